Context: an optimization exercise on an open-source flow, tuned for small area, a short achievable clock period and few clock cycles per item. The choices shown serve that exercise and are no tape-out recipe.
Only simulation tests tie the RTL to the original design; equivalence was not proved.
The runs stand in the order in which they began. Some may have run side by side, so a run need not build on the results above it, and the first need not be the original design.
Not every run is shown, and edits may drop behaviour that the tests do not exercise.

`flow/design.v`:
```
`timescale 1ns / 1ps
package jlbl_pkg;
	localparam int unsigned WORD_W    = 32;
	localparam int unsigned MODE_W    = 2;
	localparam int unsigned CFG_IDX_W = 2;
	localparam int unsigned IN_DATA_W = 3 * WORD_W;
	localparam int unsigned SQRT_STEPS = WORD_W;
	localparam int unsigned SQRT_CNT_W = $clog2(SQRT_STEPS);
	localparam logic [MODE_W-1:0] MODE_VELOCITY = 2'd1;
	localparam logic [WORD_W-1:0] SPEED_COEFF_RST = 32'd65536;
	localparam logic signed [WORD_W-1:0] INT_MAX = 32'sh7fff_ffff;
	localparam logic signed [WORD_W-1:0] INT_MIN = 32'sh8000_0000;
	typedef enum logic [CFG_IDX_W-1:0] {
		REG_LOWER_LIMIT    = 2'd0,
		REG_UPPER_LIMIT    = 2'd1,
		REG_DISTANCE_COEFF = 2'd2,
		REG_SPEED_COEFF    = 2'd3
	} cfg_reg_t;
	typedef enum logic [1:0] {
		MUL_SQUARE = 2'd0,
		MUL_LO     = 2'd1,
		MUL_HI     = 2'd2,
		MUL_BRAKE  = 2'd3
	} mul_sel_t;
	typedef struct packed {
		logic     load_in;
		logic     mul_en;
		mul_sel_t mul_sel;
		logic     dist_en;
		logic     thr_en;
		logic     decide_en;
		logic     sqrt_step;
		logic     round_en;
		logic     out_load;
	} jlbl_cmd_t;
	typedef struct packed {
		logic velocity;
		logic update;
		logic need_sqrt;
		logic sqrt_done;
		logic out_free;
	} jlbl_status_t;
	function automatic logic signed [WORD_W-1:0] sat33(input logic signed [WORD_W:0] s);
		if (s[WORD_W] != s[WORD_W-1]) begin
			sat33 = s[WORD_W] ? INT_MIN : INT_MAX;
		end else begin
			sat33 = s[WORD_W-1:0];
		end
	endfunction
endpackage
`timescale 1ns / 1ps
module jlbl_ctrl (
	input  logic                  clk,
	input  logic                  arst_n,
	input  logic                  s_tvalid,
	output logic                  s_tready,
	input  jlbl_pkg::jlbl_status_t status,
	output jlbl_pkg::jlbl_cmd_t    cmd
);
	typedef enum logic [11:0] {
		ST_IDLE    = 12'b0000_0000_0001,
		ST_CHECK   = 12'b0000_0000_0010,
		ST_SQUARE  = 12'b0000_0000_0100,
		ST_MUL_LO  = 12'b0000_0000_1000,
		ST_MUL_HI  = 12'b0000_0001_0000,
		ST_DIST    = 12'b0000_0010_0000,
		ST_THRESH  = 12'b0000_0100_0000,
		ST_DECIDE  = 12'b0000_1000_0000,
		ST_BRK_MUL = 12'b0001_0000_0000,
		ST_SQRT    = 12'b0010_0000_0000,
		ST_ROUND   = 12'b0100_0000_0000,
		ST_OUT     = 12'b1000_0000_0000
	} state_t;
	state_t state_q;
	state_t state_nxt;
	assign s_tready = (state_q == ST_IDLE);
	always_comb begin
		state_nxt     = state_q;
		cmd           = '0;
		cmd.mul_sel   = jlbl_pkg::MUL_SQUARE;
		case (state_q)
			ST_IDLE: begin
				if (s_tvalid) begin
					cmd.load_in = 1'b1;
					state_nxt   = ST_CHECK;
				end
			end
			ST_CHECK: begin
				if (!status.velocity) begin
					state_nxt = ST_OUT;
				end else if (status.update) begin
					state_nxt = ST_SQUARE;
				end else begin
					state_nxt = ST_DECIDE;
				end
			end
			ST_SQUARE: begin
				cmd.mul_en  = 1'b1;
				cmd.mul_sel = jlbl_pkg::MUL_SQUARE;
				state_nxt   = ST_MUL_LO;
			end
			ST_MUL_LO: begin
				cmd.mul_en  = 1'b1;
				cmd.mul_sel = jlbl_pkg::MUL_LO;
				state_nxt   = ST_MUL_HI;
			end
			ST_MUL_HI: begin
				cmd.mul_en  = 1'b1;
				cmd.mul_sel = jlbl_pkg::MUL_HI;
				state_nxt   = ST_DIST;
			end
			ST_DIST: begin
				cmd.dist_en = 1'b1;
				state_nxt   = ST_THRESH;
			end
			ST_THRESH: begin
				cmd.thr_en = 1'b1;
				state_nxt  = ST_DECIDE;
			end
			ST_DECIDE: begin
				cmd.decide_en = 1'b1;
				state_nxt     = status.need_sqrt ? ST_BRK_MUL : ST_OUT;
			end
			ST_BRK_MUL: begin
				cmd.mul_en  = 1'b1;
				cmd.mul_sel = jlbl_pkg::MUL_BRAKE;
				state_nxt   = ST_SQRT;
			end
			ST_SQRT: begin
				cmd.sqrt_step = 1'b1;
				if (status.sqrt_done) begin
					state_nxt = ST_ROUND;
				end
			end
			ST_ROUND: begin
				cmd.round_en = 1'b1;
				state_nxt    = ST_OUT;
			end
			ST_OUT: begin
				if (status.out_free) begin
					cmd.out_load = 1'b1;
					state_nxt    = ST_IDLE;
				end
			end
			default: begin
				state_nxt = ST_IDLE;
			end
		endcase
	end
	always_ff @(posedge clk or negedge arst_n) begin
		if (!arst_n) begin
			state_q <= ST_IDLE;
		end else begin
			state_q <= state_nxt;
		end
	end
endmodule
`timescale 1ns / 1ps
module jlbl_dp (
	input  logic                                    clk,
	input  logic                                    arst_n,
	input  logic                                    cfg_valid,
	input  logic [jlbl_pkg::CFG_IDX_W-1:0]          cfg_index,
	input  logic [jlbl_pkg::WORD_W-1:0]             cfg_data,
	input  logic [jlbl_pkg::IN_DATA_W-1:0]          s_tdata,
	input  logic [jlbl_pkg::MODE_W-1:0]             s_tuser,
	output logic [jlbl_pkg::WORD_W-1:0]             m_tdata,
	output logic                                    m_tuser,
	output logic                                    m_tvalid,
	input  logic                                    m_tready,
	input  jlbl_pkg::jlbl_cmd_t                     cmd,
	output jlbl_pkg::jlbl_status_t                  status
);
	localparam int unsigned W = jlbl_pkg::WORD_W;
	logic signed [W-1:0] lower_limit_q;
	logic signed [W-1:0] upper_limit_q;
	logic [W-1:0]        distance_coeff_q;
	logic [W-1:0]        speed_coeff_q;
	logic signed [W-1:0]            pos_q;
	logic signed [W-1:0]            cmd_q;
	logic [W-1:0]                   mag_q;
	logic [jlbl_pkg::MODE_W-1:0]    mode_q;
	logic                braking_active_q;
	logic signed [W-1:0] lower_thr_q;
	logic signed [W-1:0] upper_thr_q;
	logic [2*W-1:0] sq_q;
	logic [2*W-1:0] p0_q;
	logic [2*W-1:0] p1_q;
	logic [W-2:0]   dist_q;
	logic [W-1:0]   d_q;
	logic           neg_q;
	logic [2*W-1:0] rad_q;
	logic [W+1:0]   rem_q;
	logic [W-1:0]   root_q;
	logic [jlbl_pkg::SQRT_CNT_W-1:0] cnt_q;
	logic signed [W-1:0] drive_q;
	logic                brk_q;
	logic                m_valid_q;
	logic [W-1:0]   mul_a;
	logic [W-1:0]   mul_b;
	logic [2*W-1:0] prod;
	always_comb begin
		case (cmd.mul_sel)
			jlbl_pkg::MUL_SQUARE: begin
				mul_a = mag_q;
				mul_b = mag_q;
			end
			jlbl_pkg::MUL_LO: begin
				mul_a = sq_q[W-1:0];
				mul_b = distance_coeff_q;
			end
			jlbl_pkg::MUL_HI: begin
				mul_a = sq_q[2*W-1:W];
				mul_b = distance_coeff_q;
			end
			jlbl_pkg::MUL_BRAKE: begin
				mul_a = d_q;
				mul_b = speed_coeff_q;
			end
			default: begin
				mul_a = '0;
				mul_b = '0;
			end
		endcase
	end
	assign prod = (2*W)'(mul_a) * (2*W)'(mul_b);
	logic [3*W-1:0] dist_sum;
	logic [W-2:0]   dist_nxt;
	assign dist_sum = {{W{1'b0}}, p0_q} + {p1_q, {W{1'b0}}};
	assign dist_nxt = (|dist_sum[3*W-1:W+W/2-1]) ? {(W-1){1'b1}} :
		dist_sum[W+W/2-2:W/2];
	logic signed [W:0] lt_sum;
	logic signed [W:0] ut_sum;
	assign lt_sum = {lower_limit_q[W-1], lower_limit_q} + {2'b00, dist_q};
	assign ut_sum = {upper_limit_q[W-1], upper_limit_q} - {2'b00, dist_q};
	logic cmd_pos;
	logic cmd_neg;
	logic below_thr;
	logic above_thr;
	logic brake_cond;
	logic outside;
	logic brake_zero;
	assign cmd_neg    = cmd_q[W-1];
	assign cmd_pos    = !cmd_q[W-1] && (cmd_q != '0);
	assign below_thr  = pos_q < lower_thr_q;
	assign above_thr  = pos_q > upper_thr_q;
	assign brake_cond = (below_thr && !cmd_pos) || (above_thr && !cmd_neg);
	assign outside    = (pos_q <= lower_limit_q) || (pos_q >= upper_limit_q);
	assign brake_zero = outside || (!below_thr && !above_thr);
	logic [W+3:0] sq_r2;
	logic [W+3:0] sq_trial;
	logic [W+3:0] sq_diff;
	assign sq_r2    = {rem_q, rad_q[2*W-1:2*W-2]};
	assign sq_trial = {2'b00, root_q, 2'b01};
	assign sq_diff  = sq_r2 - sq_trial;
	logic [W:0]     round_sum;
	logic [W-8:0]   round_v;
	logic [W-1:0]   round_ext;
	assign round_sum = {1'b0, root_q} + (W+1)'(128);
	assign round_v   = round_sum[W:8];
	assign round_ext = {7'b0, round_v};
	assign status.velocity  = (mode_q == jlbl_pkg::MODE_VELOCITY);
	assign status.update    = !braking_active_q;
	assign status.need_sqrt = brake_cond && !brake_zero;
	assign status.sqrt_done = (cnt_q == jlbl_pkg::SQRT_CNT_W'(jlbl_pkg::SQRT_STEPS - 1));
	assign status.out_free  = !m_valid_q || m_tready;
	always_ff @(posedge clk or negedge arst_n) begin
		if (!arst_n) begin
			lower_limit_q    <= '0;
			upper_limit_q    <= '0;
			distance_coeff_q <= '0;
			speed_coeff_q    <= jlbl_pkg::SPEED_COEFF_RST;
			braking_active_q <= 1'b0;
			lower_thr_q      <= '0;
			upper_thr_q      <= '0;
			m_valid_q        <= 1'b0;
		end else begin
			if (cfg_valid) begin
				case (cfg_index)
					jlbl_pkg::REG_LOWER_LIMIT:    lower_limit_q    <= cfg_data;
					jlbl_pkg::REG_UPPER_LIMIT:    upper_limit_q    <= cfg_data;
					jlbl_pkg::REG_DISTANCE_COEFF: distance_coeff_q <= cfg_data;
					jlbl_pkg::REG_SPEED_COEFF:    speed_coeff_q    <= cfg_data;
					default: begin
					end
				endcase
			end
			if (cmd.thr_en) begin
				lower_thr_q <= jlbl_pkg::sat33(lt_sum);
				upper_thr_q <= jlbl_pkg::sat33(ut_sum);
			end
			if (cmd.decide_en) begin
				braking_active_q <= brake_cond;
			end
			if (cmd.out_load) begin
				m_valid_q <= 1'b1;
			end else if (m_tready) begin
				m_valid_q <= 1'b0;
			end
		end
	end
	always_ff @(posedge clk) begin
		if (cmd.load_in) begin
			pos_q   <= s_tdata[W-1:0];
			cmd_q   <= s_tdata[3*W-1:2*W];
			mode_q  <= s_tuser;
			mag_q   <= s_tdata[2*W-1] ? (W'(0) - s_tdata[2*W-1:W]) : s_tdata[2*W-1:W];
			drive_q <= s_tdata[3*W-1:2*W];
			brk_q   <= 1'b0;
		end
		if (cmd.mul_en) begin
			case (cmd.mul_sel)
				jlbl_pkg::MUL_SQUARE: sq_q <= prod;
				jlbl_pkg::MUL_LO:     p0_q <= prod;
				jlbl_pkg::MUL_HI:     p1_q <= prod;
				jlbl_pkg::MUL_BRAKE: begin
					rad_q  <= prod;
					rem_q  <= '0;
					root_q <= '0;
					cnt_q  <= '0;
				end
				default: begin
				end
			endcase
		end
		if (cmd.dist_en) begin
			dist_q <= dist_nxt;
		end
		if (cmd.decide_en) begin
			if (brake_cond) begin
				brk_q   <= 1'b1;
				drive_q <= '0;
			end
			neg_q <= below_thr;
			d_q   <= below_thr ? W'(pos_q - lower_limit_q) : W'(upper_limit_q - pos_q);
		end
		if (cmd.sqrt_step) begin
			rad_q <= {rad_q[2*W-3:0], 2'b00};
			cnt_q <= cnt_q + 1'b1;
			if (!sq_diff[W+3]) begin
				rem_q  <= sq_diff[W+1:0];
				root_q <= {root_q[W-2:0], 1'b1};
			end else begin
				rem_q  <= sq_r2[W+1:0];
				root_q <= {root_q[W-2:0], 1'b0};
			end
		end
		if (cmd.round_en) begin
			drive_q <= neg_q ? (W'(0) - round_ext) : round_ext;
		end
		if (cmd.out_load) begin
			m_tdata <= drive_q;
			m_tuser <= brk_q;
		end
	end
	assign m_tvalid = m_valid_q;
endmodule
`timescale 1ns / 1ps
module joint_limit_braking_limiter (
	input  logic                               clk,
	input  logic                               arst_n,
	input  logic                               cfg_valid,
	output logic                               cfg_ready,
	input  logic [jlbl_pkg::CFG_IDX_W-1:0]     cfg_index,
	input  logic [jlbl_pkg::WORD_W-1:0]        cfg_data,
	input  logic                               s_tvalid,
	output logic                               s_tready,
	input  logic [jlbl_pkg::IN_DATA_W-1:0]     s_tdata,   
	input  logic [jlbl_pkg::MODE_W-1:0]        s_tuser,   
	output logic                               m_tvalid,
	input  logic                               m_tready,
	output logic [jlbl_pkg::WORD_W-1:0]        m_tdata,   
	output logic                               m_tuser    
);
	jlbl_pkg::jlbl_cmd_t    cmd;
	jlbl_pkg::jlbl_status_t status;
	logic                   cfg_write;
	assign cfg_ready = 1'b1;
	assign cfg_write = cfg_valid & cfg_ready;
	jlbl_ctrl u_ctrl (
		.clk      (clk),
		.arst_n   (arst_n),
		.s_tvalid (s_tvalid),
		.s_tready (s_tready),
		.status   (status),
		.cmd      (cmd)
	);
	jlbl_dp u_dp (
		.clk       (clk),
		.arst_n    (arst_n),
		.cfg_valid (cfg_write),
		.cfg_index (cfg_index),
		.cfg_data  (cfg_data),
		.s_tdata   (s_tdata),
		.s_tuser   (s_tuser),
		.m_tdata   (m_tdata),
		.m_tuser   (m_tuser),
		.m_tvalid  (m_tvalid),
		.m_tready  (m_tready),
		.cmd       (cmd),
		.status    (status)
	);
endmodule
```
`flow/run.sh`:
```
#!/bin/bash
# synth_recipe.tcl (not shown) runs the flow's synth.tcl, then flattens the netlist and writes it again
# the make line also repeats each setting of config.mk as NAME=value (left out here)
make -C /OpenROAD-flow-scripts/flow DESIGN_CONFIG=/design/flow/config.mk WORK_HOME=/design/flow/orfs CLKGATE_MAP_FILE= SYNTH_SCRIPT=/design/flow/synth_recipe.tcl finish
```
`flow/config.mk`:
```
export PLATFORM = sky130hd
export DESIGN_NAME = joint_limit_braking_limiter
export DESIGN_NICKNAME = joint_limit_braking_limiter
export VERILOG_FILES = /design/flow/design.v
export SDC_FILE = /design/flow/constraint.sdc
export NUM_CORES = 4
export LEC_CHECK = 0
export CAP_MARGIN = 20
export CORE_MARGIN = 2
export CORE_UTILIZATION = 40
export SLEW_MARGIN = 20
```
`flow/constraint.sdc`:
```
create_clock -name core_clock -period 12.0 [get_ports {clk}]
set_input_delay 2.4000 -clock core_clock [delete_from_list [all_inputs] [get_ports {clk}]]
set_output_delay 2.4000 -clock core_clock [all_outputs]
set_load 0.01 [all_outputs]
```
==> notes.md, run 1 <==
* Status: timing/DRC/antenna clean
* Clock Latency Late Sink at just under 0.7 ns
* Overall Global Routing Usage at 0.2701
* Cell area after layout at 0.08327 mm^2
* WS Path Type: register to register
* Layout area overhead at 11.48%
* Clock sink total at 745
* Slowest stage cell, crit path: o31ai_1
* Min-delay src: u_dp.drive_q[4]
* CTS Hold Bufs at 0
* Synthesis Warnings at 2
* Synthesized netlist cell count at 7774
* Post-Layout Cell Count at roughly 11000
* Placer congestion estimate at 0.9847
* Synth cell types at 97
* Vias in the first global route at ~59000
* First-pass GRT wire length at between 300000 and 400000 um
* Antenna violations before repair at 11
* Fmax at 86.16 MHz
* Setup TNS at 0 ns
* CP dominant cell by count: fa_1
* Tmin final at ~12 ns
* FF+latch count, synth at about 750
* Starting DRT DRC Count at between 5000 and 6000
* Critical Path Start: u_ctrl.state_q[4]
* Max stage delay on crit path at ~0.63 ns
* I/O Pins at ~170
* Die area at 0.1902 mm^2
* Kind of end point of the critical path: register
* CP arrival at approximately 12 ns
* Seq/Total Area, Yosys at 0.2810
* Final hold vios at 0
* Die width at between 400 and 500 um
* Dpl cell area at roughly 0.081 mm^2
* DRT Pass-1 Iters at 6
* Worst EP required at around 13 ns
* CTS tree: done
* # DRC at 0
* Via density per instance at 5.616
* Fin util at 0.4490
* Max FO, Critical Path at between 70 and 80
* Share of layout cells above drive strength 1 at 0.08095
* H-Tree Depth at 3
* Max-cap viol count at 0
* Setup Buffers After CTS at 0
* Post-cts gate resize count at 0
* Synthesized area per cell at 9.608 um^2
* Largest net degree at the start of global routing at 80
* Starting density of the core at 0.4028
* Max-slew headroom at 0.2845
* Hpwl dp at approximately 210000 um
* Clk slew on worst S/H paths at 0.06 ns
* Final Skew at ~0.019 ns
* Core area at about 0.19 mm^2
* Fin crit share at 0.9672
* Layout net count at between 9000 and 10000
* Worst min-delay path category: register to register
* Crit path launch type: register
* Total CTS buffers at 77
* Setup violators final at 0
* Std-Cell Rows at ~160
* Grt total ovfl at 0
* Commonest non-fill, non-tap cell in the layout: inv_1
* Buffers on Ports at 171
* Worst Max-Slew Pin Slew at between 1 and 1.5 ns
* DR WL/cell at 24.64 um
* Number of synthesized flops with an enable pin at approximately 500
* Inst Count DP at 10370
* Post-Route WL at roughly 260000 um
* Die height at between 400 and 500 um
* Clock tree buffer depth at 3
* Top_reg_cell synth: edfxtp_1
* Clock Tree Root: clkbuf_16
* Ys async rst share at 0.2765
* Critical R2R Launch: u_ctrl.state_q[4]
* Remaining antenna violation count at 0
* Final Max Slew Viols at 0
* Most frequent cells in the layout: inv_1, fa_1, nor2_1, nand2_1, ha_1
* Synthesized cell area at 0.07470 mm^2
* DR vias at between 50000 and 60000
## flip-flops by register name, summed over array words and instances (netlist names), 34 cells and up
| name | flops |
|---|---|
| u_dp.p1_q | 64 |
| u_dp.rad_q | 64 |
| u_dp.rem_q | 34 |
| u_dp.sq_q | 64 |
| u_dp.p0_q | 48 |
## routing by layer
| metal | wire (um) | GRT usage | share of wire | vias to the layer above |
|---|---|---|---|---|
| li1 | - | - | - | 26110 |
| met1 | 108300 | 0.3707 | 0.42 | 30010 |
| met2 | 118400 | 0.4291 | 0.46 | 2399 |
| met3 | 19140 | 0.03921 | 0.074 | 518 |
| met4 | 13090 | 0.1089 | 0.051 | 6 |
| met5 | 41 | 0 | 0.00016 | - |
## worst max-delay path: cells and delay by family, from the launching register on
kind,cells,cell delay [ns]
fa+ha+maj,10,4.99
xor+xnor,1,0.42
flops,1,0.41
compound gates,7,2.66
buf+inv,4,0.73
simple gates,11,2.17
## stage by stage
step	hold slack, ns	worst slack, ns
global placement	0.4095	0.3047
detailed placement	0.4131	0.2780
CTS	0.4294	0.2118
floorplan	0.4076	1.989
finish	0.4289	0.3940
global route	0.4306	-0.001830
## area by class of cell
cell class                      count  area (um^2)
Clock inverter                     41        462.9
Antenna cell                        3        7.507
Timing Repair Buffer              454         3875
Fill cell                       17890       102200
Multi-Input combinational cell   5542        48330
Sequential cell                   745        20990
Clock buffer                      103         2197
Inverter                         1145         4300
Tap cell                         2480         3103
## logic make-up (layout without fill, tap and decap cells)
family,after synthesis,in the layout,synth area share
DFF,745,745,0.2810
adders and majority gates,1437,1437,0.3310
and+or+nand+nor,2306,2306,0.1356
buffers and inverters,1487,1743,0.07541
AOI/OAI and AO/OA,1313,1313,0.1155
xor gates and xnor gates,312,312,0.03658
muxes,173,173,0.02484
other,1,4,0.00005020
## path summary, 6_finish.rpt
kind / endpoint / slack, ns / depth (start not counted)
max: u_dp.rad_q[55] / 0.39 / 33
min: u_dp.m_tdata[4] / 0.43 / 0
max reg2reg: u_dp.rad_q[55] / 0.39 / 33
min reg2reg: u_dp.m_tdata[4] / 0.43 / 0
max in group asynchronous: u_dp.distance_coeff_q[27] / 7.90 / 3
min in group asynchronous: u_dp.upper_thr_q[28] / 1.75 / 1
## synth_stat cells (36+ instances only)
cell type  number  share of area
a31o_2         40         0.0047
mux2_2         99          0.015
a21o_1        166          0.017
ha_1          527          0.088
dfrtp_1       204          0.068
nor2_1        876          0.044
a211oi_1       36         0.0036
o21bai_1       47         0.0047
mux2i_1        74         0.0099
nand4_1        72         0.0060
a22o_1         63         0.0074
xor2_1         88          0.010
nand2_1       832          0.042
nand3_1        83         0.0056
a31oi_1        61         0.0051
nand2b_1       67         0.0056
nor2b_1        60         0.0050
clkbuf_1      302          0.015
nor3_1         99         0.0066
o21ai_0       235          0.016
edfxtp_1      504           0.20
o21a_1         43         0.0043
inv_1        1142          0.057
a21oi_1       356          0.024
xnor2_1       224          0.026
fa_1          901           0.24
a22oi_1        36         0.0036
Testbench counts, summed over its fixed seeds: cycles 24,224, items 2,400.
Power of run 1 is not shown: default switching activity piles up to over one toggle a cycle in this logic, so the estimate is an artifact.
==> inputs of run 2 (changes only) <==
==> flow/design.v (replaced) <==
`timescale 1ns / 1ps
package jlbl_pkg;
	localparam int unsigned WORD_W    = 32;
	localparam int unsigned MODE_W    = 2;
	localparam int unsigned CFG_IDX_W = 2;
	localparam int unsigned IN_DATA_W = 3 * WORD_W;
	localparam logic [MODE_W-1:0] MODE_VELOCITY = 2'd1;
	localparam logic [WORD_W-1:0] SPEED_COEFF_RST = 32'd65536;
endpackage
`timescale 1ns / 1ps
module jlbl_ctrl (
	input  logic [31:0] x,
	output logic [5:0]  len
);
	always_comb begin
		len = 6'd0;
		for (int i = 0; i < 32; i++) begin
			if (x[i]) len = 6'(i + 1);
		end
	end
endmodule
`timescale 1ns / 1ps
module jlbl_dp (
	input  logic        clk,
	input  logic        arst_n,
	input  logic        cfg_valid,
	input  logic [1:0]  cfg_index,
	input  logic [31:0] cfg_data,
	input  logic        s_tvalid,
	output logic        s_tready,
	input  logic [95:0] s_tdata,
	input  logic [1:0]  s_tuser,
	output logic        m_tvalid,
	input  logic        m_tready,
	output logic [31:0] m_tdata,
	output logic        m_tuser
);
	localparam logic [3:0] S_LOOK  = 4'd0;
	localparam logic [3:0] S_ACC   = 4'd1;
	localparam logic [3:0] S_PRIME = 4'd2;
	localparam logic [3:0] S_STEP  = 4'd3;
	localparam logic [3:0] S_DEC   = 4'd4;
	localparam logic [3:0] S_PROD0 = 4'd5;
	localparam logic [3:0] S_PROD  = 4'd6;
	localparam logic [3:0] S_SQRT  = 4'd7;
	localparam logic [3:0] S_ROUND = 4'd8;
	logic signed [31:0] lo_q, hi_q;
	logic [31:0]        dc_q, sc_q;
	logic               b_q;
	logic signed [31:0] lt_q, ut_q;
	logic [3:0]  st_q;
	logic [51:0] r1_q;     
	logic [49:0] r2_q;     
	logic [4:0]  idx_q;
	logic [2:0]  dg_q;     
	logic        sat_q;
	logic        neg_q;
	logic        brk_q;
	logic        pass_q;
	logic        mv_q;
	logic [31:0] md_q;
	logic        mu_q;
	assign m_tvalid = mv_q;
	assign m_tdata  = md_q;
	assign m_tuser  = mu_q;
	logic signed [31:0] pos, spd, cmdv;
	logic               vel;
	assign pos  = s_tdata[31:0];
	assign spd  = s_tdata[63:32];
	assign cmdv = s_tdata[95:64];
	assign vel  = (s_tuser == jlbl_pkg::MODE_VELOCITY);
	logic cmd_le0, cmd_ge0;
	assign cmd_le0 = cmdv[31] | (cmdv == 32'sd0);
	assign cmd_ge0 = ~cmdv[31];
	logic [30:0]        dthr;
	logic signed [32:0] lt_sum, ut_sum;
	logic signed [31:0] lt_n, ut_n, lt_s, ut_s;
	assign dthr   = sat_q ? 31'h7fff_ffff : r2_q[46:16];
	assign lt_sum = {lo_q[31], lo_q} + {2'b00, dthr};
	assign ut_sum = {hi_q[31], hi_q} - {2'b00, dthr};
	assign lt_n   = (lt_sum[32] != lt_sum[31]) ? 32'sh7fff_ffff : lt_sum[31:0];
	assign ut_n   = (ut_sum[32] != ut_sum[31]) ? 32'sh8000_0000 : ut_sum[31:0];
	assign lt_s   = b_q ? lt_q : lt_n;
	assign ut_s   = b_q ? ut_q : ut_n;
	logic below, above, brake, outside, need_sq;
	assign below   = pos < lt_s;
	assign above   = pos > ut_s;
	assign brake   = (below & cmd_le0) | (above & cmd_ge0);
	assign outside = (pos <= lo_q) | (pos >= hi_q);
	assign need_sq = brake & ~outside;
	logic [31:0] gap;
	assign gap = below ? 32'(pos - lo_q) : 32'(hi_q - pos);
	logic [31:0] spd_abs, spd_u;
	logic [5:0]  spd_len;
	assign spd_abs = spd[31] ? 32'(-spd) : spd;
	assign spd_u   = spd ^ {32{spd[31]}};
	jlbl_ctrl u_len_spd (.x(spd_u), .len(spd_len));
	logic [4:0] top_digit;
	assign top_digit = 5'((spd_len + 6'(spd[31])) >> 1);
	logic [36:0] mext;
	logic [4:0]  win;
	assign mext = {2'b00, md_q, 3'b000};
	assign win  = mext[{idx_q, 1'b0} +: 5];
	logic [46:0] t_init, q_init;
	always_comb begin
		case (win[3:2])
			2'b00:   begin t_init = '0;                  q_init = '0;                  end
			2'b11:   begin t_init = 47'({dc_q, 1'b0});   q_init = 47'({dc_q, 2'b00});  end
			default: begin t_init = 47'(dc_q);           q_init = 47'(dc_q);           end
		endcase
	end
	logic        b_one, b_two, b_neg;
	assign b_one = dg_q[1] ^ dg_q[0];
	assign b_two = dg_q[2] ? ~(dg_q[1] | dg_q[0]) : (dg_q[1] & dg_q[0]);
	assign b_neg = dg_q[2] & ~(dg_q[1] & dg_q[0]);
	logic [46:0] t_cur, q_cur;
	assign t_cur = r1_q[46:0];
	assign q_cur = r2_q[46:0];
	logic [49:0] t_add;
	logic [52:0] q_add, q_dc;
	logic [49:0] t_nxt;
	logic [52:0] q_nxt;
	always_comb begin
		t_add = b_two ? 50'({dc_q, 1'b0}) : (b_one ? 50'(dc_q) : 50'd0);
		q_add = b_two ? 53'({t_cur, 4'b0000}) : (b_one ? 53'({t_cur, 3'b000}) : 53'd0);
		q_dc  = b_two ? 53'({dc_q, 2'b00}) : (b_one ? 53'(dc_q) : 53'd0);
		if (b_neg) begin
			t_add = -t_add;
			q_add = -q_add;
		end
		t_nxt = {t_cur, 2'b00} + t_add;
		q_nxt = {q_cur, 4'b0000} + q_add + q_dc;
	end
	logic sat_nxt;
	assign sat_nxt = (|t_nxt[49:47]) | (|q_nxt[52:47]);
	logic [5:0] sc_len;
	jlbl_ctrl u_len_sc (.x(sc_q), .len(sc_len));
	logic [4:0] np;       
	assign np = (sc_len == 6'd0) ? 5'd1 : 5'((sc_len + 6'd1) >> 1);
	logic [1:0]  sd;
	logic [33:0] p_sum;
	logic        p_last;
	assign sd     = sc_q[{idx_q[3:0], 1'b0} +: 2];
	assign p_sum  = 34'(r2_q[49:18]) + (sd[0] ? 34'(r1_q[31:0]) : 34'd0)
		+ (sd[1] ? {1'b0, r1_q[31:0], 1'b0} : 34'd0);
	assign p_last = (idx_q == (np - 5'd1));
	logic [5:0] g_len;
	jlbl_ctrl u_len_g (.x(r1_q[31:0]), .len(g_len));
	logic [4:0] sq_top, sq_end;
	assign sq_top = 5'((g_len + 6'd17) >> 1);
	assign sq_end = 5'd16 - np;
	logic [1:0]  pair;
	logic [24:0] root;
	logic [26:0] rem;
	logic [29:0] sq_try;
	assign pair   = r2_q[{idx_q, 1'b0} +: 2];
	assign root   = r1_q[51:27];
	assign rem    = r1_q[26:0];
	assign sq_try = {1'b0, rem, pair} - {3'b000, root, 2'b01};
	logic [24:0] rnd;
	assign rnd = 25'((26'(root) + 26'd1) >> 1);
	logic out_free;
	assign out_free = ~mv_q | m_tready;
	always_comb begin
		s_tready = 1'b0;
		case (st_q)
			S_ACC:   s_tready = ~mv_q;
			S_DEC:   s_tready = ~mv_q;
			S_PROD0: s_tready = 1'b1;
			default: s_tready = 1'b0;
		endcase
	end
	always_ff @(posedge clk or negedge arst_n) begin
		if (!arst_n) begin
			lo_q <= '0;
			hi_q <= '0;
			dc_q <= '0;
			sc_q <= jlbl_pkg::SPEED_COEFF_RST;
		end else if (cfg_valid) begin
			case (cfg_index)
				2'd0: lo_q <= cfg_data;
				2'd1: hi_q <= cfg_data;
				2'd2: dc_q <= cfg_data;
				default: sc_q <= cfg_data;
			endcase
		end
	end
	always_ff @(posedge clk or negedge arst_n) begin
		if (!arst_n) begin
			st_q <= S_LOOK;
			b_q  <= 1'b0;
			mv_q <= 1'b0;
		end else begin
			if (mv_q && m_tready) mv_q <= 1'b0;
			case (st_q)
				S_LOOK: begin
					if (s_tvalid) begin
						if (!vel) begin
							st_q <= S_ACC;
						end else if (b_q) begin
							b_q  <= brake;
							st_q <= need_sq ? S_PROD0 : S_ACC;
						end else if (out_free) begin
							st_q <= S_PRIME;
						end
					end
				end
				S_ACC: begin
					if (!mv_q) begin
						mv_q <= 1'b1;
						st_q <= S_LOOK;
					end
				end
				S_PRIME: begin
					st_q <= (idx_q == 5'd0) ? S_DEC : S_STEP;
				end
				S_STEP: begin
					if (idx_q == 5'd0 || sat_nxt) st_q <= S_DEC;
				end
				S_DEC: begin
					if (!mv_q) begin
						b_q <= brake;
						if (need_sq) begin
							st_q <= S_PROD;
						end else begin
							mv_q <= 1'b1;
							st_q <= S_LOOK;
						end
					end
				end
				S_PROD0, S_PROD: begin
					if (p_last) begin
						st_q <= (sq_top >= sq_end) ? S_SQRT : S_ROUND;
					end else begin
						st_q <= S_PROD;
					end
				end
				S_SQRT: begin
					if (idx_q == sq_end) st_q <= S_ROUND;
				end
				S_ROUND: begin
					if (!mv_q) begin
						mv_q <= 1'b1;
						st_q <= S_LOOK;
					end
				end
				default: st_q <= S_LOOK;
			endcase
		end
	end
	always_ff @(posedge clk) begin
		case (st_q)
			S_LOOK: begin
				if (s_tvalid) begin
					if (!vel) begin
						pass_q <= 1'b1;
						brk_q  <= 1'b0;
					end else if (b_q) begin
						pass_q <= ~brake;
						brk_q  <= brake;
						neg_q  <= below;
						r1_q   <= 52'(gap);
						r2_q   <= '0;
						idx_q  <= '0;
					end else if (out_free) begin
						md_q  <= spd_abs;
						idx_q <= top_digit;
						sat_q <= 1'b0;
					end
				end
			end
			S_ACC: begin
				if (!mv_q) begin
					md_q <= pass_q ? cmdv : 32'd0;
					mu_q <= brk_q;
				end
			end
			S_PRIME: begin
				r1_q[46:0] <= t_init;
				r2_q[46:0] <= q_init;
				dg_q       <= win[2:0];
				idx_q      <= idx_q - 5'd1;
			end
			S_STEP: begin
				r1_q[46:0] <= t_nxt[46:0];
				r2_q[46:0] <= q_nxt[46:0];
				sat_q      <= sat_nxt;
				dg_q       <= win[2:0];
				idx_q      <= idx_q - 5'd1;
			end
			S_DEC: begin
				if (!mv_q) begin
					lt_q  <= lt_n;
					ut_q  <= ut_n;
					neg_q <= below;
					if (need_sq) begin
						r1_q  <= 52'(gap);
						r2_q  <= '0;
						idx_q <= '0;
					end else begin
						md_q <= brake ? 32'd0 : cmdv;
						mu_q <= brake;
					end
				end
			end
			S_PROD0, S_PROD: begin
				r2_q <= {p_sum[33:2], p_sum[1:0], r2_q[17:2]};
				if (p_last) begin
					r1_q  <= '0;
					idx_q <= sq_top;
				end else begin
					idx_q <= idx_q + 5'd1;
				end
			end
			S_SQRT: begin
				if (!sq_try[29]) begin
					r1_q <= {root[23:0], 1'b1, sq_try[26:0]};
				end else begin
					r1_q <= {root[23:0], 1'b0, rem[24:0], pair};
				end
				idx_q <= idx_q - 5'd1;
			end
			S_ROUND: begin
				if (!mv_q) begin
					md_q <= neg_q ? 32'(-rnd) : 32'(rnd);
					mu_q <= 1'b1;
				end
			end
			default: begin
			end
		endcase
	end
endmodule
`timescale 1ns / 1ps
module joint_limit_braking_limiter (
	input  logic                               clk,
	input  logic                               arst_n,
	input  logic                               cfg_valid,
	output logic                               cfg_ready,
	input  logic [jlbl_pkg::CFG_IDX_W-1:0]     cfg_index,
	input  logic [jlbl_pkg::WORD_W-1:0]        cfg_data,
	input  logic                               s_tvalid,
	output logic                               s_tready,
	input  logic [jlbl_pkg::IN_DATA_W-1:0]     s_tdata,   
	input  logic [jlbl_pkg::MODE_W-1:0]        s_tuser,   
	output logic                               m_tvalid,
	input  logic                               m_tready,
	output logic [jlbl_pkg::WORD_W-1:0]        m_tdata,   
	output logic                               m_tuser    
);
	assign cfg_ready = 1'b1;
	jlbl_dp u_dp (
		.clk       (clk),
		.arst_n    (arst_n),
		.cfg_valid (cfg_valid),
		.cfg_index (cfg_index),
		.cfg_data  (cfg_data),
		.s_tvalid  (s_tvalid),
		.s_tready  (s_tready),
		.s_tdata   (s_tdata),
		.s_tuser   (s_tuser),
		.m_tvalid  (m_tvalid),
		.m_tready  (m_tready),
		.m_tdata   (m_tdata),
		.m_tuser   (m_tuser)
	);
endmodule
==> notes.md, run 2 <==
* Status: timing/DRC/antenna clean
* Final Max Slew Viols at 0 (unchanged)
* Synthesized cell area at 0.04275 mm^2 (-43%)
* FF+latch count, synth at 345 (-54%)
* Biggest regs: u_dp.r1_q: 52 flops, u_dp.r2_q: 50 flops
* Max-cap viol count at 0 (unchanged)
* # DRC at 0 (unchanged)
* Antenna violations before repair at 10 (-1)
* Total CTS buffers at 46 (-40%)
* DRT Pass-1 Iters at 7 (+1)
* Post-synth top area cell: edfxtp_1
* Post-Route WL at 169100 um (-35%)
* CTS tree: done
* Max stage delay on crit path at 0.90 ns (+0.27 ns)
* Number of synthesized flops with an enable pin at 211 (-58%)
* Synthesis Warnings at 2 (unchanged)
* Kind of end point of the critical path: register
* Met2 Use GR at 0.4724 (+0.04330)
* Seq/Total Area, Yosys at 0.2267 (-0.05434)
* Synth cell types at 106 (+9.3%)
* Std-Cell Rows at 119 (-25%)
* Max-slew headroom at 0.1619 (-0.1226)
* Hpwl dp at 133400 um (-36%)
* DR vias at 41780 (-29%)
* Crit path launch type: register
* Met3 GRT Util at 0.06186 (+0.02265)
* Placer congestion estimate at 0.9840 (about the same)
* Tmin final at 11.04 ns (-0.5688 ns)
* Gr busiest metal: met2
* Setup violators final at 0 (unchanged)
* Fmax at 90.60 MHz (+5.2%)
* Synthesized area per cell at 8.056 um^2 (-16%)
* Share of layout cells above drive strength 1 at 0.07575 (-0.005192)
* Setup TNS at 0 ns (unchanged)
* I/O Pins at 173 (unchanged)
* Overall Global Routing Usage at 0.3016 (+0.03156)
* Synth area leaders: edfxtp_1, ha_1, dfrtp_1
* Synthesized netlist cell count at 5306 (-32%)
* Largest Register: u_dp.r1_q
* Max reg flops at 52
* Clock sink total at 345 (-54%)
* Worst Max-Slew Pin Slew at 1.246 ns (+0.1745 ns)
* Via density per instance at 6.212 (+11%)
* Clock Tree Root: clkbuf_16
* Post-synth top area share at 0.1482 (-0.09325)
* Critical R2R Launch: u_dp.sat_q
* H-Tree Depth at 2 (-1)
* Setup Buffers After CTS at 0 (unchanged)
* Commonest non-fill, non-tap cell in the layout: nand2_1
* Remaining antenna violation count at 0 (unchanged)
* Slowest stage cell, crit path: edfxtp_1
* Die height at 330.9 um (-24%)
* Min-delay src: u_dp.hi_q[0]
* Critical Path Start: u_dp.sat_q
* Grt total ovfl at 0 (unchanged)
* WS Path Type: register to register
* Final hold vios at 0 (unchanged)
* Max FO, Critical Path at 42 (-42%)
* Layout area overhead at 10.39%
* Most frequent cells in the layout: nand2_1, a21oi_1, ha_1, o21ai_0, nor2_1
* Clock Latency Late Sink at 0.63 ns (-0.06 ns)
* Clk slew on worst S/H paths at 0.06 ns (about the same)
* RSZ-0062 raised after global routing: false
* Final Skew at 0.02063 ns (+0.001173 ns)
* Most instantiated library cell after synthesis: nand2_1
* Fin crit share at 0.9198 (-0.04740)
* Starting DRT DRC Count at 4275 (-26%)
* Buffers on Ports at 171 (unchanged)
* Most frequent cells after synthesis: nand2_1, a21oi_1, ha_1, nor2_1, o21ai_0
* Layout net count at 5885 (-38%)
* Clock tree buffer depth at 3 (unchanged)
* Vias in the first global route at 38910 (-34%)
* Die area at 0.1095 mm^2 (-42%)
* First-pass GRT wire length at 250000 um (-35%)
* Ys async rst share at 0.3884 (+0.1119)
* Largest net degree at the start of global routing at 98 (+23%)
* CP arrival at 11.32 ns (-0.84 ns)
* Worst EP required at 12.28 ns (-0.27 ns)
* Starting density of the core at 0.4044 (+0.001539)
* Top_reg_cell synth: edfxtp_1
* Worst min-delay path category: register to register
* M1 GR Usage at 0.4058 (+0.03513)
* Die width at 330.9 um (-24%)
* DR WL/cell at 25.13 um (+2.0%)
* Core area at 0.1057 mm^2 (-43%)
* Filler instances at 10680 (-40%)
run 2: changes by cell type after synthesis, sizes merged, moves of 91 or more:
| cell | before | now |
|---|---|---|
| nand2 | 832 | 583 |
| xor2 | 88 | 179 |
| nor2 | 877 | 360 |
| edfxtp | 504 | 211 |
| a21oi | 359 | 459 |
| fa | 901 | 68 |
| ha | 527 | 385 |
| o21ai | 244 | 360 |
| inv | 1142 | 338 |
run 2: layout make-up:
cell class,instances,area [um^2],share of cell area
diodes,2,5.005,0.0001061
clock buffers,56,1294,0.02742
clock inverters,30,244.0,0.005171
inverters,339,1272,0.02697
multi-input cells,4330,30750,0.6517
flip-flops and latches,345,9696,0.2055
well taps,1391,1740,0.03688
repair buffers,233,2186,0.04632
run 2: path summary, 6_finish.rpt:
check                                to  slack, ns  cells past startpoint
min                        u_dp.hi_q[0]       0.53                      1
min reg2reg                u_dp.hi_q[0]       0.53                      1
max in group asynchronous      u_dp.b_q       8.88                      2
max reg2reg                u_dp.r2_q[5]       0.96                     32
max                        u_dp.r2_q[5]       0.96                     32
min in group asynchronous  u_dp.lo_q[3]       1.76                      1
run 2: timing repair:
action	CTS	global route
hold buffers	0	0
setup endpoints to repair	0	26
gates resized for setup	0	1
run 2: metal layers:
layer	part of all wire	routed length [um]	vias to the layer above
met3	0.091	15350	341
met4	0.046	7843	0
met5	0	0	-
met2	0.44	74310	1910
met1	0.42	71550	20160
li1	-	-	19370
run 2: per-stage QoR:
step / cell area [um^2] / util / setup WS (ns) / cells / hold WS (ns)
6_report: 47190 / 0.4464 / 0.9627 / 6726 / 0.5284
5_1_grt: 47180 / 0.4463 / 0.2958 / 6724 / 0.5490
4_1_cts: 47170 / 0.4462 / 1.002 / 6724 / 0.5336
3_5_place_dp: 45640 / 0.4317 / 1.073 / 6638 / 0.5104
3_3_place_gp: 45640 / 0.4317 / 1.374 / 6638 / 0.4951
2_1_floorplan: 42750 / - / 2.163 / 5306 / 0.4794
run 2: cell families after synthesis:
logic type,count (synthesis),synth area share
AO/OA/AOI/OAI,1611,0.2414
adder cells (fa/ha/maj),454,0.1448
AND/OR/NAND/NOR,1652,0.1846
XOR/XNOR,393,0.08102
other,1,0.00008773
multiplexers,219,0.06519
flip-flops,345,0.2267
buffers and inverters,631,0.05623
run 2: worst max-delay path: cells and delay by family, from the launching register on:
kind                       cells  cell delay (ns)
DFF                            1             0.90
muxes                          1             0.12
buffers and inverters          5             1.01
and+or+nand+nor               12             3.47
AOI/OAI and AO/OA             11             4.23
adders and majority gates      3             0.91
Testbench counts for the RTL of run 2, summed over its fixed seeds: cycles 14,041, items 2,400.
Power of run 2 is left out for the same reason.
==> inputs of run 3 (changes only) <==
--- a/flow/design.v
+++ b/flow/design.v
@@ -84,2 +84,5 @@
 	assign ut_s   = b_q ? ut_q : ut_n;
+	logic [32:0] gl, gu;
+	assign gl = {pos[31], pos} + {~lo_q[31], ~lo_q};
+	assign gu = {hi_q[31], hi_q} + {~pos[31], ~pos};
 	logic below, above, brake, outside, need_sq;
@@ -88,16 +91,15 @@
 	assign brake   = (below & cmd_le0) | (above & cmd_ge0);
-	assign outside = (pos <= lo_q) | (pos >= hi_q);
+	assign outside = gl[32] | gu[32];
 	assign need_sq = brake & ~outside;
-	logic [31:0] gap;
-	assign gap = below ? 32'(pos - lo_q) : 32'(hi_q - pos);
-	logic [31:0] spd_abs, spd_u;
+	logic [31:0] gap1;     
+	assign gap1 = below ? gl[31:0] : gu[31:0];
+	logic [31:0] spd_u;
 	logic [5:0]  spd_len;
-	assign spd_abs = spd[31] ? 32'(-spd) : spd;
-	assign spd_u   = spd ^ {32{spd[31]}};
+	assign spd_u = spd ^ {32{spd[31]}};
 	jlbl_ctrl u_len_spd (.x(spd_u), .len(spd_len));
 	logic [4:0] top_digit;
-	assign top_digit = 5'((spd_len + 6'(spd[31])) >> 1);
+	assign top_digit = 5'(spd_len >> 1);
 	logic [36:0] mext;
 	logic [4:0]  win;
-	assign mext = {2'b00, md_q, 3'b000};
+	assign mext = {3'b000, md_q[30:0], md_q[31], 2'b00};
 	assign win  = mext[{idx_q, 1'b0} +: 5];
@@ -118,19 +120,2 @@
 	assign q_cur = r2_q[46:0];
-	logic [49:0] t_add;
-	logic [52:0] q_add, q_dc;
-	logic [49:0] t_nxt;
-	logic [52:0] q_nxt;
-	always_comb begin
-		t_add = b_two ? 50'({dc_q, 1'b0}) : (b_one ? 50'(dc_q) : 50'd0);
-		q_add = b_two ? 53'({t_cur, 4'b0000}) : (b_one ? 53'({t_cur, 3'b000}) : 53'd0);
-		q_dc  = b_two ? 53'({dc_q, 2'b00}) : (b_one ? 53'(dc_q) : 53'd0);
-		if (b_neg) begin
-			t_add = -t_add;
-			q_add = -q_add;
-		end
-		t_nxt = {t_cur, 2'b00} + t_add;
-		q_nxt = {q_cur, 4'b0000} + q_add + q_dc;
-	end
-	logic sat_nxt;
-	assign sat_nxt = (|t_nxt[49:47]) | (|q_nxt[52:47]);
 	logic [5:0] sc_len;
@@ -140,7 +125,4 @@
 	logic [1:0]  sd;
-	logic [33:0] p_sum;
 	logic        p_last;
 	assign sd     = sc_q[{idx_q[3:0], 1'b0} +: 2];
-	assign p_sum  = 34'(r2_q[49:18]) + (sd[0] ? 34'(r1_q[31:0]) : 34'd0)
-		+ (sd[1] ? {1'b0, r1_q[31:0], 1'b0} : 34'd0);
 	assign p_last = (idx_q == (np - 5'd1));
@@ -149,3 +131,3 @@
 	logic [4:0] sq_top, sq_end;
-	assign sq_top = 5'((g_len + 6'd17) >> 1);
+	assign sq_top = (g_len >= 6'd31) ? 5'd24 : 5'((g_len + 6'd18) >> 1);
 	assign sq_end = 5'd16 - np;
@@ -154,9 +136,36 @@
 	logic [26:0] rem;
-	logic [29:0] sq_try;
-	assign pair   = r2_q[{idx_q, 1'b0} +: 2];
-	assign root   = r1_q[51:27];
-	assign rem    = r1_q[26:0];
-	assign sq_try = {1'b0, rem, pair} - {3'b000, root, 2'b01};
-	logic [24:0] rnd;
-	assign rnd = 25'((26'(root) + 26'd1) >> 1);
+	assign pair = r2_q[{idx_q, 1'b0} +: 2];
+	assign root = r1_q[51:27];
+	assign rem  = r1_q[26:0];
+	logic [49:0] a2_x, a2_y, add2;
+	logic [52:0] a3_x, a3_y, a3_z, add3;
+	always_comb begin
+		case (st_q)
+			S_SQRT: begin
+				a2_x = 50'({1'b0, rem, pair});
+				a2_y = {23'h7f_ffff, ~root, 2'b11};
+			end
+			S_ROUND: begin
+				a2_x = 50'({8'h00, root[24:1]} ^ {32{neg_q}});
+				a2_y = 50'(root[0] ^ neg_q);
+			end
+			default: begin
+				a2_x = {1'b0, t_cur, 1'b0, b_neg};
+				a2_y = (b_two ? 50'({dc_q, 1'b0}) : (b_one ? 50'(dc_q) : 50'd0)) ^ {50{b_neg}};
+			end
+		endcase
+		if (st_q == S_STEP) begin
+			a3_x = {2'b00, q_cur, 3'b000, b_neg};
+			a3_y = (b_two ? {2'b00, t_cur, 4'b0000} : (b_one ? {3'b000, t_cur, 3'b000} : 53'd0)) ^ {53{b_neg}};
+			a3_z = b_two ? 53'({dc_q, 2'b00}) : (b_one ? 53'(dc_q) : 53'd0);
+		end else begin
+			a3_x = 53'(r2_q[49:18]);
+			a3_y = sd[0] ? 53'(r1_q[31:0]) : 53'd0;
+			a3_z = sd[1] ? 53'({r1_q[31:0], 1'b0}) : 53'd0;
+		end
+		add2 = a2_x + a2_y;
+		add3 = a3_x + a3_y + a3_z;
+	end
+	logic sat_nxt;
+	assign sat_nxt = (|add2[49:47]) | (|add3[52:47]);
 	logic out_free;
@@ -261,7 +270,7 @@
 						neg_q  <= below;
-						r1_q   <= 52'(gap);
-						r2_q   <= '0;
+						r1_q   <= 52'(gap1);
+						r2_q   <= {sc_q, 18'd0};
 						idx_q  <= '0;
 					end else if (out_free) begin
-						md_q  <= spd_abs;
+						md_q  <= {spd[31], spd_u[30:0]};
 						idx_q <= top_digit;
@@ -284,4 +293,4 @@
 			S_STEP: begin
-				r1_q[46:0] <= t_nxt[46:0];
-				r2_q[46:0] <= q_nxt[46:0];
+				r1_q[46:0] <= add2[46:0];
+				r2_q[46:0] <= add3[46:0];
 				sat_q      <= sat_nxt;
@@ -296,4 +305,4 @@
 					if (need_sq) begin
-						r1_q  <= 52'(gap);
-						r2_q  <= '0;
+						r1_q  <= 52'(gap1);
+						r2_q  <= {sc_q, 18'd0};
 						idx_q <= '0;
@@ -306,3 +315,3 @@
 			S_PROD0, S_PROD: begin
-				r2_q <= {p_sum[33:2], p_sum[1:0], r2_q[17:2]};
+				r2_q <= {add3[33:2], add3[1:0], r2_q[17:2]};
 				if (p_last) begin
@@ -315,4 +324,4 @@
 			S_SQRT: begin
-				if (!sq_try[29]) begin
-					r1_q <= {root[23:0], 1'b1, sq_try[26:0]};
+				if (!add2[29]) begin
+					r1_q <= {root[23:0], 1'b1, add2[26:0]};
 				end else begin
@@ -324,3 +333,3 @@
 				if (!mv_q) begin
-					md_q <= neg_q ? 32'(-rnd) : 32'(rnd);
+					md_q <= add2[31:0];
 					mu_q <= 1'b1;
--- a/flow/config.mk
+++ b/flow/config.mk
@@ -9,3 +9,4 @@
 export CORE_MARGIN = 2
-export CORE_UTILIZATION = 40
+export CORE_UTILIZATION = 55
+export SETUP_SLACK_MARGIN = 5
 export SLEW_MARGIN = 20
==> notes.md, run 3 <==
* Most frequent cells after synthesis: nand2_1, a21oi_1, nor2_1, ha_1, xnor2_1
* Hpwl dp at 117400 um (-12%)
* Kind of end point of the critical path: register
* CTS tree: done
* Most frequent cells in the layout: nand2_1, a21oi_1, nor2_1, ha_1, xnor2_1
* Remaining antenna violation count at 0 (unchanged)
* Synthesized area per cell at 8.345 um^2 (+3.6%)
* Layout net count at 5086 (-14%)
* Number of synthesized flops with an enable pin at 211 (unchanged)
* Final hold vios at 0 (unchanged)
* First-pass GRT wire length at 226600 um (-9.3%)
* Max-slew headroom at 0.07436 (-0.08750)
* CP arrival at 8.33 ns (-2.99 ns)
* Status: timing/DRC/antenna clean
* Synth area leaders: edfxtp_1, ha_1, dfrtp_1
* Synthesized netlist cell count at 4491 (-15%)
* Buffers on Ports at 171 (unchanged)
* Multi-input gate area at 0.02717 mm^2 (-12%)
* Final Skew at 0.02950 ns (+0.008874 ns)
* Largest Register: u_dp.r1_q
* Clk slew on worst S/H paths at 0.06 ns (about the same)
* Setup TNS at 0 ns (unchanged)
* Final Max Slew Viols at 0 (unchanged)
* RSZ-0062 raised after global routing: true
* Core area at 0.06728 mm^2 (-36%)
* Synthesis Warnings at 2 (unchanged)
* Fmax at 124.7 MHz (+38%)
* Die area at 0.07024 mm^2 (-36%)
* Vias in the first global route at 34240 (-12%)
* DR WL/cell at 28.63 um (+14%)
* Die height at 265.0 um (-20%)
* Starting DRT DRC Count at 5290 (+24%)
* Ys async rst share at 0.3884 (unchanged)
* Share of layout cells above drive strength 1 at 0.1242 (+0.04849)
* I/O Pins at 173 (unchanged)
* Clock sink total at 345 (unchanged)
* Starting density of the core at 0.5570 (+0.1527)
* Seq/Total Area, Yosys at 0.2586 (+0.03188)
* Setup violators final at 0 (unchanged)
* Tmin final at 8.018 ns (-3.019 ns)
* Clock Latency Late Sink at 0.62 ns (about the same)
* Max reg flops at 52 (unchanged)
* Inst Count DP at 5344 (-19%)
* Synth cell types at 89 (-16%)
* Worst Max-Slew Pin Slew at 1.383 ns (+0.1376 ns)
* Biggest regs: u_dp.r1_q: 52 flops, u_dp.r2_q: 50 flops
* Antenna violations before repair at 8 (-2)
* Top_reg_cell synth: edfxtp_1
* Post-synth top area share at 0.1691 (+0.02084)
* Most instantiated library cell after synthesis: nand2_1
* Overall Global Routing Usage at 0.4326 (+0.1309)
* DR vias at 37420 (-10%)
* Total area of sequential cells at 0.009696 mm^2 (unchanged)
* Post-Route WL at 157700 um (-6.7%)
* Layout area overhead at 16.47%
* Placer congestion estimate at 1.137 (+16%)
* Total CTS buffers at 44 (-4.3%)
* Max stage delay on crit path at 0.45 ns (-0.45 ns)
* Setup ws final at 3.982 ns (+3.019 ns)
* Std-Cell Rows at 95 (-20%)
* Grt total ovfl at 0 (unchanged)
* Fin crit share at 0.6682 (-0.2516)
* Die width at 265.0 um (-20%)
* FF+latch count, synth at 345 (unchanged)
* Filler instances at 5833 (-45%)
* Via density per instance at 6.794 (+9.4%)
* DRT Pass-1 Iters at 8 (+1)
* WS Path Type: register to register
* Synthesized cell area at 0.03748 mm^2 (-12%)
* Clock tree buffer depth at 3 (unchanged)
* Max FO, Critical Path at 23 (-45%)
* Max-cap viol count at 0 (unchanged)
* Largest net degree at the start of global routing at 108 (+10%)
* H-Tree Depth at 2 (unchanged)
* Commonest non-fill, non-tap cell in the layout: nand2_1
* # DRC at 0 (unchanged)
* Worst EP required at 12.31 ns (+0.03 ns)
* Post-synth top area cell: edfxtp_1
* Clock Tree Root: clkbuf_16
* Setup WS pre-CTS at 2.480 ns (+1.406 ns)
* Post-Layout Cell Count at 5507 (-18%)
* Slowest stage cell, crit path: or4_4
* Worst min-delay path category: register to register
* Crit path launch type: register
run 3: cell count changes in the layout (fill, tap and decap cells not counted), sizes merged, moves of 50 or more:
| cell | before | now |
|---|---|---|
| nand2 | 583 | 446 |
| buf | 64 | 114 |
| ha | 385 | 324 |
| nor3 | 128 | 73 |
| inv | 345 | 240 |
| and3 | 35 | 94 |
| o21ai | 360 | 278 |
| xor2 | 179 | 84 |
run 3: cell type report:
| cell class | instances | share of cell area |
|---|---|---|
| sequential | 345 | 0.2221 |
| antenna | 14 | 0.0008026 |
| inverter | 240 | 0.02064 |
| clock buffer | 61 | 0.02975 |
| clock inverter | 20 | 0.005647 |
| tap | 873 | 0.02502 |
| multi-input combinational | 3662 | 0.6224 |
| timing repair buffer | 292 | 0.07361 |
run 3: kinds of logic after synthesis:
kind of cell    count (synthesis)  synth area share
flops                         345            0.2586
buf+inv                       489           0.04928
fa+ha+maj                     364            0.1295
xor+xnor                      345           0.08063
other cells                     1         0.0001001
simple gates                 1347            0.1684
compound gates               1357            0.2334
mux                           243           0.08013
run 3: path summary, 6_finish.rpt:
| check | start | to | slack [ns] | cells after the start |
|---|---|---|---|---|
| setup / recovery | u_dp.sat_q | u_dp.r1_q[8] | 3.98 | 34 |
| hold / removal | u_dp.hi_q[0] | u_dp.hi_q[0] | 0.57 | 1 |
| setup reg to reg | u_dp.sat_q | u_dp.r1_q[8] | 3.98 | 34 |
| hold reg to reg | u_dp.hi_q[0] | u_dp.hi_q[0] | 0.57 | 1 |
| max in group asynchronous | arst_n | u_dp.hi_q[3] | 8.81 | 2 |
| min in group asynchronous | arst_n | u_dp.mv_q | 1.82 | 1 |
run 3: metal layers:
metal | track usage | routed length [um] | up-vias
met5 | 0.02287 | 297 | -
met2 | 0.6220 | 64330 | 2299
met3 | 0.1363 | 19960 | 537
met1 | 0.5762 | 62540 | 17890
met4 | 0.2341 | 10550 | 10
li1 | - | - | 16680
run 3: through the flow:
step                      cell area [um^2]  utilization  hold slack, ns
final                                43650       0.6488          0.5734
after CTS                            42800       0.6362          0.5688
after global routing                 43620       0.6484          0.5813
after global placement               40000       0.5946          0.5375
after detailed placement             40020       0.5948          0.5450
after floorplan                      37630            -          0.5063
run 3: what timing repair did:
item,CTS,global route
resized for setup,152,119
endpoints found under the setup margin,221,219
hold buffers,0,0
cloned,15,8
setup buffers,28,17
pin swaps,28,24
run 3: worst max-delay path, delay by kind of cell (launching register included):
| kind | cells | cell delay [ns] |
|---|---|---|
| muxes | 2 | 0.41 |
| adders and majority gates | 3 | 0.82 |
| DFF | 1 | 0.40 |
| and+or+nand+nor | 8 | 1.57 |
| AOI/OAI and AO/OA | 15 | 3.60 |
| buffers and inverters | 6 | 0.86 |
Testbench counts for the RTL of run 3, summed over its fixed seeds: cycles 13,881, items 2,400.
Power of run 3 is left out for the same reason.
==> inputs of run 4 (changes only) <==
--- a/flow/design.v
+++ b/flow/design.v
@@ -21,2 +21,61 @@
 endmodule
+module jlbl_add #(
+	parameter int W = 32
+) (
+	input  logic [W-1:0] a,
+	input  logic [W-1:0] b,
+	input  logic         cin,
+	output logic [W-1:0] s
+);
+	logic [W-1:0] p, g, gg, pp;
+	always_comb begin
+		p  = a ^ b;
+		g  = a & b;
+		g[0] = g[0] | (p[0] & cin);
+		gg = g;
+		pp = p;
+		for (int d = 1; d < W; d = d * 2) begin
+			for (int i = 2 * d - 1; i < W; i = i + 2 * d) begin
+				gg[i] = gg[i] | (pp[i] & gg[i-d]);
+				pp[i] = pp[i] & pp[i-d];
+			end
+		end
+		for (int d = 2 ** ($clog2(W) - 1); d >= 1; d = d / 2) begin
+			for (int i = 3 * d - 1; i < W; i = i + 2 * d) begin
+				gg[i] = gg[i] | (pp[i] & gg[i-d]);
+				pp[i] = pp[i] & pp[i-d];
+			end
+		end
+		s[0] = p[0] ^ cin;
+		for (int i = 1; i < W; i++) s[i] = p[i] ^ gg[i-1];
+	end
+endmodule
+module jlbl_ltu #(
+	parameter int W = 32
+) (
+	input  logic [W-1:0] a,
+	input  logic [W-1:0] b,
+	output logic         lt
+);
+	localparam int L = $clog2(W);
+	logic [L:0][W-1:0] g, p;
+	always_comb begin
+		g = '0;
+		p = '0;
+		g[0] = a & ~b;
+		p[0] = a | ~b;
+		g[0][0] = g[0][0] | p[0][0];
+		for (int k = 0; k < L; k++) begin
+			for (int i = 0; i < ((W + (1 << k) - 1) >> k) / 2; i++) begin
+				g[k+1][i] = g[k][2*i+1] | (p[k][2*i+1] & g[k][2*i]);
+				p[k+1][i] = p[k][2*i+1] & p[k][2*i];
+			end
+			if ((((W + (1 << k) - 1) >> k) % 2) == 1) begin
+				g[k+1][((W + (1 << k) - 1) >> k) / 2] = g[k][((W + (1 << k) - 1) >> k) - 1];
+				p[k+1][((W + (1 << k) - 1) >> k) / 2] = p[k][((W + (1 << k) - 1) >> k) - 1];
+			end
+		end
+		lt = ~g[L][0];
+	end
+endmodule
 `timescale 1ns / 1ps
@@ -37,11 +96,9 @@
 );
-	localparam logic [3:0] S_LOOK  = 4'd0;
-	localparam logic [3:0] S_ACC   = 4'd1;
-	localparam logic [3:0] S_PRIME = 4'd2;
-	localparam logic [3:0] S_STEP  = 4'd3;
-	localparam logic [3:0] S_DEC   = 4'd4;
-	localparam logic [3:0] S_PROD0 = 4'd5;
-	localparam logic [3:0] S_PROD  = 4'd6;
-	localparam logic [3:0] S_SQRT  = 4'd7;
-	localparam logic [3:0] S_ROUND = 4'd8;
+	localparam logic [2:0] S_LOOK  = 3'd0;
+	localparam logic [2:0] S_STEP  = 3'd1;
+	localparam logic [2:0] S_DEC   = 3'd2;
+	localparam logic [2:0] S_PROD  = 3'd3;
+	localparam logic [2:0] S_SQRT  = 3'd4;
+	localparam logic [2:0] S_ROUND = 3'd5;
+	localparam logic [2:0] S_SAT   = 3'd6;
 	logic signed [31:0] lo_q, hi_q;
@@ -50,3 +107,3 @@
 	logic signed [31:0] lt_q, ut_q;
-	logic [3:0]  st_q;
+	logic [2:0]  st_q;
 	logic [51:0] r1_q;     
@@ -55,6 +112,4 @@
 	logic [2:0]  dg_q;     
-	logic        sat_q;
+	logic [1:0]  sd_q;     
 	logic        neg_q;
-	logic        brk_q;
-	logic        pass_q;
 	logic        mv_q;
@@ -74,18 +129,22 @@
 	assign cmd_ge0 = ~cmdv[31];
-	logic [30:0]        dthr;
-	logic signed [32:0] lt_sum, ut_sum;
-	logic signed [31:0] lt_n, ut_n, lt_s, ut_s;
-	assign dthr   = sat_q ? 31'h7fff_ffff : r2_q[46:16];
-	assign lt_sum = {lo_q[31], lo_q} + {2'b00, dthr};
-	assign ut_sum = {hi_q[31], hi_q} - {2'b00, dthr};
+	logic signed [32:0] lt_sum, ut_sum, lt_c, ut_c;
+	logic signed [31:0] lt_n, ut_n;
+	jlbl_add #(.W(33)) u_lt_sum (.a({lo_q[31], lo_q}), .b({2'b00, r2_q[46:16]}), .cin(1'b0), .s(lt_sum));
+	jlbl_add #(.W(33)) u_ut_sum (.a({hi_q[31], hi_q}), .b(~{2'b00, r2_q[46:16]}), .cin(1'b1), .s(ut_sum));
 	assign lt_n   = (lt_sum[32] != lt_sum[31]) ? 32'sh7fff_ffff : lt_sum[31:0];
 	assign ut_n   = (ut_sum[32] != ut_sum[31]) ? 32'sh8000_0000 : ut_sum[31:0];
-	assign lt_s   = b_q ? lt_q : lt_n;
-	assign ut_s   = b_q ? ut_q : ut_n;
+	assign lt_c   = b_q ? {lt_q[31], lt_q} : lt_sum;
+	assign ut_c   = b_q ? {ut_q[31], ut_q} : ut_sum;
+	logic pos_max, pos_min;
+	assign pos_max = (pos == 32'sh7fff_ffff);
+	assign pos_min = (pos == 32'sh8000_0000);
 	logic [32:0] gl, gu;
-	assign gl = {pos[31], pos} + {~lo_q[31], ~lo_q};
-	assign gu = {hi_q[31], hi_q} + {~pos[31], ~pos};
+	jlbl_add #(.W(33)) u_gl (.a({pos[31], pos}), .b({~lo_q[31], ~lo_q}), .cin(1'b0), .s(gl));
+	jlbl_add #(.W(33)) u_gu (.a({hi_q[31], hi_q}), .b({~pos[31], ~pos}), .cin(1'b0), .s(gu));
+	logic below_raw, above_raw;
+	jlbl_ltu #(.W(33)) u_below (.a({~pos[31], pos}), .b({~lt_c[32], lt_c[31:0]}), .lt(below_raw));
+	jlbl_ltu #(.W(33)) u_above (.a({~ut_c[32], ut_c[31:0]}), .b({~pos[31], pos}), .lt(above_raw));
 	logic below, above, brake, outside, need_sq;
-	assign below   = pos < lt_s;
-	assign above   = pos > ut_s;
+	assign below   = below_raw & ~pos_max;
+	assign above   = above_raw & ~pos_min;
 	assign brake   = (below & cmd_le0) | (above & cmd_ge0);
@@ -96,14 +155,40 @@
 	logic [31:0] spd_u;
-	logic [5:0]  spd_len;
+	logic [35:0] ue;       
 	assign spd_u = spd ^ {32{spd[31]}};
-	jlbl_ctrl u_len_spd (.x(spd_u), .len(spd_len));
-	logic [4:0] top_digit;
-	assign top_digit = 5'(spd_len >> 1);
-	logic [36:0] mext;
-	logic [4:0]  win;
-	assign mext = {3'b000, md_q[30:0], md_q[31], 2'b00};
-	assign win  = mext[{idx_q, 1'b0} +: 5];
+	assign ue    = {2'b00, spd_u, spd[31], 1'b0};
+	logic [31:0] above_or;    
+	always_comb begin
+		above_or[31] = 1'b0;
+		for (int k = 30; k >= 0; k--) above_or[k] = above_or[k+1] | spd_u[k+1];
+	end
+	logic [16:0] topd;
+	logic [4:0]  top_idx;
+	always_comb begin
+		topd[0] = ~above_or[0];
+		for (int i = 1; i < 16; i++) begin
+			topd[i] = (spd_u[2*i] & ~above_or[2*i]) | (spd_u[2*i-1] & ~above_or[2*i-1]);
+		end
+		topd[16] = spd_u[31];
+		top_idx = '0;
+		for (int i = 0; i < 17; i++) begin
+			if (topd[i]) top_idx = top_idx | 5'(i);
+		end
+	end
+	logic       tb, tc;
+	logic [2:0] nwin;
+	always_comb begin
+		tb   = 1'b0;
+		tc   = 1'b0;
+		nwin = '0;
+		for (int i = 0; i < 17; i++) begin
+			if (topd[i]) begin
+				tb   = tb | ue[2*i+2];
+				tc   = tc | ue[2*i+1];
+				if (i > 0) nwin = nwin | ue[2*i+1 -: 3];
+			end
+		end
+	end
 	logic [46:0] t_init, q_init;
 	always_comb begin
-		case (win[3:2])
+		case ({tb, tc})
 			2'b00:   begin t_init = '0;                  q_init = '0;                  end
@@ -113,2 +198,6 @@
 	end
+	logic [36:0] mext;
+	logic [2:0]  win;
+	assign mext = {3'b000, md_q[30:0], md_q[31], 2'b00};
+	assign win  = mext[{idx_q, 1'b0} +: 3];
 	logic        b_one, b_two, b_neg;
@@ -124,5 +213,5 @@
 	assign np = (sc_len == 6'd0) ? 5'd1 : 5'((sc_len + 6'd1) >> 1);
-	logic [1:0]  sd;
+	logic [1:0]  sd_nxt;
 	logic        p_last;
-	assign sd     = sc_q[{idx_q[3:0], 1'b0} +: 2];
+	assign sd_nxt = sc_q[{idx_q[3:0] + 4'd1, 1'b0} +: 2];
 	assign p_last = (idx_q == (np - 5'd1));
@@ -162,18 +251,20 @@
 			a3_x = 53'(r2_q[49:18]);
-			a3_y = sd[0] ? 53'(r1_q[31:0]) : 53'd0;
-			a3_z = sd[1] ? 53'({r1_q[31:0], 1'b0}) : 53'd0;
+			a3_y = sd_q[0] ? 53'(r1_q[31:0]) : 53'd0;
+			a3_z = sd_q[1] ? 53'({r1_q[31:0], 1'b0}) : 53'd0;
 		end
-		add2 = a2_x + a2_y;
-		add3 = a3_x + a3_y + a3_z;
 	end
+	logic [52:0] c3_s, c3_c;
+	assign c3_s = a3_x ^ a3_y ^ a3_z;
+	assign c3_c = {(a3_x[51:0] & a3_y[51:0]) | (a3_x[51:0] & a3_z[51:0]) | (a3_y[51:0] & a3_z[51:0]), 1'b0};
+	jlbl_add #(.W(50)) u_add2 (.a(a2_x), .b(a2_y), .cin(1'b0), .s(add2));
+	jlbl_add #(.W(53)) u_add3 (.a(c3_s), .b(c3_c), .cin(1'b0), .s(add3));
 	logic sat_nxt;
 	assign sat_nxt = (|add2[49:47]) | (|add3[52:47]);
-	logic out_free;
-	assign out_free = ~mv_q | m_tready;
+	logic out_free, look_take;
+	assign out_free  = ~mv_q | m_tready;
+	assign look_take = (~vel | b_q) & out_free;
 	always_comb begin
-		s_tready = 1'b0;
 		case (st_q)
-			S_ACC:   s_tready = ~mv_q;
+			S_LOOK:  s_tready = look_take;
 			S_DEC:   s_tready = ~mv_q;
-			S_PROD0: s_tready = 1'b1;
 			default: s_tready = 1'b0;
@@ -205,10 +296,11 @@
 				S_LOOK: begin
-					if (s_tvalid) begin
+					if (s_tvalid && out_free) begin
 						if (!vel) begin
-							st_q <= S_ACC;
+							mv_q <= 1'b1;
 						end else if (b_q) begin
-							b_q  <= brake;
-							st_q <= need_sq ? S_PROD0 : S_ACC;
-						end else if (out_free) begin
-							st_q <= S_PRIME;
+							b_q <= brake;
+							if (need_sq) st_q <= S_PROD;
+							else         mv_q <= 1'b1;
+						end else begin
+							st_q <= (top_idx == 5'd0) ? S_DEC : S_STEP;
 						end
@@ -216,13 +308,5 @@
 				end
-				S_ACC: begin
-					if (!mv_q) begin
-						mv_q <= 1'b1;
-						st_q <= S_LOOK;
-					end
-				end
-				S_PRIME: begin
-					st_q <= (idx_q == 5'd0) ? S_DEC : S_STEP;
-				end
 				S_STEP: begin
-					if (idx_q == 5'd0 || sat_nxt) st_q <= S_DEC;
+					if (sat_nxt)              st_q <= S_SAT;
+				else if (idx_q == 5'd0)   st_q <= S_DEC;
 				end
@@ -239,8 +323,4 @@
 				end
-				S_PROD0, S_PROD: begin
-					if (p_last) begin
-						st_q <= (sq_top >= sq_end) ? S_SQRT : S_ROUND;
-					end else begin
-						st_q <= S_PROD;
-					end
+				S_PROD: begin
+					if (p_last) st_q <= (sq_top >= sq_end) ? S_SQRT : S_ROUND;
 				end
@@ -255,2 +335,3 @@
 				end
+				S_SAT:   st_q <= S_DEC;
 				default: st_q <= S_LOOK;
@@ -262,32 +343,19 @@
 			S_LOOK: begin
-				if (s_tvalid) begin
-					if (!vel) begin
-						pass_q <= 1'b1;
-						brk_q  <= 1'b0;
-					end else if (b_q) begin
-						pass_q <= ~brake;
-						brk_q  <= brake;
-						neg_q  <= below;
-						r1_q   <= 52'(gap1);
-						r2_q   <= {sc_q, 18'd0};
-						idx_q  <= '0;
-					end else if (out_free) begin
-						md_q  <= {spd[31], spd_u[30:0]};
-						idx_q <= top_digit;
-						sat_q <= 1'b0;
-					end
-				end
-			end
-			S_ACC: begin
-				if (!mv_q) begin
-					md_q <= pass_q ? cmdv : 32'd0;
-					mu_q <= brk_q;
+				if (b_q) begin
+					r1_q  <= 52'(gap1);
+					r2_q  <= {sc_q, 18'd0};
+					idx_q <= '0;
+				end else begin
+					r1_q[46:0] <= t_init;
+					r2_q[46:0] <= q_init;
+					dg_q       <= nwin;
+					idx_q      <= top_idx - 5'd1;
+				end
+				neg_q <= below;
+				sd_q  <= sc_q[1:0];
+				if (s_tvalid && out_free) begin
+					md_q <= (vel && !b_q) ? {spd[31], spd_u[30:0]} : ((vel && brake) ? 32'd0 : cmdv);
+					mu_q <= vel & brake;
 				end
 			end
-			S_PRIME: begin
-				r1_q[46:0] <= t_init;
-				r2_q[46:0] <= q_init;
-				dg_q       <= win[2:0];
-				idx_q      <= idx_q - 5'd1;
-			end
 			S_STEP: begin
@@ -295,4 +363,3 @@
 				r2_q[46:0] <= add3[46:0];
-				sat_q      <= sat_nxt;
-				dg_q       <= win[2:0];
+				dg_q       <= win;
 				idx_q      <= idx_q - 5'd1;
@@ -300,18 +367,17 @@
 			S_DEC: begin
+				lt_q  <= lt_n;
+				ut_q  <= ut_n;
+				neg_q <= below;
+				r1_q  <= 52'(gap1);
+				r2_q  <= {sc_q, 18'd0};
+				idx_q <= '0;
+				sd_q  <= sc_q[1:0];
 				if (!mv_q) begin
-					lt_q  <= lt_n;
-					ut_q  <= ut_n;
-					neg_q <= below;
-					if (need_sq) begin
-						r1_q  <= 52'(gap1);
-						r2_q  <= {sc_q, 18'd0};
-						idx_q <= '0;
-					end else begin
-						md_q <= brake ? 32'd0 : cmdv;
-						mu_q <= brake;
-					end
+					md_q <= brake ? 32'd0 : cmdv;
+					mu_q <= brake;
 				end
 			end
-			S_PROD0, S_PROD: begin
+			S_PROD: begin
 				r2_q <= {add3[33:2], add3[1:0], r2_q[17:2]};
+				sd_q <= sd_nxt;
 				if (p_last) begin
@@ -337,2 +403,5 @@
 			end
+			S_SAT: begin
+				r2_q[46:16] <= 31'h7fff_ffff;
+			end
 			default: begin
==> notes.md, run 4 <==
* Status: timing/DRC/antenna clean
* Share of layout cells above drive strength 1 at 0.1024 (-0.02182)
* Clock Latency Late Sink at 0.62 ns (about the same)
* Fin util at 0.6261 (-0.02268)
* Slowest stage cell, crit path: edfxtp_1
* Grt total ovfl at 0 (unchanged)
* Post-synth top area cell: edfxtp_1
* Layout net count at 4787 (-5.9%)
* WS Path Type: register to register
* Layout area overhead at 12.68%
* Crit-path leading delay family: simple AND/OR/NAND/NOR gates
* Most instantiated library cell after synthesis: nand2_1
* Synthesis Warnings at 6 (+4)
* Die width at 262.0 um (-1.2%)
* Setup TNS at 0 ns (unchanged)
* Synthesized netlist cell count at 4205 (-6.4%)
* DR vias at 34890 (-6.8%)
* Total CTS buffers at 45 (+2.3%)
* Largest Register: u_dp.r1_q
* Placer congestion estimate at 1.065 (-6.3%)
* CP arrival at 7.26 ns (-1.07 ns)
* Setup violators final at 0 (unchanged)
* I/O Pins at 173 (unchanged)
* Biggest regs: u_dp.r1_q: 52 flops, u_dp.r2_q: 50 flops
* Clk slew on worst S/H paths at 0.06 ns (about the same)
* Starting density of the core at 0.5557 (-0.001378)
* Commonest non-fill, non-tap cell in the layout: nand2_1
* Critical path cell sequence: ha_1 -> inv_1 -> fa_1 -> nor2b_1 -> o31a_1 -> nor2_1 -> nor4_4 -> nor2_1 -> o21ai_0 -> a21o_1 -> a21o_1 -> fa_1 -> mux2i_1 -> o22ai_1 -> nor4_1 -> nand4_1 -> nand3b_1 -> nor4_4 -> a211oi_2 -> maj3_2 -> buf_12 -> clkbuf_16 -> a21oi_2 -> o21ai_0
* Filler instances at 5747 (-1.5%)
* Synthesized cell area at 0.03660 mm^2 (-2.3%)
* Max reg flops at 52 (unchanged)
* Synthesized area per cell at 8.703 um^2 (+4.3%)
* Fin crit share at 0.5763 (-0.09182)
* Buffers on Ports at 171 (unchanged)
* Starting DRT DRC Count at 4805 (-9.2%)
* CTS tree: done
* Post-Layout Cell Count at 5157 (-6.4%)
* Kind of end point of the critical path: register
* Std-Cell Rows at 94 (-1.1%)
* Fmax at 144.6 MHz (+16%)
* Ys async rst share at 0.3878 (-0.0006507)
* Synth cell types at 101 (+13%)
* Remaining antenna violation count at 0 (unchanged)
* Max stage delay on crit path at 0.51 ns (+0.06 ns)
* Die height at 262.0 um (-1.2%)
* Synth area leaders: edfxtp_1, dfrtp_1, ha_1
* Clock sink total at 343 (-0.58%)
* Most frequent cells after synthesis: nand2_1, nor2_1, a21oi_1, o21ai_0, ha_1
* Number of synthesized flops with an enable pin at 210 (-0.47%)
* Max-cap viol count at 0 (unchanged)
* # DRC at 0 (unchanged)
* Crit path launch type: register
* First-pass GRT wire length at 220100 um (-2.9%)
* RSZ-0062 raised after global routing: true
* Max-slew headroom at 0.3003 (+0.2259)
* CTS Hold Bufs at 0 (unchanged)
* Most frequent cells in the layout: nand2_1, nor2_1, a21oi_1, o21ai_0, ha_1
* Final Max Slew Viols at 0 (unchanged)
* Buffers and inverters on the worst path at 3 (-3)
* Overall Global Routing Usage at 0.4373 (+0.004703)
* Worst min-delay path category: register to register
* Final hold vios at 0 (unchanged)
* FF+latch count, synth at 343 (-0.58%)
* Max FO, Critical Path at 24 (+4.3%)
* Worst EP required at 12.34 ns (+0.03 ns)
* DR WL/cell at 29.53 um (+3.1%)
* Clock tree buffer depth at 3 (unchanged)
* Tmin final at 6.916 ns (-1.102 ns)
* Hpwl dp at 115600 um (-1.5%)
* DRT Pass-1 Iters at 8 (unchanged)
* Post-Route WL at 152300 um (-3.4%)
* Antenna violations before repair at 9 (+1)
* Post-synth top area share at 0.1723 (+0.003237)
* Largest net degree at the start of global routing at 103 (-4.6%)
* Via density per instance at 6.766 (-0.42%)
* H-Tree Depth at 2 (unchanged)
* Die area at 0.06862 mm^2 (-2.3%)
* Clock Tree Root: clkbuf_16
* Seq/Total Area, Yosys at 0.2633 (+0.004702)
* Core area at 0.06586 mm^2 (-2.1%)
* Final Skew at 0.02687 ns (-0.002628 ns)
* Vias in the first global route at 32870 (-4.0%)
* Inst Count DP at 5031 (-5.9%)
* Top_reg_cell synth: edfxtp_1
* Worst Max-Slew Pin Slew at 1.050 ns (-0.3338 ns)
==> run 4: cell count changes after synthesis, sizes merged, moves of 27 or more <==
cell,previous run,this run
buf,29,83
o21ai,278,310
a31oi,84,52
a21oi,417,315
clkbuf,220,182
a22oi,27,67
o22ai,23,55
o21a,47,20
ha,324,253
or2,45,16
mux2i,102,73
and3,94,54
xnor2,261,153
fa,40,148
==> run 4: cell type report <==
type,count,area (um^2),share of cell area
well taps,864,1081,0.02621
multi-input cells,3376,25550,0.6196
inverters,223,838.3,0.02033
clock buffers,60,1329,0.03222
repair buffers,260,2544,0.06168
flip-flops and latches,343,9642,0.2338
clock inverters,24,235.2,0.005704
diodes,7,17.52,0.0004248
==> run 4: worst reg2reg max path, cell delays in order, from the launching register on <==
cell,delay (ns)
edfxtp_1,0.51
ha_1,0.21
inv_1,0.06
fa_1,0.45
nor2b_1,0.16
o31a_1,0.18
nor2_1,0.11
nor4_4,0.45
nor2_1,0.14
o21ai_0,0.36
a21o_1,0.18
a21o_1,0.13
fa_1,0.43
mux2i_1,0.28
o22ai_1,0.12
nor4_1,0.28
nand4_1,0.32
nand3b_1,0.34
nor4_4,0.39
a211oi_2,0.12
maj3_2,0.39
buf_12,0.17
clkbuf_16,0.23
a21oi_2,0.47
o21ai_0,0.17
==> run 4: stage by stage <==
stage	hold WS (ns)	worst slack, ns	area [um^2]
5_1_grt	0.5340	4.871	41230
6_report	0.5074	5.084	41240
3_5_place_dp	0.4933	3.211	38780
3_3_place_gp	0.4872	3.346	38780
4_1_cts	0.5065	4.878	40800
2_1_floorplan	0.4794	5.202	36600
==> run 4: per-layer routing <==
layer / wire, um / GRT usage / vias up
met5: 24 / 0 / -
met4: 11980 / 0.2753 / 4
met3: 18840 / 0.1222 / 523
met2: 64230 / 0.6494 / 2237
met1: 57210 / 0.5637 / 16740
li1: - / - / 15390
==> run 4: kinds of logic after synthesis <==
family	synth area share
buffers and inverters	0.05313
AND/OR/NAND/NOR	0.1608
other	0.0001025
AO/OA/AOI/OAI	0.2174
flip-flops	0.2633
XOR/XNOR	0.06103
multiplexers	0.07289
adder cells (fa/ha/maj)	0.1714
==> run 4: what timing repair did <==
| item | 4_1_cts | 5_1_grt |
|---|---|---|
| pin swaps | 10 | 14 |
| resized for setup | 66 | 66 |
| cloned | 2 | 3 |
| setup buffers | 18 | 12 |
| setup endpoints to repair | 124 | 82 |
==> run 4: final timing paths <==
check | from | end | slack [ns] | cells past startpoint
worst min-delay path | u_dp.hi_q[1] | u_dp.hi_q[1] | 0.51 | 1
worst max register to register | u_dp.r2_q[16] | u_dp.r1_q[15] | 5.08 | 24
min in group asynchronous | arst_n | u_dp.lo_q[30] | 1.86 | 1
max in group asynchronous | arst_n | u_dp.hi_q[15] | 8.83 | 2
worst min register to register | u_dp.hi_q[1] | u_dp.hi_q[1] | 0.51 | 1
worst max-delay path | u_dp.r2_q[16] | u_dp.r1_q[15] | 5.08 | 24
Testbench counts for the RTL of run 4, summed over its fixed seeds: cycles 11,602, items 2,400.
Power of run 4 is left out for the same reason.
==> inputs of run 5 (changes only) <==
==> flow/flow/run.sh (new file) <==
#!/bin/bash
# The standard layout, with timing repair aiming further below the clock period.
set -euo pipefail
bash standard.sh SETUP_SLACK_MARGIN=6.5 finish > standard_flow.log 2>&1
==> flow/standard.sh (new file) <==
#!/bin/bash
# synth_recipe.tcl (not shown) runs the flow's synth.tcl, then flattens the netlist and writes it again
# the make line also repeats each setting of config.mk as NAME=value (left out here)
make -C /OpenROAD-flow-scripts/flow DESIGN_CONFIG=/design/flow/config.mk WORK_HOME=/design/flow/orfs CLKGATE_MAP_FILE= SYNTH_SCRIPT=/design/flow/synth_recipe.tcl "${@:-finish}"
--- a/flow/config.mk
+++ b/flow/config.mk
@@ -10,3 +10,2 @@
 export CORE_UTILIZATION = 55
-export SETUP_SLACK_MARGIN = 5
 export SLEW_MARGIN = 20
removed: flow/run.sh
==> notes.md, run 5 <==
* Tmin final at 6.476 ns (-0.4403 ns)
* Share of layout cells above drive strength 1 at 0.1894 (+0.08693)
* Layout net count at 4919 (+2.8%)
* Final hold vios at 0 (unchanged)
* Synth area leaders: edfxtp_1, dfrtp_1, ha_1
* Post-synth top area cell: edfxtp_1
* Post-synth top area share at 0.1723 (unchanged)
* Hold slack at 0.5120 ns (+0.004623 ns)
* First-pass GRT wire length at 235800 um (+7.2%)
* Biggest regs: u_dp.r1_q: 52 flops, u_dp.r2_q: 50 flops
* DRT Pass-1 Iters at 6 (-2)
* Setup WS pre-CTS at 3.856 ns (+0.6449 ns)
* Filler instances at 5407 (-5.9%)
* Remaining antenna violation count at 0 (unchanged)
* Starting density of the core at 0.5557 (unchanged)
* Setup violators final at 0 (unchanged)
* Starting DRT DRC Count at 5263 (+9.5%)
* Die width at 262.0 um (unchanged)
* Ys async rst share at 0.3878 (unchanged)
* Fin crit share at 0.5397 (-0.03669)
* FF+latch count, synth at 343 (unchanged)
* Clk slew on worst S/H paths at 0.07 ns (about the same)
* Inst Count DP at 5033 (+0.040%)
* Max reg flops at 52 (unchanged)
* Worst Max-Slew Pin Slew at 1.161 ns (+0.1116 ns)
* Largest net degree at the start of global routing at 83 (-19%)
* CP arrival at 6.95 ns (-0.31 ns)
* Buffers on Ports at 171 (unchanged)
* Final Skew at 0.04468 ns (+0.01780 ns)
* CP dominant cell by count: a21o_1
* Slowest stage cell, crit path: fa_1
* Synthesized area per cell at 8.703 um^2 (unchanged)
* I/O Pins at 173 (unchanged)
* Synthesized netlist cell count at 4205 (unchanged)
* Status: timing/DRC/antenna clean
* Clock tree buffer depth at 3 (unchanged)
* DR vias at 36650 (+5.0%)
* DR WL/cell at 31.57 um (+6.9%)
* Kind of end point of the critical path: register
* Layout area overhead at 21.60%
* Hpwl dp at 121100 um (+4.7%)
* Worst EP required at 12.48 ns (+0.14 ns)
* Post-Layout Cell Count at 5286 (+2.5%)
* Overall Global Routing Usage at 0.4760 (+0.03869)
* Most instantiated library cell after synthesis: nand2_1
* Top_reg_cell synth: edfxtp_1
* Clock Tree Root: clkbuf_16
* # DRC at 0 (unchanged)
* Clock sink total at 343 (unchanged)
* Synthesis Warnings at 6 (unchanged)
* Synthesized cell area at 0.03660 mm^2 (unchanged)
* Fmax at 154.4 MHz (+6.8%)
* Largest Register: u_dp.r1_q
* Max stage delay on crit path at 0.52 ns (about the same)
* H-Tree Depth at 2 (unchanged)
* Most frequent cells after synthesis: nand2_1, nor2_1, a21oi_1, o21ai_0, ha_1
* Synth cell types at 101 (unchanged)
* Via density per instance at 6.933 (+2.5%)
* Setup TNS at 0 ns (unchanged)
* CTS Hold Bufs at 0 (unchanged)
* Clock Latency Late Sink at 0.63 ns (about the same)
* Most frequent cells in the layout: nand2_1, nor2_1, a21oi_1, ha_1, o21ai_0
* WS Path Type: register to register
* Placer congestion estimate at 1.082 (+1.6%)
* Max-slew headroom at 0.2177 (-0.08258)
* Commonest non-fill, non-tap cell in the layout: nand2_1
* RSZ-0062 raised after global routing: true
* CTS tree: done
* Crit path launch type: register
* Max-cap viol count at 0 (unchanged)
* Core area at 0.06586 mm^2 (unchanged)
* Grt total ovfl at 0 (unchanged)
* Worst min-delay path category: register to register
* Final Max Slew Viols at 0 (unchanged)
* Max FO, Critical Path at 7 (-71%)
* Die area at 0.06862 mm^2 (unchanged)
* Die height at 262.0 um (unchanged)
* Std-Cell Rows at 94 (unchanged)
* Antenna violations before repair at 9 (unchanged)
* Total CTS buffers at 42 (-6.7%)
* Seq/Total Area, Yosys at 0.2633 (unchanged)
* Post-Route WL at 166900 um (+9.6%)
* Number of synthesized flops with an enable pin at 210 (unchanged)
* Vias in the first global route at 34210 (+4.1%)
* Setup ws final at 5.524 ns (+0.4403 ns)
-- run 5: cells by family (layout without fill, tap and decap cells) --
| logic type | count (synthesis) | in the layout | share of synthesized area |
|---|---|---|---|
| simple gates | 1266 | 1270 | 0.1608 |
| compound gates | 1230 | 1230 | 0.2174 |
| buf+inv | 488 | 694 | 0.05313 |
| fa+ha+maj | 415 | 415 | 0.1714 |
| flops | 343 | 343 | 0.2633 |
| xor+xnor | 251 | 251 | 0.06103 |
| mux | 211 | 211 | 0.07289 |
| other cells | 1 | 8 | 0.0001025 |
-- run 5: cell type report --
type                       instances  area [um^2]  area share
inverter                         223        843.3     0.01895
sequential                       343         9644      0.2167
multi-input combinational       3378        27170      0.6105
clock buffer                      59         1259     0.02828
tap                              864         1081     0.02429
antenna                            7        17.52   0.0003936
timing repair buffer             393         4161     0.09351
clock inverter                    19        325.3    0.007310
-- run 5: timing repair --
item / 4_1_cts / 5_1_grt
hold endpoints to repair: 0 / 0
endpoints found under the setup margin: 141 / 161
resized for setup: 329 / 246
setup buffers: 107 / 41
cloned: 16 / 4
pin swaps: 97 / 132
-- run 5: worst max-delay path, delay by kind of cell, from the launching register on --
family	cells	cell delay, ns
compound gates	13	2.05
xor+xnor	1	0.19
fa+ha+maj	4	1.37
buf+inv	3	0.47
flops	1	0.41
mux	1	0.17
simple gates	8	1.67
-- run 5: per-stage QoR --
step             util  instance area [um^2]
5_1_grt        0.6755                 44490
3_5_place_dp   0.5944                 39150
3_3_place_gp   0.5944                 39150
2_1_floorplan       -                 37160
6_report       0.6757                 44500
4_1_cts        0.6551                 43150
-- run 5: worst paths after layout --
path | start | slack (ns) | depth (start not counted) | to
worst max-delay path | u_dp.dg_q[0] | 5.52 | 30 | u_dp.st_q[1]
worst min register to register | u_dp.hi_q[1] | 0.51 | 1 | u_dp.hi_q[1]
min in group asynchronous | arst_n | 1.83 | 1 | u_dp.lo_q[30]
max in group asynchronous | arst_n | 8.74 | 2 | u_dp.hi_q[4]
worst max register to register | u_dp.dg_q[0] | 5.52 | 30 | u_dp.st_q[1]
worst min-delay path | u_dp.hi_q[1] | 0.51 | 1 | u_dp.hi_q[1]
-- run 5: layer usage --
layer,track usage,vias to the layer above,share of wire,routed length (um)
li1,-,15680,-,-
met1,0.5978,17610,0.37,61010
met3,0.1584,695,0.13,22030
met5,0,-,0.00035,58
met2,0.6922,2657,0.42,69420
met4,0.3297,8,0.086,14350
Power of run 5 is left out for the same reason.
==> inputs of run 6 (changes only) <==
--- a/flow/design.v
+++ b/flow/design.v
@@ -112,3 +112,3 @@
 	logic [2:0]  dg_q;     
-	logic [1:0]  sd_q;     
+	logic [3:0]  sd_q;     
 	logic        neg_q;
@@ -211,8 +211,17 @@
 	jlbl_ctrl u_len_sc (.x(sc_q), .len(sc_len));
-	logic [4:0] np;       
-	assign np = (sc_len == 6'd0) ? 5'd1 : 5'((sc_len + 6'd1) >> 1);
-	logic [1:0]  sd_nxt;
+	logic [3:0] np;       
+	assign np = (sc_len == 6'd0) ? 4'd1 : 4'((sc_len + 6'd3) >> 2);
+	logic [3:0]  sd_nxt;
 	logic        p_last;
-	assign sd_nxt = sc_q[{idx_q[3:0] + 4'd1, 1'b0} +: 2];
-	assign p_last = (idx_q == (np - 5'd1));
+	assign sd_nxt = sc_q[{idx_q[2:0] + 3'd1, 2'b00} +: 4];
+	assign p_last = (idx_q[3:0] == (np - 4'd1));
+	logic [35:0] pp0, pp1, pp2, pp3, ps1, pc1, ps2, pc2;
+	assign pp0 = sd_q[0] ? 36'(r1_q[31:0]) : 36'd0;
+	assign pp1 = sd_q[1] ? 36'({r1_q[31:0], 1'b0}) : 36'd0;
+	assign pp2 = sd_q[2] ? 36'({r1_q[31:0], 2'b00}) : 36'd0;
+	assign pp3 = sd_q[3] ? 36'({r1_q[31:0], 3'b000}) : 36'd0;
+	assign ps1 = 36'(r2_q[49:18]) ^ pp0 ^ pp1;
+	assign pc1 = {(36'(r2_q[49:18]) & pp0) | (36'(r2_q[49:18]) & pp1) | (pp0 & pp1), 1'b0};
+	assign ps2 = pp2 ^ pp3 ^ ps1;
+	assign pc2 = {(pp2 & pp3) | (pp2 & ps1) | (pp3 & ps1), 1'b0};
 	logic [5:0] g_len;
@@ -221,3 +230,3 @@
 	assign sq_top = (g_len >= 6'd31) ? 5'd24 : 5'((g_len + 6'd18) >> 1);
-	assign sq_end = 5'd16 - np;
+	assign sq_end = 5'd16 - 5'({np, 1'b0});
 	logic [1:0]  pair;
@@ -250,5 +259,5 @@
 		end else begin
-			a3_x = 53'(r2_q[49:18]);
-			a3_y = sd_q[0] ? 53'(r1_q[31:0]) : 53'd0;
-			a3_z = sd_q[1] ? 53'({r1_q[31:0], 1'b0}) : 53'd0;
+			a3_x = 53'(ps2);
+			a3_y = 53'(pc2);
+			a3_z = 53'(pc1);
 		end
@@ -260,3 +269,3 @@
 	jlbl_add #(.W(53)) u_add3 (.a(c3_s), .b(c3_c), .cin(1'b0), .s(add3));
-	logic sat_nxt;
+	logic sat_nxt, sat_q;
 	assign sat_nxt = (|add2[49:47]) | (|add3[52:47]);
@@ -268,3 +277,3 @@
 			S_LOOK:  s_tready = look_take;
-			S_DEC:   s_tready = ~mv_q;
+			S_DEC:   s_tready = ~mv_q & ~sat_q;
 			default: s_tready = 1'b0;
@@ -309,7 +318,9 @@
 				S_STEP: begin
-					if (sat_nxt)              st_q <= S_SAT;
-				else if (idx_q == 5'd0)   st_q <= S_DEC;
+					if (sat_q)                st_q <= S_SAT;
+					else if (idx_q == 5'd0)   st_q <= S_DEC;
 				end
 				S_DEC: begin
-					if (!mv_q) begin
+					if (sat_q) begin
+						st_q <= S_SAT;
+					end else if (!mv_q) begin
 						b_q <= brake;
@@ -354,3 +365,4 @@
 				neg_q <= below;
-				sd_q  <= sc_q[1:0];
+				sat_q <= 1'b0;
+				sd_q  <= sc_q[3:0];
 				if (s_tvalid && out_free) begin
@@ -365,2 +377,3 @@
 				idx_q      <= idx_q - 5'd1;
+				sat_q      <= sat_q | sat_nxt;
 			end
@@ -373,4 +386,4 @@
 				idx_q <= '0;
-				sd_q  <= sc_q[1:0];
-				if (!mv_q) begin
+				sd_q  <= sc_q[3:0];
+				if (!mv_q && !sat_q) begin
 					md_q <= brake ? 32'd0 : cmdv;
@@ -380,3 +393,3 @@
 			S_PROD: begin
-				r2_q <= {add3[33:2], add3[1:0], r2_q[17:2]};
+				r2_q <= {add3[35:4], add3[3:0], r2_q[17:4]};
 				sd_q <= sd_nxt;
@@ -405,2 +418,3 @@
 				r2_q[46:16] <= 31'h7fff_ffff;
+				sat_q       <= 1'b0;
 			end
==> flow/run.sh (new file) <==
#!/bin/bash
# synth_recipe.tcl (not shown) runs the flow's synth.tcl, then flattens the netlist and writes it again
# the make line also repeats each setting of config.mk as NAME=value (left out here)
make -C /OpenROAD-flow-scripts/flow DESIGN_CONFIG=/design/flow/config.mk WORK_HOME=/design/flow/orfs CLKGATE_MAP_FILE= SYNTH_SCRIPT=/design/flow/synth_recipe.tcl finish
--- a/flow/config.mk
+++ b/flow/config.mk
@@ -10,2 +10,3 @@
 export CORE_UTILIZATION = 55
+export SETUP_SLACK_MARGIN = 5
 export SLEW_MARGIN = 20
removed: flow/flow/run.sh
removed: flow/standard.sh
==> notes.md, run 6 <==
* Status: timing/DRC/antenna clean
* Clock Latency Late Sink at 0.62 ns (about the same)
* Final Max Slew Viols at 0 (unchanged)
* Die height at 269.0 um (+2.7%)
* Worst Max-Slew Pin Slew at 1.125 ns (-0.03611 ns)
* Most frequent cells in the layout: nand2_1, a21oi_1, nor2_1, inv_1, o21ai_0
* Commonest non-fill, non-tap cell in the layout: nand2_1
* Max-cap viol count at 0 (unchanged)
* DR vias at 36910 (+0.70%)
* FF+latch count, synth at 346 (+0.87%)
* Max reg flops at 52 (unchanged)
* Fin crit share at 0.5716 (+0.03196)
* Layout area overhead at 11.55%
* WS Path Type: primary input to register
* Setup TNS at 0 ns (unchanged)
* Clock sink total at 346 (+0.87%)
* Antenna violations before repair at 13 (+4)
* First-pass GRT wire length at 229600 um (-2.6%)
* Crit path launch type: primary input
* Largest net degree at the start of global routing at 82 (-1.2%)
* Post-synthesis simple-gate area fraction at 0.1631 (+0.002318)
* CTS tree: done
* Top_reg_cell synth: edfxtp_1
* Compound-Gate Fraction of Synth Area at 0.2052 (-0.01221)
* Die area at 0.07235 mm^2 (+5.4%)
* Most frequent cells after synthesis: nand2_1, a21oi_1, nor2_1, inv_1, o21ai_0
* Via density per instance at 6.736 (-2.8%)
* Remaining antenna violation count at 0 (unchanged)
* Ys async rst share at 0.3844 (-0.003362)
* Synthesis Warnings at 6 (unchanged)
* Synth cell types at 114 (+13%)
* Fmax at 145.8 MHz (-5.6%)
* Std-Cell Rows at 97 (+3.2%)
* Synthesized area per cell at 8.653 um^2 (-0.58%)
* Clock tree buffer depth at 3 (unchanged)
* Grt total ovfl at 0 (unchanged)
* Post-Layout Cell Count at 5479 (+3.7%)
* Biggest regs: u_dp.r1_q: 52 flops, u_dp.r2_q: 50 flops
* Placer congestion estimate at 1.071 (-1.0%)
* Fin util at 0.6173 (-0.05836)
* Total CTS buffers at 44 (+4.8%)
* Final hold vios at 0 (unchanged)
* Worst min-delay path category: register to register
* Post-Route WL at 160900 um (-3.6%)
* Synth area leaders: edfxtp_1, fa_1, dfrtp_1
* Clock Tree Root: clkbuf_16
* I/O Pins at 173 (unchanged)
* Vias in the first global route at 33500 (-2.1%)
* Max-slew headroom at 0.2430 (+0.02534)
* Inst Count DP at 5358 (+6.5%)
* CP arrival at 7.31 ns (+0.36 ns)
* Tmin final at 6.859 ns (+0.3835 ns)
* Seq/Total Area, Yosys at 0.2518 (-0.01144)
* Kind of end point of the critical path: register
* Core area at 0.06979 mm^2 (+6.0%)
* Number of synthesized flops with an enable pin at 213 (+1.4%)
* Clk slew on worst S/H paths at 0.06 ns (about the same)
* Largest family of logic cells by synthesized area: compound AO/OA/AOI/OAI gates
* Hold slack at 0.5071 ns (-0.004940 ns)
* Buffers on Ports at 171 (unchanged)
* Layout net count at 5094 (+3.6%)
* Synthesized cell area at 0.03862 mm^2 (+5.5%)
* XOR/XNOR Fraction of Synth Area at 0.06033 (-0.0006965)
* Setup violators final at 0 (unchanged)
* Max FO, Critical Path at 66 (+59)
* DR WL/cell at 29.37 um (-7.0%)
* Starting density of the core at 0.5534 (-0.002295)
* Total area of sequential cells at 0.009731 mm^2 (+0.90%)
* Post-synthesis mux area share at 0.06590 (-0.006987)
* Synthesized netlist cell count at 4463 (+6.1%)
* Starting DRT DRC Count at 5414 (+2.9%)
* Share of layout cells above drive strength 1 at 0.08955 (-0.09981)
* Post-synth top area share at 0.1656 (-0.006678)
* Post-synth top area cell: edfxtp_1
* Largest Register: u_dp.r1_q
* Final Skew at 0.03270 ns (-0.01198 ns)
* Adder-Cell Fraction of Synth Area at 0.1909 (+0.01948)
* # DRC at 0 (unchanged)
* RSZ-0062 raised after global routing: true
* Filler instances at 6227 (+15%)
* Hpwl dp at 123000 um (+1.5%)
* DRT Pass-1 Iters at 7 (+1)
* Overall Global Routing Usage at 0.4364 (-0.03951)
* Die width at 269.0 um (+2.7%)
* Multi-input gate area at 0.02672 mm^2 (-1.7%)
* H-Tree Depth at 2 (unchanged)
* Most instantiated library cell after synthesis: nand2_1
* Worst EP required at 12.45 ns (-0.03 ns)
[run 6: kinds of logic after synthesis]
family,Yosys count
muxes,199
AOI/OAI and AO/OA,1229
xor gates and xnor gates,266
adders and majority gates,467
DFF,346
other,1
and+or+nand+nor,1355
buffers and inverters,600
[run 6: path summary, 6_finish.rpt]
check | start | to | slack [ns] | cells past startpoint
min in group asynchronous | arst_n | u_dp.hi_q[8] | 1.82 | 1
worst max-delay path | s_tdata[63] | u_dp.r1_q[25] | 5.14 | 16
worst min-delay path | u_dp.hi_q[1] | u_dp.hi_q[1] | 0.51 | 1
max in group asynchronous | arst_n | u_dp.b_q | 8.77 | 2
worst max register to register | u_dp.st_q[0] | u_dp.sat_q | 5.16 | 24
worst min register to register | u_dp.hi_q[1] | u_dp.hi_q[1] | 0.51 | 1
[run 6: metrics by stage]
step                      setup slack, ns  area (um^2)
after detailed placement            4.011        40940
after CTS                           4.821        42710
after global placement              4.137        40920
final                               5.141        43080
after global routing                4.870        43070
after floorplan                     5.652        38620
[run 6: worst max-delay path, stage by stage]
cell and delay, ns:
buf_4 0.32, buf_6 0.49, and3_1 0.28, a22o_1 0.19, nand4_4 0.21, a21oi_1 0.47
o311ai_0 0.30, nand4_1 0.21, ha_1 0.25, buf_4 0.30, nor2b_4 0.19, buf_6 0.39
nand2_1 0.15, a31oi_1 0.54, o221ai_1 0.35, o21ai_0 0.17
[run 6: cell type report]
cell class / instances / area share
Clock inverter: 20 / 0.005809
Inverter: 305 / 0.02669
Clock buffer: 62 / 0.03151
Antenna cell: 5 / 0.0002904
Timing Repair Buffer: 281 / 0.06230
Tap cell: 940 / 0.02730
Multi-Input combinational cell: 3520 / 0.6202
Sequential cell: 346 / 0.2259
[run 6: per-layer routing]
metal | vias up | part of all wire | GRT usage
li1 | 16010 | - | -
met3 | 562 | 0.13 | 0.1332
met1 | 17830 | 0.38 | 0.5729
met2 | 2487 | 0.41 | 0.6262
met4 | 20 | 0.078 | 0.2748
met5 | - | 0.00080 | 0
[run 6: what timing repair did]
action | CTS | global route
pin swaps | 0 | 3
resized for setup | 15 | 31
cloned | 1 | 2
setup endpoints to repair | 80 | 84
setup buffers | 7 | 24
hold buffers | 0 | 0
Testbench counts for the RTL of run 6, summed over its fixed seeds: cycles 10,756, items 2,400.
Power of run 6 is left out for the same reason.
==> inputs of run 7 (changes only) <==
--- a/flow/config.mk
+++ b/flow/config.mk
@@ -7,2 +7,3 @@
 export LEC_CHECK = 0
+export ABC_AREA = 1
 export CAP_MARGIN = 20
==> notes.md, run 7 <==
* Status: timing/DRC/antenna clean
* Worst min-delay path category: register to register
* Gr busiest metal: met2
* Die height at 264.7 um (-1.6%)
* Reg2reg end: u_dp.r1_q[26]
* Fin crit share at 0.5791 (+0.007520)
* Critical R2R Launch: u_dp.idx_q[2]
* Post-synthesis mux area share at 0.001071 (-0.06483)
* Worst Hold Path Cells at 2 (+1)
* RSZ-0062 raised after global routing: true
* Buffers and inverters on the worst path at 7 (+3)
* Most frequent cells in the layout: nand2_1, inv_1, o21ai_0, nor2_1, a21oi_1
* Final hold vios at 0 (unchanged)
* First-pass GRT wire length at 241800 um (+5.3%)
* Min-delay src: u_dp.hi_q[1]
* Max stage delay on crit path at 0.48 ns (-0.06 ns)
* Clock Latency Late Sink at 0.63 ns (about the same)
* Final Skew at 0.04557 ns (+0.01288 ns)
* Vias in the first global route at 36330 (+8.5%)
* WS Path Type: primary input to output pin
* Buffers on Ports at 171 (unchanged)
* Synthesized cell area at 0.03738 mm^2 (-3.2%)
* Post-synthesis simple-gate area fraction at 0.1892 (+0.02617)
* CP arrival at 4.55 ns (-2.76 ns)
* Max reg flops at 52 (unchanged)
* Fmax at 143.9 MHz (-1.3%)
* CTS Hold Bufs at 0 (unchanged)
* Ys async rst share at 0.3844 (unchanged)
* Met2 Use GR at 0.6642 (+0.03793)
* Remaining antenna violation count at 0 (unchanged)
* Met3 GRT Util at 0.1690 (+0.03573)
* Post-synth top area share at 0.1711 (+0.005500)
* Starting DRT DRC Count at 6179 (+14%)
* Hold Crit Endpoint: u_dp.hi_q[1]
* Final Max Slew Viols at 0 (unchanged)
* Worst reg2reg setup slack at 5.12 ns (-0.04 ns)
* Max-slew headroom at 0.1050 (-0.1380)
* Post-Route WL at 166800 um (+3.7%)
* Grt total ovfl at 0 (unchanged)
* Worst Max-Slew Pin Slew at 1.333 ns (+0.2078 ns)
* Setup TNS at 0 ns (unchanged)
* Crit path launch type: primary input
* Top_reg_cell synth: edfxtp_1
* XOR/XNOR Fraction of Synth Area at 0.04536 (-0.01497)
* I/O Pins at 173 (unchanged)
* Number of synthesized flops with an enable pin at 213 (unchanged)
* Largest net degree at the start of global routing at 139 (+70%)
* Most instantiated library cell after synthesis: nand2_1
* Largest family of logic cells by synthesized area: compound AO/OA/AOI/OAI gates
* Clock Tree Root: clkbuf_16
* Compound-Gate Fraction of Synth Area at 0.2093 (+0.004069)
* Hpwl dp at 126300 um (+2.7%)
* Synthesis Warnings at 6 (unchanged)
* Antenna violations before repair at 18 (+5)
* FF+latch count, synth at 346 (unchanged)
* Share of layout cells above drive strength 1 at 0.06943 (-0.02011)
* Synth area leaders: edfxtp_1, fa_1, nand2_1
* Clock tree buffer depth at 3 (unchanged)
* Overall Global Routing Usage at 0.4674 (+0.03096)
* Most frequent cells after synthesis: nand2_1, inv_1, o21ai_0, nor2_1, a21oi_1
* Total CTS buffers at 44 (unchanged)
* DR WL/cell at 27.61 um (-6.0%)
* Synth cell types at 72 (-37%)
* H-Tree Depth at 2 (unchanged)
* Biggest regs: u_dp.r1_q: 52 flops, u_dp.r2_q: 50 flops
* Crit-path leading delay family: buffers and inverters
* Max-cap viol count at 0 (unchanged)
* Die width at 264.7 um (-1.6%)
* CTS tree: done
* Reg2reg path depth at 37 (+54%)
* Worst EP required at 9.60 ns (-2.85 ns)
* Placer congestion estimate at 1.096 (+2.3%)
* Layout net count at 5717 (+12%)
* Critical Path Start: s_tuser[0]
* Starting density of the core at 0.5556 (+0.002185)
* # DRC at 0 (unchanged)
* Kind of end point of the critical path: output pin
* Commonest non-fill, non-tap cell in the layout: nand2_1
* DR vias at 39360 (+6.7%)
* Tmin final at 6.950 ns (+0.09024 ns)
* Clk slew on worst S/H paths at 0.06 ns (about the same)
* Seq/Total Area, Yosys at 0.2602 (+0.008363)
* Setup violators final at 0 (unchanged)
* Via density per instance at 6.516 (-3.3%)
* Largest Register: u_dp.r1_q
* Layout area overhead at 13.58%
* Std-Cell Rows at 95 (-2.1%)
* DRT Pass-1 Iters at 8 (+1)
* Slowest stage cell, crit path: clkdlybuf4s50_1
* Post-Layout Cell Count at 6041 (+10%)
* Post-synth top area cell: edfxtp_1
* Max FO, Critical Path at 33 (-50%)
* Critical path cell sequence: clkdlybuf4s50_1 -> inv_1 -> nor2_4 -> inv_4 -> nor2_4 -> buf_12 -> inv_1 -> buf_6 -> a31o_2 -> clkdlybuf4s50_1
* Die area at 0.07006 mm^2 (-3.2%)
* Clock sink total at 346 (unchanged)
* Adder-Cell Fraction of Synth Area at 0.1956 (+0.004666)
* Synthesized area per cell at 7.451 um^2 (-14%)
* Core area at 0.06728 mm^2 (-3.6%)
* Inst Count DP at 5888 (+9.9%)
* M1 GR Usage at 0.5970 (+0.02409)
* Synthesized netlist cell count at 5016 (+12%)
run 7: changes by cell type in the layout (fill, tap and decap cells not counted), moves of 65 or more:
cell | previous run | this run
o21ai_0 | 260 | 546
mux2_2 | 102 | 0
xnor2_1 | 191 | 86
o211ai_1 | 20 | 104
nand3_1 | 65 | 161
a21oi_1 | 382 | 253
and3_1 | 66 | 1
a21o_1 | 101 | 31
and2_1 | 94 | 0
inv_1 | 300 | 706
nand2_1 | 522 | 1051
run 7: timing repair:
| action | CTS | global route |
|---|---|---|
| pin swaps | 5 | 32 |
| gates resized for setup | 45 | 119 |
| endpoints found under the setup margin | 103 | 99 |
| gates cloned | 3 | 5 |
| setup buffers | 14 | 38 |
| hold endpoints to repair | 0 | 0 |
run 7: worst max path at each step:
stage / end / slack [ns] / cells past startpoint
finish: s_tready / 5.05 / 10
global route: u_dp.sat_q / 4.92 / 36
CTS: u_dp.sat_q / 4.91 / 36
detailed placement: u_dp.r1_q[19] / 3.83 / 34
global placement: u_dp.r1_q[19] / 4.03 / 34
floorplan: u_dp.r2_q[18] / 5.66 / 34
run 7: logic make-up (layout without fill, tap and decap cells):
logic type	count (synthesis)	in the layout
AOI/OAI and AO/OA	1320	1320
xor gates and xnor gates	191	191
adders and majority gates	461	461
buffers and inverters	974	1111
DFF	346	346
muxes	4	4
other	1	14
and+or+nand+nor	1719	1721
run 7: per-stage QoR:
| stage | utilization | area [um^2] | hold slack (ns) | worst slack (ns) |
|---|---|---|---|---|
| 5_1_grt | 0.6307 | 42430 | 0.5208 | 4.915 |
| 4_1_cts | 0.6182 | 41590 | 0.4959 | 4.913 |
| 3_3_place_gp | 0.5921 | 39840 | 0.4659 | 4.032 |
| 2_1_floorplan | - | 37380 | 0.4530 | 5.658 |
| 6_report | 0.6310 | 42450 | 0.4946 | 5.050 |
| 3_5_place_dp | 0.5922 | 39840 | 0.4807 | 3.827 |
run 7: cell type report:
type                            count  area, um^2
Fill cell                        6182       24830
Multi-Input combinational cell   3699       24470
Sequential cell                   346        9731
Timing Repair Buffer              291        2904
Inverter                          736        2813
Clock buffer                       64        1267
Tap cell                          873        1092
Clock inverter                     17       133.9
Antenna cell                       12       30.03
Timing Repair inverter              3       15.01
run 7: metal layers:
layer  share of wire  wire length, um
met1            0.36            60220
met2            0.40            67340
met3            0.15            24910
met4           0.085            14100
met5          0.0012              203
run 7: tightest hold or removal path, stage by stage, from the launching register on:
cell and delay (ns):
dfrtp_1 0.34, nand2_1 0.05, o21ai_0 0.07
Power of run 7 is left out for the same reason.
==> inputs of run 8 (changes only) <==
--- a/flow/design.v
+++ b/flow/design.v
@@ -96,9 +96,16 @@
 );
-	localparam logic [2:0] S_LOOK  = 3'd0;
-	localparam logic [2:0] S_STEP  = 3'd1;
-	localparam logic [2:0] S_DEC   = 3'd2;
-	localparam logic [2:0] S_PROD  = 3'd3;
-	localparam logic [2:0] S_SQRT  = 3'd4;
-	localparam logic [2:0] S_ROUND = 3'd5;
-	localparam logic [2:0] S_SAT   = 3'd6;
+	localparam int P_LOOK  = 0;
+	localparam int P_STEP  = 1;
+	localparam int P_DEC   = 2;
+	localparam int P_PROD  = 3;
+	localparam int P_SQRT  = 4;
+	localparam int P_ROUND = 5;
+	localparam int P_SAT   = 6;
+	localparam logic [6:0] S_LOOK  = 7'b1 << P_LOOK;
+	localparam logic [6:0] S_STEP  = 7'b1 << P_STEP;
+	localparam logic [6:0] S_DEC   = 7'b1 << P_DEC;
+	localparam logic [6:0] S_PROD  = 7'b1 << P_PROD;
+	localparam logic [6:0] S_SQRT  = 7'b1 << P_SQRT;
+	localparam logic [6:0] S_ROUND = 7'b1 << P_ROUND;
+	localparam logic [6:0] S_SAT   = 7'b1 << P_SAT;
 	logic signed [31:0] lo_q, hi_q;
@@ -107,3 +114,3 @@
 	logic signed [31:0] lt_q, ut_q;
-	logic [2:0]  st_q;
+	logic [6:0]  st_q;
 	logic [51:0] r1_q;     
@@ -229,3 +236,5 @@
 	logic [4:0] sq_top, sq_end;
-	assign sq_top = (g_len >= 6'd31) ? 5'd24 : 5'((g_len + 6'd18) >> 1);
+	logic [6:0] sq_top_x;
+	assign sq_top_x = (7'(g_len) + 7'(sc_len) + 7'd18 - 7'({np, 2'b00})) >> 1;
+	assign sq_top   = (sq_top_x > 7'd24) ? 5'd24 : sq_top_x[4:0];
 	assign sq_end = 5'd16 - 5'({np, 1'b0});
@@ -240,4 +249,4 @@
 	always_comb begin
-		case (st_q)
-			S_SQRT: begin
+		case (1'b1)
+			st_q[P_SQRT]: begin
 				a2_x = 50'({1'b0, rem, pair});
@@ -245,3 +254,3 @@
 			end
-			S_ROUND: begin
+			st_q[P_ROUND]: begin
 				a2_x = 50'({8'h00, root[24:1]} ^ {32{neg_q}});
@@ -254,3 +263,3 @@
 		endcase
-		if (st_q == S_STEP) begin
+		if (st_q[P_STEP]) begin
 			a3_x = {2'b00, q_cur, 3'b000, b_neg};
@@ -269,4 +278,5 @@
 	jlbl_add #(.W(53)) u_add3 (.a(c3_s), .b(c3_c), .cin(1'b0), .s(add3));
-	logic sat_nxt, sat_q;
-	assign sat_nxt = (|add2[49:47]) | (|add3[52:47]);
+	logic       sat_q, sat;
+	logic [8:0] ovf_q;
+	assign sat = sat_q | (|ovf_q);
 	logic out_free, look_take;
@@ -275,5 +285,5 @@
 	always_comb begin
-		case (st_q)
-			S_LOOK:  s_tready = look_take;
-			S_DEC:   s_tready = ~mv_q & ~sat_q;
+		case (1'b1)
+			st_q[P_LOOK]:  s_tready = look_take;
+			st_q[P_DEC]:   s_tready = ~mv_q & ~sat;
 			default: s_tready = 1'b0;
@@ -303,4 +313,4 @@
 			if (mv_q && m_tready) mv_q <= 1'b0;
-			case (st_q)
-				S_LOOK: begin
+			case (1'b1)
+				st_q[P_LOOK]: begin
 					if (s_tvalid && out_free) begin
@@ -317,8 +327,8 @@
 				end
-				S_STEP: begin
-					if (sat_q)                st_q <= S_SAT;
+				st_q[P_STEP]: begin
+					if (sat)                  st_q <= S_SAT;
 					else if (idx_q == 5'd0)   st_q <= S_DEC;
 				end
-				S_DEC: begin
-					if (sat_q) begin
+				st_q[P_DEC]: begin
+					if (sat) begin
 						st_q <= S_SAT;
@@ -334,9 +344,9 @@
 				end
-				S_PROD: begin
+				st_q[P_PROD]: begin
 					if (p_last) st_q <= (sq_top >= sq_end) ? S_SQRT : S_ROUND;
 				end
-				S_SQRT: begin
+				st_q[P_SQRT]: begin
 					if (idx_q == sq_end) st_q <= S_ROUND;
 				end
-				S_ROUND: begin
+				st_q[P_ROUND]: begin
 					if (!mv_q) begin
@@ -346,3 +356,3 @@
 				end
-				S_SAT:   st_q <= S_DEC;
+				st_q[P_SAT]:   st_q <= S_DEC;
 				default: st_q <= S_LOOK;
@@ -352,4 +362,4 @@
 	always_ff @(posedge clk) begin
-		case (st_q)
-			S_LOOK: begin
+		case (1'b1)
+			st_q[P_LOOK]: begin
 				if (b_q) begin
@@ -366,2 +376,3 @@
 				sat_q <= 1'b0;
+				ovf_q <= '0;
 				sd_q  <= sc_q[3:0];
@@ -372,3 +383,3 @@
 			end
-			S_STEP: begin
+			st_q[P_STEP]: begin
 				r1_q[46:0] <= add2[46:0];
@@ -377,5 +388,6 @@
 				idx_q      <= idx_q - 5'd1;
-				sat_q      <= sat_q | sat_nxt;
+				sat_q      <= sat;
+				ovf_q      <= {add3[52:47], add2[49:47]};
 			end
-			S_DEC: begin
+			st_q[P_DEC]: begin
 				lt_q  <= lt_n;
@@ -387,3 +399,3 @@
 				sd_q  <= sc_q[3:0];
-				if (!mv_q && !sat_q) begin
+				if (!mv_q && !sat) begin
 					md_q <= brake ? 32'd0 : cmdv;
@@ -392,3 +404,3 @@
 			end
-			S_PROD: begin
+			st_q[P_PROD]: begin
 				r2_q <= {add3[35:4], add3[3:0], r2_q[17:4]};
@@ -402,3 +414,3 @@
 			end
-			S_SQRT: begin
+			st_q[P_SQRT]: begin
 				if (!add2[29]) begin
@@ -410,3 +422,3 @@
 			end
-			S_ROUND: begin
+			st_q[P_ROUND]: begin
 				if (!mv_q) begin
@@ -416,5 +428,6 @@
 			end
-			S_SAT: begin
+			st_q[P_SAT]: begin
 				r2_q[46:16] <= 31'h7fff_ffff;
 				sat_q       <= 1'b0;
+				ovf_q       <= '0;
 			end
--- a/flow/config.mk
+++ b/flow/config.mk
@@ -7,3 +7,2 @@
 export LEC_CHECK = 0
-export ABC_AREA = 1
 export CAP_MARGIN = 20
==> notes.md, run 8 <==
* Std-Cell Rows at 98 (+3.2%)
* Worst Hold Path Cells at 2 (unchanged)
* Final Skew at 0.02555 ns (-0.02002 ns)
* WS Path Type: register to register
* Status: timing/DRC/antenna clean
* CP arrival at 7.32 ns (+2.77 ns)
* Biggest regs: u_dp.r1_q: 52 flops, u_dp.r2_q: 50 flops
* DRT Pass-1 Iters at 9 (+1)
* Reg2reg path depth at 20 (-46%)
* Clock Latency Late Sink at 0.62 ns (about the same)
* Overall Global Routing Usage at 0.4456 (-0.02178)
* Synthesized area per cell at 8.621 um^2 (+16%)
* Vias in the first global route at 35010 (-3.6%)
* RSZ-0062 raised after global routing: true
* Setup TNS at 0 ns (unchanged)
* Share of layout cells above drive strength 1 at 0.09077 (+0.02134)
* Synth area leaders: edfxtp_1, fa_1, dfrtp_1
* Synthesis Warnings at 6 (unchanged)
* Hpwl dp at 127300 um (+0.75%)
* Layout area overhead at 11.11%
* Post-synth top area share at 0.1609 (-0.01019)
* Clock Tree Root: clkbuf_16
* Final hold vios at 0 (unchanged)
* Starting DRT DRC Count at 5633 (-8.8%)
* CTS Hold Bufs at 0 (unchanged)
* Clock tree buffer depth at 3 (unchanged)
* Placer congestion estimate at 1.076 (-1.9%)
* Die height at 272.2 um (+2.8%)
* Worst Max-Slew Pin Slew at 1.238 ns (-0.09482 ns)
* # DRC at 0 (unchanged)
* Most instantiated library cell after synthesis: nand2_1
* Commonest non-fill, non-tap cell in the layout: nand2_1
* DR vias at 38090 (-3.2%)
* Antenna violations before repair at 14 (-4)
* Seq/Total Area, Yosys at 0.2527 (-0.007474)
* Die area at 0.07408 mm^2 (+5.7%)
* Reg2reg end: u_dp.r1_q[23]
* First-pass GRT wire length at 242300 um (+0.21%)
* Post-Route WL at 167800 um (+0.64%)
* Buffers on Ports at 171 (unchanged)
* FF+latch count, synth at 359 (+3.8%)
* Cell area after layout at 0.04395 mm^2 (+3.5%)
* Kind of end point of the critical path: register
* Filler instances at 6363 (+2.9%)
* Most frequent cells in the layout: nand2_1, inv_1, a21oi_1, nor2_1, ha_1
* Layout net count at 5220 (-8.7%)
* Remaining antenna violation count at 0 (unchanged)
* Grt total ovfl at 0 (unchanged)
* Largest Register: u_dp.r1_q
* Clock sink total at 359 (+3.8%)
* Worst EP required at 12.47 ns (+2.87 ns)
* Synthesized cell area at 0.03956 mm^2 (+5.8%)
* Via density per instance at 6.793 (+4.2%)
* Starting density of the core at 0.5543 (-0.001270)
* Final Max Slew Viols at 0 (unchanged)
* Number of synthesized flops with an enable pin at 212 (-0.47%)
* Hold Crit Endpoint: u_dp.ovf_q[1]
* Max-cap viol count at 0 (unchanged)
* Most frequent cells after synthesis: nand2_1, inv_1, a21oi_1, nor2_1, ha_1
* Total area of sequential cells at 0.01000 mm^2 (+2.8%)
* Fmax at 146.0 MHz (+1.4%)
* Critical R2R Launch: u_dp.idx_q[2]
* Crit path launch type: register
* Min-delay src: u_dp.ovf_q[1]
* Synthesized netlist cell count at 4588 (-8.5%)
* Total CTS buffers at 47 (+6.8%)
* CTS tree: done
* H-Tree Depth at 2 (unchanged)
* Ys async rst share at 0.3816 (-0.002777)
* Clk slew on worst S/H paths at 0.07 ns (about the same)
* Synth cell types at 104 (+44%)
* Dpl cell area at 0.04190 mm^2 (+5.2%)
* I/O Pins at 173 (unchanged)
* Fin crit share at 0.5709 (-0.008273)
* Max reg flops at 52 (unchanged)
* Setup violators final at 0 (unchanged)
* Top_reg_cell synth: edfxtp_1
* Multi-input gate area at 0.02728 mm^2 (+12%)
* Tmin final at 6.850 ns (-0.09927 ns)
* Max-slew headroom at 0.1638 (+0.05880)
* Max FO, Critical Path at 19 (-42%)
* Worst min-delay path category: register to register
* DR WL/cell at 29.93 um (+8.4%)
* Worst reg2reg setup slack at 5.15 ns (+0.03 ns)
* Post-synth top area cell: edfxtp_1
* Core area at 0.07136 mm^2 (+6.1%)
* Largest net degree at the start of global routing at 106 (-24%)
* Die width at 272.2 um (+2.8%)
run 8: through the flow:
step / hold WS (ns) / utilization / worst slack [ns] / cells
finish: 0.4456 / 0.6159 / 5.150 / 5608
detailed placement: 0.4410 / 0.5871 / 3.988 / 5485
global placement: 0.4340 / 0.5871 / 4.128 / 5485
CTS: 0.4529 / 0.6125 / 5.015 / 5591
global route: 0.4982 / 0.6157 / 4.936 / 5604
floorplan: 0.4171 / - / 5.791 / 4589
run 8: how the worst max path moves through the flow:
stage,from,to,slack (ns)
3_5_place_dp,u_dp.r2_q[23],u_dp.md_q[10],3.99
5_1_grt,u_dp.r2_q[16],u_dp.md_q[25],4.94
6_report,u_dp.idx_q[2],u_dp.r1_q[23],5.15
3_3_place_gp,u_dp.r2_q[23],u_dp.md_q[25],4.13
2_1_floorplan,u_dp.sc_q[30],u_dp.r1_q[0],5.79
4_1_cts,u_dp.r2_q[16],u_dp.r1_q[25],5.02
run 8: cells by family after synthesis:
kind of cell	share of synthesized area
buf+inv	0.06478
flops	0.2527
compound gates	0.2030
other cells	0.00009480
simple gates	0.1649
xor+xnor	0.06013
fa+ha+maj	0.1923
mux	0.06209
run 8: layout make-up:
cell class                      instances  share of cell area
Sequential cell                       359              0.2276
Clock inverter                         21            0.005124
Inverter                              354             0.03023
Clock buffer                           67             0.03129
Tap cell                              950             0.02705
Multi-Input combinational cell       3579              0.6207
Antenna cell                            9           0.0005124
Timing Repair Buffer                  269             0.05742
run 8: what timing repair did:
item,in CTS,in global routing
gates cloned,1,0
resized for setup,15,33
pin swaps,3,3
setup buffers,17,7
endpoints found under the setup margin,93,104
run 8: per-layer routing:
layer	GRT usage	up-vias	routed length (um)
li1	-	16390	-
met1	0.6069	18390	63650
met2	0.6341	2747	68910
met3	0.1256	561	23090
met4	0.2551	8	12150
met5	0	-	48
run 8: worst max-delay path: stages, from the launching register on:
cell and delay [ns]:
edfxtp_1 1.12, nor3_1 0.31, nand3_1 0.26, o21ai_0 0.32, mux2_2 0.44, nand2_1 0.08
o21ai_0 0.12, fa_1 0.52, a21oi_1 0.19, and4b_1 0.23, o21ai_1 0.24, a211oi_1 0.26
a21oi_2 0.30, nor2_1 0.08, nand2_1 0.08, nand3_1 0.13, fa_1 0.40, xor2_1 0.21
and3_1 0.99, a222oi_1 0.29, o21ai_0 0.12
Testbench counts for the RTL of run 8, summed over its fixed seeds: cycles 10,552, items 2,400.
Power of run 8 is left out for the same reason.
==> inputs of run 9 (changes only) <==
--- a/flow/config.mk
+++ b/flow/config.mk
@@ -10,3 +10,3 @@
 export CORE_UTILIZATION = 55
-export SETUP_SLACK_MARGIN = 5
+export SETUP_SLACK_MARGIN = 4
 export SLEW_MARGIN = 20
==> notes.md, run 9 <==
* DR WL/cell at 29.88 um (-0.15%)
* First-pass GRT wire length at 241600 um (-0.32%)
* Seq/Total Area, Yosys at 0.2527 (unchanged)
* Via density per instance at 6.778 (-0.21%)
* Adder-Cell Fraction of Synth Area at 0.1923 (unchanged)
* DR vias at 37910 (-0.48%)
* Largest net degree at the start of global routing at 106 (unchanged)
* Post-synth top area share at 0.1609 (unchanged)
* Starting DRT DRC Count at 5717 (+1.5%)
* Final Max Slew Viols at 0 (unchanged)
* Setup WS pre-CTS at 3.988 ns (unchanged)
* Synthesized netlist cell count at 4588 (unchanged)
* Most frequent cells in the layout: nand2_1, inv_1, a21oi_1, nor2_1, ha_1
* Vias in the first global route at 34980 (-0.077%)
* Biggest regs: u_dp.r1_q: 52 flops, u_dp.r2_q: 50 flops
* Largest family of logic cells by synthesized area: compound AO/OA/AOI/OAI gates
* Post-synthesis simple-gate area fraction at 0.1649 (unchanged)
* Std-Cell Rows at 98 (unchanged)
* Die width at 272.2 um (unchanged)
* Crit-path leading delay family: compound AO/OA/AOI/OAI gates
* Synthesized cell area at 0.03956 mm^2 (unchanged)
* Final Skew at 0.02384 ns (-0.001715 ns)
* Core area at 0.07136 mm^2 (unchanged)
* Min-delay src: u_dp.ovf_q[1]
* Total CTS buffers at 47 (unchanged)
* Number of synthesized flops with an enable pin at 212 (unchanged)
* Fin util at 0.6121 (-0.003717)
* Post-synth top area cell: edfxtp_1
* Hpwl dp at 127300 um (unchanged)
* Fmax at 127.6 MHz (-13%)
* Largest Register: u_dp.r1_q
* Worst reg2reg setup slack at 4.16 ns (-0.99 ns)
* Critical R2R Launch: u_dp.r2_q[27]
* Fin crit share at 0.6530 (+0.08208)
* Layout area overhead at 10.44%
* Max-cap viol count at 0 (unchanged)
* Critical Path Start: u_dp.r2_q[27]
* XOR/XNOR Fraction of Synth Area at 0.06013 (unchanged)
* Grt total ovfl at 0 (unchanged)
* Clk slew on worst S/H paths at 0.06 ns (about the same)
* Top_reg_cell synth: edfxtp_1
* Hold slack at 0.4434 ns (-0.002221 ns)
* Synthesis Warnings at 6 (unchanged)
* Gr busiest metal: met2
* Tmin final at 7.835 ns (+0.9850 ns)
* Clock tree buffer depth at 3 (unchanged)
* Synthesized area per cell at 8.621 um^2 (unchanged)
* CP dominant cell by count: a21o_1
* Die area at 0.07408 mm^2 (unchanged)
* Most frequent cells after synthesis: nand2_1, inv_1, a21oi_1, nor2_1, ha_1
* CTS Hold Bufs at 0 (unchanged)
* Max-slew headroom at 0.1533 (-0.01047)
* Ys async rst share at 0.3816 (unchanged)
* Clock Latency Late Sink at 0.62 ns (about the same)
* Multi-input gate area at 0.02715 mm^2 (-0.49%)
* Met2 Use GR at 0.6301 (-0.004018)
* H-Tree Depth at 2 (unchanged)
* Post-synthesis mux area share at 0.06209 (unchanged)
* # DRC at 0 (unchanged)
* Status: timing/DRC/antenna clean
* Clock sink total at 359 (unchanged)
* Starting density of the core at 0.5543 (unchanged)
* Final hold vios at 0 (unchanged)
* Max reg flops at 52 (unchanged)
* Total area of sequential cells at 0.01000 mm^2 (unchanged)
* DRT Pass-1 Iters at 8 (-1)
* Synth area leaders: edfxtp_1, fa_1, dfrtp_1
* Commonest non-fill, non-tap cell in the layout: nand2_1
* Worst min-delay path category: register to register
* Share of layout cells above drive strength 1 at 0.08450 (-0.006271)
* Buffers on Ports at 171 (unchanged)
* CTS tree: done
* Layout net count at 5210 (-0.19%)
* RSZ-0062 raised after global routing: false
* Overall Global Routing Usage at 0.4442 (-0.001407)
* Clock Tree Root: clkbuf_16
* Filler instances at 6396 (+0.52%)
* Remaining antenna violation count at 0 (unchanged)
* Buffers and inverters on the worst path at 1 (+1)
* Crit path launch type: register
* Placer congestion estimate at 1.076 (unchanged)
* Worst EP required at 12.45 ns (-0.02 ns)
* Compound-Gate Fraction of Synth Area at 0.2030 (unchanged)
* WS Path Type: register to register
* Setup violators final at 0 (unchanged)
* Setup ws final at 4.165 ns (-0.9850 ns)
* Setup TNS at 0 ns (unchanged)
* Antenna violations before repair at 11 (-3)
* Max FO, Critical Path at 51 (+32)
* CP arrival at 8.29 ns (+0.97 ns)
* Kind of end point of the critical path: register
* Most instantiated library cell after synthesis: nand2_1
* M1 GR Usage at 0.6018 (-0.005042)
* Slowest stage cell, crit path: edfxtp_1
* Max stage delay on crit path at 0.89 ns (-0.23 ns)
* Post-Route WL at 167100 um (-0.42%)
* I/O Pins at 173 (unchanged)
* FF+latch count, synth at 359 (unchanged)
* Worst Max-Slew Pin Slew at 1.254 ns (+0.01551 ns)
* Die height at 272.2 um (unchanged)
* Synth cell types at 104 (unchanged)
* Met3 GRT Util at 0.1311 (+0.005466)
-- run 9: cell counts after synthesis --
No cell type changed its count.
-- run 9: final timing paths --
kind,depth (start not counted),end
min,2,u_dp.ovf_q[1]
max,27,u_dp.md_q[14]
max reg2reg,27,u_dp.md_q[14]
max in group asynchronous,2,u_dp.st_q[1]
min reg2reg,2,u_dp.ovf_q[1]
min in group asynchronous,1,u_dp.hi_q[9]
-- run 9: per-stage QoR --
stage | instances | instance area (um^2)
floorplan | 4589 | 39560
global placement | 5485 | 41900
detailed placement | 5485 | 41900
CTS | 5574 | 43510
global route | 5592 | 43680
finish | 5593 | 43680
-- run 9: cell families (layout without fill, tap and decap cells) --
| kind of cell | after synthesis | after routing |
|---|---|---|
| and+or+nand+nor | 1400 | 1400 |
| AOI/OAI and AO/OA | 1236 | 1237 |
| buffers and inverters | 652 | 701 |
| adders and majority gates | 483 | 483 |
| DFF | 359 | 359 |
| xor gates and xnor gates | 270 | 270 |
| muxes | 187 | 187 |
| other | 1 | 6 |
-- run 9: area by class of cell --
cell class | count | area share
antenna | 4 | 0.0002291
clock buffer | 67 | 0.03148
clock inverter | 21 | 0.005156
inverter | 354 | 0.03042
multi-input combinational | 3579 | 0.6215
sequential | 359 | 0.2290
tap | 950 | 0.02721
timing repair buffer | 259 | 0.05502
-- run 9: layer usage --
layer / share of wire / wire length (um)
met1: 0.38 / 64300
met2: 0.41 / 68360
met3: 0.13 / 22450
met4: 0.072 / 11960
met5: 0.00040 / 67
-- run 9: what timing repair did --
action,in CTS,in global routing
endpoints found under the setup margin,27,66
pin swaps,1,2
setup buffers,0,14
gates cloned,1,0
resized for setup,0,4
-- run 9: worst register-to-register path: stages, from the launching register on --
cell       delay (ns)
edfxtp_1         0.89
ha_1             0.42
nand2_1          0.08
nor2_1           0.04
a211oi_1         0.36
nand2_1          0.16
a21o_1           0.20
a21o_1           0.22
nand3_1          0.12
nand2_1          0.11
a21o_1           0.20
a21o_1           0.20
a21o_1           0.18
a21o_1           0.19
fa_1             0.44
xnor2_1          0.27
o21ai_0          0.14
a211oi_1         0.49
o2111ai_1        0.39
a311oi_2         0.61
o31ai_1          0.26
a21oi_1          0.28
o21ai_4          0.07
buf_4            0.34
a22o_4           0.40
nor2_1           0.32
a21oi_1          0.14
o21ai_0          0.17
Power of run 9 is left out for the same reason.
==> inputs of run 10 (changes only) <==
==> flow/design.v: back to that of run 6 <==
--- a/flow/config.mk
+++ b/flow/config.mk
@@ -10,3 +10,4 @@
 export CORE_UTILIZATION = 55
-export SETUP_SLACK_MARGIN = 4
+export PLACE_DENSITY = 0.7
+export SETUP_SLACK_MARGIN = 5
 export SLEW_MARGIN = 20
==> notes.md, run 10 <==
* Share of layout cells above drive strength 1 at 0.09209 (+0.007593)
* Critical R2R Launch: u_dp.st_q[1]
* Most frequent cells in the layout: nand2_1, a21oi_1, nor2_1, inv_1, o21ai_0
* Max-cap viol count at 0 (unchanged)
* Starting density of the core at 0.5534 (-0.0009153)
* Worst min-delay path category: register to register
* Min-delay src: u_dp.hi_q[1]
* Final hold vios at 0 (unchanged)
* Via density per instance at 6.749 (-0.44%)
* Most frequent cells after synthesis: nand2_1, a21oi_1, nor2_1, inv_1, o21ai_0
* Remaining antenna violation count at 0 (unchanged)
* Synthesized netlist cell count at 4463 (-2.7%)
* WS Path Type: primary input to register
* Ys async rst share at 0.3844 (+0.002777)
* Worst EP required at 12.45 ns (about the same)
* Die area at 0.07235 mm^2 (-2.3%)
* Antenna violations before repair at 13 (+2)
* Core area at 0.06979 mm^2 (-2.2%)
* Seq/Total Area, Yosys at 0.2518 (-0.0008893)
* I/O Pins at 173 (unchanged)
* Max-slew headroom at 0.2509 (+0.09758)
* Top_reg_cell synth: edfxtp_1
* Commonest non-fill, non-tap cell in the layout: nand2_1
* CP arrival at 7.29 ns (-1.00 ns)
* Vias in the first global route at 34510 (-1.4%)
* Largest net degree at the start of global routing at 73 (-31%)
* Kind of end point of the critical path: register
* Die height at 269.0 um (-1.2%)
* Final Skew at 0.02352 ns (-0.0003142 ns)
* First-pass GRT wire length at 224700 um (-7.0%)
* Crit path launch type: primary input
* Std-Cell Rows at 97 (-1.0%)
* Filler instances at 6126 (-4.2%)
* RSZ-0062 raised after global routing: false
* Tmin final at 6.838 ns (-0.9973 ns)
* Largest Register: u_dp.r1_q
* Setup TNS at 0 ns (unchanged)
* Overall Global Routing Usage at 0.4223 (-0.02190)
* Synthesized cell area at 0.03862 mm^2 (-2.4%)
* Setup violators final at 0 (unchanged)
* DR WL/cell at 28.11 um (-5.9%)
* FF+latch count, synth at 346 (-3.6%)
* Clock Tree Root: clkbuf_16
* Critical Path Start: s_tdata[60]
* Max reg flops at 52 (unchanged)
* Synthesized area per cell at 8.653 um^2 (+0.36%)
* Max FO, Critical Path at 45 (-12%)
* Final Max Slew Viols at 0 (unchanged)
* Clk slew on worst S/H paths at 0.06 ns (about the same)
* CTS tree: done
* Most instantiated library cell after synthesis: nand2_1
* Buffers on Ports at 171 (unchanged)
* Post-synth top area share at 0.1656 (+0.004689)
* Fin crit share at 0.5698 (-0.08311)
* Layout net count at 5086 (-2.4%)
* Post-Route WL at 153800 um (-8.0%)
* Synth cell types at 114 (+9.6%)
* Total CTS buffers at 46 (-2.1%)
* Starting DRT DRC Count at 5485 (-4.1%)
* Fmax at 146.2 MHz (+15%)
* Hpwl dp at 116900 um (-8.2%)
* Grt total ovfl at 0 (unchanged)
* DRT Pass-1 Iters at 8 (unchanged)
* Clock tree buffer depth at 3 (unchanged)
* Biggest regs: u_dp.r1_q: 52 flops, u_dp.r2_q: 50 flops
* Number of synthesized flops with an enable pin at 213 (+0.47%)
* DR vias at 36930 (-2.6%)
* Synth area leaders: edfxtp_1, fa_1, dfrtp_1
* Synthesis Warnings at 6 (unchanged)
* Clock Latency Late Sink at 0.63 ns (about the same)
* Post-synth top area cell: edfxtp_1
* Placer congestion estimate at 1.105 (+2.7%)
* Clock sink total at 346 (-3.6%)
* H-Tree Depth at 2 (unchanged)
* Die width at 269.0 um (-1.2%)
* # DRC at 0 (unchanged)
* Worst Max-Slew Pin Slew at 1.113 ns (-0.1402 ns)
* Status: timing/DRC/antenna clean
* Layout area overhead at 11.84%
run 10: cell count changes after synthesis, sizes merged, moves of 15 or more:
| cell | delta |
|---|---|
| a21oi | +36 |
| mux2i | +28 |
| o21bai | -16 |
| o221ai | -18 |
| inv | -49 |
| mux2 | -15 |
| a221o | +15 |
run 10: final cells by class:
| type | instances | area, um^2 | share of cell area |
|---|---|---|---|
| antenna | 4 | 10.01 | 0.0002318 |
| clock inverter | 21 | 265.3 | 0.006142 |
| tap | 940 | 1176 | 0.02723 |
| clock buffer | 65 | 1421 | 0.03291 |
| sequential | 346 | 9733 | 0.2254 |
| timing repair buffer | 272 | 2603 | 0.06026 |
| multi-input combinational | 3519 | 26830 | 0.6213 |
| inverter | 305 | 1146 | 0.02654 |
run 10: routing by layer:
layer | global-route usage | vias up | routed length (um)
li1 | - | 15970 | -
met4 | 0.3065 | 8 | 14200
met3 | 0.1419 | 675 | 20960
met1 | 0.5286 | 17620 | 55410
met2 | 0.6082 | 2655 | 63200
met5 | 0 | - | 49
run 10: cell families (layout without fill, tap and decap cells):
group | count (synthesis) | count (layout) | synth area share
multiplexers | 199 | 199 | 0.06590
buffers and inverters | 600 | 663 | 0.06266
AO/OA/AOI/OAI | 1229 | 1230 | 0.2052
adder cells (fa/ha/maj) | 467 | 467 | 0.1909
other | 1 | 6 | 0.00009711
flip-flops | 346 | 346 | 0.2518
XOR/XNOR | 266 | 266 | 0.06033
AND/OR/NAND/NOR | 1355 | 1355 | 0.1631
run 10: path summary, 6_finish.rpt:
path	to	slack [ns]	depth (start not counted)
max	u_dp.r2_q[31]	5.16	17
min	u_dp.hi_q[1]	0.51	1
min reg2reg	u_dp.hi_q[1]	0.51	1
max reg2reg	u_dp.sat_q	5.23	24
min in group asynchronous	u_dp.lo_q[7]	1.81	1
max in group asynchronous	u_dp.st_q[1]	8.81	2
run 10: critical path, stage by stage:
cell and delay [ns]:
clkdlybuf4s50_1 0.59, or2_2 0.42, o22ai_4 0.27, and2_1 0.23, o21ai_0 0.24, a311oi_1 0.27
nor4_1 0.12, and3_1 0.19, o21ai_0 0.10, ha_1 0.27, buf_4 0.29, nor2b_4 0.49
buf_4 0.49, a22oi_1 0.23, o21ai_0 0.29, o21ai_0 0.11, a21oi_1 0.22
run 10: metrics by stage:
step / instance area, um^2 / hold WS, ns / setup WS (ns) / instances / utilization
global route: 43180 / 0.5458 / 4.998 / 5468 / 0.6187
global placement: 40920 / 0.4878 / 3.731 / 5359 / 0.5864
floorplan: 38620 / 0.4794 / 5.652 / 4464 / -
CTS: 42780 / 0.5086 / 5.007 / 5451 / 0.6130
detailed placement: 40920 / 0.4959 / 3.648 / 5359 / 0.5864
finish: 43190 / 0.5076 / 5.162 / 5472 / 0.6189
run 10: what timing repair did:
| action | CTS | global route |
|---|---|---|
| gates resized for setup | 21 | 46 |
| setup buffers | 5 | 14 |
| pin swaps | 1 | 6 |
| hold buffers | 0 | 0 |
| endpoints found under the setup margin | 71 | 96 |
| gates cloned | 1 | 1 |
Testbench counts for the RTL of run 10, summed over its fixed seeds: cycles 10,756, items 2,400.
Power of run 10 is left out for the same reason.
==> inputs of run 11 (changes only) <==
--- a/flow/config.mk
+++ b/flow/config.mk
@@ -9,4 +9,3 @@
 export CORE_MARGIN = 2
-export CORE_UTILIZATION = 55
-export PLACE_DENSITY = 0.7
+export CORE_UTILIZATION = 45
 export SETUP_SLACK_MARGIN = 5
==> notes.md, run 11 <==
* Status: timing/DRC/antenna clean
* Most frequent cells after synthesis: nand2_1, a21oi_1, nor2_1, inv_1, o21ai_0
* Ys async rst share at 0.3844 (unchanged)
* Compound-Gate Fraction of Synth Area at 0.2052 (unchanged)
* Clk slew on worst S/H paths at 0.06 ns (about the same)
* Grt total ovfl at 0 (unchanged)
* Post-synthesis mux area share at 0.06590 (unchanged)
* Overall Global Routing Usage at 0.3689 (-0.05342)
* Post-synth top area cell: edfxtp_1
* Largest family of logic cells by synthesized area: compound AO/OA/AOI/OAI gates
* Multi-input gate area at 0.02672 mm^2 (-0.43%)
* Slowest stage cell, crit path: nor4_1
* Setup violators final at 0 (unchanged)
* Tmin final at 6.946 ns (+0.1078 ns)
* Hpwl dp at 128800 um (+10%)
* Via density per instance at 6.490 (-3.8%)
* Fmax at 144.0 MHz (-1.6%)
* Starting density of the core at 0.4535 (-0.09983)
* Commonest non-fill, non-tap cell in the layout: nand2_1
* Largest Register: u_dp.r1_q
* CTS tree: done
* Post-synth top area share at 0.1656 (unchanged)
* Setup WS pre-CTS at 3.840 ns (+0.1917 ns)
* Dpl cell area at 0.04126 mm^2 (+0.82%)
* Max-slew headroom at 0.2438 (-0.007167)
* Reg2reg path depth at 25 (+4.2%)
* Adder-Cell Fraction of Synth Area at 0.1909 (unchanged)
* Clock Latency Late Sink at 0.66 ns (+0.03 ns)
* Buffers on Ports at 171 (unchanged)
* Total area of sequential cells at 0.009731 mm^2 (about the same)
* Setup ws final at 5.054 ns (-0.1078 ns)
* Core area at 0.08515 mm^2 (+22%)
* Top_reg_cell synth: edfxtp_1
* Std-Cell Rows at 107 (+10%)
* DRT Pass-1 Iters at 9 (+1)
* Starting DRT DRC Count at 5233 (-4.6%)
* Post-Route WL at 167900 um (+9.1%)
* Setup TNS at 0 ns (unchanged)
* Largest net degree at the start of global routing at 97 (+33%)
* Synthesized area per cell at 8.653 um^2 (unchanged)
* Reg2reg end: u_dp.r1_q[31]
* Biggest regs: u_dp.r1_q: 52 flops, u_dp.r2_q: 50 flops
* Die width at 296.9 um (+10%)
* Filler instances at 8193 (+34%)
* Remaining antenna violation count at 0 (unchanged)
* Max stage delay on crit path at 0.66 ns (+0.07 ns)
* Crit path launch type: primary input
* CP arrival at 7.33 ns (+0.04 ns)
* Cell area after layout at 0.04336 mm^2 (+0.41%)
* H-Tree Depth at 2 (unchanged)
* Inst Count DP at 5572 (+4.0%)
* Fin crit share at 0.5788 (+0.008986)
* I/O Pins at 173 (unchanged)
* Synthesis Warnings at 6 (unchanged)
* Worst EP required at 12.38 ns (-0.07 ns)
* Crit. path cell count at 18 (+1)
* Synth area leaders: edfxtp_1, fa_1, dfrtp_1
* Synthesized netlist cell count at 4463 (unchanged)
* Worst min-delay path category: register to register
* Most frequent cells in the layout: nand2_1, a21oi_1, nor2_1, inv_1, o21ai_0
* Synthesized cell area at 0.03862 mm^2 (unchanged)
* # DRC at 0 (unchanged)
* Post-synthesis simple-gate area fraction at 0.1631 (unchanged)
* FF+latch count, synth at 346 (unchanged)
* Layout net count at 5088 (+0.039%)
* RSZ-0062 raised after global routing: true
* XOR/XNOR Fraction of Synth Area at 0.06033 (unchanged)
* DR vias at 36870 (-0.17%)
* Antenna violations before repair at 12 (-1)
* WS Path Type: primary input to register
* Vias in the first global route at 34240 (-0.78%)
* Max reg flops at 52 (unchanged)
* Final Max Slew Viols at 0 (unchanged)
* CTS Hold Bufs at 0 (unchanged)
* Critical R2R Launch: u_dp.r2_q[26]
* Synth cell types at 114 (unchanged)
* Share of layout cells above drive strength 1 at 0.08987 (-0.002228)
* Clock tree buffer depth at 3 (unchanged)
* Max FO, Critical Path at 68 (+51%)
* Final hold vios at 0 (unchanged)
* Final Skew at 0.06989 ns (+0.04637 ns)
* Kind of end point of the critical path: register
* Total CTS buffers at 47 (+2.2%)
* Max-cap viol count at 0 (unchanged)
* Clock Tree Root: clkbuf_16
* Hold Crit Endpoint: u_dp.hi_q[1]
* Most instantiated library cell after synthesis: nand2_1
* Crit-path leading delay family: simple AND/OR/NAND/NOR gates
* Buffers and inverters on the worst path at 4 (+1)
* Placer congestion estimate at 1.026 (-7.1%)
* Worst reg2reg setup slack at 5.12 ns (-0.11 ns)
* Min-delay src: u_dp.hi_q[1]
* Die area at 0.08818 mm^2 (+22%)
* First-pass GRT wire length at 240900 um (+7.2%)
* Post-Layout Cell Count at 5681 (+3.8%)
* Seq/Total Area, Yosys at 0.2518 (unchanged)
* Number of synthesized flops with an enable pin at 213 (unchanged)
* Die height at 296.9 um (+10%)
* Worst Max-Slew Pin Slew at 1.130 ns (+0.01665 ns)
* Worst Hold Path Cells at 1 (unchanged)
* Clock sink total at 346 (unchanged)
* DR WL/cell at 29.55 um (+5.1%)
* Critical path cell sequence: buf_4 -> buf_8 -> or3_1 -> nand2_1 -> and2_1 -> o21ai_1 -> a311oi_1 -> nor4_1 -> and3_1 -> o21ai_0 -> ha_1 -> buf_6 -> nor2b_4 -> buf_6 -> nand2_1 -> a21oi_1 -> a21oi_1 -> o21ai_1
* Layout area overhead at 12.29%
## run 11: cell counts after synthesis
No cell type changed its count.
## run 11: layout make-up
class / instances / share of cell area
multi-input combinational: 3520 / 0.6161
inverter: 305 / 0.02643
antenna: 8 / 0.0004617
tap: 1144 / 0.03301
clock buffer: 57 / 0.03165
sequential: 346 / 0.2244
timing repair buffer: 272 / 0.06105
clock inverter: 29 / 0.006896
## run 11: how the worst max path moves through the flow
| stage | from | endpoint | slack (ns) |
|---|---|---|---|
| 6_report | s_tdata[63] | u_dp.r2_q[21] | 5.05 |
| 5_1_grt | u_dp.r2_q[26] | u_dp.r1_q[31] | 4.97 |
| 4_1_cts | u_dp.r2_q[28] | u_dp.md_q[25] | 4.97 |
| 3_5_place_dp | s_tdata[63] | u_dp.r2_q[21] | 3.84 |
| 3_3_place_gp | s_tdata[63] | u_dp.r2_q[21] | 3.92 |
| 2_1_floorplan | u_dp.idx_q[1] | u_dp.r1_q[20] | 5.65 |
## run 11: what timing repair did
item | in CTS | in global routing
setup endpoints to repair | 64 | 83
pin swaps | 2 | 5
resized for setup | 18 | 30
setup buffers | 2 | 8
gates cloned | 1 | 3
## run 11: logic make-up after synthesis
| kind of cell | Yosys count |
|---|---|
| buffers and inverters | 600 |
| flip-flops | 346 |
| multiplexers | 199 |
| AND/OR/NAND/NOR | 1355 |
| AO/OA/AOI/OAI | 1229 |
| adder cells (fa/ha/maj) | 467 |
| XOR/XNOR | 266 |
| other | 1 |
## run 11: layer usage
layer,vias to the layer above,GRT usage,part of all wire
met5,-,0,0.00020
met4,6,0.2441,0.081
met3,576,0.08990,0.11
met2,2362,0.5427,0.42
met1,17910,0.4817,0.38
li1,16020,-,-
## run 11: through the flow
stage            util  hold slack (ns)
6_report       0.5093           0.5160
5_1_grt        0.5091           0.5214
4_1_cts        0.5057           0.5080
3_5_place_dp   0.4846           0.4995
3_3_place_gp   0.4845           0.4900
2_1_floorplan       -           0.4794
Power of run 11 is left out for the same reason.
==> inputs of run 12 (changes only) <==
--- a/flow/design.v
+++ b/flow/design.v
@@ -229,3 +229,5 @@
 	logic [4:0] sq_top, sq_end;
-	assign sq_top = (g_len >= 6'd31) ? 5'd24 : 5'((g_len + 6'd18) >> 1);
+	logic [6:0] sq_top_x;
+	assign sq_top_x = (7'(g_len) + 7'(sc_len) + 7'd18 - 7'({np, 2'b00})) >> 1;
+	assign sq_top   = (sq_top_x > 7'd24) ? 5'd24 : sq_top_x[4:0];
 	assign sq_end = 5'd16 - 5'({np, 1'b0});
==> notes.md, run 12 <==
* Max reg flops at 52 (unchanged)
* WS Path Type: primary input to output pin
* Core area at 0.08555 mm^2 (+0.47%)
* Std-Cell Rows at 107 (unchanged)
* Post-Route WL at 169500 um (+1.0%)
* Crit path launch type: primary input
* Clock sink total at 346 (unchanged)
* Die width at 298.4 um (+0.49%)
* Clock Latency Late Sink at 0.63 ns (-0.03 ns)
* Max-slew headroom at 0.1421 (-0.1017)
* Largest net degree at the start of global routing at 97 (unchanged)
* Status: timing/DRC/antenna clean
* Setup ws final at 5.010 ns (-0.04449 ns)
* Layout net count at 5225 (+2.7%)
* Commonest non-fill, non-tap cell in the layout: nand2_1
* Biggest regs: u_dp.r1_q: 52 flops, u_dp.r2_q: 50 flops
* Remaining antenna violation count at 0 (unchanged)
* I/O Pins at 173 (unchanged)
* Kind of end point of the critical path: output pin
* Most frequent cells in the layout: nand2_1, inv_1, a21oi_1, o21ai_0, nor2_1
* Synthesized cell area at 0.03900 mm^2 (+1.0%)
* CP arrival at 4.59 ns (-2.74 ns)
* Worst Max-Slew Pin Slew at 1.279 ns (+0.1491 ns)
* Starting density of the core at 0.4559 (+0.002390)
* Synthesized netlist cell count at 4563 (+2.2%)
* Layout area overhead at 13.58%
* CTS tree: done
* DR WL/cell at 29.24 um (-1.0%)
* Top_reg_cell synth: edfxtp_1
* Hold slack at 0.5173 ns (+0.001324 ns)
* Filler instances at 8142 (-0.62%)
* Placer congestion estimate at 1.025 (-0.11%)
* Synthesized area per cell at 8.548 um^2 (-1.2%)
* Synthesis Warnings at 6 (unchanged)
* Seq/Total Area, Yosys at 0.2494 (-0.002496)
* Total CTS buffers at 45 (-4.3%)
* Most frequent cells after synthesis: nand2_1, inv_1, a21oi_1, o21ai_0, nor2_1
* Max-cap viol count at 0 (unchanged)
* Final Skew at 0.02974 ns (-0.04014 ns)
* Max FO, Critical Path at 5 (-93%)
* # DRC at 0 (unchanged)
* Clock tree buffer depth at 3 (unchanged)
* Hpwl dp at 126900 um (-1.5%)
* Setup WS pre-CTS at 3.874 ns (+0.03455 ns)
* Most instantiated library cell after synthesis: nand2_1
* Synth area leaders: edfxtp_1, fa_1, dfrtp_1
* Tmin final at 6.990 ns (+0.04449 ns)
* Die area at 0.08905 mm^2 (+0.99%)
* Largest Register: u_dp.r1_q
* Fin crit share at 0.5825 (+0.003708)
* Clock Tree Root: clkbuf_16
* Vias in the first global route at 35370 (+3.3%)
* Final hold vios at 0 (unchanged)
* Final Max Slew Viols at 0 (unchanged)
* DRT Pass-1 Iters at 9 (unchanged)
* FF+latch count, synth at 346 (unchanged)
* Buffers on Ports at 171 (unchanged)
* H-Tree Depth at 2 (unchanged)
* DR vias at 37570 (+1.9%)
* Post-Layout Cell Count at 5799 (+2.1%)
* Starting DRT DRC Count at 5151 (-1.6%)
* Multi-input gate area at 0.02738 mm^2 (+2.5%)
* Number of synthesized flops with an enable pin at 213 (unchanged)
* Worst min-delay path category: register to register
* Total area of sequential cells at 0.009731 mm^2 (unchanged)
* Post-synth top area share at 0.1640 (-0.001642)
* Clk slew on worst S/H paths at 0.06 ns (about the same)
* Ys async rst share at 0.3844 (unchanged)
* RSZ-0062 raised after global routing: true
* Share of layout cells above drive strength 1 at 0.09804 (+0.008178)
* Worst EP required at 9.60 ns (-2.78 ns)
* Synth cell types at 85 (-25%)
* Via density per instance at 6.478 (-0.18%)
* Antenna violations before repair at 4 (-8)
* Die height at 298.4 um (+0.49%)
* Fmax at 143.1 MHz (-0.64%)
* Overall Global Routing Usage at 0.3707 (+0.001803)
* Post-synth top area cell: edfxtp_1
* Setup TNS at 0 ns (unchanged)
* First-pass GRT wire length at 244500 um (+1.5%)
* Inst Count DP at 5655 (+1.5%)
* Grt total ovfl at 0 (unchanged)
* Setup violators final at 0 (unchanged)
-- run 12: cell types whose count changed in the layout (fill, tap and decap cells not counted), sizes merged, moves of 11 or more --
cell	change
a22oi	-11
nor2	-23
buf	+15
inv	+48
o21ai	+61
o22ai	-33
nand2	+49
a21o	-20
nand2b	+13
a221o	-27
a221oi	+26
o221ai	+37
a21oi	-45
-- run 12: critical path: stages --
cell and delay, ns:
clkdlybuf4s50_1 0.51, nand2b_1 0.31, nor2_1 0.07, buf_4 0.20
o31ai_2 0.47, clkdlybuf4s50_1 0.63
-- run 12: final timing paths --
check / slack, ns / end / cells past startpoint / start
max in group asynchronous: 8.73 / u_dp.lo_q[13] / 2 / arst_n
max: 5.01 / s_tready / 6 / s_tuser[1]
min in group asynchronous: 1.81 / u_dp.dc_q[31] / 1 / arst_n
min reg2reg: 0.52 / u_dp.hi_q[1] / 1 / u_dp.hi_q[1]
min: 0.52 / u_dp.hi_q[1] / 1 / u_dp.hi_q[1]
max reg2reg: 5.11 / u_dp.md_q[10] / 29 / u_dp.r2_q[16]
-- run 12: per-layer routing --
layer,part of all wire,global-route usage
met2,0.42,0.5372
met5,0.00013,0
met3,0.12,0.09357
met1,0.40,0.5062
met4,0.066,0.2018
-- run 12: kinds of logic after synthesis --
logic type,Yosys count,share of synthesized area
simple gates,1363,0.1592
compound gates,1251,0.2057
buf+inv,647,0.06304
fa+ha+maj,487,0.1960
flops,346,0.2494
xor+xnor,274,0.06223
mux,194,0.06432
other cells,1,0.00009614
-- run 12: cell type report --
cell class	count	area share
Multi-Input combinational cell	3572	0.6181
Timing Repair inverter	1	0.0001130
Timing Repair Buffer	290	0.06440
Sequential cell	346	0.2197
Clock inverter	18	0.003418
Inverter	359	0.03073
Antenna cell	4	0.0002260
Tap cell	1144	0.03231
Clock buffer	65	0.03107
-- run 12: timing repair --
action                                  CTS  global route
hold buffers                              0             0
setup buffers                            13            37
pin swaps                                 3            28
gates resized for setup                  46            95
gates cloned                              2             5
endpoints found under the setup margin   82            86
-- run 12: metrics by stage --
| step | util | cell area, um^2 |
|---|---|---|
| 5_1_grt | 0.5177 | 44290 |
| 2_1_floorplan | - | 39010 |
| 6_report | 0.5178 | 44300 |
| 4_1_cts | 0.5084 | 43500 |
| 3_5_place_dp | 0.4869 | 41650 |
| 3_3_place_gp | 0.4868 | 41650 |
Testbench counts for the RTL of run 12, summed over its fixed seeds: cycles 10,552, items 2,400.
Power of run 12 is left out for the same reason.

[re-timing with driven ports]
No port has a modelled driver above. Below, the same layouts with a new extraction and two added sets of constraints. Step 1 sets driving cells, clkbuf_16 on the clock port and buf_2 on the other inputs (assumed; they add their load-dependent delay and slew). Step 2 adds t to the input delays and takes it off the output delays; t is the mean of the earliest and latest rising clock arrival at the registers after step 1. Input paths then give back, and output paths get back, about the clock's delay inside the block. a / b / c = ideal ports / drivers / drivers and shift; a / b = the first two.
| run | shift t [ns] | setup WS [ns] | clock arrival spread, ns | slew at the worst register clock pin (ns) | worst data-port slew with drivers (ns) |
|---|---|---|---|---|---|
| run 1 | 0.746 | 0.394 / 0.394 / 0.394 | 0.020 / 0.019 | 0.07 / 0.07 | 0.08 |
| run 2 | 0.683 | 0.963 / 0.963 / 0.963 | 0.020 / 0.021 | 0.07 / 0.07 | 0.05 |
| run 3 | 0.678 | 3.982 / 3.982 / 3.982 | 0.029 / 0.030 | 0.08 / 0.08 | 0.07 |
| run 4 | 0.667 | 5.084 / 5.084 / 4.687 | 0.028 / 0.027 | 0.07 / 0.07 | 0.05 |
| run 5 | 0.680 | 5.524 / 5.524 / 5.259 | 0.045 / 0.045 | 0.07 / 0.07 | 0.13 |
| run 6 | 0.673 | 5.141 / 5.160 / 4.512 | 0.033 / 0.033 | 0.07 / 0.07 | 0.04 |
| run 7 | 0.678 | 5.050 / 5.022 / 4.608 | 0.046 / 0.045 | 0.07 / 0.07 | 0.04 |
| run 8 | 0.679 | 5.150 / 5.150 / 4.733 | 0.025 / 0.025 | 0.07 / 0.07 | 0.09 |
| run 9 | 0.675 | 4.165 / 4.165 / 4.165 | 0.024 / 0.023 | 0.07 / 0.07 | 0.09 |
| run 10 | 0.688 | 5.162 / 5.212 / 4.524 | 0.024 / 0.024 | 0.07 / 0.07 | 0.05 |
| run 11 | 0.695 | 5.054 / 5.092 / 4.397 | 0.070 / 0.070 | 0.07 / 0.07 | 0.05 |
| run 12 | 0.683 | 5.010 / 4.985 / 4.538 | 0.030 / 0.030 | 0.07 / 0.07 | 0.06 |
After both steps every run listed still meets setup and hold. For run 11, which loses most, drivers alone change the setup slack by +0.038 ns; drivers and shift together by -0.657 ns.
